From an optimization exercise on the open Yosys and OpenROAD flow, aimed at small area, a short achievable clock period and few clock cycles per item; shortcuts taken in it are not production practice. At most, simulation tests tie the RTL to the original design; equivalence was not proved. Runs are listed by start time; runs that overlapped did not see each other's results, and the first one shown may already differ from the original design. Not every run is shown, and edits may drop behaviour that the tests do not exercise. No functional check of the RTL was part of runs 1, 3, 4, 7, 9, 10 and 13.

--- design/flow/design.v ---
`default_nettype none
package lkvc_pkg;
    localparam int MAX_ENTRIES = 16;
    localparam int KEY_BITS    = 16;
    localparam int VALUE_BITS  = 32;
    localparam int APB_ADDR_BITS = 2;
    localparam int APB_DATA_BITS = 32;
    localparam int CAP_BITS      = 5;
    localparam logic [CAP_BITS-1:0]      CAP_RESET        = 5'd16;
    localparam logic [APB_ADDR_BITS-1:0] REG_CAPACITY_ADR = 2'd0;
    localparam logic OP_GET = 1'b0;
    localparam logic OP_PUT = 1'b1;
    typedef enum logic [1:0] {
        ST_IDLE,
        ST_SCAN,
        ST_UPDATE,
        ST_DONE
    } state_t;
    typedef struct packed {
        logic key_we;
        logic value_we;
        logic rank_we;
    } slot_wr_t;
endpackage
`default_nettype wire
`default_nettype none
module lkvc_slot_mem #(
    parameter int MAX_ENTRIES = lkvc_pkg::MAX_ENTRIES,
    parameter int KEY_BITS    = lkvc_pkg::KEY_BITS,
    parameter int VALUE_BITS  = lkvc_pkg::VALUE_BITS,
    localparam int IDX_W      = (MAX_ENTRIES > 1) ? $clog2(MAX_ENTRIES) : 1
) (
    input  wire                     aclk,
    input  wire  [IDX_W-1:0]        rd_addr,
    output logic [KEY_BITS-1:0]     rd_key,
    output logic [VALUE_BITS-1:0]   rd_value,
    output logic [IDX_W-1:0]        rd_rank,
    input  lkvc_pkg::slot_wr_t      wr,
    input  wire  [IDX_W-1:0]        wr_addr,
    input  wire  [KEY_BITS-1:0]     wr_key,
    input  wire  [VALUE_BITS-1:0]   wr_value,
    input  wire  [IDX_W-1:0]        wr_rank
);
    logic [KEY_BITS-1:0]   key_mem   [MAX_ENTRIES];
    logic [VALUE_BITS-1:0] value_mem [MAX_ENTRIES];
    logic [IDX_W-1:0]      rank_mem  [MAX_ENTRIES];
    always_ff @(posedge aclk) begin
        if (wr.key_we) begin
            key_mem[wr_addr] <= wr_key;
        end
        if (wr.value_we) begin
            value_mem[wr_addr] <= wr_value;
        end
        if (wr.rank_we) begin
            rank_mem[wr_addr] <= wr_rank;
        end
    end
    always_ff @(posedge aclk) begin
        rd_key   <= key_mem[rd_addr];
        rd_value <= value_mem[rd_addr];
        rd_rank  <= rank_mem[rd_addr];
    end
endmodule
`default_nettype wire
`default_nettype none
module lru_key_value_cache_unit #(
    parameter int MAX_ENTRIES = lkvc_pkg::MAX_ENTRIES,
    parameter int KEY_BITS    = lkvc_pkg::KEY_BITS,
    parameter int VALUE_BITS  = lkvc_pkg::VALUE_BITS,
    localparam int TDATA_W    = ((KEY_BITS + VALUE_BITS + 7) / 8) * 8
) (
    input  wire                                  aclk,
    input  wire                                  aresetn,
    input  wire                                  psel,
    input  wire                                  penable,
    input  wire                                  pwrite,
    input  wire  [lkvc_pkg::APB_ADDR_BITS-1:0]   paddr,
    input  wire  [lkvc_pkg::APB_DATA_BITS-1:0]   pwdata,
    output logic [lkvc_pkg::APB_DATA_BITS-1:0]   prdata,
    output logic                                 pready,
    input  wire                                  s_axis_tvalid,
    output logic                                 s_axis_tready,
    input  wire  [TDATA_W-1:0]                   s_axis_tdata,   
    input  wire  [0:0]                           s_axis_tuser,   
    output logic                                 m_axis_tvalid,
    input  wire                                  m_axis_tready,
    output logic [TDATA_W-1:0]                   m_axis_tdata,   
    output logic [1:0]                           m_axis_tuser    
);
    localparam int IDX_W = (MAX_ENTRIES > 1) ? $clog2(MAX_ENTRIES) : 1;
    localparam int CNT_W = $clog2(MAX_ENTRIES + 1);
    localparam logic [CNT_W-1:0] LAST_CNT = CNT_W'(MAX_ENTRIES);
    lkvc_pkg::state_t state_reg, state_next;
    logic [CNT_W-1:0]          scan_reg, scan_next;
    logic                      chk_valid_reg, chk_valid_next;
    logic [IDX_W-1:0]          chk_idx_reg, chk_idx_next;
    logic                      op_reg, op_next;
    logic [KEY_BITS-1:0]       key_reg, key_next;
    logic [VALUE_BITS-1:0]     wval_reg, wval_next;
    logic                      found_reg, found_next;
    logic [IDX_W-1:0]          found_idx_reg, found_idx_next;
    logic [IDX_W-1:0]          found_rank_reg, found_rank_next;
    logic [VALUE_BITS-1:0]     found_value_reg, found_value_next;
    logic                      old_any_reg, old_any_next;
    logic [IDX_W-1:0]          old_idx_reg, old_idx_next;
    logic [IDX_W-1:0]          old_rank_reg, old_rank_next;
    logic [KEY_BITS-1:0]       old_key_reg, old_key_next;
    logic                      free_any_reg, free_any_next;
    logic [IDX_W-1:0]          free_idx_reg, free_idx_next;
    logic [IDX_W-1:0]          tgt_idx_reg, tgt_idx_next;
    logic [IDX_W-1:0]          limit_reg, limit_next;
    logic                      inc_all_reg, inc_all_next;
    logic [MAX_ENTRIES-1:0]    slot_valid_reg, slot_valid_next;
    logic [CNT_W-1:0]          count_reg, count_next;
    logic [lkvc_pkg::CAP_BITS-1:0] cap_reg;
    logic [CNT_W-1:0]          cap_eff;
    logic                      res_hit_reg, res_hit_next;
    logic [VALUE_BITS-1:0]     res_val_reg, res_val_next;
    logic                      res_ev_reg, res_ev_next;
    logic [KEY_BITS-1:0]       res_evkey_reg, res_evkey_next;
    logic                      m_valid_reg, m_valid_next;
    logic [TDATA_W-1:0]        m_data_reg, m_data_next;
    logic [1:0]                m_user_reg, m_user_next;
    logic [IDX_W-1:0]          rd_addr;
    logic [KEY_BITS-1:0]       rd_key;
    logic [VALUE_BITS-1:0]     rd_value;
    logic [IDX_W-1:0]          rd_rank;
    lkvc_pkg::slot_wr_t        mem_wr;
    logic [IDX_W-1:0]          mem_wr_addr;
    logic [KEY_BITS-1:0]       mem_wr_key;
    logic [VALUE_BITS-1:0]     mem_wr_value;
    logic [IDX_W-1:0]          mem_wr_rank;
    logic                      cfg_wr;
    lkvc_slot_mem #(
        .MAX_ENTRIES (MAX_ENTRIES),
        .KEY_BITS    (KEY_BITS),
        .VALUE_BITS  (VALUE_BITS)
    ) u_slot_mem (
        .aclk     (aclk),
        .rd_addr  (rd_addr),
        .rd_key   (rd_key),
        .rd_value (rd_value),
        .rd_rank  (rd_rank),
        .wr       (mem_wr),
        .wr_addr  (mem_wr_addr),
        .wr_key   (mem_wr_key),
        .wr_value (mem_wr_value),
        .wr_rank  (mem_wr_rank)
    );
    assign pready = 1'b1;
    assign cfg_wr = psel && penable && pwrite && pready
                    && (paddr == lkvc_pkg::REG_CAPACITY_ADR);
    always_comb begin
        if (paddr == lkvc_pkg::REG_CAPACITY_ADR) begin
            prdata = lkvc_pkg::APB_DATA_BITS'(cap_reg);
        end else begin
            prdata = '0;
        end
    end
    always_ff @(posedge aclk) begin
        if (!aresetn) begin
            cap_reg <= lkvc_pkg::CAP_RESET;
        end else if (cfg_wr) begin
            cap_reg <= pwdata[lkvc_pkg::CAP_BITS-1:0];
        end
    end
    always_comb begin
        if (cap_reg == '0) begin
            cap_eff = CNT_W'(1);
        end else if (int'(cap_reg) > MAX_ENTRIES) begin
            cap_eff = LAST_CNT;
        end else begin
            cap_eff = CNT_W'(cap_reg);
        end
    end
    assign s_axis_tready = (state_reg == lkvc_pkg::ST_IDLE);
    assign m_axis_tvalid = m_valid_reg;
    assign m_axis_tdata  = m_data_reg;
    assign m_axis_tuser  = m_user_reg;
    assign rd_addr       = scan_reg[IDX_W-1:0];
    always_ff @(posedge aclk) begin
        if (!aresetn) begin
            state_reg      <= lkvc_pkg::ST_IDLE;
            slot_valid_reg <= '0;
            count_reg      <= '0;
            m_valid_reg    <= 1'b0;
            chk_valid_reg  <= 1'b0;
        end else begin
            state_reg      <= state_next;
            slot_valid_reg <= slot_valid_next;
            count_reg      <= count_next;
            m_valid_reg    <= m_valid_next;
            chk_valid_reg  <= chk_valid_next;
        end
    end
    always_ff @(posedge aclk) begin
        scan_reg        <= scan_next;
        chk_idx_reg     <= chk_idx_next;
        op_reg          <= op_next;
        key_reg         <= key_next;
        wval_reg        <= wval_next;
        found_reg       <= found_next;
        found_idx_reg   <= found_idx_next;
        found_rank_reg  <= found_rank_next;
        found_value_reg <= found_value_next;
        old_any_reg     <= old_any_next;
        old_idx_reg     <= old_idx_next;
        old_rank_reg    <= old_rank_next;
        old_key_reg     <= old_key_next;
        free_any_reg    <= free_any_next;
        free_idx_reg    <= free_idx_next;
        tgt_idx_reg     <= tgt_idx_next;
        limit_reg       <= limit_next;
        inc_all_reg     <= inc_all_next;
        res_hit_reg     <= res_hit_next;
        res_val_reg     <= res_val_next;
        res_ev_reg      <= res_ev_next;
        res_evkey_reg   <= res_evkey_next;
        m_data_reg      <= m_data_next;
        m_user_reg      <= m_user_next;
    end
    always_comb begin
        logic             issue;
        logic             evict;
        logic [IDX_W-1:0] fill_idx;
        state_next       = state_reg;
        scan_next        = scan_reg;
        chk_valid_next   = 1'b0;
        chk_idx_next     = chk_idx_reg;
        op_next          = op_reg;
        key_next         = key_reg;
        wval_next        = wval_reg;
        found_next       = found_reg;
        found_idx_next   = found_idx_reg;
        found_rank_next  = found_rank_reg;
        found_value_next = found_value_reg;
        old_any_next     = old_any_reg;
        old_idx_next     = old_idx_reg;
        old_rank_next    = old_rank_reg;
        old_key_next     = old_key_reg;
        free_any_next    = free_any_reg;
        free_idx_next    = free_idx_reg;
        tgt_idx_next     = tgt_idx_reg;
        limit_next       = limit_reg;
        inc_all_next     = inc_all_reg;
        slot_valid_next  = slot_valid_reg;
        count_next       = count_reg;
        res_hit_next     = res_hit_reg;
        res_val_next     = res_val_reg;
        res_ev_next      = res_ev_reg;
        res_evkey_next   = res_evkey_reg;
        m_valid_next     = m_valid_reg && !m_axis_tready;
        m_data_next      = m_data_reg;
        m_user_next      = m_user_reg;
        mem_wr           = '0;
        mem_wr_addr      = chk_idx_reg;
        mem_wr_key       = key_reg;
        mem_wr_value     = wval_reg;
        mem_wr_rank      = '0;
        issue            = (scan_reg != LAST_CNT);
        evict            = 1'b0;
        fill_idx         = free_idx_reg;
        unique case (state_reg)
            lkvc_pkg::ST_IDLE: begin
                if (s_axis_tvalid) begin
                    op_next       = s_axis_tuser[0];
                    key_next      = s_axis_tdata[KEY_BITS-1:0];
                    wval_next     = s_axis_tdata[KEY_BITS +: VALUE_BITS];
                    scan_next     = '0;
                    found_next    = 1'b0;
                    old_any_next  = 1'b0;
                    free_any_next = 1'b0;
                    state_next    = lkvc_pkg::ST_SCAN;
                end
            end
            lkvc_pkg::ST_SCAN: begin
                if (issue) begin
                    scan_next      = scan_reg + 1'b1;
                    chk_valid_next = 1'b1;
                    chk_idx_next   = scan_reg[IDX_W-1:0];
                end
                if (chk_valid_reg) begin
                    if (slot_valid_reg[chk_idx_reg]) begin
                        if (!found_reg && rd_key == key_reg) begin
                            found_next       = 1'b1;
                            found_idx_next   = chk_idx_reg;
                            found_rank_next  = rd_rank;
                            found_value_next = rd_value;
                        end
                        if (!old_any_reg || rd_rank > old_rank_reg) begin
                            old_any_next  = 1'b1;
                            old_idx_next  = chk_idx_reg;
                            old_rank_next = rd_rank;
                            old_key_next  = rd_key;
                        end
                    end else if (!free_any_reg) begin
                        free_any_next = 1'b1;
                        free_idx_next = chk_idx_reg;
                    end
                end
                if (!issue && !chk_valid_reg) begin
                    scan_next      = '0;
                    res_hit_next   = 1'b0;
                    res_val_next   = '0;
                    res_ev_next    = 1'b0;
                    res_evkey_next = '0;
                    priority if (found_reg) begin
                        mem_wr.rank_we  = 1'b1;
                        mem_wr.value_we = (op_reg == lkvc_pkg::OP_PUT);
                        mem_wr_addr     = found_idx_reg;
                        tgt_idx_next    = found_idx_reg;
                        limit_next      = found_rank_reg;
                        inc_all_next    = 1'b0;
                        res_hit_next    = 1'b1;
                        if (op_reg == lkvc_pkg::OP_GET) begin
                            res_val_next = found_value_reg;
                        end
                        state_next = lkvc_pkg::ST_UPDATE;
                    end else if (op_reg == lkvc_pkg::OP_PUT) begin
                        evict = (count_reg >= cap_eff) && old_any_reg;
                        if (evict) begin
                            if (!free_any_reg || old_idx_reg < free_idx_reg) begin
                                fill_idx = old_idx_reg;
                            end
                            slot_valid_next[old_idx_reg] = 1'b0;
                            res_ev_next    = 1'b1;
                            res_evkey_next = old_key_reg;
                        end else begin
                            count_next = count_reg + 1'b1;
                        end
                        slot_valid_next[fill_idx] = 1'b1;
                        mem_wr.key_we   = 1'b1;
                        mem_wr.value_we = 1'b1;
                        mem_wr.rank_we  = 1'b1;
                        mem_wr_addr     = fill_idx;
                        tgt_idx_next    = fill_idx;
                        inc_all_next    = 1'b1;
                        state_next      = lkvc_pkg::ST_UPDATE;
                    end else begin
                        state_next = lkvc_pkg::ST_DONE;
                    end
                end
            end
            lkvc_pkg::ST_UPDATE: begin
                if (issue) begin
                    scan_next      = scan_reg + 1'b1;
                    chk_valid_next = 1'b1;
                    chk_idx_next   = scan_reg[IDX_W-1:0];
                end
                if (chk_valid_reg && slot_valid_reg[chk_idx_reg]
                    && chk_idx_reg != tgt_idx_reg
                    && (inc_all_reg || rd_rank < limit_reg)) begin
                    mem_wr.rank_we = 1'b1;
                    mem_wr_addr    = chk_idx_reg;
                    mem_wr_rank    = rd_rank + 1'b1;
                end
                if (!issue && !chk_valid_reg) begin
                    state_next = lkvc_pkg::ST_DONE;
                end
            end
            lkvc_pkg::ST_DONE: begin
                if (!m_valid_reg || m_axis_tready) begin
                    m_valid_next = 1'b1;
                    m_data_next  = TDATA_W'({res_evkey_reg, res_val_reg});
                    m_user_next  = {res_ev_reg, res_hit_reg};
                    state_next   = lkvc_pkg::ST_IDLE;
                end
            end
            default: begin
                state_next = lkvc_pkg::ST_IDLE;
            end
        endcase
    end
endmodule
`default_nettype wire
--- design/flow/run.sh ---
#!/bin/bash
# synth_recipe.tcl (not shown) runs the flow's synth.tcl, then flattens the netlist and writes it again
# the make line also repeats each setting of config.mk as NAME=value (left out here)
make -C /OpenROAD-flow-scripts/flow DESIGN_CONFIG=/design/flow/config.mk WORK_HOME=/design/flow/orfs CLKGATE_MAP_FILE= SYNTH_SCRIPT=/design/flow/synth_recipe.tcl finish
--- design/flow/config.mk ---
export PLATFORM = sky130hd
export DESIGN_NAME = lru_key_value_cache_unit
export DESIGN_NICKNAME = lru_key_value_cache_unit
export VERILOG_FILES = /design/flow/design.v
export SDC_FILE = /design/flow/constraint.sdc
export NUM_CORES = 4
export LEC_CHECK = 0
export CAP_MARGIN = 20
export CORE_MARGIN = 2
export CORE_UTILIZATION = 40
export SLEW_MARGIN = 20
--- design/flow/constraint.sdc ---
create_clock -name core_clock -period 5.0 [get_ports {aclk}]
set_input_delay 1.0000 -clock core_clock [delete_from_list [all_inputs] [get_ports {aclk}]]
set_output_delay 1.0000 -clock core_clock [all_outputs]
set_load 0.01 [all_outputs]
==> results.toml, run 1 <==
[synth]
ys_types = 72
synth_edf_count = 1070
yosys.area_share.simple_pct = 3.14
synth_area_um2 = 43300
synth_comb_area_leader = "multiplexers"
synth_warnings = 2
syn_avg_cell_area_um2 = 22.0
synthXorXnorAreaFrac_pct = 0.705
ys_seq_area_share_pct = 78.0
synth-main-ff-cell = "edfxtp_1"
synth_compound_area_share_pct = 1.72
synthAdderAreaFrac_pct = 0.838
muxShareOfSynthArea_pct = 14.0
synth.ff_latch_count = 1152
async_flop_share_pct = 0
synthCells = 1972

[sta]
fin_ws_ps = 853
fin_crit_sh_pct = 82.9
skew_ps = 32.6
slew_headroom_pct = 23.8
rsz0062_at_grt = "no"
tightest_slew_ps = 1140
setup_viol = 0
finalMaxSlewViolations = 0
finalCriticalPeriod_ps = 4150
hold_viol = 0
fmax_ghz = 0.241

[placement]
place_congestion = 0.809
place_ws_ps = 941
place_hpwl_um = 50600
portBuffers = 119

[global_routing]
grt_pass1_wl_um = 135000
grt_max_degree = 141
antenna_found_initial = 0
grt_overflow = 0
grt_use_total_pct = 16.4
grt_pass1_vias = 20800

[floorplan]
num_rows = 120
die_area_um2 = 111000
ios = 175
core_area_um2 = 107000
die_y_um = 333
initial_core_util_pct = 40.4
dieWidth_um = 333

[worst_hold_path]
min_path_type = "reg -> reg"

[detailed_routing]
routedWlPerCell_um = 24.8
post-route-drc-count = 0
ant_nets = 0
wirelength_um = 91300
drtIter0Drc = 1946
vias = 19700
routed_via_density = 5.35
dr.pass1.iters = 5

[clocking]
clk_latency_ps = 680
path_clk_slew_ps = 60
postCtsSetupRepairBufs = 0
clock_path_buffers = 3
root_buffer = "clkbuf_16"
cts_tree = "built"
cts_sinks = 1152
cts_resized = 0
cts_inserted_buffers = 111
htree_levels = 3
ctsHoldBuffers = 0

[cells_and_area]
drive_gt1_share_pct = 24.6
final_core_util_pct = 47.0
reg_top3 = "u_slot_mem.value_mem (512), u_slot_mem.key_mem (256), u_slot_mem.rank_mem (64)"
largest_register_ffs = 512
regMostFlops = "u_slot_mem.value_mem"
nets = 2302
diodes = 0
n_fill_cell = 8765
syn2layout_area_growth_pct = 16.2

[worst_setup_path]
arrival_ps = 4450
crit_path_start_kind = "flop"
cp.required_ps = 5300
end_kind = "flop"
crit_fanout = 32
crit_type = "reg -> reg"

[run]
maxCapViolCount = 0

[run_status]
status = "finished clean"
cell families (layout without fill, tap and decap cells):
kind of cell	count (synthesis)	count (layout)
AOI/OAI and AO/OA	100	100
xor gates and xnor gates	34	34
adders and majority gates	29	29
buffers and inverters	140	423
DFF	1152	1152
muxes	273	273
other	2	28
and+or+nand+nor	242	242
cells in the mapped netlist (4+ instances only):
cell type	instances	area share [%]
buf_4	35	0.61
ha_1	29	0.84
nor2_1	52	0.45
o31ai_1	4	0.069
mux2i_1	7	0.16
dfxtp_1	82	3.8
o21ai_1	6	0.069
nand2_1	20	0.17
o211ai_1	15	0.26
nand2b_1	6	0.087
o21ai_0	20	0.23
nand3_1	17	0.20
xnor2_1	25	0.51
nor4_2	4	0.12
buf_1	7	0.061
nand4_1	10	0.14
buf_2	23	0.27
nor3_1	29	0.34
nor4_1	7	0.10
nor3_2	5	0.12
a21oi_1	10	0.12
nor2b_1	11	0.16
edfxtp_1	1070	74
inv_1	26	0.23
mux4_2	265	14
clkbuf_1	45	0.39
xor2_1	8	0.16
and2_1	59	0.85
layout by cell type (no fill, tap or decap), types with 13 or more instances in the layout:
master,instances
mux4_2,265
edfxtp_1,1070
o211ai_1,15
xnor2_1,25
nand3_1,17
inv_1,26
buf_4,56
ha_1,29
clkbuf_1,26
nor3_1,15
nand2_1,20
clkinv_1,15
clkinv_2,21
nor2_1,44
clkbuf_16,113
bufinv_16,13
o21ai_0,20
and2_1,58
conb_1,28
dfxtp_1,82
clkdlybuf4s50_1,119
nor3_2,16
worst paths after layout:
path,start,endpoint,cells past startpoint,slack [ps]
worst max register to register,cap_reg[1]$_SDFFE_PN0P_,u_slot_mem.value_mem[6][18]$_DFFE_PP_,12,850
worst max-delay path,cap_reg[1]$_SDFFE_PN0P_,u_slot_mem.value_mem[6][18]$_DFFE_PP_,12,850
worst min-delay path,u_slot_mem.rd_value[8]$_DFF_P_,found_value_reg[8]$_DFFE_PP_,0,400
worst min register to register,u_slot_mem.rd_value[8]$_DFF_P_,found_value_reg[8]$_DFFE_PP_,0,400
final cells by class:
| class | instances | area (µm²) | area share (%) |
|---|---|---|---|
| Sequential cell | 1152 | 33800 | 67.1 |
| Tap cell | 1403 | 1760 | 3.49 |
| Clock buffer | 149 | 3060 | 6.09 |
| Timing Repair Buffer | 185 | 1820 | 3.61 |
| Inverter | 27 | 101 | 0.201 |
| Clock inverter | 62 | 693 | 1.38 |
| Multi-Input combinational cell | 706 | 9130 | 18.1 |
critical path, cell delays in order, from the launching register on:
cell and delay [ps]:
dfxtp_1 330, nor3_1 180, nor2_1 60, nor2_1 90
ha_1 230, nand2b_1 160, a31oi_2 260, o21a_1 420
o211ai_2 260, o21ai_0 250, nand3_1 550, nor3_4 300
buf_4 610
stage by stage:
stage               hold WS (ps)  instance area, µm²  std cells  TNS, ps
floorplan                    386               43400       1998  -125070
global placement             388               46500       3471        0
detailed placement           389               46500       3471        0
CTS                          404               50300       3682        0
global route                 406               50300       3684        0
finish                       403               50300       3684        0
per-layer routing:
metal  vias to the layer above  wire length (µm)  GRT usage [%]
met5                         -                 0              0
met4                         0              1610           4.38
met3                       118              4660           2.68
met2                       557             46300           27.9
met1                     10500             38700           21.9
li1                       8502                 -              -
Power of run 1 is not shown: the default activity estimate is doubtful for this run.
==> run 2, diff against run 1 <==
==> design/flow/design.v (replaced) <==
`default_nettype none
package lkvc_pkg;
    localparam int MAX_ENTRIES = 16;
    localparam int KEY_BITS    = 16;
    localparam int VALUE_BITS  = 32;
    localparam int APB_ADDR_BITS = 2;
    localparam int APB_DATA_BITS = 32;
    localparam int CAP_BITS      = 5;
    localparam logic [CAP_BITS-1:0]      CAP_RESET        = 5'd16;
    localparam logic [APB_ADDR_BITS-1:0] REG_CAPACITY_ADR = 2'd0;
endpackage
`default_nettype wire
`default_nettype none
module lru_key_value_cache_unit #(
    parameter int MAX_ENTRIES = lkvc_pkg::MAX_ENTRIES,
    parameter int KEY_BITS    = lkvc_pkg::KEY_BITS,
    parameter int VALUE_BITS  = lkvc_pkg::VALUE_BITS,
    localparam int TDATA_W    = ((KEY_BITS + VALUE_BITS + 7) / 8) * 8
) (
    input  wire                                  aclk,
    input  wire                                  aresetn,
    input  wire                                  psel,
    input  wire                                  penable,
    input  wire                                  pwrite,
    input  wire  [lkvc_pkg::APB_ADDR_BITS-1:0]   paddr,
    input  wire  [lkvc_pkg::APB_DATA_BITS-1:0]   pwdata,
    output logic [lkvc_pkg::APB_DATA_BITS-1:0]   prdata,
    output logic                                 pready,
    input  wire                                  s_axis_tvalid,
    output logic                                 s_axis_tready,
    input  wire  [TDATA_W-1:0]                   s_axis_tdata,   
    input  wire  [0:0]                           s_axis_tuser,   
    output logic                                 m_axis_tvalid,
    input  wire                                  m_axis_tready,
    output logic [TDATA_W-1:0]                   m_axis_tdata,   
    output logic [1:0]                           m_axis_tuser    
);
    localparam int N = MAX_ENTRIES;
    localparam int CAP_BITS = lkvc_pkg::CAP_BITS;
    logic [CAP_BITS-1:0] cap_reg;
    logic                cfg_wr;
    assign pready = 1'b1;
    assign cfg_wr = psel && penable && pwrite && (paddr == lkvc_pkg::REG_CAPACITY_ADR);
    assign prdata = (paddr == lkvc_pkg::REG_CAPACITY_ADR)
                    ? lkvc_pkg::APB_DATA_BITS'(cap_reg) : '0;
    always_ff @(posedge aclk) begin
        if (!aresetn) begin
            cap_reg <= lkvc_pkg::CAP_RESET;
        end else if (cfg_wr) begin
            cap_reg <= pwdata[CAP_BITS-1:0];
        end
    end
    logic [N-1:0] capm;
    always_comb begin
        capm = '0;
        if (cap_reg == '0) begin
            capm[0] = 1'b1;
        end else if (int'(cap_reg) > N) begin
            capm[N-1] = 1'b1;
        end else begin
            capm[cap_reg - 1'b1] = 1'b1;
        end
    end
    logic                  r_valid;
    logic                  r_op;
    logic [KEY_BITS-1:0]   r_key;
    logic [VALUE_BITS-1:0] r_val;
    logic                  m_valid;
    logic [TDATA_W-1:0]    m_data;
    logic [1:0]            m_user;
    logic stall, fire;
    assign stall         = m_valid && !m_axis_tready;
    assign fire          = r_valid && !stall;
    assign s_axis_tready = !(r_valid && stall);
    assign m_axis_tvalid = m_valid;
    assign m_axis_tdata  = m_data;
    assign m_axis_tuser  = m_user;
    logic [KEY_BITS-1:0]   key_q [N];
    logic [VALUE_BITS-1:0] val_q [N];
    logic [N-1:0]          vld_q;
    logic [N-1:0]          eq;        
    logic [N-1:0]          pre;       
    logic                  hit;
    logic                  full;      
    logic [N-1:0]          last;      
    logic [N-1:0]          pm;        
    logic [N-1:0]          en;        
    logic                  put_miss;
    logic [VALUE_BITS-1:0] rd_val;
    logic [KEY_BITS-1:0]   ev_key;
    always_comb begin
        for (int i = 0; i < N; i++) begin
            eq[i] = vld_q[i] && (key_q[i] == r_key);
        end
        for (int i = N - 1; i >= 0; i--) begin
            pre[i] = eq[i] || ((i < N - 1) ? pre[(i < N - 1) ? i + 1 : i] : 1'b0);
        end
        hit  = pre[0];
        full = |(capm & vld_q);
        for (int i = 0; i < N; i++) begin
            last[i] = vld_q[i] && ((i < N - 1) ? !vld_q[(i < N - 1) ? i + 1 : i] : 1'b1);
            pm[i]   = full ? vld_q[i] : ((i > 0) ? vld_q[(i > 0) ? i - 1 : i] : 1'b1);
        end
        put_miss = r_op && !hit;
        for (int i = 0; i < N; i++) begin
            en[i] = fire && (pre[i] || (put_miss && pm[i]));
        end
        rd_val = '0;
        ev_key = '0;
        for (int i = 0; i < N; i++) begin
            rd_val = rd_val | (eq[i] ? val_q[i] : '0);
            ev_key = ev_key | (last[i] ? key_q[i] : '0);
        end
    end
    always_ff @(posedge aclk) begin
        if (en[0]) begin
            key_q[0] <= r_key;
            val_q[0] <= r_op ? r_val : rd_val;
        end
        for (int i = 1; i < N; i++) begin
            if (en[i]) begin
                key_q[i] <= key_q[i-1];
                val_q[i] <= val_q[i-1];
            end
        end
    end
    always_ff @(posedge aclk) begin
        if (!aresetn) begin
            vld_q <= '0;
        end else if (fire && put_miss && !full) begin
            vld_q <= {vld_q[N-2:0], 1'b1};
        end
    end
    always_ff @(posedge aclk) begin
        if (!aresetn) begin
            r_valid <= 1'b0;
        end else if (s_axis_tready) begin
            r_valid <= s_axis_tvalid;
        end
    end
    always_ff @(posedge aclk) begin
        if (s_axis_tready) begin
            r_op  <= s_axis_tuser[0];
            r_key <= s_axis_tdata[KEY_BITS-1:0];
            r_val <= s_axis_tdata[KEY_BITS +: VALUE_BITS];
        end
    end
    always_ff @(posedge aclk) begin
        if (!aresetn) begin
            m_valid <= 1'b0;
        end else if (!stall) begin
            m_valid <= r_valid;
        end
    end
    always_ff @(posedge aclk) begin
        if (!stall) begin
            m_user <= {put_miss && full, hit};
            m_data <= TDATA_W'({(put_miss && full) ? ev_key : {KEY_BITS{1'b0}},
                                r_op ? {VALUE_BITS{1'b0}} : rd_val});
        end
    end
endmodule
`default_nettype wire
==> run 2 against run 1 <==
  * Maximum frequency decreased by 11%
  * Synthesized area fell by 17%
  * Critical path type unchanged
  * Critical path depth decreased by 2
  * Die area is 17% lower
  * Synthesized cell count up 12%
==> results.toml, run 2 <==
[clocking]
cts_sinks = 890
postCtsSetupRepairBufs = 0
root_buffer = "clkbuf_16"
path_clk_slew_ps = 60
cts_inserted_buffers = 92
htree_levels = 3
clk_latency_ps = 690
ctsHoldBuffers = 0
cts_resized = 0
clock_path_buffers = 3
cts_tree = "built"

[synth]
ys_seq_area_share_pct = 73.8
synth.ff_latch_count = 890
ys_types = 62
synthCells = 2213
syn_avg_cell_area_um2 = 16.2
synth-main-ff-cell = "edfxtp_1"
synth_edf_count = 867
synth_top_area_share_pct = 72.5
async_flop_share_pct = 0
synth_area_um2 = 35900
synth.area.top_cells = "edfxtp_1 73%, xnor2_1 5.9%, a221oi_1 3.8%, a22o_1 3.6%, a22oi_1 1.5%"
synth_most_common_cell = "edfxtp_1"
yosys.area.top_type = "edfxtp_1"
yosys-top-cells-count = "867 x edfxtp_1, 242 x xnor2_1, 157 x a221oi_1"
synth_warnings = 3

[detailed_routing]
drtIter0Drc = 2992
routedWlPerCell_um = 33.1
routed_via_density = 6.28
ant_nets = 0
dr.pass1.iters = 7
vias = 22700
post-route-drc-count = 0
wirelength_um = 120000

[worst_setup_path]
reg2reg_depth = 10
crit_fanout = 14
arrival_ps = 5010
cp.required_ps = 5350
r2r_start = "r_key[12]$_DFFE_PN_"
crit_path_start_kind = "flop"
r2r-end = "key_q[6][2]$_DFFE_PP_"
end_kind = "flop"
crit_type = "reg -> reg"
r2r_slack_ps = 330

[sta]
rsz0062_at_grt = "no"
hold_viol = 0
setup_viol = 0
fin_crit_sh_pct = 93.4
finalMaxSlewViolations = 0
finalCriticalPeriod_ps = 4670
skew_ps = 53.9
slew_headroom_pct = 28.5
tightest_slew_ps = 1060
fmax_ghz = 0.214

[placement]
portBuffers = 119
place_hpwl_um = 70800
place_congestion = 0.978

[cells_and_area]
regMostFlops = "val_q"
drive_gt1_share_pct = 11.5
diodes = 0
regArea_um2 = 26500
syn2layout_area_growth_pct = 17.3
largest_register_ffs = 512
nets = 2472
multiInputGateArea_um2 = 8830
final_cell_mix = "867 x edfxtp_1, 242 x xnor2_1, 157 x a221oi_1, 149 x a22o_1, 119 x clkdlybuf4s50_1"
final_core_util_pct = 47.5
reg_top3 = "val_q (512), key_q (256), m_data (48)"
n_fill_cell = 7568
layout_commonest_cell = "edfxtp_1"

[worst_hold_path]
min_path_type = "reg -> reg"
hp-start = "val_q[2][9]$_DFFE_PP_"
hold_depth = 0
hold_path_end = "val_q[3][9]$_DFFE_PP_"

[global_routing]
grt_pass1_vias = 22700
grt_pass1_wl_um = 168000
antenna_found_initial = 1
grt_max_degree = 66
grt_overflow = 0
grt_use_total_pct = 25.4

[floorplan]
num_rows = 109
ios = 175
initial_core_util_pct = 40.5
die_area_um2 = 92200
die_y_um = 304
dieWidth_um = 304
core_area_um2 = 88600

[run_status]
status = "finished clean"

[run]
maxCapViolCount = 0
run 2: cell types whose count changed in the layout (fill, tap and decap cells not counted), moves of 24 or more:
cell and change:
nor2_1 +58, a22oi_1 +71, a22o_1 +147, edfxtp_1 -203, nand4_1 +43, and4_1 +32, and2_1 -53, nand2_1 +25
a221oi_1 +157, ha_1 -24, xnor2_1 +217, dfxtp_1 -59, mux4_2 -265
run 2: cell families after synthesis:
family	after synthesis	share of synthesized area, %
flip-flops	890	73.8
other	2	0.0209
AO/OA/AOI/OAI	480	11.0
XOR/XNOR	259	6.36
adder cells (fa/ha/maj)	5	0.174
buffers and inverters	187	2.54
multiplexers	21	0.589
AND/OR/NAND/NOR	369	5.48
run 2: layout make-up:
class | instances | share of cell area [%]
tap | 1165 | 3.46
multi-input combinational | 1162 | 21.0
clock buffer | 119 | 5.88
clock inverter | 48 | 1.22
inverter | 8 | 0.0713
sequential | 890 | 62.9
timing repair buffer | 223 | 5.51
run 2: stage by stage:
stage          cells  instance area (µm²)  setup slack (ps)  TNS [ps]  hold WS, ps
2_1_floorplan   2239                36000             -1020   -601900          421
3_3_place_gp    3448                39100               545         0          429
3_5_place_dp    3448                39100               437         0          434
4_1_cts         3615                42100               378         0          439
5_1_grt         3615                42100              57.0         0          455
6_report        3615                42100               332         0          439
run 2: worst max-delay path by stage:
stage / startpoint / to / cells after the start
floorplan: m_axis_tready / key_q[13][0]$_DFFE_PP_ / 9
finish: r_key[12]$_DFFE_PN_ / key_q[6][2]$_DFFE_PP_ / 10
CTS: cap_reg[0]$_SDFFE_PN0P_ / key_q[6][2]$_DFFE_PP_ / 11
global route: cap_reg[0]$_SDFFE_PN0P_ / key_q[6][5]$_DFFE_PP_ / 11
detailed placement: cap_reg[0]$_SDFFE_PN0P_ / val_q[6][16]$_DFFE_PP_ / 11
global placement: cap_reg[0]$_SDFFE_PN0P_ / val_q[6][16]$_DFFE_PP_ / 11
run 2: per-layer routing:
| metal | vias to the layer above | track usage, % | routed length, µm |
|---|---|---|---|
| met5 | - | 0 | 12 |
| met4 | 2 | 11.1 | 5540 |
| met1 | 11700 | 33.2 | 45800 |
| li1 | 9158 | - | - |
| met2 | 1604 | 40.4 | 55700 |
| met3 | 296 | 6.01 | 12600 |
run 2: worst max-delay path: stages (launching register included):
cell	delay, ps
edfxtp_1	600
xnor2_1	640
nand4_1	150
nor4_1	930
and3_2	340
nor3_1	120
nand3_1	130
buf_4	170
nor3_1	90
o22ai_4	810
buf_4	320
Testbench counts for the RTL of run 2, summed over its fixed seeds: cycles 4,816, items 4,800.
Power of run 2 is not shown: the default activity estimate is doubtful for this run.
==> run 3, diff against run 2 <==
--- a/design/flow/design.v
+++ b/design/flow/design.v
@@ -67,17 +67,16 @@
     logic [VALUE_BITS-1:0] r_val;
     logic                  m_valid;
-    logic [TDATA_W-1:0]    m_data;
-    logic [1:0]            m_user;
+    logic                  m_hit;
+    logic                  m_ev;
+    logic                  m_gethit;
+    logic [KEY_BITS-1:0]   m_evkey;
     logic stall, fire;
     assign stall         = m_valid && !m_axis_tready;
     assign fire          = r_valid && !stall;
     assign s_axis_tready = !(r_valid && stall);
-    assign m_axis_tvalid = m_valid;
-    assign m_axis_tdata  = m_data;
-    assign m_axis_tuser  = m_user;
     logic [KEY_BITS-1:0]   key_q [N];
     logic [VALUE_BITS-1:0] val_q [N];
     logic [N-1:0]          vld_q;
-    logic [N-1:0]          eq;        
+    logic [N-1:0]          eq_q;      
     logic [N-1:0]          pre;       
     logic                  hit;
@@ -87,12 +86,13 @@
     logic [N-1:0]          en;        
     logic                  put_miss;
+    logic                  evict;
     logic [VALUE_BITS-1:0] rd_val;
     logic [KEY_BITS-1:0]   ev_key;
+    logic [N-1:0]          s_eq;      
+    logic                  s_eq_r;    
+    logic [N-1:0]          eq_d;
     always_comb begin
-        for (int i = 0; i < N; i++) begin
-            eq[i] = vld_q[i] && (key_q[i] == r_key);
-        end
         for (int i = N - 1; i >= 0; i--) begin
-            pre[i] = eq[i] || ((i < N - 1) ? pre[(i < N - 1) ? i + 1 : i] : 1'b0);
+            pre[i] = eq_q[i] || ((i < N - 1) ? pre[(i < N - 1) ? i + 1 : i] : 1'b0);
         end
         hit  = pre[0];
@@ -103,4 +103,5 @@
         end
         put_miss = r_op && !hit;
+        evict    = put_miss && full;
         for (int i = 0; i < N; i++) begin
             en[i] = fire && (pre[i] || (put_miss && pm[i]));
@@ -109,6 +110,17 @@
         ev_key = '0;
         for (int i = 0; i < N; i++) begin
-            rd_val = rd_val | (eq[i] ? val_q[i] : '0);
-            ev_key = ev_key | (last[i] ? key_q[i] : '0);
+            rd_val = rd_val | (eq_q[i] ? val_q[i] : '0);
+            ev_key = ev_key | ((last[i] && evict) ? key_q[i] : '0);
+        end
+        s_eq_r = (s_axis_tdata[KEY_BITS-1:0] == r_key);
+        for (int i = 0; i < N; i++) begin
+            s_eq[i] = (s_axis_tdata[KEY_BITS-1:0] == key_q[i]);
+        end
+        for (int i = 0; i < N; i++) begin
+            if (en[i]) begin
+                eq_d[i] = (i == 0) ? s_eq_r : s_eq[(i > 0) ? i - 1 : i];
+            end else begin
+                eq_d[i] = vld_q[i] && s_eq[i];
+            end
         end
     end
@@ -144,4 +156,5 @@
             r_key <= s_axis_tdata[KEY_BITS-1:0];
             r_val <= s_axis_tdata[KEY_BITS +: VALUE_BITS];
+            eq_q  <= eq_d;
         end
     end
@@ -155,9 +168,13 @@
     always_ff @(posedge aclk) begin
         if (!stall) begin
-            m_user <= {put_miss && full, hit};
-            m_data <= TDATA_W'({(put_miss && full) ? ev_key : {KEY_BITS{1'b0}},
-                                r_op ? {VALUE_BITS{1'b0}} : rd_val});
+            m_hit    <= hit;
+            m_ev     <= evict;
+            m_gethit <= !r_op && hit;
+            m_evkey  <= ev_key;
         end
     end
+    assign m_axis_tvalid = m_valid;
+    assign m_axis_tuser  = {m_ev, m_hit};
+    assign m_axis_tdata  = TDATA_W'({m_evkey, m_gethit ? val_q[0] : {VALUE_BITS{1'b0}}});
 endmodule
 `default_nettype wire
--- a/design/flow/config.mk
+++ b/design/flow/config.mk
@@ -6,6 +6,8 @@
 export NUM_CORES = 4
 export LEC_CHECK = 0
+export ABC_CLOCK_PERIOD_IN_PS = 2500
 export CAP_MARGIN = 20
 export CORE_MARGIN = 2
 export CORE_UTILIZATION = 40
+export SETUP_SLACK_MARGIN = 2.5
 export SLEW_MARGIN = 20
==> run 3 against run 2 <==
  * First-iteration DRC count increased by 55%
  * Register-to-register slack improved by 1300 ps
  * Count of clock-buffer cells in the layout decreased by 4
  * Final area increased by 14%
  * Non-clock buffer count increased by 261
  * Utilization increased by 5.8 points
  * Global-route usage increased by 3.6 points
  * Synthesized area increased by 0.50%
  * Highest routed layer unchanged
  * Worst setup slack improved by 1300 ps
  * Cell count increased by 10%
  * Hold slack improved by 6.2 ps
  * Critical path depth increased by 4
==> results.toml, run 3 <==
[floorplan]
die_y_um = 304
core_area_um2 = 89700
initial_core_util_pct = 40.2
num_rows = 110
ios = 175
dieWidth_um = 304
die_area_um2 = 92600

[clocking]
cts_inserted_buffers = 93
cts_sinks = 875
path_clk_slew_ps = 60
root_buffer = "clkbuf_16"
clk_latency_ps = 680
cts_tree = "built"
htree_levels = 3
clock_path_buffers = 3

[worst_setup_path]
crit_fanout = 8
cp_slowest_cell = "or3_4"
end_kind = "flop"
cp.required_ps = 5370
crit_chain = "buf_6 -> or3_4 -> and4_1 -> o31a_1 -> a211o_4 -> buf_12 -> buf_12 -> nand2_8 -> buf_4 -> o211ai_1 -> a31oi_4 -> buf_6 -> buf_8 -> buf_12"
cp_common_cell = "buf_12"
critPathMaxStageDelay_ps = 390
crit_path_start_kind = "flop"
crit_start = "cap_reg[1]$_SDFFE_PN0P_"
r2r_start = "cap_reg[1]$_SDFFE_PN0P_"
crit_type = "reg -> reg"
reg2reg_depth = 14
arrival_ps = 3710

[synth]
synth_comb_area_leader = "compound AO/OA/AOI/OAI gates"
synth_top_area_share_pct = 70.9
yosys.area.top_type = "edfxtp_1"
ys_seq_area_share_pct = 72.2
synth.ff_latch_count = 875
synth_edf_count = 852
synth_most_common_cell = "edfxtp_1"
synthXorXnorAreaFrac_pct = 6.74
synth_area_um2 = 36100
synth-main-ff-cell = "edfxtp_1"
synth_warnings = 3
yosys-top-cells-count = "852 x edfxtp_1, 274 x xnor2_1, 191 x a22oi_1"
synthAdderAreaFrac_pct = 0.173
ys_types = 73
syn_avg_cell_area_um2 = 15.6
synth_compound_area_share_pct = 11.4
yosys.area_share.simple_pct = 5.86
muxShareOfSynthArea_pct = 0.884
synth.area.top_cells = "edfxtp_1 71%, xnor2_1 6.7%, a22oi_1 4.0%, a221oi_1 2.4%, a22o_1 2.4%"
synthCells = 2308
async_flop_share_pct = 0

[cells_and_area]
drive_gt1_share_pct = 25.5
syn2layout_area_growth_pct = 32.7
reg_top3 = "val_q (512), key_q (256), r_val (32)"
diodes = 0
regMostFlops = "val_q"
final_cell_mix = "852 x edfxtp_1, 271 x xnor2_1, 190 x a22oi_1, 131 x clkbuf_16, 107 x buf_4"
largest_register_ffs = 512
layout_commonest_cell = "edfxtp_1"
nets = 2822
final_core_util_pct = 53.4

[run]
maxCapViolCount = 0

[sta]
fmax_ghz = 0.300
fin_ws_ps = 1670
finalMaxSlewViolations = 0
setup_viol = 0
slew_headroom_pct = 20.5
finalCriticalPeriod_ps = 3330
fin_tns_setup_ps = 0
hold_viol = 0
tightest_slew_ps = 1190
rsz0062_at_grt = "yes"
fin_crit_sh_pct = 66.6
skew_ps = 24.2

[detailed_routing]
routed_via_density = 6.56
wirelength_um = 148000
routedWlPerCell_um = 37.2
dr.pass1.iters = 8
ant_nets = 0
vias = 26100
drtIter0Drc = 4643
post-route-drc-count = 0

[worst_hold_path]
hold_depth = 0
min_path_type = "reg -> reg"
hp-start = "val_q[10][14]$_DFFE_PP_"

[placement]
place_ws_ps = 918
portBuffers = 119
place_congestion = 0.986
place_hpwl_um = 73800

[global_routing]
grt_overflow = 0
grt_pass1_wl_um = 191000
antenna_found_initial = 1
grt_use_total_pct = 29.0
grt_max_degree = 55
grt_pass1_vias = 24900

[run_status]
status = "finished clean"
## run 3: cell types whose count changed in the layout (fill, tap and decap cells not counted), sizes merged, moves of 51 or more
cell           delta
nor2             -75
clkdlybuf4s50    -75
a22oi           +118
a221oi           -55
buf             +264
a22o             -51
nand4            +53
## run 3: repair_timing
item,in CTS,in global routing
setup buffers,110,54
pin swaps,30,39
hold buffers,0,0
cloned,48,54
resized for setup,463,219
setup endpoints to repair,874,854
## run 3: per-layer routing
metal	wire length, µm	track usage (%)	part of all wire [%]	up-vias
met4	10000	15.2	6.8	2
met3	18800	6.94	13	503
met2	68000	46.3	46	2416
met5	10	0	0.0068	-
met1	51200	36.8	35	13100
li1	-	-	-	10100
## run 3: path summary, 6_finish.rpt
path	endpoint	slack, ps
worst max-delay path	val_q[10][24]$_DFFE_PP_	1670
worst max register to register	val_q[10][24]$_DFFE_PP_	1670
worst min register to register	val_q[11][14]$_DFFE_PP_	450
worst min-delay path	val_q[11][14]$_DFFE_PP_	450
## run 3: logic make-up after synthesis
family          Yosys count
compound gates          529
xor+xnor                276
fa+ha+maj                 5
buf+inv                 223
flops                   875
mux                      31
other cells               2
simple gates            367
## run 3: critical path: cells and delay by family, from the launching register on
kind	cells	cell delay [ps]
AO/OA/AOI/OAI	4	1080
buffers and inverters	7	960
AND/OR/NAND/NOR	3	630
flip-flops	1	360
## run 3: cell type report
class | count | area (µm²)
Clock inverter | 53 | 557
Clock buffer | 115 | 2440
Timing Repair Buffer | 484 | 7070
Fill cell | 7022 | 41800
Inverter | 36 | 150
Tap cell | 1176 | 1470
Multi-Input combinational cell | 1237 | 10100
Sequential cell | 875 | 26100
## run 3: metrics by stage
stage / cell area (µm²) / hold slack, ps / instances
after floorplan: 36500 / 427 / 2334
after detailed placement: 39200 / 434 / 3542
after global routing: 47900 / 444 / 3976
after global placement: 39200 / 430 / 3542
final: 47900 / 445 / 3976
after CTS: 45200 / 437 / 3868
Power of run 3 is not shown: the default activity estimate is doubtful for this run.
==> run 4, diff against run 3 <==
--- a/design/flow/design.v
+++ b/design/flow/design.v
@@ -69,5 +69,5 @@
     logic                  m_hit;
     logic                  m_ev;
-    logic                  m_gethit;
+    logic [VALUE_BITS-1:0] m_val;
     logic [KEY_BITS-1:0]   m_evkey;
     logic stall, fire;
@@ -79,7 +79,10 @@
     logic [N-1:0]          vld_q;
     logic [N-1:0]          eq_q;      
+    logic                  full_q;    
     logic [N-1:0]          pre;       
     logic                  hit;
-    logic                  full;      
+    logic                  grow;      
+    logic [N-1:0]          capm_d;
+    logic                  full_keep, full_grow;
     logic [N-1:0]          last;      
     logic [N-1:0]          pm;        
@@ -97,11 +100,11 @@
         end
         hit  = pre[0];
-        full = |(capm & vld_q);
         for (int i = 0; i < N; i++) begin
             last[i] = vld_q[i] && ((i < N - 1) ? !vld_q[(i < N - 1) ? i + 1 : i] : 1'b1);
-            pm[i]   = full ? vld_q[i] : ((i > 0) ? vld_q[(i > 0) ? i - 1 : i] : 1'b1);
+            pm[i]   = full_q ? vld_q[i] : ((i > 0) ? vld_q[(i > 0) ? i - 1 : i] : 1'b1);
         end
         put_miss = r_op && !hit;
-        evict    = put_miss && full;
+        evict    = put_miss && full_q;
+        grow     = fire && put_miss && !full_q;
         for (int i = 0; i < N; i++) begin
             en[i] = fire && (pre[i] || (put_miss && pm[i]));
@@ -140,6 +143,28 @@
         if (!aresetn) begin
             vld_q <= '0;
-        end else if (fire && put_miss && !full) begin
+        end else if (grow) begin
             vld_q <= {vld_q[N-2:0], 1'b1};
+        end
+    end
+    always_comb begin
+        capm_d = capm;
+        if (cfg_wr) begin
+            capm_d = '0;
+            if (pwdata[CAP_BITS-1:0] == '0) begin
+                capm_d[0] = 1'b1;
+            end else if (int'(pwdata[CAP_BITS-1:0]) > N) begin
+                capm_d[N-1] = 1'b1;
+            end else begin
+                capm_d[pwdata[CAP_BITS-1:0] - 1'b1] = 1'b1;
+            end
+        end
+        full_keep = |(capm_d & vld_q);
+        full_grow = |(capm_d & {vld_q[N-2:0], 1'b1});
+    end
+    always_ff @(posedge aclk) begin
+        if (!aresetn) begin
+            full_q <= 1'b0;
+        end else begin
+            full_q <= grow ? full_grow : full_keep;
         end
     end
@@ -170,5 +195,5 @@
             m_hit    <= hit;
             m_ev     <= evict;
-            m_gethit <= !r_op && hit;
+            m_val    <= r_op ? {VALUE_BITS{1'b0}} : rd_val;
             m_evkey  <= ev_key;
         end
@@ -176,5 +201,5 @@
     assign m_axis_tvalid = m_valid;
     assign m_axis_tuser  = {m_ev, m_hit};
-    assign m_axis_tdata  = TDATA_W'({m_evkey, m_gethit ? val_q[0] : {VALUE_BITS{1'b0}}});
+    assign m_axis_tdata  = TDATA_W'({m_evkey, m_val});
 endmodule
 `default_nettype wire
--- a/design/flow/config.mk
+++ b/design/flow/config.mk
@@ -10,4 +10,4 @@
 export CORE_MARGIN = 2
 export CORE_UTILIZATION = 40
-export SETUP_SLACK_MARGIN = 2.5
+export SETUP_SLACK_MARGIN = 1.5
 export SLEW_MARGIN = 20
==> run 4 against run 3 <==
  * Still clean on timing, DRC and antenna
  * Maximum frequency shrank 5.8%
  * Via count decreased by 10%
  * Critical path depth is 1 lower
  * Synthesized cell count increased by 4.6%
  * Non-clock buffer count fell by 276
  * Die area rose by 3.4%
  * Utilization down 6.7 points
  * Critical path type is now in -> reg
  * Highest routed layer is now met4
==> results.toml, run 4 <==
[run_status]
status = "finished clean"

[global_routing]
grt_pass1_vias = 23500
grt_use_total_pct = 23.5
grt_overflow = 0
grt_max_degree = 50
grt_pass1_wl_um = 163000
antenna_found_initial = 4

[synth]
synth-main-ff-cell = "edfxtp_1"
synth_edf_count = 883
synth_most_common_cell = "edfxtp_1"
async_flop_share_pct = 0
synth.ff_latch_count = 907
ys_types = 68
yosys-top-cells-count = "883 x edfxtp_1, 225 x xor2_1, 184 x a22oi_1"
yosys.area.top_type = "edfxtp_1"
synth_top_area_share_pct = 71.0
synthCells = 2414
ys_seq_area_share_pct = 72.3
syn_avg_cell_area_um2 = 15.5
synth_warnings = 3
synth_area_um2 = 37300
synth.area.top_cells = "edfxtp_1 71%, xor2_1 5.3%, a22oi_1 3.7%, a221oi_1 2.6%, a22o_1 2.5%"

[worst_setup_path]
crit_fanout = 8
end_kind = "flop"
cp_slowest_cell = "clkdlybuf4s50_1"
crit_type = "in -> reg"
crit_path_start_kind = "input port"
crit_chain = "clkdlybuf4s50_1 -> inv_1 -> ha_1 -> or2_2 -> o21ai_0 -> a32o_2 -> mux2i_1 -> buf_4 -> o22ai_1 -> a221oi_1 -> nand2_1 -> a21oi_1 -> a41oi_1"
critPathMaxStageDelay_ps = 600
arrival_ps = 4070
cp.required_ps = 5530

[sta]
fmax_ghz = 0.283
fin_crit_sh_pct = 70.7
tightest_slew_ps = 989
slew_headroom_pct = 33.8
rsz0062_at_grt = "yes"
skew_ps = 48.9
setup_viol = 0
fin_tns_setup_ps = 0
hold_viol = 0
finalCriticalPeriod_ps = 3540
finalMaxSlewViolations = 0

[floorplan]
ios = 175
core_area_um2 = 92900
num_rows = 112
dieWidth_um = 310
die_y_um = 310
die_area_um2 = 95800
initial_core_util_pct = 40.2

[worst_hold_path]
min_path_type = "reg -> reg"

[detailed_routing]
routedWlPerCell_um = 29.3
post-route-drc-count = 0
drtIter0Drc = 3248
ant_nets = 0
dr.pass1.iters = 5
vias = 23400
wirelength_um = 114000
routed_via_density = 6.02

[cells_and_area]
regMostFlops = "val_q"
final_cell_mix = "883 x edfxtp_1, 225 x xor2_1, 184 x a22oi_1, 118 x clkdlybuf4s50_1, 109 x a221oi_1"
finish.instance_area_um2 = 43300
final_cell_count_no_fill = 3892
largest_register_ffs = 512
syn2layout_area_growth_pct = 16.1
layout_commonest_cell = "edfxtp_1"
n_fill_cell = 8027
reg_top3 = "val_q (512), key_q (256)"
nets = 2661
drive_gt1_share_pct = 10.4

[clocking]
ctsHoldBuffers = 0
clock_path_buffers = 3
htree_levels = 3
root_buffer = "clkbuf_16"
path_clk_slew_ps = 60
cts_sinks = 907
cts_inserted_buffers = 94
cts_tree = "built"
clk_latency_ps = 680

[placement]
place_congestion = 0.894
placed_cells = 3716
place_hpwl_um = 69300
placedInstanceArea_um2 = 40200
portBuffers = 119

[run]
maxCapViolCount = 0
## run 4: cell count changes after synthesis, sizes merged, moves of 36 or more
cell   before  now
xor2        1  225
nand4     106   70
xnor2     274   60
nand2      36   81
nor4       21   61
nor2       27   89
## run 4: metrics by stage
stage / hold slack, ps / utilization, % / worst slack [ps]
after floorplan: 427 / - / 1480
after global placement: 429 / 43.3 / 598
after detailed placement: 434 / 43.3 / 636
after CTS: 445 / 46.6 / 1510
after global routing: 453 / 46.6 / 1220
final: 439 / 46.6 / 1460
## run 4: path summary, 6_finish.rpt
path | start | cells past startpoint | to | slack (ps)
setup / recovery | pwdata[1] | 13 | full_q$_SDFF_PN0_ | 1460
hold / removal | val_q[10][28]$_DFFE_PP_ | 0 | val_q[11][28]$_DFFE_PP_ | 440
setup reg to reg | eq_q[12]$_DFFE_PN_ | 7 | val_q[11][25]$_DFFE_PP_ | 1640
hold reg to reg | val_q[10][28]$_DFFE_PP_ | 0 | val_q[11][28]$_DFFE_PP_ | 440
## run 4: cells by family (layout without fill, tap and decap cells)
kind of cell / count (synthesis) / in the layout / share of synthesized area [%]
xor gates and xnor gates: 285 / 285 / 6.69
other: 2 / 30 / 0.0201
AOI/OAI and AO/OA: 502 / 502 / 10.7
buffers and inverters: 236 / 432 / 2.82
adders and majority gates: 10 / 10 / 0.335
muxes: 40 / 40 / 1.09
DFF: 907 / 907 / 72.3
and+or+nand+nor: 432 / 432 / 6.04
## run 4: what timing repair did
action,CTS,global route
resized for setup,18,6
setup buffers,3,0
pin swaps,2,0
endpoints found under the setup margin,600,215
## run 4: layout make-up
| cell class | instances | area, µm² | share of cell area, % |
|---|---|---|---|
| Multi-Input combinational cell | 1297 | 9600 | 22.2 |
| Antenna cell | 2 | 5.00 | 0.0115 |
| Tap cell | 1254 | 1570 | 3.62 |
| Clock buffer | 119 | 2450 | 5.64 |
| Inverter | 53 | 206 | 0.476 |
| Timing Repair Buffer | 208 | 1950 | 4.50 |
| Sequential cell | 907 | 27000 | 62.3 |
| Clock inverter | 52 | 561 | 1.29 |
## run 4: critical path: cells and delay by family
family | cells | cell delay (ps)
fa+ha+maj | 1 | 270
buf+inv | 3 | 900
compound gates | 6 | 1310
mux | 1 | 210
simple gates | 2 | 380
## run 4: routing by layer
layer	GRT usage (%)	wire length, µm
met1	32.0	45900
met2	37.3	53500
met3	5.48	11300
met4	7.73	3330
met5	0	0
Power of run 4 is not shown: the default activity estimate is doubtful for this run.
==> run 5, diff against run 4 <==
--- a/design/flow/design.v
+++ b/design/flow/design.v
@@ -83,5 +83,4 @@
     logic                  hit;
     logic                  grow;      
-    logic [N-1:0]          capm_d;
     logic                  full_keep, full_grow;
     logic [N-1:0]          last;      
@@ -148,17 +147,6 @@
     end
     always_comb begin
-        capm_d = capm;
-        if (cfg_wr) begin
-            capm_d = '0;
-            if (pwdata[CAP_BITS-1:0] == '0) begin
-                capm_d[0] = 1'b1;
-            end else if (int'(pwdata[CAP_BITS-1:0]) > N) begin
-                capm_d[N-1] = 1'b1;
-            end else begin
-                capm_d[pwdata[CAP_BITS-1:0] - 1'b1] = 1'b1;
-            end
-        end
-        full_keep = |(capm_d & vld_q);
-        full_grow = |(capm_d & {vld_q[N-2:0], 1'b1});
+        full_keep = |(capm & vld_q);
+        full_grow = |(capm & {vld_q[N-2:0], 1'b1});
     end
     always_ff @(posedge aclk) begin
==> run 5 against run 4 <==
  * Global-route usage up 1.1 points
  * Final area down 0.69%
  * Maximum frequency rose by 5.2%
  * Highest routed layer is now met5
  * Synthesized area decreased by 0.65%
  * Count of clock-buffer cells in the layout shrank 7
  * Worst setup slack improved by 180 ps
  * Cell count shrank 0.72%
  * Via count rose by 0.50%
  * Sequential share of layout area grew 0.43 points
  * First-iteration DRC count down 3.1%
  * Critical endpoint is now val_q[3][29]$_DFFE_PP_
==> results.toml, run 5 <==
[floorplan]
initial_core_util_pct = 40.4
num_rows = 111
core_area_um2 = 91800
die_area_um2 = 95200
die_y_um = 309
dieWidth_um = 309
ios = 175

[worst_setup_path]
end_kind = "flop"
crit_path_start_kind = "flop"
arrival_ps = 3660
crit_fanout = 32
cp.required_ps = 5300
crit_type = "reg -> reg"

[sta]
finalCriticalPeriod_ps = 3360
fin_crit_sh_pct = 67.2
rsz0062_at_grt = "no"
hold_viol = 0
finalMaxSlewViolations = 0
fmax_ghz = 0.298
fin_ws_ps = 1640
setup_viol = 0
skew_ps = 33.9
tightest_slew_ps = 1250
fin_tns_setup_ps = 0
slew_headroom_pct = 16.4

[synth]
synthAdderAreaFrac_pct = 0.169
synth_top_area_share_pct = 71.5
synth.area.top_cells = "edfxtp_1 71%, xor2_1 5.7%, a22oi_1 4.5%, a221oi_1 1.7%, a22o_1 1.7%"
yosys.area.top_type = "edfxtp_1"
synth-main-ff-cell = "edfxtp_1"
synth_most_common_cell = "edfxtp_1"
syn_avg_cell_area_um2 = 15.4
synth_compound_area_share_pct = 10.5
yosys-top-cells-count = "883 x edfxtp_1, 242 x xor2_1, 223 x a22oi_1"
async_flop_share_pct = 0
synth_area_um2 = 37100
synth.ff_latch_count = 907
synth_warnings = 3
ys_types = 66
yosys.area_share.simple_pct = 5.82
muxShareOfSynthArea_pct = 1.28
ys_seq_area_share_pct = 72.8
synth_edf_count = 883
synth_comb_area_leader = "compound AO/OA/AOI/OAI gates"
synthCells = 2401
synthXorXnorAreaFrac_pct = 6.58

[clocking]
cts_sinks = 907
clock_path_buffers = 3
root_buffer = "clkbuf_16"
cts_inserted_buffers = 95
htree_levels = 3
clk_latency_ps = 700
cts_tree = "built"
path_clk_slew_ps = 60

[cells_and_area]
drive_gt1_share_pct = 9.58
n_fill_cell = 7929
layout_commonest_cell = "edfxtp_1"
final_core_util_pct = 46.9
regMostFlops = "val_q"
diodes = 0
nets = 2641
syn2layout_area_growth_pct = 16.0
final_cell_mix = "883 x edfxtp_1, 242 x xor2_1, 223 x a22oi_1, 118 x clkdlybuf4s50_1, 97 x clkbuf_16"
reg_top3 = "val_q (512), key_q (256)"
largest_register_ffs = 512

[global_routing]
antenna_found_initial = 2
grt_use_total_pct = 24.7
grt_overflow = 0
grt_max_degree = 50
grt_pass1_vias = 24000
grt_pass1_wl_um = 169000

[detailed_routing]
post-route-drc-count = 0
dr.pass1.iters = 8
routedWlPerCell_um = 30.7
routed_via_density = 6.09
drtIter0Drc = 3147
ant_nets = 0
vias = 23500
wirelength_um = 119000

[worst_hold_path]
min_path_type = "reg -> reg"

[placement]
portBuffers = 119
place_congestion = 0.978
place_ws_ps = 1050
place_hpwl_um = 70600

[run_status]
status = "finished clean"

[run]
maxCapViolCount = 0
-- run 5: final cells by class --
type	count	area, µm²	area share, %
Clock inverter	60	537	1.25
Clock buffer	112	2480	5.77
Inverter	57	220	0.512
Tap cell	1243	1560	3.61
Multi-Input combinational cell	1284	9300	21.6
Timing Repair Buffer	201	1950	4.52
Sequential cell	907	27000	62.7
-- run 5: layer usage --
metal	up-vias	track usage [%]	share of wire (%)
li1	9664	-	-
met1	11900	31.6	38
met2	1666	40.4	47
met3	327	5.56	10
met4	2	10.8	4.7
met5	-	0	0.0059
-- run 5: final timing paths --
kind	start	endpoint	slack, ps	depth (start not counted)
worst max-delay path	eq_q[12]$_DFFE_PN_	val_q[3][29]$_DFFE_PP_	1640	6
worst min-delay path	val_q[1][3]$_DFFE_PP_	val_q[2][3]$_DFFE_PP_	430	0
worst max register to register	eq_q[12]$_DFFE_PN_	val_q[3][29]$_DFFE_PP_	1640	6
worst min register to register	val_q[1][3]$_DFFE_PP_	val_q[2][3]$_DFFE_PP_	430	0
-- run 5: cells by family (layout without fill, tap and decap cells) --
group,count (synthesis),count (layout)
mux,47,47
fa+ha+maj,5,5
compound gates,513,513
flops,907,907
buf+inv,236,430
other cells,2,28
xor+xnor,278,278
simple gates,413,413
-- run 5: through the flow --
| step | instance area (µm²) | hold slack, ps | cells |
|---|---|---|---|
| final | 43000 | 435 | 3864 |
| after global placement | 40000 | 429 | 3690 |
| after global routing | 43000 | 444 | 3864 |
| after floorplan | 37300 | 427 | 2427 |
| after CTS | 43000 | 431 | 3862 |
| after detailed placement | 40000 | 434 | 3690 |
-- run 5: timing repair --
item | in CTS | in global routing
hold buffers | 0 | 0
endpoints found under the setup margin | 1 | 70
resized for setup | 2 | 2
setup buffers | 0 | 2
gates cloned | 0 | 0
pin swaps | 0 | 2
-- run 5: critical path, stage by stage, from the launching register on --
cell and delay, ps:
edfxtp_1 430, nor4_4 380, and3_1 470, and3_1 240
nor4_2 60, nor2_4 630, buf_4 740
Testbench counts for the RTL of run 5, summed over its fixed seeds: cycles 4,816, items 4,800.
Power of run 5 is not shown: the default activity estimate is doubtful for this run.
==> run 6, diff against run 5 <==
--- a/design/flow/design.v
+++ b/design/flow/design.v
@@ -78,7 +78,7 @@
     logic [VALUE_BITS-1:0] val_q [N];
     logic [N-1:0]          vld_q;
-    logic [N-1:0]          eq_q;      
+    logic [N-1:0]          pre_q;     
     logic                  full_q;    
-    logic [N-1:0]          pre;       
+    logic [N-1:0]          eq;        
     logic                  hit;
     logic                  grow;      
@@ -92,11 +92,14 @@
     logic [KEY_BITS-1:0]   ev_key;
     logic [N-1:0]          s_eq;      
+    logic [N-1:0]          s_pre;     
     logic                  s_eq_r;    
-    logic [N-1:0]          eq_d;
+    logic                  s_eq_last; 
+    logic                  s_drop;    
+    logic [N-1:0]          pre_d;
     always_comb begin
-        for (int i = N - 1; i >= 0; i--) begin
-            pre[i] = eq_q[i] || ((i < N - 1) ? pre[(i < N - 1) ? i + 1 : i] : 1'b0);
-        end
-        hit  = pre[0];
+        for (int i = 0; i < N; i++) begin
+            eq[i] = pre_q[i] && ((i < N - 1) ? !pre_q[(i < N - 1) ? i + 1 : i] : 1'b1);
+        end
+        hit  = pre_q[0];
         for (int i = 0; i < N; i++) begin
             last[i] = vld_q[i] && ((i < N - 1) ? !vld_q[(i < N - 1) ? i + 1 : i] : 1'b1);
@@ -107,21 +110,28 @@
         grow     = fire && put_miss && !full_q;
         for (int i = 0; i < N; i++) begin
-            en[i] = fire && (pre[i] || (put_miss && pm[i]));
+            en[i] = fire && (pre_q[i] || (put_miss && pm[i]));
         end
         rd_val = '0;
         ev_key = '0;
         for (int i = 0; i < N; i++) begin
-            rd_val = rd_val | (eq_q[i] ? val_q[i] : '0);
+            rd_val = rd_val | (eq[i] ? val_q[i] : '0);
             ev_key = ev_key | ((last[i] && evict) ? key_q[i] : '0);
         end
         s_eq_r = (s_axis_tdata[KEY_BITS-1:0] == r_key);
         for (int i = 0; i < N; i++) begin
-            s_eq[i] = (s_axis_tdata[KEY_BITS-1:0] == key_q[i]);
-        end
-        for (int i = 0; i < N; i++) begin
-            if (en[i]) begin
-                eq_d[i] = (i == 0) ? s_eq_r : s_eq[(i > 0) ? i - 1 : i];
+            s_eq[i] = vld_q[i] && (s_axis_tdata[KEY_BITS-1:0] == key_q[i]);
+        end
+        for (int i = N - 1; i >= 0; i--) begin
+            s_pre[i] = s_eq[i] || ((i < N - 1) ? s_pre[(i < N - 1) ? i + 1 : i] : 1'b0);
+        end
+        s_eq_last = |(last & s_eq);
+        s_drop    = (hit && s_eq_r) || (evict && s_eq_last);
+        for (int i = 0; i < N; i++) begin
+            if (!en[i]) begin
+                pre_d[i] = s_pre[i];
+            end else if (i == 0) begin
+                pre_d[i] = s_eq_r || (s_pre[0] && !s_drop);
             end else begin
-                eq_d[i] = vld_q[i] && s_eq[i];
+                pre_d[i] = s_pre[(i > 0) ? i - 1 : i] && !s_drop;
             end
         end
@@ -169,5 +179,5 @@
             r_key <= s_axis_tdata[KEY_BITS-1:0];
             r_val <= s_axis_tdata[KEY_BITS +: VALUE_BITS];
-            eq_q  <= eq_d;
+            pre_q <= pre_d;
         end
     end
==> run 6 against run 5 <==
  * Utilization is 0.44 points higher
  * Non-clock buffer count is 48 higher
  * Global-route usage is 0.95 points higher
  * Die area is 0.22% higher
  * Sequential cell count stayed put
  * Still clean
  * Count of clock-buffer cells in the layout is 7 higher
  * Synthesized area is 0.22% higher
  * Wire length is 4.7% higher
  * Clock skew is 9.0 ps higher
  * Highest routed layer unchanged
  * Synthesized cell count is 3.3% lower
  * Final area is 1.1% higher
==> results.toml, run 6 <==
[detailed_routing]
routedWlPerCell_um = 32.3
drtIter0Drc = 3703
ant_nets = 0
routed_via_density = 6.14
wirelength_um = 124000
dr.pass1.iters = 8
vias = 23600
post-route-drc-count = 0

[clocking]
htree_levels = 3
root_buffer = "clkbuf_16"
ctsHoldBuffers = 0
cts_inserted_buffers = 95
path_clk_slew_ps = 60
cts_tree = "built"
clk_latency_ps = 690
clock_path_buffers = 3
cts_sinks = 907

[cells_and_area]
layout_commonest_cell = "edfxtp_1"
drive_gt1_share_pct = 13.2
reg_top3 = "val_q (512), key_q (256)"
final_cell_mix = "883 x edfxtp_1, 270 x a22oi_1, 216 x xnor2_1, 113 x buf_4, 107 x clkdlybuf4s50_1"
regMostFlops = "val_q"
syn2layout_area_growth_pct = 17.0
diodes = 0
nets = 2623
largest_register_ffs = 512

[synth]
syn_avg_cell_area_um2 = 16.0
async_flop_share_pct = 0
ys_types = 75
synth_comb_area_leader = "compound AO/OA/AOI/OAI gates"
synthXorXnorAreaFrac_pct = 6.57
synth.ff_latch_count = 907
synth_compound_area_share_pct = 10.1
ys_seq_area_share_pct = 72.6
synth_warnings = 3
muxShareOfSynthArea_pct = 1.09
yosys.area_share.simple_pct = 5.94
yosys-top-cells-count = "883 x edfxtp_1, 270 x a22oi_1, 217 x xnor2_1"
synth_edf_count = 883
synthCells = 2321
synth_top_area_share_pct = 71.3
synth-main-ff-cell = "edfxtp_1"
synth.area.top_cells = "edfxtp_1 71%, a22oi_1 5.5%, xnor2_1 5.1%, nand4_1 1.7%, xor2_1 1.3%"
yosys.area.top_type = "edfxtp_1"
synthAdderAreaFrac_pct = 0.168
synth_area_um2 = 37200
synth_most_common_cell = "edfxtp_1"

[run]
maxCapViolCount = 0

[worst_hold_path]
hp-start = "val_q[9][29]$_DFFE_PP_"
min_path_type = "reg -> reg"
hold_depth = 0
hold_path_end = "val_q[10][29]$_DFFE_PP_"

[sta]
slew_headroom_pct = 26.8
finalCriticalPeriod_ps = 3500
fmax_ghz = 0.286
tightest_slew_ps = 1100
hold_viol = 0
setup_viol = 0
fin_tns_setup_ps = 0
finalMaxSlewViolations = 0
fin_ws_ps = 1500
skew_ps = 42.9
rsz0062_at_grt = "no"
fin_crit_sh_pct = 70.0

[floorplan]
ios = 175
die_y_um = 309
num_rows = 111
initial_core_util_pct = 40.4
dieWidth_um = 309
core_area_um2 = 91900
die_area_um2 = 95400

[run_status]
status = "finished clean"

[placement]
place_hpwl_um = 78100
place_congestion = 0.994
portBuffers = 119
place_ws_ps = 482

[worst_setup_path]
cp.required_ps = 5380
reg2reg_depth = 7
crit_path_start_kind = "input port"
r2r-end = "val_q[4][16]$_DFFE_PP_"
arrival_ps = 3880
r2r_start = "pre_q[0]$_DFFE_PN_"
r2r_slack_ps = 1620
crit_fanout = 15
crit_type = "in -> reg"
end_kind = "flop"

[global_routing]
grt_use_total_pct = 25.6
antenna_found_initial = 2
grt_overflow = 0
grt_max_degree = 66
grt_pass1_vias = 23700
grt_pass1_wl_um = 174000
run 6: critical path, stage by stage:
cell	delay (ps)
clkdlybuf4s15_1	560
xor2_1	250
nor4_1	490
nand4_1	320
nor4_4	460
a222oi_1	150
a41oi_2	260
a21o_4	260
a22oi_1	120
run 6: cells by family (layout without fill, tap and decap cells):
kind of cell	after synthesis	count (layout)
AND/OR/NAND/NOR	404	404
other	2	28
flip-flops	907	907
multiplexers	39	39
AO/OA/AOI/OAI	478	478
adder cells (fa/ha/maj)	5	5
buffers and inverters	210	467
XOR/XNOR	276	276
run 6: how the worst max path moves through the flow:
stage / to / start / cells after the start / slack (ps)
2_1_floorplan: pre_q[3]$_DFFE_PN_ / m_axis_tready / 5 / 1340
3_3_place_gp: pre_q[5]$_DFFE_PN_ / s_axis_tdata[1] / 9 / 470
3_5_place_dp: pre_q[4]$_DFFE_PN_ / s_axis_tdata[1] / 9 / 480
4_1_cts: m_evkey[3]$_DFFE_PN_ / pre_q[0]$_DFFE_PN_ / 9 / 1480
5_1_grt: pre_q[2]$_DFFE_PN_ / s_axis_tdata[14] / 11 / 1520
6_report: pre_q[3]$_DFFE_PN_ / s_axis_tdata[15] / 9 / 1500
run 6: area by class of cell:
cell class / count / area [µm²]
Fill cell: 7909 / 48400
Multi-Input combinational cell: 1230 / 9390
Tap cell: 1243 / 1560
Clock buffer: 119 / 2500
Clock inverter: 54 / 529
Timing Repair Buffer: 249 / 2360
Inverter: 45 / 176
Sequential cell: 907 / 27000
run 6: per-layer routing:
layer | vias to the layer above | part of all wire, % | wire (µm) | global-route usage (%)
li1 | 9597 | - | - | -
met1 | 12000 | 38 | 47500 | 33.5
met2 | 1680 | 47 | 58800 | 41.6
met3 | 312 | 9.9 | 12300 | 5.06
met4 | 2 | 4.6 | 5730 | 11.4
met5 | - | 0.0088 | 11 | 0
run 6: per-stage QoR:
step / hold WS [ps] / std cells / util (%) / area, µm²
after CTS: 428 / 3832 / 47.1 / 43300
after floorplan: 426 / 2347 / - / 37400
after global routing: 447 / 3847 / 47.3 / 43500
final: 438 / 3847 / 47.3 / 43500
after detailed placement: 433 / 3655 / 43.7 / 40200
after global placement: 430 / 3653 / 43.7 / 40200
run 6: repair_timing:
item	4_1_cts	5_1_grt
pin swaps	1	5
endpoints found under the setup margin	248	177
setup buffers	4	14
resized for setup	23	9
Testbench counts for the RTL of run 6, summed over its fixed seeds: cycles 4,816, items 4,800.
Power of run 6 is not shown: the default activity estimate is doubtful for this run.
==> run 7, diff against run 6 <==
--- a/design/flow/design.v
+++ b/design/flow/design.v
@@ -42,6 +42,9 @@
     assign pready = 1'b1;
     assign cfg_wr = psel && penable && pwrite && (paddr == lkvc_pkg::REG_CAPACITY_ADR);
-    assign prdata = (paddr == lkvc_pkg::REG_CAPACITY_ADR)
-                    ? lkvc_pkg::APB_DATA_BITS'(cap_reg) : '0;
+    logic [CAP_BITS-1:0] rdata_q;
+    always_ff @(posedge aclk) begin
+        rdata_q <= (paddr == lkvc_pkg::REG_CAPACITY_ADR) ? cap_reg : '0;
+    end
+    assign prdata = lkvc_pkg::APB_DATA_BITS'(rdata_q);
     always_ff @(posedge aclk) begin
         if (!aresetn) begin
@@ -71,8 +74,13 @@
     logic [VALUE_BITS-1:0] m_val;
     logic [KEY_BITS-1:0]   m_evkey;
-    logic stall, fire;
-    assign stall         = m_valid && !m_axis_tready;
-    assign fire          = r_valid && !stall;
-    assign s_axis_tready = !(r_valid && stall);
+    logic                  q_valid;
+    logic                  q_hit;
+    logic                  q_ev;
+    logic [VALUE_BITS-1:0] q_val;
+    logic [KEY_BITS-1:0]   q_evkey;
+    logic fire, pop;
+    assign fire          = r_valid && !q_valid;
+    assign pop           = m_valid && m_axis_tready;
+    assign s_axis_tready = !r_valid || !q_valid;
     logic [KEY_BITS-1:0]   key_q [N];
     logic [VALUE_BITS-1:0] val_q [N];
@@ -182,17 +190,52 @@
         end
     end
+    logic                  res_hit;
+    logic                  res_ev;
+    logic [VALUE_BITS-1:0] res_val;
+    logic [KEY_BITS-1:0]   res_evkey;
+    assign res_hit   = hit;
+    assign res_ev    = evict;
+    assign res_val   = r_op ? {VALUE_BITS{1'b0}} : rd_val;
+    assign res_evkey = ev_key;
     always_ff @(posedge aclk) begin
         if (!aresetn) begin
             m_valid <= 1'b0;
-        end else if (!stall) begin
-            m_valid <= r_valid;
-        end
-    end
-    always_ff @(posedge aclk) begin
-        if (!stall) begin
-            m_hit    <= hit;
-            m_ev     <= evict;
-            m_val    <= r_op ? {VALUE_BITS{1'b0}} : rd_val;
-            m_evkey  <= ev_key;
+            q_valid <= 1'b0;
+        end else if (q_valid) begin
+            if (pop) begin
+                m_valid <= 1'b1;
+                q_valid <= 1'b0;
+            end
+        end else if (fire) begin
+            if (m_valid && !pop) begin
+                q_valid <= 1'b1;
+            end else begin
+                m_valid <= 1'b1;
+            end
+        end else if (pop) begin
+            m_valid <= 1'b0;
+        end
+    end
+    always_ff @(posedge aclk) begin
+        if (q_valid) begin
+            if (pop) begin
+                m_hit   <= q_hit;
+                m_ev    <= q_ev;
+                m_val   <= q_val;
+                m_evkey <= q_evkey;
+            end
+        end else if (!m_valid || pop) begin
+            m_hit   <= res_hit;
+            m_ev    <= res_ev;
+            m_val   <= res_val;
+            m_evkey <= res_evkey;
+        end
+    end
+    always_ff @(posedge aclk) begin
+        if (!q_valid) begin
+            q_hit   <= res_hit;
+            q_ev    <= res_ev;
+            q_val   <= res_val;
+            q_evkey <= res_evkey;
         end
     end
--- a/design/flow/config.mk
+++ b/design/flow/config.mk
@@ -10,4 +10,4 @@
 export CORE_MARGIN = 2
 export CORE_UTILIZATION = 40
-export SETUP_SLACK_MARGIN = 1.5
+export SETUP_SLACK_MARGIN = 2.3
 export SLEW_MARGIN = 20
==> run 7 against run 6 <==
  * Non-clock buffer count increased by 78
  * Synthesized area increased by 5.6%
  * Sequential cell count increased by 56
  * Final area increased by 8.9%
  * Register-to-register slack improved by 550 ps
  * Synthesized cell count increased by 3.5%
  * Global-route usage increased by 1.1 points
  * Critical path type is now reg -> reg
  * Utilization increased by 1.5 points
==> results.toml, run 7 <==
[floorplan]
num_rows = 114
die_y_um = 317
ios = 175
die_area_um2 = 101000
core_area_um2 = 97000
dieWidth_um = 317
initial_core_util_pct = 40.5

[detailed_routing]
dr.pass1.iters = 6
routedWlPerCell_um = 33.8
wirelength_um = 137000
vias = 25300
routed_via_density = 6.26
post-route-drc-count = 0
ant_nets = 0
drtIter0Drc = 3860

[cells_and_area]
nets = 2785
final_cell_count_no_fill = 4047
largest_register_ffs = 512
regMostFlops = "val_q"
n_fill_cell = 8162
final_cell_mix = "933 x edfxtp_1, 214 x xnor2_1, 162 x buf_4, 152 x a22oi_1, 101 x clkbuf_16"
layout_commonest_cell = "edfxtp_1"
drive_gt1_share_pct = 20.8
syn2layout_area_growth_pct = 20.7
reg_top3 = "val_q (512), key_q (256)"
diodes = 0

[synth]
syn_avg_cell_area_um2 = 16.3
synth_compound_area_share_pct = 11.2
synthAdderAreaFrac_pct = 0.159
synth_warnings = 3
yosys.area.top_type = "edfxtp_1"
synth.area.top_cells = "edfxtp_1 71%, xnor2_1 5.8%, a22oi_1 3.0%, a22o_1 2.2%, a221oi_1 2.1%"
async_flop_share_pct = 0
synth_top_area_share_pct = 71.4
ys_types = 72
yosys.area_share.simple_pct = 4.87
ys_seq_area_share_pct = 72.9
synth.ff_latch_count = 963
synth_most_common_cell = "edfxtp_1"
synth_edf_count = 933
synthCells = 2402
synth-main-ff-cell = "edfxtp_1"
synth_area_um2 = 39300
yosys-top-cells-count = "933 x edfxtp_1, 260 x xnor2_1, 158 x a22oi_1"
synth_comb_area_leader = "compound AO/OA/AOI/OAI gates"
muxShareOfSynthArea_pct = 1.50
synthXorXnorAreaFrac_pct = 6.18

[worst_setup_path]
critPathMaxStageDelay_ps = 580
crit_path_start_kind = "flop"
crit_chain = "nand3b_4 -> clkbuf_16 -> buf_4 -> nor3_4 -> buf_8 -> a22oi_1 -> nand3_1 -> nor2_1 -> nand2_1 -> mux2_2"
r2r_start = "pre_q[0]$_DFFE_PP_"
crit_start = "pre_q[0]$_DFFE_PP_"
crit_type = "reg -> reg"
end_kind = "flop"
cp_slowest_cell = "nor3_4"
cp.required_ps = 5540
arrival_ps = 3370
crit_fanout = 9

[sta]
skew_ps = 50.6
finalCriticalPeriod_ps = 2830
slew_headroom_pct = 20.3
setup_viol = 0
tightest_slew_ps = 1190
fin_crit_sh_pct = 56.6
rsz0062_at_grt = "yes"
hold_viol = 0
fmax_ghz = 0.354
fin_tns_setup_ps = 0
finalMaxSlewViolations = 0

[global_routing]
antenna_found_initial = 0
grt_pass1_wl_um = 190000
grt_overflow = 0
grt_use_total_pct = 26.8
grt_max_degree = 65
grt_pass1_vias = 25100

[clocking]
cts_tree = "built"
clock_path_buffers = 3
htree_levels = 3
path_clk_slew_ps = 60
cts_sinks = 963
root_buffer = "clkbuf_16"
clk_latency_ps = 720
cts_inserted_buffers = 100

[placement]
place_hpwl_um = 82300
place_congestion = 0.993
portBuffers = 119
placed_cells = 3757

[run_status]
status = "finished clean"

[run]
maxCapViolCount = 0

[worst_hold_path]
min_path_type = "reg -> reg"
hp-start = "val_q[5][31]$_DFFE_PP_"
-- run 7: worst paths after layout --
check	slack, ps	endpoint	depth (start not counted)
setup / recovery	2170	m_evkey[9]$_DFFE_PP_	10
hold / removal	430	val_q[6][31]$_DFFE_PP_	0
setup reg to reg	2170	m_evkey[9]$_DFFE_PP_	10
hold reg to reg	430	val_q[6][31]$_DFFE_PP_	0
-- run 7: layout make-up --
cell class	count	area, µm²	share of cell area, %
well taps	1276	1600	3.37
clock buffers	129	2630	5.55
inverters	19	91.3	0.193
repair buffers	327	3150	6.64
clock inverters	54	554	1.17
repair inverters	2	17.5	0.0370
flip-flops and latches	963	28600	60.4
multi-input cells	1277	10700	22.6
-- run 7: worst max-delay path: cells and delay by family, from the launching register on --
family,cells,cell delay [ps]
AO/OA/AOI/OAI,1,110
buffers and inverters,3,610
flip-flops,1,480
multiplexers,1,200
AND/OR/NAND/NOR,5,1290
-- run 7: stage by stage --
stage	utilization [%]	worst slack [ps]	hold WS, ps	cell area [µm²]
after floorplan	-	1920	426	39700
after global placement	43.7	496	429	42400
after detailed placement	43.8	505	434	42400
after CTS	48.4	2290	436	46900
after global routing	48.8	2200	438	47400
final	48.8	2170	435	47400
-- run 7: timing repair --
action	in CTS	in global routing
endpoints found under the hold margin	0	0
pin swaps	28	26
cloned	10	4
setup endpoints to repair	863	91
gates resized for setup	168	65
hold buffers	0	0
setup buffers	68	25
-- run 7: per-layer routing --
metal / global-route usage, % / up-vias / routed length [µm]
met5: 0 / - / 0
met4: 13.2 / 0 / 7910
met3: 6.05 / 414 / 14400
met2: 43.2 / 1895 / 64200
met1: 34.1 / 12800 / 50200
li1: - / 10200 / -
-- run 7: kinds of logic after synthesis --
kind of cell / count (synthesis)
AOI/OAI and AO/OA: 556
xor gates and xnor gates: 276
adders and majority gates: 5
buffers and inverters: 196
DFF: 963
muxes: 52
other: 2
and+or+nand+nor: 352
Power of run 7 is not shown: the default activity estimate is doubtful for this run.
==> run 8, diff against run 7 <==
==> design/flow/design.v: back to that of run 6 <==
==> run 8 against run 7 <==
  * Count of clock-buffer cells in the layout is 6 lower
  * Register-to-register slack better by 110 ps
  * First-iteration DRC count is 10% lower
  * Hold slack worse by 6.4 ps
  * Utilization is 0.51 points higher
  * Synthesized area is 5.3% lower
  * Sequential cell count is 56 lower
  * Final area is 4.2% lower
  * Critical path depth stayed put
  * Worst setup slack better by 76 ps
  * Sequential share of layout area is 0.92 points lower
  * Maximum frequency is 2.7% higher
  * Highest routed layer unchanged
==> results.toml, run 8 <==
[worst_setup_path]
cp.required_ps = 5400
crit_path_end = "pre_q[2]$_DFFE_PN_"
critPathMaxStageDelay_ps = 570
arrival_ps = 3150
crit_start = "s_axis_tdata[5]"
worst-path-buf-inv = 2
crit_fanout = 9
r2r_start = "key_q[3][5]$_DFFE_PP_"
end_kind = "flop"
crit_chain = "buf_6 -> buf_4 -> xnor2_4 -> nand4_1 -> or4_4 -> nor3_4 -> a2111oi_4 -> a41oi_4 -> a21o_4 -> a22oi_1"
r2r-end = "pre_q[2]$_DFFE_PN_"
cp_slowest_cell = "or4_4"
crit_type = "in -> reg"
crit_path_start_kind = "input port"
worst-path-stages = 10
reg2reg_depth = 8
r2r_slack_ps = 2280
cpLargestDelayFamily = "simple AND/OR/NAND/NOR gates"

[synth]
synth-main-ff-cell = "edfxtp_1"
muxShareOfSynthArea_pct = 1.09
synthAdderAreaFrac_pct = 0.168
ys_seq_area_share_pct = 72.6
yosys.area.top_type = "edfxtp_1"
synth_comb_area_leader = "compound AO/OA/AOI/OAI gates"
synth_edf_count = 883
yosys.area_share.simple_pct = 5.94
synthCells = 2321
synth_most_common_cell = "edfxtp_1"
synth_warnings = 3
synth_compound_area_share_pct = 10.1
async_flop_share_pct = 0
yosys-top-cells-count = "883 x edfxtp_1, 270 x a22oi_1, 217 x xnor2_1"
synth_area_um2 = 37200
synth.ff_latch_count = 907
syn_avg_cell_area_um2 = 16.0
ys_types = 75
synth_top_area_share_pct = 71.3
synthXorXnorAreaFrac_pct = 6.57
synth.area.top_cells = "edfxtp_1 71%, a22oi_1 5.5%, xnor2_1 5.1%, nand4_1 1.7%, xor2_1 1.3%"

[cells_and_area]
finish.instance_area_um2 = 45400
largest_register_ffs = 512
regMostFlops = "val_q"
final_cell_mix = "883 x edfxtp_1, 266 x a22oi_1, 183 x xnor2_1, 151 x buf_4, 100 x nand4_1"
reg_top3 = "val_q (512), key_q (256)"
layout_commonest_cell = "edfxtp_1"
syn2layout_area_growth_pct = 22.1
n_fill_cell = 7774
drive_gt1_share_pct = 19.6
diodes = 0
nets = 2708
final_core_util_pct = 49.4

[run]
maxCapViolCount = 0

[sta]
fin_tns_setup_ps = 0
hold_viol = 0
fin_ws_ps = 2250
finalMaxSlewViolations = 0
rsz0062_at_grt = "yes"
tightest_slew_ps = 1190
setup_viol = 0
fin_crit_sh_pct = 55.0
skew_ps = 26.8
finalCriticalPeriod_ps = 2750
fmax_ghz = 0.363
slew_headroom_pct = 20.7

[global_routing]
grt_pass1_vias = 23900
grt_overflow = 0
antenna_found_initial = 0
grt_max_degree = 58
grt_pass1_wl_um = 175000
grt_use_total_pct = 25.7

[clocking]
clock_path_buffers = 3
root_buffer = "clkbuf_16"
cts_tree = "built"
clk_latency_ps = 680
cts_sinks = 907
cts_inserted_buffers = 96
htree_levels = 3
path_clk_slew_ps = 60

[worst_hold_path]
min_path_type = "reg -> reg"

[detailed_routing]
ant_nets = 0
drtIter0Drc = 3458
post-route-drc-count = 0
wirelength_um = 125000
routedWlPerCell_um = 31.8
dr.pass1.iters = 6
routed_via_density = 6.12
vias = 24000

[floorplan]
initial_core_util_pct = 40.4
die_y_um = 309
ios = 175
num_rows = 111
die_area_um2 = 95400
core_area_um2 = 91900
dieWidth_um = 309

[placement]
placedInstanceArea_um2 = 40500
place_congestion = 0.961
portBuffers = 119
place_hpwl_um = 78600
place_ws_ps = 529

[run_status]
status = "finished clean"
[run 8: final cells by class]
class                   instances  area (µm²)  area share, %
clock inverters                47         472           1.04
repair buffers                330        3440           7.58
inverters                      45         198          0.436
clock buffers                 123        2530           5.59
well taps                    1243        1560           3.43
multi-input cells            1233       10200           22.4
flip-flops and latches        907       27000           59.5
[run 8: stage by stage]
step	hold WS [ps]	cells
after detailed placement	433	3653
after CTS	418	3903
final	428	3928
after global placement	429	3648
after global routing	444	3928
after floorplan	426	2347
[run 8: worst min-delay path by stage]
stage / start / endpoint / cells after the start
final: val_q[1][18]$_DFFE_PP_ / val_q[2][18]$_DFFE_PP_ / 0
after floorplan: val_q[9][12]$_DFFE_PP_ / val_q[10][12]$_DFFE_PP_ / 0
after global routing: val_q[1][18]$_DFFE_PP_ / val_q[2][18]$_DFFE_PP_ / 0
after global placement: val_q[7][16]$_DFFE_PP_ / val_q[8][16]$_DFFE_PP_ / 0
after CTS: val_q[1][18]$_DFFE_PP_ / val_q[2][18]$_DFFE_PP_ / 0
after detailed placement: val_q[4][11]$_DFFE_PP_ / val_q[5][11]$_DFFE_PP_ / 0
[run 8: worst register-to-register path, stage by stage (launching register included)]
cell and delay, ps:
edfxtp_1 450, xnor2_1 480, nand4_1 210, nor2_1 240, and4_4 320, a222oi_1 140, a41oi_4 310, a21o_4 220
a22oi_1 100
[run 8: logic make-up (layout without fill, tap and decap cells)]
kind of cell	Yosys count	after routing
AOI/OAI and AO/OA	478	480
xor gates and xnor gates	276	276
adders and majority gates	5	5
buffers and inverters	210	545
DFF	907	907
muxes	39	39
other	2	28
and+or+nand+nor	404	405
[run 8: routing by layer]
metal / global-route usage [%] / wire length [µm] / up-vias
met2: 41.3 / 58600 / 1731
met5: 0 / 0 / -
met4: 10.9 / 5670 / 0
li1: - / - / 9793
met3: 5.73 / 13900 / 284
met1: 33.9 / 46600 / 12200
[run 8: what timing repair did]
item                                    CTS  global route
endpoints found under the setup margin  791            57
hold buffers                              0             0
gates cloned                              6             1
resized for setup                       228            54
setup buffers                            74            24
pin swaps                                42            28
Testbench counts for the RTL of run 8, summed over its fixed seeds: cycles 4,816, items 4,800.
Power of run 8 is not shown: the default activity estimate is doubtful for this run.
==> run 9, diff against run 8 <==
--- a/design/flow/design.v
+++ b/design/flow/design.v
@@ -90,10 +90,9 @@
     logic                  evict;
     logic [VALUE_BITS-1:0] rd_val;
-    logic [KEY_BITS-1:0]   ev_key;
+    logic [KEY_BITS-1:0]   ev_key;    
     logic [N-1:0]          s_eq;      
     logic [N-1:0]          s_pre;     
     logic                  s_eq_r;    
-    logic                  s_eq_last; 
-    logic                  s_drop;    
+    logic [N-1:0]          drop;      
     logic [N-1:0]          pre_d;
     always_comb begin
@@ -116,22 +115,21 @@
         for (int i = 0; i < N; i++) begin
             rd_val = rd_val | (eq[i] ? val_q[i] : '0);
-            ev_key = ev_key | ((last[i] && evict) ? key_q[i] : '0);
+            ev_key = ev_key | (last[i] ? key_q[i] : '0);
         end
         s_eq_r = (s_axis_tdata[KEY_BITS-1:0] == r_key);
         for (int i = 0; i < N; i++) begin
-            s_eq[i] = vld_q[i] && (s_axis_tdata[KEY_BITS-1:0] == key_q[i]);
+            drop[i] = fire && ((hit && eq[i]) || (evict && last[i]));
+            s_eq[i] = vld_q[i] && !drop[i] && (s_axis_tdata[KEY_BITS-1:0] == key_q[i]);
         end
         for (int i = N - 1; i >= 0; i--) begin
             s_pre[i] = s_eq[i] || ((i < N - 1) ? s_pre[(i < N - 1) ? i + 1 : i] : 1'b0);
         end
-        s_eq_last = |(last & s_eq);
-        s_drop    = (hit && s_eq_r) || (evict && s_eq_last);
         for (int i = 0; i < N; i++) begin
             if (!en[i]) begin
                 pre_d[i] = s_pre[i];
             end else if (i == 0) begin
-                pre_d[i] = s_eq_r || (s_pre[0] && !s_drop);
+                pre_d[i] = s_eq_r || s_pre[0];
             end else begin
-                pre_d[i] = s_pre[(i > 0) ? i - 1 : i] && !s_drop;
+                pre_d[i] = s_pre[(i > 0) ? i - 1 : i];
             end
         end
@@ -194,5 +192,5 @@
             m_ev     <= evict;
             m_val    <= r_op ? {VALUE_BITS{1'b0}} : rd_val;
-            m_evkey  <= ev_key;
+            m_evkey  <= evict ? ev_key : {KEY_BITS{1'b0}};
         end
     end
--- a/design/flow/config.mk
+++ b/design/flow/config.mk
@@ -10,4 +10,4 @@
 export CORE_MARGIN = 2
 export CORE_UTILIZATION = 40
-export SETUP_SLACK_MARGIN = 2.3
+export SETUP_SLACK_MARGIN = 2.5
 export SLEW_MARGIN = 20
==> run 9 against run 8 <==
  * Die area decreased by 0.36%
  * Register-to-register slack improved by 100 ps
  * Largest cell class unchanged
  * Clock skew increased by 19 ps
  * Critical endpoint is now pre_q[5]$_DFFE_PN_
  * Count of clock-buffer cells in the layout decreased by 15
  * Worst setup slack improved by 120 ps
==> results.toml, run 9 <==
[worst_hold_path]
hold_path_end = "val_q[4][31]$_DFFE_PP_"
hold_depth = 0
hp-start = "val_q[3][31]$_DFFE_PP_"
min_path_type = "reg -> reg"

[cells_and_area]
diodes = 0
n_fill_cell = 7740
syn2layout_area_growth_pct = 19.9
nets = 2679
regMostFlops = "val_q"
layout_commonest_cell = "edfxtp_1"
final_cell_mix = "883 x edfxtp_1, 236 x a22oi_1, 179 x xnor2_1, 107 x buf_4, 99 x clkbuf_16"
largest_register_ffs = 512
final_cell_count_no_fill = 3851
reg_top3 = "val_q (512), key_q (256)"
drive_gt1_share_pct = 17.6

[worst_setup_path]
crit_start = "s_axis_tdata[7]"
end_kind = "flop"
crit_fanout = 11
cp.required_ps = 5400
arrival_ps = 3030
r2r-end = "pre_q[5]$_DFFE_PN_"
r2r_start = "pre_q[0]$_DFFE_PN_"
crit_type = "in -> reg"
r2r_slack_ps = 2380
crit_path_start_kind = "input port"
reg2reg_depth = 8

[synth]
synth.ff_latch_count = 907
async_flop_share_pct = 0
synth_top_area_share_pct = 71.6
ys_types = 59
synth_most_common_cell = "edfxtp_1"
synth_edf_count = 883
yosys-top-cells-count = "883 x edfxtp_1, 240 x a22oi_1, 191 x xnor2_1"
syn_avg_cell_area_um2 = 15.6
yosys.area.top_type = "edfxtp_1"
ys_seq_area_share_pct = 72.9
synth_warnings = 3
synth.area.top_cells = "edfxtp_1 72%, a22oi_1 4.9%, xnor2_1 4.5%, xor2_1 2.1%, a221oi_1 1.9%"
synthCells = 2368
synth_area_um2 = 37000
synth-main-ff-cell = "edfxtp_1"

[sta]
hold_viol = 0
setup_viol = 0
fmax_ghz = 0.380
skew_ps = 45.5
fin_hold_ws_ps = 416
slew_headroom_pct = 23.0
finalMaxSlewViolations = 0
finalCriticalPeriod_ps = 2630
fin_crit_sh_pct = 52.7
rsz0062_at_grt = "yes"
fin_tns_setup_ps = 0
tightest_slew_ps = 1140

[global_routing]
grt_overflow = 0
grt_max_degree = 51
grt_pass1_vias = 24300
grt_use_total_pct = 26.7
antenna_found_initial = 1
grt_pass1_wl_um = 181000

[clocking]
cts_inserted_buffers = 96
cts_sinks = 907
root_buffer = "clkbuf_16"
cts_tree = "built"
clk_latency_ps = 700
path_clk_slew_ps = 60
clock_path_buffers = 3
htree_levels = 3
ctsHoldBuffers = 0

[detailed_routing]
ant_nets = 0
top_layer = "met5"
routedWlPerCell_um = 33.6
dr.pass1.iters = 8
route.met2.wl_um = 59700
drtIter0Drc = 3487
vias = 24300
wirelength_um = 129000
routed-wl-met3_um = 13400
post-route-drc-count = 0
routed_via_density = 6.31
drt-met1-wl_um = 49600

[floorplan]
ios = 175
num_rows = 111
initial_core_util_pct = 40.4
die_y_um = 308
core_area_um2 = 91700
die_area_um2 = 95000
dieWidth_um = 308

[placement]
placed_cells = 3614
place_congestion = 0.987
portBuffers = 119
place_hpwl_um = 75700

[run]
maxCapViolCount = 0

[run_status]
status = "finished clean"
run 9: critical path, cell delays in order:
cell     delay [ps]
buf_2           270
buf_6           230
xnor2_1         100
nand4_1         200
nor3_1          110
nand2_1          80
nand4_1         180
or2_4           330
or4b_1          530
run 9: logic make-up after synthesis:
logic type / Yosys count / share of synthesized area, %
other: 2 / 0.0203
multiplexers: 37 / 1.00
flip-flops: 907 / 72.9
XOR/XNOR: 278 / 6.57
buffers and inverters: 221 / 2.88
AND/OR/NAND/NOR: 398 / 5.70
AO/OA/AOI/OAI: 520 / 10.8
adder cells (fa/ha/maj): 5 / 0.169
run 9: area by class of cell:
| class | count | area, µm² | share of cell area (%) |
|---|---|---|---|
| tap | 1186 | 1480 | 3.34 |
| multi-input combinational | 1267 | 9890 | 22.3 |
| timing repair inverter | 1 | 8.76 | 0.0197 |
| timing repair buffer | 272 | 2650 | 5.98 |
| inverter | 39 | 163 | 0.366 |
| clock buffer | 108 | 2450 | 5.51 |
| clock inverter | 71 | 733 | 1.65 |
| sequential | 907 | 27000 | 60.9 |
run 9: how the worst max path moves through the flow:
stage                                     to  cells after the start
after floorplan           pre_q[4]$_DFFE_PN_                      9
after global placement    pre_q[4]$_DFFE_PN_                      8
after detailed placement  pre_q[5]$_DFFE_PN_                      8
after CTS                          prdata[4]                      6
after global routing               prdata[4]                      6
final                     pre_q[5]$_DFFE_PN_                      9
run 9: stage by stage:
step / util, % / cell area [µm²] / setup WS [ps]
after floorplan: - / 37400 / 1260
after global placement: 43.7 / 40100 / 665
after detailed placement: 43.7 / 40100 / 661
after CTS: 48.0 / 44000 / 2380
after global routing: 48.5 / 44400 / 2350
final: 48.5 / 44400 / 2370
run 9: metal layers:
metal  vias up  track usage [%]
met5         -                0
li1       9743                -
met2      1813             42.1
met1     12400             35.2
met4         2             12.3
met3       387             6.18
run 9: repair_timing:
item / 4_1_cts / 5_1_grt
gates cloned: 3 / 3
resized for setup: 315 / 44
pin swaps: 20 / 20
setup endpoints to repair: 899 / 114
setup buffers: 36 / 16
Power of run 9 is not shown: the default activity estimate is doubtful for this run.
==> run 10, diff against run 9 <==
--- a/design/flow/config.mk
+++ b/design/flow/config.mk
@@ -9,5 +9,7 @@
 export CAP_MARGIN = 20
 export CORE_MARGIN = 2
-export CORE_UTILIZATION = 40
+export CORE_UTILIZATION = 55
+export CTS_BUF_LIST = sky130_fd_sc_hd__clkbuf_8
+export CTS_CLUSTER_SIZE = 20
 export SETUP_SLACK_MARGIN = 2.5
 export SLEW_MARGIN = 20
==> run 10 against run 9 <==
  * Still clean on timing, DRC and antenna
  * Synthesized area stayed put
  * Non-clock buffer count is 29 higher
  * Final area is 1.3% lower
  * Worst setup slack worse by 56 ps
  * Utilization is 17 points higher
  * Maximum frequency is 2.1% lower
  * Cell count is 4.9% lower
  * Sequential cell count stayed put
  * Via count is 2.2% higher
  * First-iteration DRC count is 3.8% lower
==> results.toml, run 10 <==
[worst_setup_path]
r2r_slack_ps = 2310
crit_type = "reg -> reg"
worst-path-buf-inv = 2
crit_fanout = 5
cp.required_ps = 5540
r2r-end = "pre_q[4]$_DFFE_PN_"
arrival_ps = 3230
crit_path_start_kind = "flop"
cp_slowest_cell = "or4_4"
cpLargestDelayFamily = "simple AND/OR/NAND/NOR gates"
r2r_start = "pre_q[0]$_DFFE_PN_"
worst-path-stages = 9
crit_chain = "nand3b_4 -> inv_6 -> buf_4 -> a22oi_1 -> o2111ai_1 -> or4_1 -> nand4_1 -> or2_4 -> or4_4"
end_kind = "flop"
critPathMaxStageDelay_ps = 500
reg2reg_depth = 9

[floorplan]
core_area_um2 = 66900
ios = 175
die_area_um2 = 69400
initial_core_util_pct = 55.3
dieWidth_um = 264
die_y_um = 264
num_rows = 95

[sta]
fin_tns_setup_ps = 0
skew_ps = 29.8
finalMaxSlewViolations = 0
fin_crit_sh_pct = 53.8
hold_viol = 0
slew_headroom_pct = 27.3
rsz0062_at_grt = "yes"
setup_viol = 0
fmax_ghz = 0.372
tightest_slew_ps = 1090
finalCriticalPeriod_ps = 2690

[detailed_routing]
routed_via_density = 6.78
vias = 24800
ant_nets = 0
wirelength_um = 130000
routedWlPerCell_um = 35.5
dr.pass1.iters = 6
post-route-drc-count = 0
drtIter0Drc = 3355

[synth]
async_flop_share_pct = 0
synth-main-ff-cell = "edfxtp_1"
synth.ff_latch_count = 907
syn_avg_cell_area_um2 = 15.6
yosys-top-cells-count = "883 x edfxtp_1, 240 x a22oi_1, 191 x xnor2_1"
synth_top_area_share_pct = 71.6
synth_edf_count = 883
yosys.area.top_type = "edfxtp_1"
synth_warnings = 3
synthCells = 2368
ys_types = 59
ys_seq_area_share_pct = 72.9
synth_area_um2 = 37000
synth_most_common_cell = "edfxtp_1"
synth.area.top_cells = "edfxtp_1 72%, a22oi_1 4.9%, xnor2_1 4.5%, xor2_1 2.1%, a221oi_1 1.9%"

[worst_hold_path]
min_path_type = "reg -> reg"
hp-start = "val_q[11][8]$_DFFE_PP_"
hold_depth = 0
hold_path_end = "val_q[12][8]$_DFFE_PP_"

[cells_and_area]
largest_register_ffs = 512
reg_top3 = "val_q (512), key_q (256)"
nets = 2767
layout_commonest_cell = "edfxtp_1"
n_fill_cell = 4748
drive_gt1_share_pct = 18.8
final_cell_mix = "883 x edfxtp_1, 238 x a22oi_1, 181 x xnor2_1, 160 x clkbuf_8, 136 x buf_4"
regMostFlops = "val_q"
syn2layout_area_growth_pct = 18.3

[clocking]
clk_latency_ps = 820
ctsHoldBuffers = 0
root_buffer = "clkbuf_8"
cts_inserted_buffers = 151
cts_tree = "built"
path_clk_slew_ps = 70
htree_levels = 4
clock_path_buffers = 3
cts_sinks = 907

[placement]
place_congestion = 1.02
portBuffers = 119
place_hpwl_um = 75300

[global_routing]
antenna_found_initial = 4
grt_pass1_vias = 24600
grt_max_degree = 63
grt_pass1_wl_um = 182000
grt_overflow = 0
grt_use_total_pct = 37.4

[run]
maxCapViolCount = 0

[run_status]
status = "finished clean"
==> run 10: cell counts after synthesis <==
No cell type changed its count.
==> run 10: worst max-delay path by stage <==
stage | slack (ps) | endpoint | startpoint
floorplan | 1260 | pre_q[4]$_DFFE_PN_ | m_axis_tready
global placement | 780 | pre_q[4]$_DFFE_PN_ | s_axis_tdata[14]
detailed placement | 720 | pre_q[4]$_DFFE_PN_ | s_axis_tdata[14]
CTS | 2320 | pre_q[4]$_DFFE_PN_ | pre_q[0]$_DFFE_PN_
global route | 2280 | pre_q[4]$_DFFE_PN_ | pre_q[0]$_DFFE_PN_
finish | 2310 | pre_q[4]$_DFFE_PN_ | pre_q[0]$_DFFE_PN_
==> run 10: layer usage <==
layer	vias to the layer above	track usage (%)	part of all wire [%]
met3	458	8.25	11
met2	1933	58.6	46
met1	12500	47.5	36
met4	2	23.8	7.4
met5	-	0	0.015
li1	9946	-	-
==> run 10: cell families (layout without fill, tap and decap cells) <==
kind of cell               Yosys count  in the layout  synth area share [%]
buffers and inverters              221            609                  2.88
muxes                               37             37                  1.00
DFF                                907            907                  72.9
adders and majority gates            5              5                 0.169
xor gates and xnor gates           278            279                  6.57
AOI/OAI and AO/OA                  520            521                  10.8
and+or+nand+nor                    398            400                  5.70
other                                2             32                0.0203
==> run 10: repair_timing <==
| action | 4_1_cts | 5_1_grt |
|---|---|---|
| gates resized for setup | 259 | 46 |
| cloned | 4 | 2 |
| pin swaps | 23 | 15 |
| setup endpoints to repair | 813 | 80 |
| setup buffers | 64 | 17 |
| hold endpoints to repair | 0 | 0 |
==> run 10: final cells by class <==
cell class	instances	area, µm²	area share (%)
diodes	4	10.0	0.0228
inverters	39	165	0.377
clock buffers	160	2200	5.02
clock inverters	107	606	1.38
multi-input cells	1270	9800	22.4
well taps	873	1090	2.49
flip-flops and latches	907	27000	61.7
repair inverters	2	17.5	0.0400
repair buffers	301	2910	6.64
==> run 10: stage by stage <==
step | utilization, % | area, µm² | hold slack (ps) | instances | worst slack, ps
CTS | 65.0 | 43500 | 437 | 3640 | 2320
finish | 65.5 | 43800 | 438 | 3663 | 2310
floorplan | - | 37400 | 426 | 2394 | 1260
global placement | 59.4 | 39800 | 428 | 3304 | 785
global route | 65.5 | 43800 | 446 | 3661 | 2280
detailed placement | 59.5 | 39800 | 432 | 3305 | 717
Power of run 10 is not shown: the default activity estimate is doubtful for this run.
==> run 11, diff against run 10 <==
--- a/design/flow/design.v
+++ b/design/flow/design.v
@@ -42,6 +42,9 @@
     assign pready = 1'b1;
     assign cfg_wr = psel && penable && pwrite && (paddr == lkvc_pkg::REG_CAPACITY_ADR);
-    assign prdata = (paddr == lkvc_pkg::REG_CAPACITY_ADR)
-                    ? lkvc_pkg::APB_DATA_BITS'(cap_reg) : '0;
+    logic [CAP_BITS-1:0] rdata_q;
+    always_ff @(posedge aclk) begin
+        rdata_q <= (paddr == lkvc_pkg::REG_CAPACITY_ADR) ? cap_reg : '0;
+    end
+    assign prdata = lkvc_pkg::APB_DATA_BITS'(rdata_q);
     always_ff @(posedge aclk) begin
         if (!aresetn) begin
--- a/design/flow/config.mk
+++ b/design/flow/config.mk
@@ -9,7 +9,5 @@
 export CAP_MARGIN = 20
 export CORE_MARGIN = 2
-export CORE_UTILIZATION = 55
-export CTS_BUF_LIST = sky130_fd_sc_hd__clkbuf_8
-export CTS_CLUSTER_SIZE = 20
+export CORE_UTILIZATION = 40
 export SETUP_SLACK_MARGIN = 2.5
 export SLEW_MARGIN = 20
==> run 11 against run 10 <==
  * Via count is 3.0% lower
  * Highest routed layer unchanged
  * Die area is 37% higher
  * Global-route usage is 10 points lower
  * First-iteration DRC count is 13% higher
==> results.toml, run 11 <==
[synth]
synth_top_area_share_pct = 71.6
synth_area_um2 = 37000
synth.ff_latch_count = 912
synth_edf_count = 883
ys_seq_area_share_pct = 73.2
async_flop_share_pct = 0
ys_types = 54
syn_avg_cell_area_um2 = 15.8
yosys-top-cells-count = "883 x edfxtp_1, 221 x a22oi_1, 173 x xnor2_1"
synth_most_common_cell = "edfxtp_1"
synthCells = 2348
synth_warnings = 3
synth.area.top_cells = "edfxtp_1 72%, a22oi_1 4.5%, xnor2_1 4.1%, xor2_1 2.6%, a22o_1 2.2%"
yosys.area.top_type = "edfxtp_1"
synth-main-ff-cell = "edfxtp_1"

[cells_and_area]
regMostFlops = "val_q"
final_cell_mix = "883 x edfxtp_1, 221 x a22oi_1, 167 x xnor2_1, 100 x buf_4, 99 x xor2_1"
finish.instance_area_um2 = 44500
layout_commonest_cell = "edfxtp_1"
largest_register_ffs = 512
final_cell_count_no_fill = 3833
reg_top3 = "val_q (512), key_q (256)"
nets = 2659
drive_gt1_share_pct = 15.6
syn2layout_area_growth_pct = 20.2

[worst_setup_path]
crit_path_end = "s_axis_tready"
worst-path-stages = 4
critPathMaxStageDelay_ps = 280
reg2reg_depth = 6
crit_path_start_kind = "input port"
crit_chain = "buf_6 -> and2b_4 -> nand2_8 -> buf_6"
crit_start = "m_axis_tready"
arrival_ps = 1650
cp.required_ps = 4000
cp_slowest_cell = "and2b_4"
r2r_slack_ps = 2480
crit_type = "in -> out"
end_kind = "primary output"
worst-path-buf-inv = 2
cpLargestDelayFamily = "simple AND/OR/NAND/NOR gates"
r2r_start = "pre_q[6]$_DFFE_PN_"
r2r-end = "m_val[22]$_SDFFCE_PP0N_"
crit_fanout = 2
cp_common_cell = "buf_6"

[clocking]
htree_levels = 3
cts_inserted_buffers = 95
clock_path_buffers = 3
root_buffer = "clkbuf_16"
path_clk_slew_ps = 60
cts_sinks = 912
clk_latency_ps = 710
cts_tree = "built"

[global_routing]
grt_pass1_vias = 24100
grt_use_total_pct = 27.2
grt_overflow = 0
grt_max_degree = 66
grt_pass1_wl_um = 182000
antenna_found_initial = 3

[placement]
placedInstanceArea_um2 = 40200
place_ws_ps = 800
place_congestion = 0.964
placed_cells = 3594
place_hpwl_um = 76200
portBuffers = 119

[worst_hold_path]
min_path_type = "reg -> reg"
hold_depth = 0

[floorplan]
die_y_um = 308
num_rows = 111
dieWidth_um = 308
die_area_um2 = 95000
initial_core_util_pct = 40.4
ios = 175
core_area_um2 = 91700

[sta]
rsz0062_at_grt = "yes"
slew_headroom_pct = 17.8
fin_tns_setup_ps = 0
finalCriticalPeriod_ps = 2650
skew_ps = 66.2
tightest_slew_ps = 1230
finalMaxSlewViolations = 0
fin_ws_ps = 2350
hold_viol = 0
fin_crit_sh_pct = 53.0
fmax_ghz = 0.377
setup_viol = 0

[detailed_routing]
wirelength_um = 131000
vias = 24100
routed_via_density = 6.28
post-route-drc-count = 0
routedWlPerCell_um = 34.1
dr.pass1.iters = 6
ant_nets = 0
drtIter0Drc = 3800

[run]
maxCapViolCount = 0

[run_status]
status = "finished clean"
run 11: final cells by class:
cell class              instances  area (µm²)
repair buffers                263        2660
inverters                      42         166
fillers                      7819       47200
flip-flops and latches        912       27100
diodes                          1        2.50
clock inverters                64         786
multi-input cells            1250        9820
well taps                    1186        1480
clock buffers                 115        2470
run 11: routing by layer:
layer  up-vias  global-route usage, %  part of all wire (%)
met5         -                      0                 0.031
met4         6                   13.5                   5.2
met3       355                   5.61                    11
met2      1765                   42.6                    46
met1     12300                   36.0                    38
li1       9687                      -                     -
run 11: cell families (layout without fill, tap and decap cells):
kind of cell               count (synthesis)  count (layout)  share of synthesized area [%]
AOI/OAI and AO/OA                        517             517                           10.9
xor gates and xnor gates                 281             281                           6.65
adders and majority gates                  5               5                          0.169
buffers and inverters                    216             484                           2.65
DFF                                      912             912                           73.2
muxes                                     39              39                           1.05
other                                      2              29                         0.0203
and+or+nand+nor                          376             380                           5.38
run 11: stage by stage:
step	hold WS (ps)	util, %
after floorplan	426	-
after global placement	429	43.8
after detailed placement	432	43.8
after CTS	422	48.3
after global routing	440	48.5
final	421	48.5
run 11: repair_timing:
| item | 4_1_cts | 5_1_grt |
|---|---|---|
| cloned | 6 | 2 |
| hold buffers | 0 | 0 |
| pin swaps | 23 | 9 |
| setup buffers | 41 | 10 |
| gates resized for setup | 228 | 50 |
| endpoints found under the hold margin | 0 | 0 |
| setup endpoints to repair | 850 | 187 |
run 11: how the worst min path moves through the flow:
| stage | startpoint | end | slack, ps |
|---|---|---|---|
| global route | val_q[3][18]$_DFFE_PP_ | val_q[4][18]$_DFFE_PP_ | 440 |
| CTS | val_q[3][18]$_DFFE_PP_ | val_q[4][18]$_DFFE_PP_ | 420 |
| finish | val_q[3][18]$_DFFE_PP_ | val_q[4][18]$_DFFE_PP_ | 420 |
| detailed placement | val_q[4][23]$_DFFE_PP_ | val_q[5][23]$_DFFE_PP_ | 430 |
| floorplan | val_q[11][0]$_DFFE_PP_ | val_q[12][0]$_DFFE_PP_ | 430 |
| global placement | val_q[4][5]$_DFFE_PP_ | val_q[5][5]$_DFFE_PP_ | 430 |
Testbench counts for the RTL of run 11, summed over its fixed seeds: cycles 4,816, items 4,800.
Power of run 11 is not shown: the default activity estimate is doubtful for this run.
==> run 12, diff against run 11 <==
--- a/design/flow/config.mk
+++ b/design/flow/config.mk
@@ -10,4 +10,4 @@
 export CORE_MARGIN = 2
 export CORE_UTILIZATION = 40
-export SETUP_SLACK_MARGIN = 2.5
+export SETUP_SLACK_MARGIN = 2.8
 export SLEW_MARGIN = 20
==> run 12 against run 11 <==
  * Via count grew 10%
  * Highest routed layer unchanged
  * Worst setup slack gained 1.5 ps
  * Clock skew grew 21 ps
  * Maximum frequency is essentially flat
  * Still clean
  * Largest cell class unchanged
  * First-iteration DRC count grew 24%
==> results.toml, run 12 <==
[sta]
slew_headroom_pct = 40.8
fin_tns_setup_ps = 0
rsz0062_at_grt = "yes"
fmax_ghz = 0.377
finalCriticalPeriod_ps = 2650
hold_viol = 0
tightest_slew_ps = 885
fin_crit_sh_pct = 53.0
finalMaxSlewViolations = 0
skew_ps = 87.7
setup_viol = 0

[global_routing]
grt_max_degree = 66
grt_pass1_vias = 25800
antenna_found_initial = 3
grt_overflow = 0
grt_use_total_pct = 30.8
grt_pass1_wl_um = 203000

[placement]
place_hpwl_um = 76200
portBuffers = 119
placedInstanceArea_um2 = 40200
place_congestion = 0.964

[detailed_routing]
wirelength_um = 153000
routed_via_density = 6.54
dr.pass1.iters = 8
drtIter0Drc = 4716
vias = 26600
ant_nets = 0
post-route-drc-count = 0
routedWlPerCell_um = 37.7

[floorplan]
die_y_um = 308
num_rows = 111
core_area_um2 = 91700
ios = 175
dieWidth_um = 308
initial_core_util_pct = 40.4
die_area_um2 = 95000

[cells_and_area]
final_cell_mix = "883 x edfxtp_1, 217 x a22oi_1, 167 x xnor2_1, 116 x buf_4, 110 x clkbuf_16"
multiInputGateArea_um2 = 10100
n_fill_cell = 7264
regMostFlops = "val_q"
diodes = 0
syn2layout_area_growth_pct = 32.4
regArea_um2 = 27100
reg_top3 = "val_q (512), key_q (256)"
largest_register_ffs = 512
drive_gt1_share_pct = 26.3
finish.instance_area_um2 = 49000
layout_commonest_cell = "edfxtp_1"
nets = 2888

[synth]
yosys-top-cells-count = "883 x edfxtp_1, 221 x a22oi_1, 173 x xnor2_1"
yosys.area.top_type = "edfxtp_1"
synth_edf_count = 883
synth_area_um2 = 37000
synth_most_common_cell = "edfxtp_1"
syn_avg_cell_area_um2 = 15.8
synth-main-ff-cell = "edfxtp_1"
async_flop_share_pct = 0
synth.ff_latch_count = 912
synthCells = 2348
ys_types = 54
synth.area.top_cells = "edfxtp_1 72%, a22oi_1 4.5%, xnor2_1 4.1%, xor2_1 2.6%, a22o_1 2.2%"
synth_warnings = 3
ys_seq_area_share_pct = 73.2
synth_top_area_share_pct = 71.6

[worst_setup_path]
crit_path_start_kind = "input port"
cp_common_cell = "buf_6"
crit_fanout = 2
cp.required_ps = 4000
crit_chain = "buf_6 -> and2b_4 -> nand2_8 -> buf_6"
crit_type = "in -> out"
cp_slowest_cell = "and2b_4"
end_kind = "primary output"
critPathMaxStageDelay_ps = 280
arrival_ps = 1650

[clocking]
cts_inserted_buffers = 95
htree_levels = 3
cts_tree = "built"
clock_path_buffers = 3
ctsHoldBuffers = 0
path_clk_slew_ps = 60
cts_sinks = 912
root_buffer = "clkbuf_16"
clk_latency_ps = 740

[worst_hold_path]
min_path_type = "reg -> reg"

[run_status]
status = "finished clean"

[run]
maxCapViolCount = 0
==> run 12: worst max-delay path, delay by kind of cell <==
family	cells	cell delay (ps)
buf+inv	2	260
simple gates	2	390
==> run 12: metrics by stage <==
step | setup WS [ps] | hold slack [ps] | cells | utilization, %
after floorplan | 1460 | 426 | 2374 | -
after CTS | 2320 | 422 | 3989 | 52.0
after global placement | 808 | 429 | 3592 | 43.8
after detailed placement | 800 | 432 | 3594 | 43.8
final | 2350 | 412 | 4061 | 53.5
after global routing | 2330 | 437 | 4061 | 53.5
==> run 12: final cells by class <==
| type | instances | share of cell area (%) |
|---|---|---|
| clock buffer | 115 | 5.05 |
| clock inverter | 64 | 1.60 |
| inverter | 42 | 0.339 |
| multi-input combinational | 1250 | 20.5 |
| sequential | 912 | 55.3 |
| tap | 1186 | 3.03 |
| timing repair buffer | 492 | 14.1 |
==> run 12: path summary, 6_finish.rpt <==
| kind | start | end | slack, ps | depth (start not counted) |
|---|---|---|---|---|
| hold / removal | val_q[6][2]$_DFFE_PP_ | val_q[7][2]$_DFFE_PP_ | 410 | 0 |
| setup reg to reg | vld_q[11]$_SDFFE_PN0P_ | pre_q[1]$_DFFE_PN_ | 2400 | 8 |
| hold reg to reg | val_q[6][2]$_DFFE_PP_ | val_q[7][2]$_DFFE_PP_ | 410 | 0 |
| setup / recovery | m_axis_tready | s_axis_tready | 2350 | 4 |
==> run 12: per-layer routing <==
layer	GRT usage, %	vias to the layer above	part of all wire (%)	wire, µm
li1	-	10200	-	-
met4	19.5	8	7.8	12000
met5	0	-	0.036	55
met2	46.4	2493	44	67000
met3	8.84	606	14	20900
met1	39.1	13300	35	53100
==> run 12: kinds of logic after synthesis <==
group | Yosys count | synth area share, %
DFF | 912 | 73.2
AOI/OAI and AO/OA | 517 | 10.9
and+or+nand+nor | 376 | 5.38
xor gates and xnor gates | 281 | 6.65
buffers and inverters | 216 | 2.65
muxes | 39 | 1.05
adders and majority gates | 5 | 0.169
other | 2 | 0.0203
==> run 12: timing repair <==
action | in CTS | in global routing
gates resized for setup | 634 | 106
setup buffers | 141 | 57
pin swaps | 28 | 32
gates cloned | 75 | 15
setup endpoints to repair | 988 | 883
Power of run 12 is not shown: the default activity estimate is doubtful for this run.
==> run 13, diff against run 12 <==
--- a/design/flow/design.v
+++ b/design/flow/design.v
@@ -74,8 +74,13 @@
     logic [VALUE_BITS-1:0] m_val;
     logic [KEY_BITS-1:0]   m_evkey;
-    logic stall, fire;
-    assign stall         = m_valid && !m_axis_tready;
-    assign fire          = r_valid && !stall;
-    assign s_axis_tready = !(r_valid && stall);
+    logic                  q_valid;
+    logic                  q_hit;
+    logic                  q_ev;
+    logic [VALUE_BITS-1:0] q_val;
+    logic [KEY_BITS-1:0]   q_evkey;
+    logic fire, pop;
+    assign fire          = r_valid && !q_valid;
+    assign pop           = m_valid && m_axis_tready;
+    assign s_axis_tready = !r_valid || !q_valid;
     logic [KEY_BITS-1:0]   key_q [N];
     logic [VALUE_BITS-1:0] val_q [N];
@@ -183,17 +188,52 @@
         end
     end
+    logic                  res_hit;
+    logic                  res_ev;
+    logic [VALUE_BITS-1:0] res_val;
+    logic [KEY_BITS-1:0]   res_evkey;
+    assign res_hit   = hit;
+    assign res_ev    = evict;
+    assign res_val   = r_op ? {VALUE_BITS{1'b0}} : rd_val;
+    assign res_evkey = evict ? ev_key : {KEY_BITS{1'b0}};
     always_ff @(posedge aclk) begin
         if (!aresetn) begin
             m_valid <= 1'b0;
-        end else if (!stall) begin
-            m_valid <= r_valid;
-        end
-    end
-    always_ff @(posedge aclk) begin
-        if (!stall) begin
-            m_hit    <= hit;
-            m_ev     <= evict;
-            m_val    <= r_op ? {VALUE_BITS{1'b0}} : rd_val;
-            m_evkey  <= evict ? ev_key : {KEY_BITS{1'b0}};
+            q_valid <= 1'b0;
+        end else if (q_valid) begin
+            if (pop) begin
+                m_valid <= 1'b1;
+                q_valid <= 1'b0;
+            end
+        end else if (fire) begin
+            if (m_valid && !pop) begin
+                q_valid <= 1'b1;
+            end else begin
+                m_valid <= 1'b1;
+            end
+        end else if (pop) begin
+            m_valid <= 1'b0;
+        end
+    end
+    always_ff @(posedge aclk) begin
+        if (q_valid) begin
+            if (pop) begin
+                m_hit   <= q_hit;
+                m_ev    <= q_ev;
+                m_val   <= q_val;
+                m_evkey <= q_evkey;
+            end
+        end else if (!m_valid || pop) begin
+            m_hit   <= res_hit;
+            m_ev    <= res_ev;
+            m_val   <= res_val;
+            m_evkey <= res_evkey;
+        end
+    end
+    always_ff @(posedge aclk) begin
+        if (!q_valid) begin
+            q_hit   <= res_hit;
+            q_ev    <= res_ev;
+            q_val   <= res_val;
+            q_evkey <= res_evkey;
         end
     end
--- a/design/flow/config.mk
+++ b/design/flow/config.mk
@@ -10,4 +10,4 @@
 export CORE_MARGIN = 2
 export CORE_UTILIZATION = 40
-export SETUP_SLACK_MARGIN = 2.8
+export SETUP_SLACK_MARGIN = 2.6
 export SLEW_MARGIN = 20
==> run 13 against run 12 <==
  * Hold slack improved by 18 ps
  * Non-clock buffer count decreased by 90
  * Count of clock-buffer cells in the layout increased by 9
  * Wire length decreased by 6.1%
  * Sequential share of layout area increased by 3.1 points
  * Sequential cell count increased by 51
  * Final area about the same
  * Via count decreased by 0.44%
  * Global-route usage decreased by 2.8 points
  * First-iteration DRC count decreased by 9.9%
  * Worst setup slack improved by 180 ps
  * Register-to-register slack improved by 150 ps
==> results.toml, run 13 <==
[global_routing]
grt_pass1_vias = 25900
antenna_found_initial = 5
grt_max_degree = 59
grt_use_total_pct = 28.0
grt_overflow = 0
grt_pass1_wl_um = 198000

[cells_and_area]
regMostFlops = "val_q"
syn2layout_area_growth_pct = 25.3
nets = 2857
multiInputGateArea_um2 = 11100
regArea_um2 = 28700
largest_register_ffs = 512
n_fill_cell = 7900
drive_gt1_share_pct = 24.9
layout_commonest_cell = "edfxtp_1"
reg_top3 = "val_q (512), key_q (256)"
final_cell_mix = "933 x edfxtp_1, 193 x xnor2_1, 192 x buf_4, 144 x a22oi_1, 127 x a22o_1"
finish.instance_area_um2 = 49100

[synth]
synth.area.top_cells = "edfxtp_1 72%, xnor2_1 4.7%, a221oi_1 2.8%, a22o_1 2.8%, a22oi_1 2.8%"
synth.ff_latch_count = 963
ys_types = 67
synth_most_common_cell = "edfxtp_1"
yosys-top-cells-count = "933 x edfxtp_1, 212 x xnor2_1, 147 x a22oi_1"
synth_top_area_share_pct = 71.6
async_flop_share_pct = 0
syn_avg_cell_area_um2 = 16.2
synthCells = 2417
synth_warnings = 3
synth_area_um2 = 39100
yosys.area.top_type = "edfxtp_1"
synth-main-ff-cell = "edfxtp_1"
synth_edf_count = 933
ys_seq_area_share_pct = 73.1

[clocking]
cts_sinks = 963
clock_path_buffers = 3
cts_tree = "built"
clk_latency_ps = 720
path_clk_slew_ps = 70
htree_levels = 3
root_buffer = "clkbuf_16"
cts_inserted_buffers = 100
ctsHoldBuffers = 0

[floorplan]
core_area_um2 = 96900
num_rows = 114
die_y_um = 317
ios = 175
dieWidth_um = 317
initial_core_util_pct = 40.4
die_area_um2 = 100000

[sta]
setup_viol = 0
slew_headroom_pct = 33.3
finalMaxSlewViolations = 0
fin_crit_sh_pct = 49.5
rsz0062_at_grt = "yes"
skew_ps = 37.7
finalCriticalPeriod_ps = 2470
fmax_ghz = 0.404
fin_tns_setup_ps = 0
hold_viol = 0
fin_hold_ws_ps = 430
tightest_slew_ps = 995

[worst_setup_path]
end_kind = "flop"
arrival_ps = 3030
crit_type = "in -> reg"
r2r_start = "key_q[12][13]$_DFFE_PP_"
reg2reg_depth = 7
r2r-end = "pre_q[11]$_DFFE_PP_"
crit_path_start_kind = "input port"
cp.required_ps = 5560
r2r_slack_ps = 2550
crit_fanout = 10

[detailed_routing]
post-route-drc-count = 0
routed_via_density = 6.41
wirelength_um = 144000
routed-wl-met3_um = 16300
drt-met1-wl_um = 52100
routedWlPerCell_um = 34.8
ant_nets = 0
dr.pass1.iters = 7
route.met2.wl_um = 65800
drtIter0Drc = 4247
vias = 26400
top_layer = "met5"

[run_status]
status = "finished clean"

[worst_hold_path]
min_path_type = "reg -> reg"
hold_depth = 0
hp-start = "val_q[0][7]$_DFFE_PP_"
hold_path_end = "val_q[1][7]$_DFFE_PP_"

[placement]
place_congestion = 1.03
place_hpwl_um = 80200
portBuffers = 119
placedInstanceArea_um2 = 42500

[run]
maxCapViolCount = 0
[run 13: cell count changes in the layout (fill, tap and decap cells not counted), sizes merged, moves of 39 or more]
cell	before	now
nand3	70	28
xor2	108	67
a22oi	222	148
buf	426	287
edfxtp	883	933
xnor2	173	212
nor2	74	21
mux2	0	47
[run 13: worst max path at each step]
stage,from,cells after the start,slack [ps],end
6_report,s_axis_tdata[5],8,2530,pre_q[0]$_DFFE_PP_
3_3_place_gp,s_axis_tdata[14],7,960,pre_q[2]$_DFFE_PP_
2_1_floorplan,s_axis_tdata[2],8,2400,pre_q[3]$_DFFE_PP_
5_1_grt,pre_q[0]$_DFFE_PP_,9,2490,pre_q[2]$_DFFE_PP_
4_1_cts,r_valid$_SDFFE_PN0P_,2,2350,s_axis_tready
3_5_place_dp,s_axis_tdata[14],7,980,pre_q[2]$_DFFE_PP_
[run 13: worst max-delay path, stage by stage]
cell and delay [ps]:
buf_2 300, buf_4 290, xnor2_1 250, nand4_1 250
or4_1 610, nand2_1 130, a211oi_1 50, nand3_1 150
[run 13: what timing repair did]
item | CTS | global route
setup endpoints to repair | 970 | 229
resized for setup | 309 | 153
cloned | 17 | 5
pin swaps | 23 | 47
setup buffers | 120 | 60
[run 13: metal layers]
metal	vias up	global-route usage, %
li1	10400	-
met1	13400	36.0
met2	2092	43.8
met3	519	6.74
met4	4	15.4
met5	-	0.0473
[run 13: kinds of logic (layout without fill, tap and decap cells)]
family | Yosys count | in the layout | synth area share [%]
multiplexers | 53 | 53 | 1.51
AO/OA/AOI/OAI | 594 | 594 | 11.9
AND/OR/NAND/NOR | 317 | 322 | 4.59
other | 2 | 31 | 0.0192
buffers and inverters | 204 | 605 | 2.44
adder cells (fa/ha/maj) | 5 | 5 | 0.160
XOR/XNOR | 279 | 279 | 6.26
flip-flops | 963 | 963 | 73.1
[run 13: metrics by stage]
step	instances	worst slack, ps	util, %
4_1_cts	4060	2350	49.4
5_1_grt	4127	2490	50.7
6_report	4128	2530	50.7
3_3_place_gp	3734	958	43.9
2_1_floorplan	2443	2400	-
3_5_place_dp	3734	977	43.9
[run 13: layout make-up]
class	count	area share, %
repair inverters	4	0.0867
multi-input cells	1281	22.6
inverters	10	0.145
flip-flops and latches	963	58.4
diodes	3	0.0153
repair buffers	402	8.67
clock buffers	124	5.28
well taps	1276	3.25
clock inverters	65	1.49
Power of run 13 is not shown: the default activity estimate is doubtful for this run.
==> run 14, diff against run 13 <==
==> design/flow/design.v: back to that of run 11 <==
--- a/design/flow/config.mk
+++ b/design/flow/config.mk
@@ -9,5 +9,5 @@
 export CAP_MARGIN = 20
 export CORE_MARGIN = 2
-export CORE_UTILIZATION = 40
-export SETUP_SLACK_MARGIN = 2.6
+export CORE_UTILIZATION = 50
+export SETUP_SLACK_MARGIN = 2.5
 export SLEW_MARGIN = 20
==> run 14 against run 13 <==
  * Via count down 7.0%
  * Count of clock-buffer cells in the layout is 6 lower
  * Cell count is 12% lower
  * Non-clock buffer count shrank 75
  * First-iteration DRC count shrank 10%
  * Register-to-register slack worse by 200 ps
==> results.toml, run 14 <==
[run_status]
status = "finished clean"

[clocking]
cts_sinks = 912
cts_inserted_buffers = 94
htree_levels = 3
path_clk_slew_ps = 60
root_buffer = "clkbuf_16"
clock_path_buffers = 3
cts_tree = "built"
clk_latency_ps = 660

[sta]
slew_headroom_pct = 24.8
finalCriticalPeriod_ps = 2660
hold_viol = 0
setup_viol = 0
fin_crit_sh_pct = 53.2
tightest_slew_ps = 1120
fmax_ghz = 0.376
skew_ps = 26.7
rsz0062_at_grt = "yes"
fin_tns_setup_ps = 0
finalMaxSlewViolations = 0

[placement]
place_congestion = 1.02
place_hpwl_um = 76800
portBuffers = 119

[cells_and_area]
regMostFlops = "val_q"
syn2layout_area_growth_pct = 20.8
reg_top3 = "val_q (512), key_q (256)"
nets = 2722
largest_register_ffs = 512
layout_commonest_cell = "edfxtp_1"
final_cell_mix = "883 x edfxtp_1, 221 x a22oi_1, 164 x xnor2_1, 121 x buf_4, 103 x xor2_1"
drive_gt1_share_pct = 17.3
diodes = 0

[floorplan]
die_area_um2 = 76200
ios = 175
initial_core_util_pct = 50.6
core_area_um2 = 73100
dieWidth_um = 276
num_rows = 99
die_y_um = 276

[worst_setup_path]
cp_common_cell = "buf_6"
crit_fanout = 2
reg2reg_depth = 8
end_kind = "primary output"
cp.required_ps = 4000
cp_slowest_cell = "and2b_2"
crit_chain = "buf_6 -> and2b_2 -> nand2_8 -> buf_6"
crit_path_start_kind = "input port"
critPathMaxStageDelay_ps = 270
crit_type = "in -> out"
arrival_ps = 1660

[global_routing]
antenna_found_initial = 5
grt_pass1_wl_um = 182000
grt_pass1_vias = 23700
grt_overflow = 0
grt_max_degree = 51
grt_use_total_pct = 33.6

[synth]
syn_avg_cell_area_um2 = 15.8
ys_seq_area_share_pct = 73.2
synth_top_area_share_pct = 71.6
synth-main-ff-cell = "edfxtp_1"
synthCells = 2348
ys_types = 54
synth.area.top_cells = "edfxtp_1 72%, a22oi_1 4.5%, xnor2_1 4.1%, xor2_1 2.6%, a22o_1 2.2%"
yosys.area.top_type = "edfxtp_1"
async_flop_share_pct = 0
synth.ff_latch_count = 912
synth_warnings = 3
synth_area_um2 = 37000
synth_most_common_cell = "edfxtp_1"
yosys-top-cells-count = "883 x edfxtp_1, 221 x a22oi_1, 173 x xnor2_1"
synth_edf_count = 883

[worst_hold_path]
hold_depth = 0
min_path_type = "reg -> reg"

[detailed_routing]
vias = 24600
routed_via_density = 6.74
post-route-drc-count = 0
drtIter0Drc = 3807
wirelength_um = 132000
routedWlPerCell_um = 36.1
dr.pass1.iters = 17
ant_nets = 0

[run]
maxCapViolCount = 0
## run 14: metal layers
layer / GRT usage, % / share of wire, % / vias up
met1: 48.4 / 39 / 12400
met4: 11.1 / 3.7 / 4
met5: 0 / 0.016 / -
met3: 10.6 / 14 / 315
li1: - / - / 9824
met2: 48.6 / 43 / 2019
## run 14: final cells by class
cell class                 count  area, µm²
sequential                   912      27100
inverter                      42        173
tap                          959       1200
clock inverter                42        340
multi-input combinational   1250       9900
timing repair buffer         327       3560
fill                        5510      28400
clock buffer                 118       2440
## run 14: cell families after synthesis
kind of cell	after synthesis	synth area share, %
AOI/OAI and AO/OA	517	10.9
xor gates and xnor gates	281	6.65
other	2	0.0203
adders and majority gates	5	0.169
DFF	912	73.2
buffers and inverters	216	2.65
and+or+nand+nor	376	5.38
muxes	39	1.05
## run 14: worst paths after layout
path | start | endpoint | slack (ps)
worst min-delay path | val_q[0][30]$_DFFE_PP_ | val_q[1][30]$_DFFE_PP_ | 440
worst min register to register | val_q[0][30]$_DFFE_PP_ | val_q[1][30]$_DFFE_PP_ | 440
worst max-delay path | m_axis_tready | s_axis_tready | 2340
worst max register to register | vld_q[7]$_SDFFE_PN0P_ | pre_q[4]$_DFFE_PN_ | 2350
## run 14: what timing repair did
action,in CTS,in global routing
endpoints found under the hold margin,0,0
gates resized for setup,233,65
pin swaps,37,14
endpoints found under the setup margin,922,384
hold buffers,0,0
setup buffers,65,23
cloned,8,11
## run 14: critical path: cells and delay by family
kind,cells,cell delay (ps)
simple gates,2,380
buf+inv,2,270
## run 14: stage by stage
stage / util [%] / setup slack (ps) / cells / cell area [µm²] / hold WS, ps
global placement: 54.7 / 720 / 3381 / 40000 / 429
detailed placement: 54.8 / 700 / 3383 / 40000 / 435
global route: 61.2 / 2320 / 3650 / 44700 / 450
finish: 61.2 / 2340 / 3650 / 44700 / 439
CTS: 60.3 / 2070 / 3616 / 44100 / 435
floorplan: - / 1460 / 2374 / 37400 / 426
Testbench counts for the RTL of run 14, summed over its fixed seeds: cycles 4,816, items 4,800.
Power of run 14 is not shown: the default activity estimate is doubtful for this run.
==> run 15, diff against run 14 <==
--- a/design/flow/config.mk
+++ b/design/flow/config.mk
@@ -6,8 +6,9 @@
 export NUM_CORES = 4
 export LEC_CHECK = 0
+export ABC_AREA = 1
 export ABC_CLOCK_PERIOD_IN_PS = 2500
 export CAP_MARGIN = 20
 export CORE_MARGIN = 2
-export CORE_UTILIZATION = 50
+export CORE_UTILIZATION = 40
 export SETUP_SLACK_MARGIN = 2.5
 export SLEW_MARGIN = 20
==> run 15 against run 14 <==
  * Still clean
  * Non-clock buffer count shrank 58
  * Sequential share of layout area shrank 0.79 points
  * Clock skew grew 25 ps
  * Critical path depth grew 10
  * Sequential cell count is the same
  * Critical path type is now in -> reg
  * Largest cell class unchanged
==> results.toml, run 15 <==
[run_status]
status = "finished clean"

[cells_and_area]
largest_register_ffs = 512
regMostFlops = "val_q"
diodes = 0
finish.instance_area_um2 = 45300
syn2layout_area_growth_pct = 19.5
reg_top3 = "val_q (512), key_q (256)"
drive_gt1_share_pct = 14.1
final_cell_mix = "883 x edfxtp_1, 449 x nand2_1, 277 x inv_1, 147 x nor2_1, 139 x a221oi_1"
nets = 3255
final_core_util_pct = 48.4
layout_commonest_cell = "edfxtp_1"

[synth]
synth-main-ff-cell = "edfxtp_1"
synth.area.top_cells = "edfxtp_1 70%, nand2_1 4.6%, a221oi_1 3.3%, a22o_1 3.1%, inv_1 3.0%"
yosys.area.top_type = "edfxtp_1"
syn_avg_cell_area_um2 = 13.0
synthXorXnorAreaFrac_pct = 1.94
yosys.area_share.simple_pct = 9.65
ys_seq_area_share_pct = 71.5
synthAdderAreaFrac_pct = 0.165
synth_edf_count = 883
synth.ff_latch_count = 912
synth_area_um2 = 37900
synthCells = 2912
synth_warnings = 3
async_flop_share_pct = 0
synth_most_common_cell = "edfxtp_1"
synth_comb_area_leader = "compound AO/OA/AOI/OAI gates"
synth_compound_area_share_pct = 11.5
yosys-top-cells-count = "883 x edfxtp_1, 461 x nand2_1, 299 x inv_1"
muxShareOfSynthArea_pct = 0
synth_top_area_share_pct = 70.0
ys_types = 57

[worst_setup_path]
crit_fanout = 10
cp.required_ps = 5400
crit_type = "in -> reg"
cpLargestDelayFamily = "simple AND/OR/NAND/NOR gates"
worst-path-buf-inv = 3
r2r_slack_ps = 2440
arrival_ps = 2980
cp_slowest_cell = "buf_2"
crit_chain = "buf_2 -> inv_6 -> buf_4 -> or2_2 -> nand4_1 -> nor3_1 -> nand2_1 -> nor2_1 -> nand4_1 -> nand4_4 -> nor2_4 -> nand4_4 -> nor2_4 -> nand3_1"
crit_path_end = "pre_q[0]$_DFFE_PN_"
crit_start = "s_axis_tdata[15]"
end_kind = "flop"
crit_path_start_kind = "input port"
reg2reg_depth = 6
critPathMaxStageDelay_ps = 280
worst-path-stages = 14
r2r-end = "m_evkey[0]$_SDFFCE_PP0N_"
r2r_start = "vld_q[13]$_SDFFE_PN0P_"

[floorplan]
num_rows = 112
initial_core_util_pct = 40.5
core_area_um2 = 93600
die_y_um = 312
ios = 175
die_area_um2 = 97200
dieWidth_um = 312

[sta]
setup_viol = 0
skew_ps = 51.7
tightest_slew_ps = 1110
fmax_ghz = 0.388
fin_crit_sh_pct = 51.5
finalCriticalPeriod_ps = 2580
slew_headroom_pct = 26.1
rsz0062_at_grt = "yes"
hold_viol = 0
finalMaxSlewViolations = 0
fin_tns_setup_ps = 0

[placement]
place_congestion = 0.998
placedInstanceArea_um2 = 41100
place_hpwl_um = 83400
portBuffers = 119

[clocking]
clk_latency_ps = 700
ctsHoldBuffers = 0
root_buffer = "clkbuf_16"
clock_path_buffers = 3
cts_inserted_buffers = 97
cts_sinks = 912
path_clk_slew_ps = 60
htree_levels = 3
cts_tree = "built"

[worst_hold_path]
min_path_type = "reg -> reg"

[global_routing]
grt_use_total_pct = 26.9
grt_pass1_wl_um = 187000
grt_pass1_vias = 26400
antenna_found_initial = 0
grt_max_degree = 52
grt_overflow = 0

[detailed_routing]
routed_via_density = 6.03
ant_nets = 0
dr.pass1.iters = 7
drtIter0Drc = 3968
post-route-drc-count = 0
routedWlPerCell_um = 29.8
vias = 27100
wirelength_um = 134000

[run]
maxCapViolCount = 0
[run 15: changes by cell type after synthesis, moves of 59 or more]
cell | before | now
a22oi_1 | 221 | 6
inv_1 | 41 | 299
nand2_1 | 48 | 461
nor2_1 | 74 | 168
o21ai_0 | 18 | 105
o22ai_1 | 4 | 90
xnor2_1 | 173 | 33
xor2_1 | 108 | 49
[run 15: worst register-to-register path: cells and delay by family, from the launching register on]
family / cells / cell delay (ps)
AOI/OAI and AO/OA: 3 / 1110
buffers and inverters: 2 / 570
DFF: 1 / 400
and+or+nand+nor: 1 / 70
[run 15: logic make-up (layout without fill, tap and decap cells)]
group                    after synthesis  after routing
adder cells (fa/ha/maj)                5              5
other                                  2             28
buffers and inverters                474            771
AND/OR/NAND/NOR                      839            843
flip-flops                           912            912
AO/OA/AOI/OAI                        597            597
XOR/XNOR                              83             83
[run 15: timing repair]
item | CTS | global route
pin swaps | 15 | 6
setup buffers | 56 | 5
resized for setup | 231 | 37
cloned | 10 | 0
setup endpoints to repair | 849 | 169
[run 15: area by class of cell]
type	instances	area, µm²
timing repair buffer	269	2670
multi-input combinational	1556	9430
tap	1254	1570
clock inverter	70	658
sequential	912	27100
inverter	321	1390
timing repair inverter	3	18.8
clock buffer	108	2470
fill	8326	48300
[run 15: worst min path at each step]
stage,endpoint,cells past startpoint,slack [ps],startpoint
after floorplan,key_q[10][10]$_DFFE_PP_,0,430,key_q[9][10]$_DFFE_PP_
after CTS,val_q[5][4]$_DFFE_PP_,0,430,val_q[4][4]$_DFFE_PP_
final,val_q[12][19]$_DFFE_PP_,0,430,val_q[11][19]$_DFFE_PP_
after global placement,val_q[12][18]$_DFFE_PP_,0,430,val_q[11][18]$_DFFE_PP_
after global routing,val_q[9][19]$_DFFE_PP_,0,440,val_q[8][19]$_DFFE_PP_
after detailed placement,key_q[6][7]$_DFFE_PP_,0,430,key_q[5][7]$_DFFE_PP_
[run 15: per-stage QoR]
step	hold slack [ps]	std cells	setup slack, ps
global route	445	4493	2320
global placement	428	4244	885
floorplan	426	2938	2030
finish	433	4493	2420
detailed placement	432	4244	884
CTS	432	4488	2410
[run 15: routing by layer]
layer  up-vias  share of wire [%]  GRT usage (%)
li1      11300                  -              -
met3       432                 12           6.04
met1     13500                 38           35.9
met5         -                  0              0
met4         0                5.9           13.3
met2      1941                 44           41.6
Power of run 15 is not shown: the default activity estimate is doubtful for this run.
==> run 16, diff against run 15 <==
--- a/design/flow/design.v
+++ b/design/flow/design.v
@@ -54,15 +54,4 @@
         end
     end
-    logic [N-1:0] capm;
-    always_comb begin
-        capm = '0;
-        if (cap_reg == '0) begin
-            capm[0] = 1'b1;
-        end else if (int'(cap_reg) > N) begin
-            capm[N-1] = 1'b1;
-        end else begin
-            capm[cap_reg - 1'b1] = 1'b1;
-        end
-    end
     logic                  r_valid;
     logic                  r_op;
@@ -89,4 +78,5 @@
     logic [N-1:0]          last;      
     logic [N-1:0]          pm;        
+    logic [N-1:0]          upd;       
     logic [N-1:0]          en;        
     logic                  put_miss;
@@ -112,5 +102,6 @@
         grow     = fire && put_miss && !full_q;
         for (int i = 0; i < N; i++) begin
-            en[i] = fire && (pre_q[i] || (put_miss && pm[i]));
+            upd[i] = pre_q[i] || (put_miss && pm[i]);
+            en[i]  = fire && upd[i];
         end
         rd_val = '0;
@@ -122,5 +113,5 @@
         s_eq_r = (s_axis_tdata[KEY_BITS-1:0] == r_key);
         for (int i = 0; i < N; i++) begin
-            drop[i] = fire && ((hit && eq[i]) || (evict && last[i]));
+            drop[i] = r_valid && ((hit && eq[i]) || (evict && last[i]));
             s_eq[i] = vld_q[i] && !drop[i] && (s_axis_tdata[KEY_BITS-1:0] == key_q[i]);
         end
@@ -129,5 +120,5 @@
         end
         for (int i = 0; i < N; i++) begin
-            if (!en[i]) begin
+            if (!(r_valid && upd[i])) begin
                 pre_d[i] = s_pre[i];
             end else if (i == 0) begin
@@ -157,7 +148,20 @@
         end
     end
+    logic [2**CAP_BITS-1:0] n_ge_keep, n_ge_grow;
     always_comb begin
-        full_keep = |(capm & vld_q);
-        full_grow = |(capm & {vld_q[N-2:0], 1'b1});
+        for (int c = 0; c < 2**CAP_BITS; c++) begin
+            if (c == 0) begin
+                n_ge_keep[c] = vld_q[0];
+                n_ge_grow[c] = 1'b1;
+            end else if (c <= N) begin
+                n_ge_keep[c] = vld_q[(c <= N) ? c - 1 : 0];
+                n_ge_grow[c] = (c == 1) ? 1'b1 : vld_q[(c <= N && c >= 2) ? c - 2 : 0];
+            end else begin
+                n_ge_keep[c] = vld_q[N-1];
+                n_ge_grow[c] = vld_q[N-2];
+            end
+        end
+        full_keep = n_ge_keep[cap_reg];
+        full_grow = n_ge_grow[cap_reg];
     end
     always_ff @(posedge aclk) begin
--- a/design/flow/config.mk
+++ b/design/flow/config.mk
@@ -6,5 +6,4 @@
 export NUM_CORES = 4
 export LEC_CHECK = 0
-export ABC_AREA = 1
 export ABC_CLOCK_PERIOD_IN_PS = 2500
 export CAP_MARGIN = 20
==> run 16 against run 15 <==
  * Still clean
  * Utilization down 0.33 points
  * Sequential share of layout area is 1.9 points higher
  * Maximum frequency hardly changed
  * Wire length decreased by 4.7%
  * Worst setup slack lost 2.3 ps
  * Synthesized cell count is 21% lower
  * Non-clock buffer count is 1 higher
  * Die area fell by 2.9%
  * Final area shrank 3.0%
  * Global-route usage decreased by 0.66 points
  * Hold slack improved by 15 ps
  * Largest cell class unchanged
==> results.toml, run 16 <==
[run_status]
status = "finished clean"

[clocking]
cts_tree = "built"
cts_sinks = 912
cts_inserted_buffers = 96
htree_levels = 3
clk_latency_ps = 690
root_buffer = "clkbuf_16"
clock_path_buffers = 3
ctsHoldBuffers = 0
path_clk_slew_ps = 60

[detailed_routing]
drt-met1-wl_um = 50200
top_layer = "met5"
post-route-drc-count = 0
drtIter0Drc = 4206
ant_nets = 0
routedWlPerCell_um = 33.7
vias = 24200
dr.pass1.iters = 7
wirelength_um = 128000
route.met2.wl_um = 55500
routed-wl-met3_um = 16800
routed_via_density = 6.39

[sta]
hold_viol = 0
fmax_ghz = 0.388
finalMaxSlewViolations = 0
setup_viol = 0
fin_crit_sh_pct = 51.6
finalCriticalPeriod_ps = 2580
tightest_slew_ps = 1080
fin_tns_setup_ps = 0
skew_ps = 48.3
rsz0062_at_grt = "yes"
slew_headroom_pct = 27.8
fin_ws_ps = 2420

[global_routing]
grt_pass1_wl_um = 177000
grt_pass1_vias = 23600
grt_overflow = 0
grt_max_degree = 50
grt_use_total_pct = 26.3
antenna_found_initial = 5

[cells_and_area]
nets = 2603
reg_top3 = "val_q (512), key_q (256)"
largest_register_ffs = 512
syn2layout_area_growth_pct = 19.4
n_fill_cell = 7691
regMostFlops = "val_q"
layout_commonest_cell = "edfxtp_1"
final_cell_mix = "883 x edfxtp_1, 246 x a22oi_1, 206 x xor2_1, 111 x buf_4, 97 x clkbuf_16"
final_cell_count_no_fill = 3784
drive_gt1_share_pct = 15.9

[worst_setup_path]
end_kind = "primary output"
crit_path_start_kind = "input port"
crit_type = "in -> out"
r2r_slack_ps = 2470
arrival_ps = 1580
crit_fanout = 2
cp.required_ps = 4000
r2r_start = "pre_q[0]$_DFFE_PN_"
reg2reg_depth = 8
r2r-end = "full_q$_SDFF_PN0_"

[synth]
synth_most_common_cell = "edfxtp_1"
yosys.area.top_type = "edfxtp_1"
synthCells = 2297
synth.ff_latch_count = 912
syn_avg_cell_area_um2 = 16.0
synth_top_area_share_pct = 72.1
synth_edf_count = 883
synth_warnings = 3
synth.area.top_cells = "edfxtp_1 72%, xor2_1 5.1%, a22oi_1 5.0%, a221oi_1 1.9%, a22o_1 1.9%"
ys_seq_area_share_pct = 73.6
yosys-top-cells-count = "883 x edfxtp_1, 246 x a22oi_1, 216 x xor2_1"
synth-main-ff-cell = "edfxtp_1"
synth_area_um2 = 36800
async_flop_share_pct = 0
ys_types = 52

[worst_hold_path]
hold_path_end = "val_q[12][3]$_DFFE_PP_"
min_path_type = "reg -> reg"
hp-start = "val_q[11][3]$_DFFE_PP_"
hold_depth = 0

[placement]
portBuffers = 119
place_congestion = 1.01
place_ws_ps = 1020
place_hpwl_um = 74100
placed_cells = 3541

[floorplan]
die_y_um = 307
die_area_um2 = 94400
initial_core_util_pct = 40.3
dieWidth_um = 307
ios = 175
core_area_um2 = 91400
num_rows = 111

[run]
maxCapViolCount = 0
## run 16: per-layer routing
layer,up-vias,GRT usage [%]
li1,9510,-
met1,12300,37.0
met2,2027,38.6
met3,322,7.12
met4,4,10.6
met5,-,0
## run 16: cells by family after synthesis
kind of cell           Yosys count  share of synthesized area (%)
AO/OA/AOI/OAI                  477                           10.4
XOR/XNOR                       272                           6.47
buffers and inverters          221                           2.64
flip-flops                     912                           73.6
multiplexers                    54                           1.58
other                            2                         0.0204
AND/OR/NAND/NOR                359                           5.27
## run 16: layout make-up
cell class / count / area, µm² / area share, %
antenna: 2 / 5.00 / 0.0114
clock buffer: 123 / 2500 / 5.70
clock inverter: 58 / 474 / 1.08
inverter: 40 / 166 / 0.379
multi-input combinational: 1193 / 9520 / 21.7
sequential: 912 / 27100 / 61.7
tap: 1186 / 1480 / 3.38
timing repair buffer: 270 / 2660 / 6.06
## run 16: worst max-delay path: stages
cell and delay (ps):
buf_6 90, nor2b_4 160, nand2_4 140, buf_6 160
## run 16: how the worst max path moves through the flow
stage | startpoint | endpoint
CTS | m_axis_tready | s_axis_tready
floorplan | m_axis_tready | full_q$_SDFF_PN0_
finish | m_axis_tready | s_axis_tready
global route | m_axis_tready | s_axis_tready
global placement | s_axis_tdata[7] | pre_q[0]$_DFFE_PN_
detailed placement | s_axis_tdata[7] | pre_q[3]$_DFFE_PN_
## run 16: per-stage QoR
stage | util, % | hold WS [ps] | cell area (µm²)
after floorplan | - | 426 | 37000
after global placement | 43.7 | 428 | 39900
after detailed placement | 43.7 | 433 | 39900
after CTS | 47.7 | 447 | 43600
after global routing | 48.1 | 456 | 43900
final | 48.1 | 448 | 43900
## run 16: repair_timing
item,CTS,global route
setup buffers,34,21
endpoints found under the setup margin,878,146
pin swaps,13,13
gates resized for setup,178,52
gates cloned,3,2
Testbench counts for the RTL of run 16, summed over its fixed seeds: cycles 4,816, items 4,800.
Power of run 16 is not shown: the default activity estimate is doubtful for this run.
==> run 17, diff against run 16 <==
--- a/design/flow/config.mk
+++ b/design/flow/config.mk
@@ -10,4 +10,4 @@
 export CORE_MARGIN = 2
 export CORE_UTILIZATION = 40
-export SETUP_SLACK_MARGIN = 2.5
+export SETUP_SLACK_MARGIN = 2.65
 export SLEW_MARGIN = 20
==> run 17 against run 16 <==
  * Still clean
  * Non-clock buffer count rose by 33
  * Synthesized cell count did not move
  * Global-route usage rose by 0.37 points
==> results.toml, run 17 <==
[run_status]
status = "finished clean"

[clocking]
root_buffer = "clkbuf_16"
cts_sinks = 912
cts_inserted_buffers = 96
clk_latency_ps = 690
clock_path_buffers = 3
path_clk_slew_ps = 60
cts_tree = "built"
htree_levels = 3

[detailed_routing]
routed_via_density = 6.42
dr.pass1.iters = 6
wirelength_um = 131000
vias = 24500
route.met2.wl_um = 56700
ant_nets = 0
drtIter0Drc = 4160
drt-met1-wl_um = 50700
top_layer = "met5"
routed-wl-met3_um = 17600
routedWlPerCell_um = 34.2
post-route-drc-count = 0

[synth]
synthXorXnorAreaFrac_pct = 6.47
muxShareOfSynthArea_pct = 1.58
synth_area_um2 = 36800
synth_compound_area_share_pct = 10.4
synth_warnings = 3
synthAdderAreaFrac_pct = 0
synth_edf_count = 883
synth.ff_latch_count = 912
synth-main-ff-cell = "edfxtp_1"
yosys-top-cells-count = "883 x edfxtp_1, 246 x a22oi_1, 216 x xor2_1"
ys_seq_area_share_pct = 73.6
yosys.area.top_type = "edfxtp_1"
yosys.area_share.simple_pct = 5.27
async_flop_share_pct = 0
synthCells = 2297
syn_avg_cell_area_um2 = 16.0
synth.area.top_cells = "edfxtp_1 72%, xor2_1 5.1%, a22oi_1 5.0%, a221oi_1 1.9%, a22o_1 1.9%"
synth_most_common_cell = "edfxtp_1"
synth_top_area_share_pct = 72.1
ys_types = 52
synth_comb_area_leader = "compound AO/OA/AOI/OAI gates"

[worst_setup_path]
cp.required_ps = 4000
crit_type = "in -> out"
arrival_ps = 1600
crit_fanout = 2
crit_path_start_kind = "input port"
end_kind = "primary output"

[sta]
finalCriticalPeriod_ps = 2600
rsz0062_at_grt = "yes"
fin_hold_ws_ps = 449
setup_viol = 0
tightest_slew_ps = 1080
hold_viol = 0
skew_ps = 50.3
fin_ws_ps = 2400
fmax_ghz = 0.385
fin_crit_sh_pct = 51.9
slew_headroom_pct = 27.7
fin_tns_setup_ps = 0
finalMaxSlewViolations = 0

[placement]
placed_cells = 3541
place_hpwl_um = 74100
portBuffers = 119
place_congestion = 1.01
place_ws_ps = 1020

[floorplan]
num_rows = 111
die_y_um = 307
core_area_um2 = 91400
ios = 175
dieWidth_um = 307
die_area_um2 = 94400
initial_core_util_pct = 40.3

[cells_and_area]
drive_gt1_share_pct = 19.2
reg_top3 = "val_q (512), key_q (256)"
final_cell_mix = "883 x edfxtp_1, 246 x a22oi_1, 203 x xor2_1, 110 x buf_4, 100 x clkbuf_16"
nets = 2638
largest_register_ffs = 512
regMostFlops = "val_q"
final_cell_count_no_fill = 3820
layout_commonest_cell = "edfxtp_1"
syn2layout_area_growth_pct = 21.7

[global_routing]
grt_overflow = 0
grt_pass1_wl_um = 180000
grt_use_total_pct = 26.6
antenna_found_initial = 6
grt_pass1_vias = 23800
grt_max_degree = 50

[worst_hold_path]
min_path_type = "reg -> reg"

[run]
maxCapViolCount = 0
[run 17: path summary, 6_finish.rpt]
kind,from,to,slack (ps),cells past startpoint
worst max-delay path,m_axis_tready,s_axis_tready,2400,4
worst min-delay path,val_q[12][12]$_DFFE_PP_,val_q[13][12]$_DFFE_PP_,450,0
worst max register to register,pre_q[0]$_DFFE_PN_,val_q[8][27]$_DFFE_PP_,2550,9
worst min register to register,val_q[12][12]$_DFFE_PP_,val_q[13][12]$_DFFE_PP_,450,0
[run 17: routing by layer]
| layer | global-route usage (%) | vias up |
|---|---|---|
| li1 | - | 9581 |
| met1 | 37.8 | 12400 |
| met2 | 39.1 | 2208 |
| met3 | 6.54 | 356 |
| met4 | 11.2 | 6 |
| met5 | 0 | - |
[run 17: final cells by class]
type / count / area, µm²
inverters: 40 / 180
clock inverters: 58 / 474
diodes: 3 / 7.51
repair inverters: 2 / 27.5
clock buffers: 123 / 2500
multi-input cells: 1193 / 9790
well taps: 1186 / 1480
flip-flops and latches: 912 / 27100
fillers: 7590 / 46600
repair buffers: 303 / 3190
[run 17: cells by family after synthesis]
logic type	count (synthesis)
flip-flops	912
XOR/XNOR	272
buffers and inverters	221
AO/OA/AOI/OAI	477
other	2
AND/OR/NAND/NOR	359
multiplexers	54
[run 17: timing repair]
action / 4_1_cts / 5_1_grt
setup buffers: 60 / 22
pin swaps: 23 / 31
cloned: 5 / 8
gates resized for setup: 294 / 122
endpoints found under the setup margin: 905 / 312
hold buffers: 0 / 0
[run 17: stage by stage]
stage,area [µm²],util (%)
4_1_cts,44000,48.2
3_3_place_gp,39900,43.7
6_report,44800,49.0
2_1_floorplan,37000,-
3_5_place_dp,39900,43.7
5_1_grt,44800,49.0
[run 17: worst max-delay path: stages]
cell	delay, ps
buf_6	90
nor2b_4	180
nand2_4	150
buf_6	160
Power of run 17 is not shown: the default activity estimate is doubtful for this run.
==> run 18, diff against run 17 <==
--- a/design/flow/config.mk
+++ b/design/flow/config.mk
@@ -10,4 +10,4 @@
 export CORE_MARGIN = 2
 export CORE_UTILIZATION = 40
-export SETUP_SLACK_MARGIN = 2.65
+export SETUP_SLACK_MARGIN = 2.4
 export SLEW_MARGIN = 20
==> run 18 against run 17 <==
  * Via count is 1.9% lower
  * Sequential cell count stayed put
  * Non-clock buffer count is 40 lower
  * Worst setup slack worse by 41 ps
  * Sequential share of layout area is 1.3 points higher
  * Wire length is 2.7% lower
  * Largest cell class unchanged
  * Critical endpoint is now pre_q[9]$_DFFE_PN_
  * Cell count is 1.3% lower
  * Global-route usage is 0.57 points lower
  * Maximum frequency is 1.5% lower
==> results.toml, run 18 <==
[clocking]
cts_sinks = 912
cts_tree = "built"
ctsHoldBuffers = 0
htree_levels = 3
root_buffer = "clkbuf_16"
clk_latency_ps = 700
cts_inserted_buffers = 94
clock_path_buffers = 3
path_clk_slew_ps = 60

[cells_and_area]
layout_commonest_cell = "edfxtp_1"
regMostFlops = "val_q"
n_fill_cell = 7711
syn2layout_area_growth_pct = 19.0
nets = 2595
final_cell_count_no_fill = 3771
reg_top3 = "val_q (512), key_q (256)"
largest_register_ffs = 512
final_cell_mix = "883 x edfxtp_1, 246 x a22oi_1, 214 x xor2_1, 118 x buf_4, 95 x clkbuf_16"
drive_gt1_share_pct = 14.8

[worst_setup_path]
arrival_ps = 3130
cp.required_ps = 5490
crit_path_start_kind = "input port"
end_kind = "flop"
crit_type = "in -> reg"
crit_fanout = 14

[synth]
synth_compound_area_share_pct = 10.4
syn_avg_cell_area_um2 = 16.0
async_flop_share_pct = 0
synthAdderAreaFrac_pct = 0
synth_warnings = 3
synth-main-ff-cell = "edfxtp_1"
synth_most_common_cell = "edfxtp_1"
synthXorXnorAreaFrac_pct = 6.47
synth_top_area_share_pct = 72.1
synth_edf_count = 883
yosys.area_share.simple_pct = 5.27
yosys-top-cells-count = "883 x edfxtp_1, 246 x a22oi_1, 216 x xor2_1"
yosys.area.top_type = "edfxtp_1"
muxShareOfSynthArea_pct = 1.58
synth_area_um2 = 36800
ys_types = 52
synth_comb_area_leader = "compound AO/OA/AOI/OAI gates"
synthCells = 2297
ys_seq_area_share_pct = 73.6
synth.ff_latch_count = 912
synth.area.top_cells = "edfxtp_1 72%, xor2_1 5.1%, a22oi_1 5.0%, a221oi_1 1.9%, a22o_1 1.9%"

[detailed_routing]
vias = 24100
post-route-drc-count = 0
drtIter0Drc = 3811
routed_via_density = 6.38
dr.pass1.iters = 7
wirelength_um = 127000
routedWlPerCell_um = 33.7
ant_nets = 0

[placement]
portBuffers = 119
place_hpwl_um = 74000
place_congestion = 0.988
placed_cells = 3547

[run]
maxCapViolCount = 0

[floorplan]
ios = 175
die_y_um = 307
core_area_um2 = 91400
die_area_um2 = 94400
num_rows = 111
initial_core_util_pct = 40.3
dieWidth_um = 307

[sta]
fin_crit_sh_pct = 52.7
skew_ps = 60.9
setup_viol = 0
slew_headroom_pct = 17.1
fin_tns_setup_ps = 0
finalMaxSlewViolations = 0
fmax_ghz = 0.379
rsz0062_at_grt = "yes"
hold_viol = 0
finalCriticalPeriod_ps = 2640
tightest_slew_ps = 1240

[run_status]
status = "finished clean"

[global_routing]
use_met2_pct = 38.5
busiest_layer = "met2"
grt_overflow = 0
grt_max_degree = 49
grt_pass1_wl_um = 175000
gr-usage-met1_pct = 37.1
use_met3_pct = 5.92
grt_use_total_pct = 26.1
grt_pass1_vias = 23400
antenna_found_initial = 4

[worst_hold_path]
min_path_type = "reg -> reg"
==> run 18: repair_timing <==
action | 4_1_cts | 5_1_grt
gates cloned | 2 | 3
resized for setup | 109 | 50
setup endpoints to repair | 592 | 106
pin swaps | 7 | 6
setup buffers | 29 | 14
==> run 18: area by class of cell <==
type                       count  area, µm²  area share [%]
sequential                   912      27100            61.9
multi-input combinational   1194       9340            21.3
timing repair buffer         263       2470            5.65
clock buffer                 118       2440            5.58
tap                         1186       1480            3.39
clock inverter                56        781            1.78
inverter                      40        166           0.380
antenna                        2       5.00          0.0114
==> run 18: cell families (layout without fill, tap and decap cells) <==
logic type | after synthesis | count (layout)
other cells | 2 | 30
simple gates | 359 | 363
buf+inv | 221 | 477
compound gates | 477 | 477
flops | 912 | 912
xor+xnor | 272 | 272
mux | 54 | 54
==> run 18: worst paths after layout <==
check	slack, ps	to	cells after the start	start
max	2360	pre_q[9]$_DFFE_PN_	6	s_axis_tdata[2]
min	440	key_q[0][1]$_DFFE_PP_	0	r_key[1]$_DFFE_PN_
max reg2reg	2430	pre_q[6]$_DFFE_PN_	7	pre_q[8]$_DFFE_PN_
min reg2reg	440	key_q[0][1]$_DFFE_PP_	0	r_key[1]$_DFFE_PN_
==> run 18: worst max-delay path, stage by stage <==
cell,delay [ps]
clkdlybuf4s15_2,520
xor2_1,220
nor4_1,540
nand4_1,370
and4_4,360
o2111ai_1,90
==> run 18: per-stage QoR <==
step                      cell area, µm²  utilization (%)  worst slack (ps)  hold WS (ps)
after CTS                          43600             47.7              2240           440
after floorplan                    37000                -              1460           426
after detailed placement           39900             43.6               839           433
after global placement             39900             43.6               847           430
final                              43800             47.9              2360           442
after global routing               43800             47.9              2380           451
==> run 18: routing by layer <==
layer	part of all wire, %	vias up
met3	13	325
met2	44	2060
met5	0.032	-
met4	4.3	6
met1	39	12200
li1	-	9503
Power of run 18 is not shown: the default activity estimate is doubtful for this run.
==> run 19, diff against run 18 <==
--- a/design/flow/config.mk
+++ b/design/flow/config.mk
@@ -10,4 +10,6 @@
 export CORE_MARGIN = 2
 export CORE_UTILIZATION = 40
-export SETUP_SLACK_MARGIN = 2.4
+export CTS_CLUSTER_DIAMETER = 120
+export CTS_CLUSTER_SIZE = 24
+export SETUP_SLACK_MARGIN = 2.5
 export SLEW_MARGIN = 20
==> run 19 against run 18 <==
  * Global-route usage is 0.11 points lower
  * Via count is 1.4% lower
  * First-iteration DRC count is 5.3% higher
  * Synthesized area stayed put
  * Sequential share of layout area is 2.0 points higher
  * Final area is 3.1% lower
==> results.toml, run 19 <==
[clocking]
clock_path_buffers = 3
path_clk_slew_ps = 100
cts_tree = "built"
cts_sinks = 912
cts_inserted_buffers = 44
root_buffer = "clkbuf_16"
clk_latency_ps = 660
htree_levels = 2

[synth]
synth_edf_count = 883
synth-main-ff-cell = "edfxtp_1"
syn_avg_cell_area_um2 = 16.0
ys_seq_area_share_pct = 73.6
yosys.area.top_type = "edfxtp_1"
synth_warnings = 3
ys_types = 52
synth.area.top_cells = "edfxtp_1 72%, xor2_1 5.1%, a22oi_1 5.0%, a221oi_1 1.9%, a22o_1 1.9%"
synth_area_um2 = 36800
yosys-top-cells-count = "883 x edfxtp_1, 246 x a22oi_1, 216 x xor2_1"
synth_top_area_share_pct = 72.1
synthCells = 2297
async_flop_share_pct = 0
synth_most_common_cell = "edfxtp_1"
synth.ff_latch_count = 912

[sta]
rsz0062_at_grt = "yes"
finalMaxSlewViolations = 0
skew_ps = 45.5
tightest_slew_ps = 1050
finalCriticalPeriod_ps = 2610
slew_headroom_pct = 30.0
hold_viol = 0
setup_viol = 0
fin_crit_sh_pct = 52.2
fin_tns_setup_ps = 0
fmax_ghz = 0.383

[detailed_routing]
post-route-drc-count = 0
routedWlPerCell_um = 34.4
dr.pass1.iters = 6
drtIter0Drc = 4012
vias = 23700
ant_nets = 0
routed_via_density = 6.45
wirelength_um = 127000

[worst_setup_path]
r2r-end = "pre_q[7]$_DFFE_PN_"
arrival_ps = 1610
cpLargestDelayFamily = "simple AND/OR/NAND/NOR gates"
r2r_slack_ps = 2510
end_kind = "primary output"
crit_fanout = 2
worst-path-buf-inv = 2
critPathMaxStageDelay_ps = 180
cp.required_ps = 4000
reg2reg_depth = 9
r2r_start = "pre_q[0]$_DFFE_PN_"
crit_type = "in -> out"
cp_common_cell = "buf_6"
cp_slowest_cell = "nor2b_4"
crit_path_start_kind = "input port"
crit_chain = "buf_6 -> nor2b_4 -> nand2_4 -> buf_6"

[cells_and_area]
multiInputGateArea_um2 = 9580
reg_top3 = "val_q (512), key_q (256)"
layout_commonest_cell = "edfxtp_1"
nets = 2558
final_cell_mix = "883 x edfxtp_1, 246 x a22oi_1, 204 x xor2_1, 113 x buf_4, 78 x a22o_1"
drive_gt1_share_pct = 13.8
final_cell_count_no_fill = 3675
regArea_um2 = 27100
n_fill_cell = 7845
largest_register_ffs = 512
regMostFlops = "val_q"
syn2layout_area_growth_pct = 15.3

[placement]
portBuffers = 119
placed_cells = 3541
place_congestion = 1.01
place_hpwl_um = 74100

[global_routing]
grt_pass1_wl_um = 176000
grt_pass1_vias = 23000
grt_max_degree = 50
grt_use_total_pct = 26.0
antenna_found_initial = 7
grt_overflow = 0

[floorplan]
die_area_um2 = 94400
dieWidth_um = 307
die_y_um = 307
ios = 175
core_area_um2 = 91400
initial_core_util_pct = 40.3
num_rows = 111

[run]
maxCapViolCount = 0

[worst_hold_path]
hp-start = "val_q[13][24]$_DFFE_PP_"
hold_path_end = "val_q[14][24]$_DFFE_PP_"
min_path_type = "reg -> reg"
hold_depth = 0

[run_status]
status = "finished clean"
run 19: worst max-delay path by stage:
stage / from / to / slack, ps / cells past startpoint
finish: m_axis_tready / s_axis_tready / 2390 / 4
CTS: m_axis_tready / s_axis_tready / 2280 / 4
global route: m_axis_tready / s_axis_tready / 2410 / 4
global placement: s_axis_tdata[7] / pre_q[0]$_DFFE_PN_ / 1050 / 8
detailed placement: s_axis_tdata[7] / pre_q[3]$_DFFE_PN_ / 1020 / 8
floorplan: m_axis_tready / full_q$_SDFF_PN0_ / 1460 / 8
run 19: stage by stage:
step / hold slack, ps / util (%) / setup slack [ps] / area (µm²)
after CTS: 420 / 45.9 / 2280 / 41900
after detailed placement: 433 / 43.7 / 1020 / 39900
after global routing: 444 / 46.4 / 2410 / 42400
final: 432 / 46.4 / 2390 / 42400
after global placement: 428 / 43.7 / 1050 / 39900
after floorplan: 426 / - / 1460 / 37000
run 19: worst register-to-register path: cells and delay by family, from the launching register on:
kind / cells / cell delay (ps)
simple gates: 3 / 740
buf+inv: 3 / 470
compound gates: 3 / 570
flops: 1 / 450
run 19: timing repair:
action,in CTS,in global routing
pin swaps,16,10
gates cloned,3,3
setup endpoints to repair,882,273
resized for setup,180,70
setup buffers,37,24
hold buffers,0,0
run 19: metal layers:
layer | share of wire, % | wire [µm] | GRT usage [%] | up-vias
li1 | - | - | - | 9345
met1 | 40 | 50000 | 36.7 | 12100
met2 | 44 | 55200 | 38.8 | 1981
met3 | 13 | 16300 | 6.76 | 316
met4 | 4.0 | 5000 | 9.26 | 6
met5 | 0.030 | 38 | 0 | -
run 19: cells by family after synthesis:
| kind of cell | after synthesis | share of synthesized area (%) |
|---|---|---|
| DFF | 912 | 73.6 |
| AOI/OAI and AO/OA | 477 | 10.4 |
| and+or+nand+nor | 359 | 5.27 |
| xor gates and xnor gates | 272 | 6.47 |
| buffers and inverters | 221 | 2.64 |
| muxes | 54 | 1.58 |
| other | 2 | 0.0204 |
run 19: area by class of cell:
cell class,instances,share of cell area (%)
sequential,912,63.9
multi-input combinational,1193,22.6
timing repair buffer,277,6.56
tap,1186,3.50
clock buffer,60,2.81
inverter,40,0.401
clock inverter,5,0.239
antenna,2,0.0118
Power of run 19 is not shown: the default activity estimate is doubtful for this run.
==> run 20, diff against run 19 <==
--- a/design/flow/config.mk
+++ b/design/flow/config.mk
@@ -10,6 +10,6 @@
 export CORE_MARGIN = 2
 export CORE_UTILIZATION = 40
-export CTS_CLUSTER_DIAMETER = 120
-export CTS_CLUSTER_SIZE = 24
+export CTS_CLUSTER_DIAMETER = 100
+export CTS_CLUSTER_SIZE = 20
 export SETUP_SLACK_MARGIN = 2.5
 export SLEW_MARGIN = 20
==> run 20 against run 19 <==
  * Still clean
  * Sequential cell count is the same
  * Non-clock buffer count grew 9
  * Clock skew is 19 ps higher
  * Synthesized cell count did not move
  * Utilization increased by 0.35 points
==> results.toml, run 20 <==
[run_status]
status = "finished clean"

[clocking]
ctsHoldBuffers = 0
htree_levels = 2
root_buffer = "clkbuf_16"
clock_path_buffers = 3
clk_latency_ps = 700
path_clk_slew_ps = 80
cts_sinks = 912
cts_tree = "built"
cts_inserted_buffers = 52

[worst_setup_path]
arrival_ps = 1590
r2r_slack_ps = 2510
r2r_start = "pre_q[0]$_DFFE_PN_"
r2r-end = "val_q[8][23]$_DFFE_PP_"
crit_type = "in -> out"
reg2reg_depth = 9
cp.required_ps = 4000
crit_fanout = 2
crit_path_start_kind = "input port"
end_kind = "primary output"

[placement]
place_ws_ps = 1020
place_hpwl_um = 74100
portBuffers = 119
placedInstanceArea_um2 = 39900
place_congestion = 1.01

[global_routing]
grt_pass1_vias = 23100
grt_max_degree = 50
grt_use_total_pct = 26.0
antenna_found_initial = 6
grt_pass1_wl_um = 176000
grt_overflow = 0

[sta]
slew_headroom_pct = 26.9
setup_viol = 0
rsz0062_at_grt = "yes"
fin_tns_setup_ps = 0
fin_ws_ps = 2410
hold_viol = 0
fin_crit_sh_pct = 51.7
tightest_slew_ps = 1090
finalMaxSlewViolations = 0
fmax_ghz = 0.387
skew_ps = 64.6
finalCriticalPeriod_ps = 2590

[synth]
synth_edf_count = 883
synth.area.top_cells = "edfxtp_1 72%, xor2_1 5.1%, a22oi_1 5.0%, a221oi_1 1.9%, a22o_1 1.9%"
synth_top_area_share_pct = 72.1
ys_seq_area_share_pct = 73.6
synth-main-ff-cell = "edfxtp_1"
synthCells = 2297
synth_warnings = 3
yosys.area.top_type = "edfxtp_1"
syn_avg_cell_area_um2 = 16.0
synth_area_um2 = 36800
ys_types = 52
synth_most_common_cell = "edfxtp_1"
yosys-top-cells-count = "883 x edfxtp_1, 246 x a22oi_1, 216 x xor2_1"
async_flop_share_pct = 0
synth.ff_latch_count = 912

[worst_hold_path]
hp-start = "val_q[2][20]$_DFFE_PP_"
min_path_type = "reg -> reg"
hold_path_end = "val_q[3][20]$_DFFE_PP_"
hold_depth = 0

[detailed_routing]
vias = 23800
dr.pass1.iters = 6
drtIter0Drc = 4088
ant_nets = 0
post-route-drc-count = 0
routed_via_density = 6.44
routedWlPerCell_um = 34.4
wirelength_um = 127000

[floorplan]
die_y_um = 307
ios = 175
core_area_um2 = 91400
dieWidth_um = 307
num_rows = 111
initial_core_util_pct = 40.3
die_area_um2 = 94400

[cells_and_area]
layout_commonest_cell = "edfxtp_1"
finish.instance_area_um2 = 42700
drive_gt1_share_pct = 14.4
nets = 2575
final_cell_mix = "883 x edfxtp_1, 244 x a22oi_1, 207 x xor2_1, 119 x buf_4, 78 x a22o_1"
largest_register_ffs = 512
syn2layout_area_growth_pct = 16.1
regMostFlops = "val_q"
reg_top3 = "val_q (512), key_q (256)"

[run]
maxCapViolCount = 0
run 20: changes by cell type in the layout (fill, tap and decap cells not counted), moves of 3 or more:
cell,previous run,this run
buf_4,113,119
clkbuf_1,14,17
clkbuf_16,46,54
clkbuf_8,2,5
xnor2_1,53,50
xnor2_2,3,6
xor2_1,204,207
xor2_2,11,8
run 20: critical path: stages:
cell	delay, ps
buf_6	90
nor2b_4	170
nand2_4	150
buf_6	160
run 20: through the flow:
step	util [%]	hold slack [ps]	instances
after floorplan	-	426	2323
after global placement	43.7	428	3541
after detailed placement	43.7	433	3541
after CTS	46.2	416	3666
after global routing	46.8	426	3695
final	46.8	415	3697
run 20: layout make-up:
cell class | instances | area [µm²]
antenna | 3 | 7.51
clock buffer | 71 | 1390
clock inverter | 6 | 111
fill | 7793 | 48600
inverter | 40 | 170
multi-input combinational | 1193 | 9580
sequential | 912 | 27100
tap | 1186 | 1480
timing repair buffer | 286 | 2890
run 20: worst max-delay path by stage:
stage,startpoint,endpoint,slack (ps),depth (start not counted)
2_1_floorplan,m_axis_tready,full_q$_SDFF_PN0_,1460,8
3_3_place_gp,s_axis_tdata[7],pre_q[0]$_DFFE_PN_,1050,8
3_5_place_dp,s_axis_tdata[7],pre_q[3]$_DFFE_PN_,1020,8
4_1_cts,m_axis_tready,s_axis_tready,2240,4
5_1_grt,m_axis_tready,s_axis_tready,2400,4
6_report,m_axis_tready,s_axis_tready,2410,4
run 20: per-layer routing:
metal | vias up | wire length, µm | global-route usage (%)
met5 | - | 46 | 0
met4 | 6 | 5600 | 10.2
met3 | 331 | 16600 | 6.60
met2 | 2013 | 55100 | 38.4
met1 | 12100 | 49900 | 37.0
li1 | 9382 | - | -
run 20: cell families after synthesis:
kind of cell,Yosys count,share of synthesized area (%)
buf+inv,221,2.64
mux,54,1.58
flops,912,73.6
simple gates,359,5.27
compound gates,477,10.4
xor+xnor,272,6.47
other cells,2,0.0204
run 20: repair_timing:
item / 4_1_cts / 5_1_grt
setup buffers: 44 / 25
pin swaps: 15 / 12
endpoints found under the setup margin: 884 / 238
resized for setup: 181 / 71
gates cloned: 4 / 3
Power of run 20 is not shown: the default activity estimate is doubtful for this run.
==> run 21, diff against run 20 <==
--- a/design/flow/config.mk
+++ b/design/flow/config.mk
@@ -9,7 +9,7 @@
 export CAP_MARGIN = 20
 export CORE_MARGIN = 2
-export CORE_UTILIZATION = 40
-export CTS_CLUSTER_DIAMETER = 100
-export CTS_CLUSTER_SIZE = 20
+export CORE_UTILIZATION = 45
+export CTS_CLUSTER_DIAMETER = 120
+export CTS_CLUSTER_SIZE = 24
 export SETUP_SLACK_MARGIN = 2.5
 export SLEW_MARGIN = 20
==> run 21 against run 20 <==
  * Wire length shrank 2.7%
  * Synthesized area is the same
  * Sequential share of layout area grew 1.4 points
  * Cell count shrank 4.6%
  * Utilization grew 5.1 points
  * Register-to-register slack lost 20 ps
  * Worst setup slack gained 9.3 ps
  * Clock skew shrank 26 ps
  * Critical path depth grew 1
  * Final area shrank 2.1%
  * Count of clock-buffer cells in the layout shrank 21
==> results.toml, run 21 <==
[worst_setup_path]
r2r-end = "pre_q[0]$_DFFE_PN_"
cp.required_ps = 4000
cp_common_cell = "buf_6"
worst-path-buf-inv = 3
crit_chain = "buf_6 -> nor2b_4 -> buf_12 -> nand2_8 -> buf_6"
end_kind = "primary output"
r2r_start = "vld_q[0]$_SDFFE_PN0P_"
crit_type = "in -> out"
crit_fanout = 2
arrival_ps = 1580
cpLargestDelayFamily = "buffers and inverters"
crit_path_start_kind = "input port"
r2r_slack_ps = 2490
cp_slowest_cell = "nor2b_4"
reg2reg_depth = 7
critPathMaxStageDelay_ps = 140

[detailed_routing]
routedWlPerCell_um = 35.1
wirelength_um = 124000
routed_via_density = 6.65
drtIter0Drc = 3659
dr.pass1.iters = 8
vias = 23500
post-route-drc-count = 0
ant_nets = 0

[sta]
tightest_slew_ps = 1180
finalMaxSlewViolations = 0
setup_viol = 0
finalCriticalPeriod_ps = 2580
skew_ps = 39.0
rsz0062_at_grt = "yes"
fin_tns_setup_ps = 0
hold_viol = 0
slew_headroom_pct = 21.2
fin_crit_sh_pct = 51.5
fmax_ghz = 0.388

[synth]
synth_top_area_share_pct = 72.1
synth.ff_latch_count = 912
synthCells = 2297
ys_types = 52
yosys-top-cells-count = "883 x edfxtp_1, 246 x a22oi_1, 216 x xor2_1"
synth.area.top_cells = "edfxtp_1 72%, xor2_1 5.1%, a22oi_1 5.0%, a221oi_1 1.9%, a22o_1 1.9%"
synth_area_um2 = 36800
ys_seq_area_share_pct = 73.6
synth_warnings = 3
async_flop_share_pct = 0
yosys.area.top_type = "edfxtp_1"
syn_avg_cell_area_um2 = 16.0
synth-main-ff-cell = "edfxtp_1"
synth_edf_count = 883
synth_most_common_cell = "edfxtp_1"

[global_routing]
grt_pass1_wl_um = 173000
antenna_found_initial = 2
grt_pass1_vias = 23000
grt_max_degree = 59
grt_use_total_pct = 28.7
grt_overflow = 0

[clocking]
root_buffer = "clkbuf_16"
clk_latency_ps = 650
path_clk_slew_ps = 110
cts_tree = "built"
cts_sinks = 912
htree_levels = 2
clock_path_buffers = 3
cts_inserted_buffers = 44

[placement]
portBuffers = 119
place_hpwl_um = 72700
place_congestion = 1.01

[floorplan]
ios = 175
core_area_um2 = 80700
dieWidth_um = 290
num_rows = 104
die_y_um = 290
initial_core_util_pct = 45.6
die_area_um2 = 84100

[worst_hold_path]
hp-start = "val_q[10][26]$_DFFE_PP_"
hold_depth = 0
min_path_type = "reg -> reg"
hold_path_end = "val_q[11][26]$_DFFE_PP_"

[run]
maxCapViolCount = 0

[cells_and_area]
regArea_um2 = 27100
n_fill_cell = 6641
syn2layout_area_growth_pct = 13.7
layout_commonest_cell = "edfxtp_1"
regMostFlops = "val_q"
nets = 2547
reg_top3 = "val_q (512), key_q (256)"
drive_gt1_share_pct = 12.7
final_cell_mix = "883 x edfxtp_1, 246 x a22oi_1, 214 x xor2_1, 113 x buf_4, 78 x a22o_1"
multiInputGateArea_um2 = 9460
largest_register_ffs = 512

[run_status]
status = "finished clean"
-- run 21: cell counts after synthesis --
No cell type changed its count.
-- run 21: how the worst max path moves through the flow --
stage	start	endpoint	slack, ps	cells past startpoint
after detailed placement	s_axis_tdata[7]	pre_q[7]$_DFFE_PN_	740	9
final	m_axis_tready	s_axis_tready	2420	5
after CTS	m_axis_tready	s_axis_tready	2200	5
after global placement	s_axis_tdata[7]	pre_q[7]$_DFFE_PN_	740	9
after floorplan	m_axis_tready	full_q$_SDFF_PN0_	1460	8
after global routing	m_axis_tready	s_axis_tready	2390	5
-- run 21: cell families after synthesis --
logic type      count (synthesis)  synth area share [%]
mux                            54                  1.58
compound gates                477                  10.4
simple gates                  359                  5.27
buf+inv                       221                  2.64
flops                         912                  73.6
other cells                     2                0.0204
xor+xnor                      272                  6.47
-- run 21: per-stage QoR --
| step | area, µm² | worst slack [ps] | std cells | hold WS, ps | utilization (%) |
|---|---|---|---|---|---|
| 5_1_grt | 41800 | 2390 | 3526 | 464 | 51.8 |
| 6_report | 41800 | 2420 | 3528 | 450 | 51.8 |
| 3_5_place_dp | 39700 | 735 | 3409 | 432 | 49.2 |
| 2_1_floorplan | 37000 | 1460 | 2323 | 426 | - |
| 4_1_cts | 41500 | 2200 | 3513 | 453 | 51.5 |
| 3_3_place_gp | 39700 | 742 | 3409 | 429 | 49.2 |
-- run 21: final cells by class --
cell class	instances	share of cell area, %
Clock inverter	5	0.171
Multi-Input combinational cell	1193	22.6
Tap cell	1060	3.17
Antenna cell	2	0.0120
Clock buffer	50	2.74
Timing Repair Buffer	266	6.11
Sequential cell	912	64.8
Inverter	40	0.386
-- run 21: timing repair --
item | in CTS | in global routing
endpoints found under the setup margin | 926 | 294
hold buffers | 0 | 0
resized for setup | 175 | 57
setup buffers | 47 | 12
pin swaps | 20 | 7
gates cloned | 2 | 1
-- run 21: metal layers --
layer / global-route usage (%) / wire length [µm] / up-vias
met4: 10.0 / 4790 / 0
li1: - / - / 9339
met1: 40.7 / 49100 / 11900
met3: 7.00 / 15400 / 284
met2: 43.3 / 54600 / 1945
met5: 0 / 0 / -
-- run 21: worst reg2reg max path, cell delays in order, from the launching register on --
cell       delay (ps)
dfxtp_1           550
nor2b_1           190
buf_4             370
a21oi_1           130
o2111ai_1         460
nor4_4            110
nor4_1            290
nand4_1           150
Power of run 21 is not shown: the default activity estimate is doubtful for this run.
==> run 22, diff against run 21 <==
--- a/design/flow/config.mk
+++ b/design/flow/config.mk
@@ -9,7 +9,7 @@
 export CAP_MARGIN = 20
 export CORE_MARGIN = 2
-export CORE_UTILIZATION = 45
+export CORE_UTILIZATION = 40
 export CTS_CLUSTER_DIAMETER = 120
 export CTS_CLUSTER_SIZE = 24
-export SETUP_SLACK_MARGIN = 2.5
+export SETUP_SLACK_MARGIN = 2.55
 export SLEW_MARGIN = 20
==> run 22 against run 21 <==
  * Final area is 1.6% higher
  * First-iteration DRC count is 6.3% higher
  * Sequential share of layout area is 1.0 points lower
  * Clock skew is 7.1 ps higher
  * Utilization is 5.3 points lower
  * Die area is 12% higher
  * Register-to-register slack better by 40 ps
  * Critical path depth is 1 lower
  * Global-route usage is 2.4 points lower
  * Synthesized area stayed put
  * Count of clock-buffer cells in the layout is 10 higher
  * Largest cell class unchanged
  * Critical endpoint unchanged
  * Sequential cell count stayed put
==> results.toml, run 22 <==
[synth]
yosys-top-cells-count = "883 x edfxtp_1, 246 x a22oi_1, 216 x xor2_1"
synth_warnings = 3
syn_avg_cell_area_um2 = 16.0
synth_top_area_share_pct = 72.1
async_flop_share_pct = 0
yosys.area.top_type = "edfxtp_1"
synth-main-ff-cell = "edfxtp_1"
synth.area.top_cells = "edfxtp_1 72%, xor2_1 5.1%, a22oi_1 5.0%, a221oi_1 1.9%, a22o_1 1.9%"
ys_types = 52
synth_most_common_cell = "edfxtp_1"
ys_seq_area_share_pct = 73.6
synth.ff_latch_count = 912
synth_area_um2 = 36800
synthCells = 2297
synth_edf_count = 883

[detailed_routing]
routed_via_density = 6.50
post-route-drc-count = 0
vias = 24000
ant_nets = 0
routedWlPerCell_um = 34.4
dr.pass1.iters = 6
drtIter0Drc = 3889
wirelength_um = 127000

[clocking]
clock_path_buffers = 3
root_buffer = "clkbuf_16"
path_clk_slew_ps = 110
clk_latency_ps = 660
ctsHoldBuffers = 0
cts_sinks = 912
htree_levels = 2
cts_inserted_buffers = 44
cts_tree = "built"

[sta]
hold_viol = 0
finalMaxSlewViolations = 0
fin_hold_ws_ps = 419
tightest_slew_ps = 1070
skew_ps = 46.1
fin_crit_sh_pct = 51.7
setup_viol = 0
slew_headroom_pct = 28.5
fmax_ghz = 0.387
rsz0062_at_grt = "yes"
finalCriticalPeriod_ps = 2580
fin_tns_setup_ps = 0

[placement]
place_congestion = 1.01
portBuffers = 119
placed_cells = 3541
place_hpwl_um = 74100

[global_routing]
antenna_found_initial = 5
use_met3_pct = 6.51
grt_max_degree = 50
grt_pass1_wl_um = 177000
use_met2_pct = 39.0
grt_use_total_pct = 26.3
grt_pass1_vias = 23100
grt_overflow = 0
busiest_layer = "met2"
gr-usage-met1_pct = 37.4

[cells_and_area]
regMostFlops = "val_q"
n_fill_cell = 7826
syn2layout_area_growth_pct = 15.5
final_cell_mix = "883 x edfxtp_1, 246 x a22oi_1, 208 x xor2_1, 115 x buf_4, 78 x a22o_1"
reg_top3 = "val_q (512), key_q (256)"
largest_register_ffs = 512
nets = 2567
final_cell_count_no_fill = 3686
drive_gt1_share_pct = 14.1
layout_commonest_cell = "edfxtp_1"

[worst_hold_path]
min_path_type = "reg -> reg"

[floorplan]
die_area_um2 = 94400
core_area_um2 = 91400
die_y_um = 307
initial_core_util_pct = 40.3
ios = 175
num_rows = 111
dieWidth_um = 307

[run]
maxCapViolCount = 0

[run_status]
status = "finished clean"

[worst_setup_path]
crit_path_start_kind = "input port"
cp.required_ps = 4000
end_kind = "primary output"
crit_type = "in -> out"
crit_fanout = 2
arrival_ps = 1580
run 22: layout make-up:
class / instances / area [µm²] / share of cell area, %
Clock inverter: 5 / 101 / 0.238
Multi-Input combinational cell: 1193 / 9560 / 22.5
Sequential cell: 912 / 27100 / 63.8
Clock buffer: 60 / 1190 / 2.81
Inverter: 40 / 170 / 0.400
Tap cell: 1186 / 1480 / 3.49
Timing Repair Buffer: 286 / 2880 / 6.77
Antenna cell: 4 / 10.0 / 0.0236
run 22: routing by layer:
| metal | wire, µm | up-vias |
|---|---|---|
| met5 | 29 | - |
| met4 | 5200 | 4 |
| met3 | 15900 | 318 |
| met2 | 55000 | 1984 |
| met1 | 50800 | 12300 |
| li1 | - | 9371 |
run 22: worst max-delay path: stages:
cell and delay, ps:
buf_6 90, nor2b_4 170, nand2_4 150, buf_6 160
run 22: timing repair:
item | 4_1_cts | 5_1_grt
pin swaps | 24 | 8
endpoints found under the setup margin | 891 | 199
resized for setup | 207 | 59
cloned | 6 | 0
setup buffers | 49 | 21
run 22: cells by family after synthesis:
logic type | Yosys count | share of synthesized area [%]
compound gates | 477 | 10.4
xor+xnor | 272 | 6.47
buf+inv | 221 | 2.64
flops | 912 | 73.6
mux | 54 | 1.58
other cells | 2 | 0.0204
simple gates | 359 | 5.27
run 22: path summary, 6_finish.rpt:
check	startpoint	end	slack (ps)	cells past startpoint
setup / recovery	m_axis_tready	s_axis_tready	2420	4
hold / removal	val_q[13][24]$_DFFE_PP_	val_q[14][24]$_DFFE_PP_	420	0
setup reg to reg	vld_q[7]$_SDFFE_PN0P_	pre_q[7]$_DFFE_PN_	2530	7
hold reg to reg	val_q[13][24]$_DFFE_PP_	val_q[14][24]$_DFFE_PP_	420	0
run 22: stage by stage:
stage                     utilization, %  setup WS (ps)  area (µm²)
after floorplan                        -           1460       37000
after global placement              43.7           1050       39900
after detailed placement            43.7           1020       39900
after CTS                           46.2           2400       42200
after global routing                46.5           2390       42500
final                               46.5           2420       42500
Power of run 22 is not shown: the default activity estimate is doubtful for this run.
==> run 23, diff against run 22 <==
--- a/design/flow/config.mk
+++ b/design/flow/config.mk
@@ -9,5 +9,5 @@
 export CAP_MARGIN = 20
 export CORE_MARGIN = 2
-export CORE_UTILIZATION = 40
+export CORE_UTILIZATION = 45
 export CTS_CLUSTER_DIAMETER = 120
 export CTS_CLUSTER_SIZE = 24
==> run 23 against run 22 <==
  * Sequential share of layout area rose by 0.88 points
  * First-iteration DRC count decreased by 5.7%
  * Register-to-register slack worse by 120 ps
  * Synthesized area did not move
  * Final area decreased by 1.4%
  * Worst setup slack worse by 9.5 ps
  * Critical path depth up 3
  * Via count shrank 1.6%
  * Clock skew fell by 12 ps
  * Sequential cell count unchanged
  * Cell count down 4.0%
==> results.toml, run 23 <==
[run_status]
status = "finished clean"

[detailed_routing]
drtIter0Drc = 3668
vias = 23600
ant_nets = 0
routed_via_density = 6.67
post-route-drc-count = 0
dr.pass1.iters = 6
wirelength_um = 125000
routedWlPerCell_um = 35.3

[worst_setup_path]
reg2reg_depth = 7
cp.required_ps = 5390
crit_type = "reg -> reg"
r2r-end = "pre_q[0]$_DFFE_PN_"
crit_fanout = 17
arrival_ps = 2980
crit_chain = "nor2b_1 -> buf_4 -> a21oi_1 -> o2111ai_1 -> nor4_4 -> nor4_1 -> nand4_1"
critPathMaxStageDelay_ps = 580
r2r_slack_ps = 2410
cpLargestDelayFamily = "simple AND/OR/NAND/NOR gates"
crit_path_start_kind = "flop"
r2r_start = "vld_q[0]$_SDFFE_PN0P_"
worst-path-buf-inv = 1
end_kind = "flop"
cp_slowest_cell = "dfxtp_1"

[synth]
ys_seq_area_share_pct = 73.6
synth_most_common_cell = "edfxtp_1"
synth_area_um2 = 36800
yosys-top-cells-count = "883 x edfxtp_1, 246 x a22oi_1, 216 x xor2_1"
synth_top_area_share_pct = 72.1
yosys.area.top_type = "edfxtp_1"
synth_edf_count = 883
syn_avg_cell_area_um2 = 16.0
synth_warnings = 3
synth.ff_latch_count = 912
async_flop_share_pct = 0
synth.area.top_cells = "edfxtp_1 72%, xor2_1 5.1%, a22oi_1 5.0%, a221oi_1 1.9%, a22o_1 1.9%"
synthCells = 2297
synth-main-ff-cell = "edfxtp_1"
ys_types = 52

[sta]
rsz0062_at_grt = "yes"
finalCriticalPeriod_ps = 2590
fin_crit_sh_pct = 51.8
tightest_slew_ps = 1170
hold_viol = 0
slew_headroom_pct = 21.4
skew_ps = 34.6
fin_tns_setup_ps = 0
fmax_ghz = 0.386
setup_viol = 0
finalMaxSlewViolations = 0

[cells_and_area]
layout_commonest_cell = "edfxtp_1"
nets = 2557
regArea_um2 = 27100
reg_top3 = "val_q (512), key_q (256)"
drive_gt1_share_pct = 13.1
multiInputGateArea_um2 = 9450
n_fill_cell = 6624
largest_register_ffs = 512
final_cell_mix = "883 x edfxtp_1, 246 x a22oi_1, 215 x xor2_1, 117 x buf_4, 78 x a22o_1"
regMostFlops = "val_q"
syn2layout_area_growth_pct = 13.9
final_cell_count_no_fill = 3538

[clocking]
path_clk_slew_ps = 110
htree_levels = 2
cts_inserted_buffers = 44
root_buffer = "clkbuf_16"
cts_sinks = 912
cts_tree = "built"
clock_path_buffers = 3
clk_latency_ps = 650

[global_routing]
grt_pass1_wl_um = 173000
grt_max_degree = 59
antenna_found_initial = 3
grt_overflow = 0
grt_pass1_vias = 23000
grt_use_total_pct = 28.7

[run]
maxCapViolCount = 0

[placement]
portBuffers = 119
place_hpwl_um = 72700
place_congestion = 1.01
placed_cells = 3409

[floorplan]
num_rows = 104
dieWidth_um = 290
initial_core_util_pct = 45.6
ios = 175
die_y_um = 290
die_area_um2 = 84100
core_area_um2 = 80700

[worst_hold_path]
hp-start = "val_q[2][0]$_DFFE_PP_"
min_path_type = "reg -> reg"
hold_depth = 0
hold_path_end = "val_q[3][0]$_DFFE_PP_"
==> run 23: cell counts after synthesis <==
Identical to the previous run, type by type.
==> run 23: stage by stage <==
step / worst slack, ps / instance area [µm²] / hold WS [ps] / util (%)
floorplan: 1460 / 37000 / 426 / -
global placement: 742 / 39700 / 429 / 49.2
detailed placement: 735 / 39700 / 432 / 49.2
CTS: 2200 / 41600 / 453 / 51.6
global route: 2390 / 41900 / 464 / 52.0
finish: 2410 / 41900 / 448 / 52.0
==> run 23: worst max path at each step <==
stage | start | end | slack (ps) | cells past startpoint
after global routing | m_axis_tready | s_axis_tready | 2390 | 5
after CTS | m_axis_tready | s_axis_tready | 2200 | 5
after floorplan | m_axis_tready | full_q$_SDFF_PN0_ | 1460 | 8
after global placement | s_axis_tdata[7] | pre_q[7]$_DFFE_PN_ | 740 | 9
after detailed placement | s_axis_tdata[7] | pre_q[7]$_DFFE_PN_ | 740 | 9
final | vld_q[0]$_SDFFE_PN0P_ | pre_q[0]$_DFFE_PN_ | 2410 | 7
==> run 23: what timing repair did <==
| item | 4_1_cts | 5_1_grt |
|---|---|---|
| setup buffers | 52 | 16 |
| hold buffers | 0 | 0 |
| setup endpoints to repair | 928 | 300 |
| gates cloned | 3 | 1 |
| pin swaps | 27 | 6 |
| gates resized for setup | 194 | 59 |
==> run 23: cells by family (layout without fill, tap and decap cells) <==
logic type	Yosys count	in the layout	synth area share, %
flops	912	912	73.6
mux	54	54	1.58
xor+xnor	272	272	6.47
simple gates	359	363	5.27
buf+inv	221	370	2.64
compound gates	477	477	10.4
other cells	2	30	0.0204
==> run 23: area by class of cell <==
| type | count | share of cell area, % |
|---|---|---|
| multi-input combinational | 1194 | 22.6 |
| clock inverter | 5 | 0.170 |
| clock buffer | 50 | 2.73 |
| tap | 1060 | 3.16 |
| antenna | 2 | 0.0119 |
| inverter | 40 | 0.397 |
| sequential | 912 | 64.7 |
| timing repair buffer | 275 | 6.32 |
==> run 23: worst register-to-register path, delay by kind of cell (launching register included) <==
family / cells / cell delay, ps
flops: 1 / 580
buf+inv: 1 / 380
simple gates: 4 / 800
compound gates: 2 / 590
==> run 23: layer usage <==
layer	track usage (%)	share of wire [%]	vias up	wire, µm
met2	43.1	44	1905	54400
met5	0	0.013	-	16
met1	40.4	39	12000	49200
met3	7.59	13	327	15800
li1	-	-	9357	-
met4	10.6	4.4	2	5430
Power of run 23 is not shown: the default activity estimate is doubtful for this run.

-- what the ideal ports hide --
How much do the figures lean on ideal ports? The routed layouts below were timed once more, with nothing changed but the port constraints.
Step 1 sets driving cells, clkbuf_16 on the clock port and buf_2 on the other inputs (assumed; they add their load-dependent delay and slew).
Step 2 also shifts input and output timing later by t, the mid clock arrival at the registers, as if the neighbouring blocks saw the same clock.
Three values: ideal ports, drivers, drivers and shift; two values: the first two.
| run | t, ns | setup WS [ns] | worst setup path at the end | clock arrival spread, ns |
|---|---|---|---|---|
| run 1 | 0.736 | 0.853 / 0.853 / 0.853 | register to register | 0.037 / 0.037 |
| run 2 | 0.732 | 0.332 / 0.332 / 0.332 | register to register | 0.054 / 0.053 |
| run 3 | 0.730 | 1.668 / 1.668 / 1.424 | input to register | 0.031 / 0.031 |
| run 4 | 0.720 | 1.464 / 1.496 / 0.776 | input to register | 0.049 / 0.049 |
| run 5 | 0.744 | 1.640 / 1.640 / 1.049 | input to register | 0.045 / 0.045 |
| run 6 | 0.732 | 1.502 / 1.529 / 0.797 | input to register | 0.050 / 0.051 |
| run 7 | 0.755 | 2.172 / 2.172 / 1.578 | input to register | 0.052 / 0.052 |
| run 8 | 0.739 | 2.248 / 2.258 / 1.519 | input to register | 0.043 / 0.042 |
| run 9 | 0.745 | 2.367 / 2.338 / 1.667 | input to register | 0.045 / 0.046 |
| run 10 | 0.864 | 2.310 / 2.310 / 1.529 | input to register | 0.030 / 0.030 |
| run 11 | 0.740 | 2.348 / 2.313 / 1.783 | input to register | 0.066 / 0.067 |
| run 12 | 0.766 | 2.349 / 2.314 / 1.643 | input to register | 0.088 / 0.088 |
| run 13 | 0.764 | 2.525 / 2.551 / 1.789 | input to register | 0.042 / 0.043 |
| run 14 | 0.714 | 2.338 / 2.302 / 1.645 | input to register | 0.027 / 0.027 |
| run 15 | 0.750 | 2.424 / 2.428 / 1.721 | input to register | 0.053 / 0.053 |
| run 16 | 0.724 | 2.422 / 2.388 / 1.733 | input to register | 0.049 / 0.049 |
| run 17 | 0.728 | 2.403 / 2.369 / 1.917 | input to register | 0.051 / 0.051 |
| run 18 | 0.742 | 2.363 / 2.344 / 1.602 | input to register | 0.064 / 0.065 |
| run 19 | 0.698 | 2.390 / 2.356 / 1.822 | input to register | 0.048 / 0.049 |
| run 20 | 0.730 | 2.414 / 2.379 / 1.741 | input to register | 0.065 / 0.065 |
| run 21 | 0.696 | 2.423 / 2.391 / 1.738 | input to register | 0.039 / 0.039 |
| run 22 | 0.697 | 2.417 / 2.367 / 1.755 | input to register | 0.048 / 0.048 |
| run 23 | 0.696 | 2.408 / 2.393 / 1.778 | input to register | 0.037 / 0.037 |
After both steps setup and hold are still met in every run listed. For run 10, which loses most, drivers alone change the setup slack by 0.000 ns; drivers and shift together by -0.781 ns.
